Context: an optimization exercise on an open-source flow, tuned for small area. The choices shown serve that exercise and are no tape-out recipe.
The RTL was checked by simulation tests, not by an equivalence proof against the original design.
The runs stand in the order in which they began. Some may have run side by side, so a run need not build on the results above it, and the first need not be the original design.
Not every run is shown, and edits may drop behaviour that the tests do not exercise.
No activity file was given, so power comes from the tool's default toggle rates.

$ cat flow/run.sh
#!/bin/bash
# synth_recipe.tcl (not shown) runs the flow's synth.tcl, then flattens the netlist and writes it again
# the make line also repeats each setting of config.mk as NAME=value (left out here)
make -C /OpenROAD-flow-scripts/flow DESIGN_CONFIG=/design/flow/config.mk WORK_HOME=/design/flow/orfs CLKGATE_MAP_FILE= SYNTH_SCRIPT=/design/flow/synth_recipe.tcl finish
$ cat flow/config.mk
export PLATFORM = sky130hd
export DESIGN_NAME = load_queue
export DESIGN_NICKNAME = load_queue
export VERILOG_FILES = /design/flow/design.v
export SDC_FILE = /design/flow/constraint.sdc
export NUM_CORES = 4
export LEC_CHECK = 0
export CAP_MARGIN = 20
export CORE_MARGIN = 2
export CORE_UTILIZATION = 40
export SLEW_MARGIN = 20
$ cat flow/constraint.sdc
create_clock -name core_clock -period 10.0 [get_ports {clk}]
set_input_delay 2.0000 -clock core_clock [delete_from_list [all_inputs] [get_ports {clk}]]
set_output_delay 2.0000 -clock core_clock [all_outputs]
set_load 0.01 [all_outputs]
$ cat flow/design.v
package lq_pkg;
    typedef logic [4:0]  lq_ptr_t;
    typedef logic [5:0]  rob_idx_t;
    typedef logic [6:0]  fwd_idx_t;    
    typedef logic [15:0] mem_addr_t;
    typedef logic [15:0] mem_data_t;
    typedef logic [5:0]  phy_reg_t;
    parameter int alloc_lanes = 4;
    parameter int lane_w = 8;           
    typedef enum logic [2:0] {
        st_idle,
        st_wait_grant,
        st_issued,
        st_mem_rdy,
        st_fwd_rdy,
        st_both_rdy,
        st_writeback
    } load_state_e;
    function automatic lq_ptr_t ptr_add(input logic [5:0] a, input logic [5:0] b,
                                        input int unsigned n);
        logic [6:0] sum;
        sum = {1'b0, a} + {1'b0, b};
        if (sum >= 7'(n))
            sum = sum - 7'(n);
        ptr_add = sum[4:0];
    endfunction
endpackage
`timescale 1ns/1ns
module lq_ptr_ctrl #(
    parameter int depth = 24
) (
    input  logic                                            clk,
    input  logic                                            rst,
    input  logic [lq_pkg::alloc_lanes*lq_pkg::lane_w-1:0]   indx_ld_al,
    input  logic                                            flsh,
    input  lq_pkg::lq_ptr_t                                 mis_pred_ld_ptr,
    input  lq_pkg::lq_ptr_t                                 cmmt_ld_ptr,
    input  logic [depth-1:0]                                occupied,
    output lq_pkg::lq_ptr_t                                 head,
    output logic [depth-1:0]                                alloc_en,
    output lq_pkg::fwd_idx_t [depth-1:0]                    alloc_idx,
    output logic [depth-1:0]                                commit_clr,
    output logic [depth-1:0]                                flush_clr,
    output logic                                            stll
);
    lq_pkg::lq_ptr_t tail;
    lq_pkg::lq_ptr_t lane_pos;
    lq_pkg::lq_ptr_t commit_len, flush_len;
    lq_pkg::lq_ptr_t commit_off, flush_off;
    logic [lq_pkg::alloc_lanes-1:0] lane_vld;
    logic [$clog2(lq_pkg::alloc_lanes+1)-1:0] lane_cnt;
    logic lane_run, lane_ok;
    logic cmmt;
    assign cmmt = (cmmt_ld_ptr != head);
    assign stll = occupied[tail];    
    always_comb begin
        lane_cnt = '0;
        lane_run = 1'b1;
        lane_ok  = 1'b1;
        for (int k = 0; k < lq_pkg::alloc_lanes; k++) begin
            lane_vld[k] = indx_ld_al[lq_pkg::lane_w*k + lq_pkg::lane_w - 1];
            if (lane_vld[k]) begin
                if (lane_run)
                    lane_cnt = lane_cnt + 1'b1;
                else
                    lane_ok = 1'b0;
            end else begin
                lane_run = 1'b0;
            end
        end
        if (!lane_ok)
            lane_cnt = '0;
    end
    always_comb begin
        alloc_en  = '0;
        alloc_idx = '0;
        lane_pos  = tail;
        for (int k = 0; k < lq_pkg::alloc_lanes; k++) begin
            lane_pos = lq_pkg::ptr_add({1'b0, tail}, 6'(k), depth);
            if (k < 32'(lane_cnt)) begin
                alloc_en[lane_pos]  = 1'b1;
                alloc_idx[lane_pos] = indx_ld_al[lq_pkg::lane_w*k +: 7];
            end
        end
    end
    always_comb begin
        commit_len = lq_pkg::ptr_add({1'b0, cmmt_ld_ptr}, 6'(depth) - {1'b0, head}, depth);
        flush_len  = lq_pkg::ptr_add({1'b0, tail}, 6'(depth) - {1'b0, mis_pred_ld_ptr}, depth);
        commit_off = '0;
        flush_off  = '0;
        for (int i = 0; i < depth; i++) begin
            commit_off    = lq_pkg::ptr_add(6'(i), 6'(depth) - {1'b0, head}, depth);
            flush_off     = lq_pkg::ptr_add(6'(i), 6'(depth) - {1'b0, mis_pred_ld_ptr}, depth);
            commit_clr[i] = cmmt & (commit_off < commit_len);
            flush_clr[i]  = flsh & (flush_off < flush_len);
        end
    end
    always_ff @(posedge clk or negedge rst) begin
        if (!rst) begin
            head <= '0;
            tail <= '0;
        end else begin
            head <= cmmt_ld_ptr;
            if (flsh)
                tail <= mis_pred_ld_ptr;    
            else
                tail <= lq_pkg::ptr_add({1'b0, tail}, 6'(lane_cnt), depth);
        end
    end
endmodule
`timescale 1ns/1ns
module lq_entry (
    input  logic              clk,
    input  logic              rst,
    input  logic              alloc_en,
    input  lq_pkg::fwd_idx_t  alloc_idx,
    input  logic              commit_clr,
    input  logic              flush_clr,
    input  logic              mem_rd,
    input  lq_pkg::rob_idx_t  indx_ls,
    input  lq_pkg::mem_addr_t addr_ls,
    input  lq_pkg::phy_reg_t  phy_addr_ld_in,
    input  logic              done_set,
    output logic              occupied,
    output logic              addr_known,
    output logic              done,
    output lq_pkg::mem_addr_t addr,
    output lq_pkg::phy_reg_t  phy,
    output lq_pkg::fwd_idx_t  idx
);
    logic upd;
    assign upd = mem_rd & occupied & (indx_ls == idx[6-1:0]);
    always_ff @(posedge clk or negedge rst) begin
        if (!rst) begin
            occupied   <= 1'b0;
            addr_known <= 1'b0;
            done       <= 1'b0;
        end else if (flush_clr) begin
            occupied <= 1'b0;
        end else if (commit_clr) begin
            occupied   <= 1'b0;
            addr_known <= 1'b0;
            done       <= 1'b0;
        end else if (alloc_en) begin
            occupied   <= 1'b1;
            addr_known <= 1'b0;    
            done       <= 1'b0;
        end else begin
            if (upd)
                addr_known <= 1'b1;
            if (done_set)
                done <= 1'b1;
        end
    end
    always_ff @(posedge clk) begin
        if (alloc_en)
            idx <= alloc_idx;
        if (upd) begin
            addr <= addr_ls;
            phy  <= phy_addr_ld_in;
        end
    end
endmodule
`timescale 1ns/1ns
module lq_issue_select #(
    parameter int depth = 24
) (
    input  logic                             clk,
    input  logic                             rst,
    input  lq_pkg::lq_ptr_t                  head,
    input  logic [depth-1:0]                 occupied,
    input  logic [depth-1:0]                 addr_known,
    input  logic [depth-1:0]                 done,
    input  lq_pkg::mem_addr_t [depth-1:0]    ent_addr,
    input  lq_pkg::phy_reg_t [depth-1:0]     ent_phy,
    input  lq_pkg::fwd_idx_t [depth-1:0]     ent_idx,
    input  logic                             busy,
    input  logic                             finished,
    output logic                             ld_rdy,
    output logic [depth-1:0]                 done_set,
    output lq_pkg::mem_addr_t                addr,
    output lq_pkg::phy_reg_t                 phy_addr_ld,
    output lq_pkg::rob_idx_t                 indx_ld,
    output lq_pkg::fwd_idx_t                 indx_fwd
);
    logic [depth-1:0] bid;
    logic [depth-1:0] rot_bid;    
    lq_pkg::lq_ptr_t sel_off;
    lq_pkg::lq_ptr_t current;
    assign bid    = occupied & addr_known & ~done & {depth{~busy}};
    assign ld_rdy = |bid;
    always_comb begin
        sel_off = '0;
        for (int j = 0; j < depth; j++) begin
            rot_bid[j] = bid[lq_pkg::ptr_add({1'b0, head}, 6'(j), depth)];
        end
        for (int j = depth - 1; j >= 0; j--) begin
            if (rot_bid[j])
                sel_off = 5'(j);
        end
    end
    always_ff @(posedge clk or negedge rst) begin
        if (!rst)
            current <= '0;
        else if (!busy)
            current <= lq_pkg::ptr_add({1'b0, head}, {1'b0, sel_off}, depth);
    end
    assign done_set    = {{(depth-1){1'b0}}, finished} << current;
    assign addr        = ent_addr[current];
    assign phy_addr_ld = ent_phy[current];
    assign indx_fwd    = ent_idx[current];
    assign indx_ld     = ent_idx[current][6-1:0];
endmodule
`timescale 1ns/1ns
module lq_load_ctrl (
    input  logic              clk,
    input  logic              rst,
    input  logic              ld_rdy,
    input  logic              ld_grnt,
    input  logic              done,
    input  lq_pkg::mem_data_t data_ca,
    input  logic              fwd,
    input  logic              fwd_rdy,
    input  lq_pkg::mem_data_t data_sq,
    output logic              ld_req,
    output logic              busy,
    output logic              finished,
    output logic              vld_ld,
    output logic              reg_wrt_ld,
    output lq_pkg::mem_data_t data_ld
);
    lq_pkg::load_state_e state, nxt_state;
    lq_pkg::mem_data_t ca_q, sq_q;
    logic fwd_q;
    always_ff @(posedge clk or negedge rst) begin
        if (!rst)
            state <= lq_pkg::st_idle;
        else
            state <= nxt_state;
    end
    always_comb begin
        nxt_state  = state;
        ld_req     = 1'b0;
        busy       = 1'b0;
        finished   = 1'b0;
        vld_ld     = 1'b0;
        reg_wrt_ld = 1'b0;
        case (state)
            lq_pkg::st_idle: begin
                if (ld_rdy)
                    nxt_state = lq_pkg::st_wait_grant;
            end
            lq_pkg::st_wait_grant: begin
                ld_req = 1'b1;    
                if (ld_grnt)
                    nxt_state = lq_pkg::st_issued;
            end
            lq_pkg::st_issued: begin
                busy = 1'b1;
                if (done && fwd_rdy)
                    nxt_state = lq_pkg::st_both_rdy;
                else if (done)
                    nxt_state = lq_pkg::st_mem_rdy;
                else if (fwd_rdy)
                    nxt_state = lq_pkg::st_fwd_rdy;
            end
            lq_pkg::st_mem_rdy: begin
                busy = 1'b1;
                if (fwd_rdy)
                    nxt_state = lq_pkg::st_writeback;
            end
            lq_pkg::st_fwd_rdy: begin
                busy = 1'b1;
                if (done)
                    nxt_state = lq_pkg::st_writeback;
            end
            lq_pkg::st_both_rdy: begin
                busy      = 1'b1;
                nxt_state = lq_pkg::st_writeback;
            end
            lq_pkg::st_writeback: begin
                busy       = 1'b1;
                finished   = 1'b1;
                vld_ld     = 1'b1;
                reg_wrt_ld = 1'b1;
                nxt_state  = lq_pkg::st_idle;
            end
            default: nxt_state = lq_pkg::st_idle;
        endcase
    end
    always_ff @(posedge clk or negedge rst) begin
        if (!rst)
            fwd_q <= 1'b0;
        else if (fwd_rdy)
            fwd_q <= fwd;
    end
    always_ff @(posedge clk) begin
        if (done)
            ca_q <= data_ca;
        if (fwd_rdy)
            sq_q <= data_sq;
    end
    assign data_ld = fwd_q ? sq_q : ca_q;    
endmodule
`timescale 1ns/1ns
module load_queue #(
    parameter int depth = 24
) (
    input  logic                                          clk,
    input  logic                                          rst,
    input  logic                                          flsh,
    input  lq_pkg::lq_ptr_t                               mis_pred_ld_ptr,
    input  lq_pkg::lq_ptr_t                               cmmt_ld_ptr,
    input  logic [lq_pkg::alloc_lanes*lq_pkg::lane_w-1:0] indx_ld_al,
    input  logic                                          mem_rd,
    input  lq_pkg::rob_idx_t                              indx_ls,
    input  lq_pkg::mem_addr_t                             addr_ls,
    input  lq_pkg::phy_reg_t                              phy_addr_ld_in,
    input  logic                                          ld_grnt,
    input  logic                                          done,
    input  lq_pkg::mem_data_t                             data_ca,
    input  logic                                          fwd,
    input  logic                                          fwd_rdy,
    input  lq_pkg::mem_data_t                             data_sq,
    output logic                                          stll,
    output logic                                          ld_req,
    output lq_pkg::mem_addr_t                             addr,
    output lq_pkg::phy_reg_t                              phy_addr_ld,
    output lq_pkg::rob_idx_t                              indx_ld,
    output lq_pkg::fwd_idx_t                              indx_fwd,
    output lq_pkg::mem_data_t                             data_ld,
    output logic                                          vld_ld,
    output logic                                          reg_wrt_ld
);
    lq_pkg::lq_ptr_t head;
    logic [depth-1:0] alloc_en, commit_clr, flush_clr;
    logic [depth-1:0] occupied, addr_known, ent_done, done_set;
    lq_pkg::fwd_idx_t [depth-1:0] alloc_idx, ent_idx;
    lq_pkg::mem_addr_t [depth-1:0] ent_addr;
    lq_pkg::phy_reg_t [depth-1:0] ent_phy;
    logic ld_rdy, busy, finished;
    lq_ptr_ctrl #(.depth(depth)) ptr_ctrl_i (
        .clk(clk), .rst(rst), .indx_ld_al(indx_ld_al), .flsh(flsh),
        .mis_pred_ld_ptr(mis_pred_ld_ptr), .cmmt_ld_ptr(cmmt_ld_ptr),
        .occupied(occupied), .head(head), .alloc_en(alloc_en), .alloc_idx(alloc_idx),
        .commit_clr(commit_clr), .flush_clr(flush_clr), .stll(stll)
    );
    for (genvar g = 0; g < depth; g++) begin : g_entry
        lq_entry entry_i (
            .clk(clk), .rst(rst), .alloc_en(alloc_en[g]), .alloc_idx(alloc_idx[g]),
            .commit_clr(commit_clr[g]), .flush_clr(flush_clr[g]), .mem_rd(mem_rd),
            .indx_ls(indx_ls), .addr_ls(addr_ls), .phy_addr_ld_in(phy_addr_ld_in),
            .done_set(done_set[g]), .occupied(occupied[g]), .addr_known(addr_known[g]),
            .done(ent_done[g]), .addr(ent_addr[g]), .phy(ent_phy[g]), .idx(ent_idx[g])
        );
    end
    lq_issue_select #(.depth(depth)) issue_select_i (
        .clk(clk), .rst(rst), .head(head), .occupied(occupied), .addr_known(addr_known),
        .done(ent_done), .ent_addr(ent_addr), .ent_phy(ent_phy), .ent_idx(ent_idx),
        .busy(busy), .finished(finished), .ld_rdy(ld_rdy), .done_set(done_set),
        .addr(addr), .phy_addr_ld(phy_addr_ld), .indx_ld(indx_ld), .indx_fwd(indx_fwd)
    );
    lq_load_ctrl load_ctrl_i (
        .clk(clk), .rst(rst), .ld_rdy(ld_rdy), .ld_grnt(ld_grnt), .done(done),
        .data_ca(data_ca), .fwd(fwd), .fwd_rdy(fwd_rdy), .data_sq(data_sq),
        .ld_req(ld_req), .busy(busy), .finished(finished), .vld_ld(vld_ld),
        .reg_wrt_ld(reg_wrt_ld), .data_ld(data_ld)
    );
endmodule
==> results of run 1 <==
[Yosys cell counts, types with 17 or more instances]
library cell	n
a211o_1	23
a211oi_1	40
a21o_1	102
a21oi_1	226
a221o_1	51
a221oi_1	22
a222oi_1	36
a31oi_1	57
a32o_1	32
a32oi_1	142
and2_1	36
and3_1	42
buf_1	33
buf_2	57
buf_4	23
clkbuf_1	206
dfrtp_1	91
edfxtp_1	728
ha_1	267
inv_1	152
mux2_2	26
mux2i_1	59
mux4_2	222
nand2_1	321
nand2b_1	18
nand3_1	157
nand3b_1	52
nand4_1	25
nor2_1	203
nor2b_1	36
nor3_1	69
nor4_1	41
o2111ai_1	17
o211a_1	19
o211ai_1	21
o21a_1	25
o21ai_0	152
o221ai_1	20
o22ai_1	70
or3_1	23
xnor2_1	206
xor2_1	78
[power by group]
| group | switching, W | internal, W | leakage, nW | total [W] |
|---|---|---|---|---|
| combinational | 0.00301 | 0.00214 | 12.0 | 0.00514 |
| sequential | 0.000160 | 0.00378 | 8.15 | 0.00394 |
| clock | 0.00150 | 0.00191 | 1.47 | 0.00341 |
| total | 0.00466 | 0.00783 | 21.6 | 0.0125 |
[flip-flops by register name, summed over array words and instances (netlist names), 16 cells and up]
register and flops:
g_entry.entry_i.idx 168, g_entry.entry_i.addr 384, load_ctrl_i.sq_q 16, g_entry.entry_i.done 24, g_entry.entry_i.addr_known 24, g_entry.entry_i.phy 144, g_entry.entry_i.occupied 24, load_ctrl_i.ca_q 16
[routing by layer]
| metal | up-vias | track usage [%] | routed length, um |
|---|---|---|---|
| met4 | 10 | 13.9 | 11200 |
| met3 | 537 | 6.81 | 20700 |
| met2 | 2649 | 41.2 | 83600 |
| met5 | - | 0.534 | 153 |
| met1 | 21115 | 37.4 | 77400 |
| li1 | 18188 | - | - |
[per-stage QoR]
step                      hold WS (ns)  util, %
after global placement           0.505     42.7
after floorplan                  0.476        -
after global routing             0.561     45.1
after detailed placement         0.520     42.7
after CTS                        0.534     45.0
final                            0.548     45.1
[logic make-up after synthesis]
family,count (synthesis),synth area share (%)
AOI/OAI and AO/OA,1240,17.2
xor gates and xnor gates,289,4.81
adders and majority gates,272,6.43
buffers and inverters,490,3.85
DFF,819,45.2
muxes,310,11.2
and+or+nand+nor,1147,11.3
[final cells by class]
type / instances / share of cell area (%)
Multi-Input combinational cell: 3258 / 45.8
Sequential cell: 819 / 40.3
Timing Repair Buffer: 274 / 4.09
Clock buffer: 118 / 4.01
Tap cell: 1768 / 3.69
Clock inverter: 54 / 1.08
Inverter: 162 / 1.02
Antenna cell: 2 / 0.00835
[worst paths after layout]
kind,from,end,slack [ns],cells after the start
hold reg to reg,g_entry[13].entry_i.done,g_entry[13].entry_i.done,0.55,1
setup / recovery,mis_pred_ld_ptr[0],g_entry[13].entry_i.done,2.96,19
min in group asynchronous,rst,ptr_ctrl_i.tail[2],1.27,1
hold / removal,g_entry[13].entry_i.done,g_entry[13].entry_i.done,0.55,1
setup reg to reg,ptr_ctrl_i.head[1],g_entry[11].entry_i.addr_known,3.41,19
max in group asynchronous,rst,issue_select_i.current[2],7.38,2
==> impl_metrics.env, run 1 <==
export IMPL_worst_slew_pin_slew_ns=1.23
export IMPL_criticalPathCategory="input port to flop"
export IMPL_yosysSeqAreaShare_pct=45.2
export IMPL_routed_wirelength_um=193000
export IMPL_nFillCells=12057
export IMPL_grt_first_pass_wirelength_um=279000
export IMPL_ir_drop_mv=0.279
export IMPL_cts_tree="done"
export IMPL_ant_nets=0
export IMPL_power_w=0.0125
export IMPL_synth_area_leaders="edfxtp_1, mux4_2, ha_1"
export IMPL_synth_flop_cell="edfxtp_1"
export IMPL_setup_viol=0
export IMPL_arrival_ns=7.67
export IMPL_cts_sinks=819
export IMPL_synth_warnings=4
export IMPL_p_leak_nw=21.6
export IMPL_layout_nets=4988
export IMPL_cts_root_buf="clkbuf_16"
export IMPL_worst_setup_path_end_kind="flop"
export IMPL_powerDensity_nw_per_um2=209
export IMPL_status="timing/DRC/antenna clean"
export IMPL_grt_ovfl_total=0
export IMPL_via_per_inst=6.58
export IMPL_slowest_stage="clkdlybuf4s50_1"
export IMPL_cts_hold_buf=0
export IMPL_clock_path_buffers=3
export IMPL_antenna_found_initial=5
export IMPL_grt_pass1_vias=39863
export IMPL_dieArea_um2=136000
export IMPL_syn_nets=4948
export IMPL_cts_resized=0
export IMPL_vias=42499
export IMPL_drc=0
export IMPL_gp_congestion=0.992
export IMPL_synth_top_area_share_pct=41.0
export IMPL_post_cts_buffers=0
export IMPL_wl_per_cell_um=29.9
export IMPL_synthToLayoutAreaGrowth_pct=12.3
export IMPL_track_usage_pct=27.6
export IMPL_startpoint_type="input port"
export IMPL_maxSlewHeadroom_pct=17.5
export IMPL_drive_gt1_share_pct=13.9
export IMPL_fmax_mhz=142
export IMPL_yosys_area_top_type="edfxtp_1"
export IMPL_place_hpwl_um=128000
export IMPL_synth_enable_flop_cells=728
export IMPL_netlist_instances=4567
export IMPL_mappedNetlistArea_um2=53400
export IMPL_multi_input_area_um2=27400
export IMPL_fin_cells=6455
export IMPL_crit_buf_inv=4
export IMPL_final_cell_mix="edfxtp_1, nand2_1, ha_1"
export IMPL_avgSynthCellArea_um2=11.7
export IMPL_core_area_um2=133000
export IMPL_fin_tns_setup_ns=0
export IMPL_cpPeakStageDelay_ns=0.87
export IMPL_std_cell_rows=134
export IMPL_hold_class="flop to flop"
export IMPL_crit_required_ns=10.62
export IMPL_layout_min_cycle_time_ns=7.04
export IMPL_pre_cts_slack_ns=2.30
export IMPL_async_reset_ff_share_pct=11.1
export IMPL_numCtsBuffers=92
export IMPL_clk_latency_ns=0.74
export IMPL_setup_ws_ns=2.96
export IMPL_ios=165
export IMPL_initial_core_util_pct=40.1
export IMPL_seqCellArea_um2=24200
export IMPL_critPathTopFamily="adder cells"
export IMPL_finClkSkew_ns=0.0537
export IMPL_finalCritPeriodShare_pct=70.4
export IMPL_cp_max_fo=24
export IMPL_design_area_um2=59900
export IMPL_synthDistinctLibCells=124
export IMPL_first_pass_iters=12
export IMPL_grt_max_degree=148
export IMPL_layout_commonest_cell="edfxtp_1"
export IMPL_drt_iter0_drc=5748
export IMPL_slew_viol_final=0
export IMPL_place_area_um2=56800
export IMPL_finalHoldViolCount=0
export IMPL_clkTransAtPathRegs_ns=0.06
export IMPL_synth_seq_cells=819
export IMPL_io_buffers=164
export IMPL_cts_htree_levels=3
export IMPL_path_cells="clkdlybuf4s50_1 > inv_1 > ha_1 > inv_1 > fa_1 > inv_1 > a21o_1 > a21oi_1 > xnor2_1 > ha_1 > a311oi_1 > nand2_1 > xnor2_4 > ha_1 > a21o_1 > nand2_1 > nand3b_1 > and3_1 > o21a_1"
export IMPL_rsz0062_at_grt="false"
export IMPL_maxCapViolCount=0
export IMPL_dp_cells=6280
export IMPL_fp_dieH_um=369
export IMPL_die_w_um=369
==> inputs of run 2 (changes only) <==
==> flow/design.v (replaced) <==
package lq_pkg;
    typedef logic [4:0]  lq_ptr_t;
    typedef logic [5:0]  rob_idx_t;
    typedef logic [6:0]  fwd_idx_t;    
    typedef logic [15:0] mem_addr_t;
    typedef logic [15:0] mem_data_t;
    typedef logic [5:0]  phy_reg_t;
endpackage
`timescale 1ns/1ns
module load_queue (
    input  logic        clk,
    input  logic        rst,
    input  logic        flsh,
    input  logic [4:0]  mis_pred_ld_ptr,
    input  logic [4:0]  cmmt_ld_ptr,
    input  logic [31:0] indx_ld_al,
    input  logic        mem_rd,
    input  logic [5:0]  indx_ls,
    input  logic [15:0] addr_ls,
    input  logic [5:0]  phy_addr_ld_in,
    input  logic        ld_grnt,
    input  logic        done,
    input  logic [15:0] data_ca,
    input  logic        fwd,
    input  logic        fwd_rdy,
    input  logic [15:0] data_sq,
    output logic        stll,
    output logic        ld_req,
    output logic [15:0] addr,
    output logic [5:0]  phy_addr_ld,
    output logic [5:0]  indx_ld,
    output logic [6:0]  indx_fwd,
    output logic [15:0] data_ld,
    output logic        vld_ld,
    output logic        reg_wrt_ld
);
    localparam int D = 24;
    logic [4:0] head, tail, tail_inc, tail_nxt;
    logic       full, full_nxt;
    logic [3:0] v;           
    logic       lanes_ok;    
    logic [3:0] a;           
    logic [2:0] n;
    always_comb begin
        for (int k = 0; k < 4; k++) v[k] = indx_ld_al[8*k+7];
        lanes_ok = (v[0] | ~v[1]) & (v[1] | ~v[2]) & (v[2] | ~v[3]);
        a = v & {4{lanes_ok}};
        n = 3'(a[0]) + 3'(a[1]) + 3'(a[2]) + 3'(a[3]);
    end
    always_comb begin
        logic [5:0] s;
        s = {1'b0, tail} + {3'b0, n};
        if (s >= 6'd24) s = s - 6'd24;
        tail_inc = s[4:0];
        tail_nxt = flsh ? mis_pred_ld_ptr : tail_inc;
        full_nxt = (tail_nxt == cmmt_ld_ptr) & (a[0] | (full & ~flsh));
    end
    always_ff @(posedge clk or negedge rst) begin
        if (!rst) begin
            head <= '0;
            tail <= '0;
            full <= 1'b0;
        end else begin
            head <= cmmt_ld_ptr;
            tail <= tail_nxt;
            full <= full_nxt;
        end
    end
    assign stll = full;
    logic [D-1:0] ge_head, lt_tail, occ, tail_oh, alloc_en;
    logic wrap;
    assign wrap = (tail < head) | full;
    always_comb begin
        for (int i = 0; i < D; i++) begin
            ge_head[i] = (5'(i) >= head);
            lt_tail[i] = (5'(i) < tail);
            tail_oh[i] = (5'(i) == tail);
            occ[i] = (ge_head[i] & lt_tail[i]) | (wrap & (ge_head[i] | lt_tail[i]));
        end
        for (int i = 0; i < D; i++) begin
            alloc_en[i] = (tail_oh[i] & a[0])
                        | (tail_oh[(i + D - 1) % D] & a[1])
                        | (tail_oh[(i + D - 2) % D] & a[2])
                        | (tail_oh[(i + D - 3) % D] & a[3]);
        end
    end
    logic [6:0] lane_rot [4];
    always_comb begin
        for (int j = 0; j < 4; j++)
            lane_rot[j] = indx_ld_al[8*((j - 32'(tail[1:0])) & 3) +: 7];
    end
    logic [6:0]  e_idx  [D];
    logic [15:0] e_addr [D];
    logic [5:0]  e_phy  [D];
    logic [D-1:0] pend, upd, cur, grant;
    logic         wb, busy;
    always_comb begin
        for (int i = 0; i < D; i++)
            upd[i] = mem_rd & occ[i] & (e_idx[i][5:0] == indx_ls);
    end
    always_ff @(posedge clk) begin
        for (int i = 0; i < D; i++) begin
            if (alloc_en[i])
                e_idx[i] <= lane_rot[i % 4];
            if (upd[i]) begin
                e_addr[i] <= addr_ls;
                e_phy[i]  <= phy_addr_ld_in;
            end
        end
    end
    always_ff @(posedge clk or negedge rst) begin
        if (!rst)
            pend <= '0;
        else
            pend <= (pend & ~({D{wb}} & cur)) | upd;
    end
    always_comb begin
        logic [D-1:0] hreq;
        logic         seen_h, seen;
        hreq = pend & ge_head;
        seen_h = 1'b0;
        seen = 1'b0;
        for (int i = 0; i < D; i++) begin
            grant[i] = hreq[i] & ~seen_h;
            seen_h = seen_h | hreq[i];
        end
        if (!seen_h) begin
            for (int i = 0; i < D; i++) begin
                grant[i] = pend[i] & ~seen;
                seen = seen | pend[i];
            end
        end
    end
    always_ff @(posedge clk) begin
        if (!busy)
            cur <= grant;
    end
    always_comb begin
        addr        = '0;
        phy_addr_ld = '0;
        indx_fwd    = '0;
        for (int i = 0; i < D; i++) begin
            addr        = addr        | (e_addr[i] & {16{cur[i]}});
            phy_addr_ld = phy_addr_ld | (e_phy[i]  & {6{cur[i]}});
            indx_fwd    = indx_fwd    | (e_idx[i]  & {7{cur[i]}});
        end
    end
    assign indx_ld = indx_fwd[5:0];
    typedef enum logic [2:0] {
        st_idle    = 3'b000,
        st_req     = 3'b001,
        st_wb      = 3'b010,
        st_both    = 3'b011,
        st_issued  = 3'b100,
        st_got_ca  = 3'b101,
        st_sq_miss = 3'b110,    
        st_sq_hit  = 3'b111     
    } st_e;
    st_e state, state_nxt;
    always_comb begin
        state_nxt = state;
        case (state)
            st_idle:    if (|pend) state_nxt = st_req;
            st_req:     if (ld_grnt) state_nxt = st_issued;
            st_issued: begin
                if (done & fwd_rdy)  state_nxt = st_both;
                else if (done)       state_nxt = st_got_ca;
                else if (fwd_rdy & fwd) state_nxt = st_sq_hit;
                else if (fwd_rdy)    state_nxt = st_sq_miss;
            end
            st_got_ca:  if (fwd_rdy) state_nxt = st_wb;
            st_sq_miss,
            st_sq_hit:  if (done) state_nxt = st_wb;
            st_both:    state_nxt = st_wb;
            st_wb:      state_nxt = st_idle;
            default:    state_nxt = st_idle;
        endcase
    end
    always_ff @(posedge clk or negedge rst) begin
        if (!rst)
            state <= st_idle;
        else
            state <= state_nxt;
    end
    assign ld_req     = (state == st_req);
    assign wb         = (state == st_wb);
    assign busy       = state[2] | state[1];
    assign vld_ld     = wb;
    assign reg_wrt_ld = wb;
    logic [15:0] data_q;
    always_ff @(posedge clk) begin
        if (fwd_rdy & fwd)
            data_q <= data_sq;
        else if (done & (state != st_sq_hit))
            data_q <= data_ca;
    end
    assign data_ld = data_q;
endmodule
==> run 2 against run 1 <==
  * Clock skew is 0.027 ns lower
  * First-iteration DRC count is 53% lower
  * Worst setup slack better by 1.5 ns
  * Critical endpoint is now full
  * Total power shrank 25%
  * Sequential power is 1% higher
  * Still clean
  * Fmax grew 28%
==> impl_metrics.env, run 2 <==
export IMPL_fp_dieH_um=288
export IMPL_largest_register="e_addr"
export IMPL_avgSynthCellArea_um2=15.4
export IMPL_layout_nets=2396
export IMPL_clock_path_buffers=3
export IMPL_drt_iter0_drc=2719
export IMPL_clkTransAtPathRegs_ns=0.06
export IMPL_synthToLayoutAreaGrowth_pct=17.2
export IMPL_synth_area_leaders="edfxtp_1, a22oi_1, xnor2_1"
export IMPL_cts_tree="done"
export IMPL_antenna_found_initial=3
export IMPL_worst_setup_path_end_kind="flop"
export IMPL_criticalPathCategory="input port to flop"
export IMPL_grt_ovfl_total=0
export IMPL_initial_core_util_pct=40.3
export IMPL_nFillCells=6947
export IMPL_rsz0062_at_grt="false"
export IMPL_die_w_um=288
export IMPL_core_area_um2=80200
export IMPL_cts_resized=0
export IMPL_drc=0
export IMPL_drive_gt1_share_pct=12.3
export IMPL_grt_first_pass_wirelength_um=155000
export IMPL_fin_tns_setup_ns=0
export IMPL_place_hpwl_um=63700
export IMPL_cts_hold_buf=0
export IMPL_grt_max_degree=39
export IMPL_antennaDiodeCount=0
export IMPL_synth_warnings=5
export IMPL_post_cts_buffers=0
export IMPL_crit_required_ns=10.56
export IMPL_yosys_area_top_type="edfxtp_1"
export IMPL_synth_top_area_share_pct=68.5
export IMPL_layout_min_cycle_time_ns=5.51
export IMPL_finClkSkew_ns=0.0266
export IMPL_synth_flop_cell="edfxtp_1"
export IMPL_std_cell_rows=104
export IMPL_ant_nets=0
export IMPL_io_buffers=164
export IMPL_cts_sinks=774
export IMPL_synthDistinctLibCells=68
export IMPL_finalHoldViolCount=0
export IMPL_syn_nets=2219
export IMPL_synth_enable_flop_cells=736
export IMPL_power_w=0.00933
export IMPL_hold_class="flop to flop"
export IMPL_fmax_mhz=181
export IMPL_netlist_instances=2098
export IMPL_first_pass_iters=5
export IMPL_ios=165
export IMPL_final_cell_mix="edfxtp_1, a22oi_1, clkdlybuf4s50_1"
export IMPL_clk_latency_ns=0.64
export IMPL_worst_slew_pin_slew_ns=1.20
export IMPL_ir_drop_mv=0.216
export IMPL_cts_root_buf="clkbuf_16"
export IMPL_mappedNetlistArea_um2=32300
export IMPL_async_reset_ff_share_pct=4.91
export IMPL_routed_wirelength_um=109000
export IMPL_dieArea_um2=83000
export IMPL_multi_input_area_um2=8700
export IMPL_synth_seq_cells=774
export IMPL_p_leak_nw=12.1
export IMPL_synthTopCellsByCount="edfxtp_1, a22oi_1, xnor2_1"
export IMPL_setup_viol=0
export IMPL_final_util_pct=47.2
export IMPL_grt_pass1_vias=21147
export IMPL_track_usage_pct=26.3
export IMPL_arrival_ns=6.07
export IMPL_slew_viol_final=0
export IMPL_finalCritPeriodShare_pct=55.1
export IMPL_seqCellArea_um2=23100
export IMPL_yosysSeqAreaShare_pct=71.4
export IMPL_cts_htree_levels=3
export IMPL_largest_reg_flops=384
export IMPL_numCtsBuffers=80
export IMPL_powerDensity_nw_per_um2=247
export IMPL_maxSlewHeadroom_pct=19.9
export IMPL_wl_per_cell_um=32.2
export IMPL_via_per_inst=6.28
export IMPL_gp_congestion=0.922
export IMPL_reg_top3="e_addr: 384 flops, e_idx: 168 flops, e_phy: 144 flops"
export IMPL_status="timing/DRC/antenna clean"
export IMPL_synth_most_common_cell="edfxtp_1"
export IMPL_layout_commonest_cell="edfxtp_1"
export IMPL_maxCapViolCount=0
export IMPL_vias=21355
export IMPL_startpoint_type="input port"
export IMPL_cp_max_fo=15
## run 2: cell count changes after synthesis, sizes merged, moves of 127 or more
| cell | delta |
|---|---|
| a21oi | -193 |
| a22oi | +224 |
| a32oi | -140 |
| ha | -259 |
| inv | -136 |
| mux4 | -197 |
| nand2 | -243 |
| nor2 | -127 |
| o21ai | -138 |
## run 2: logic make-up (layout without fill, tap and decap cells)
logic type      Yosys count  after routing  synth area share [%]
xor+xnor                151            151                  4.10
simple gates            416            416                  6.67
flops                   774            774                  71.4
mux                      50             50                  2.71
fa+ha+maj                33             33                  1.18
buf+inv                 167            407                  2.06
compound gates          507            507                  11.8
## run 2: final timing paths
path	start	to	slack, ns	depth (start not counted)
hold reg to reg	pend[18]	pend[18]	0.54	1
setup / recovery	indx_ld_al[15]	full	4.49	15
max in group asynchronous	rst	pend[10]	8.16	2
hold / removal	pend[18]	pend[18]	0.54	1
min in group asynchronous	rst	tail[2]	1.44	2
setup reg to reg	head[4]	e_addr[19][7]	6.26	9
## run 2: worst max-delay path, cell delays in order
cell             delay, ns
clkdlybuf4s50_1       0.68
nand2_1               0.16
o21ai_0               0.10
nand2_1               0.36
inv_1                 0.22
fa_1                  0.51
inv_1                 0.09
fa_1                  0.20
inv_1                 0.06
fa_1                  0.44
o31ai_1               0.37
mux2i_1               0.24
o311ai_0              0.24
xnor2_1               0.21
o2111a_1              0.18
## run 2: area by class of cell
| type | instances | share of cell area, % |
|---|---|---|
| Clock buffer | 103 | 5.52 |
| Clock inverter | 42 | 0.940 |
| Inverter | 24 | 0.238 |
| Multi-Input combinational cell | 1157 | 23.0 |
| Sequential cell | 774 | 61.0 |
| Tap cell | 1060 | 3.51 |
| Timing Repair Buffer | 238 | 5.81 |
## run 2: through the flow
step                hold slack, ns  setup slack (ns)  instance area (um2)  instances
global placement             0.504              4.14                35300       3251
floorplan                    0.482              4.28                32300       2098
CTS                          0.535              4.57                37800       3397
detailed placement           0.519              3.92                35400       3252
finish                       0.545              4.49                37800       3398
global route                 0.560              4.19                37800       3398
## run 2: routing by layer
layer,share of wire (%),up-vias,GRT usage (%)
met1,38,11006,34.8
li1,-,8790,-
met5,0.012,-,0
met3,9.5,225,4.13
met2,48,1332,43.4
met4,3.9,2,10.4
## run 2: where the power goes
group / internal (W) / total [W] / switching, W
Combinational: 0.000803 / 0.00253 / 0.00173
Clock: 0.00157 / 0.00281 / 0.00124
Sequential: 0.00378 / 0.00399 / 0.000208
Total: 0.00615 / 0.00933 / 0.00318
==> inputs of run 3 (changes only) <==
--- a/flow/config.mk
+++ b/flow/config.mk
@@ -6,6 +6,7 @@
 export NUM_CORES = 4
 export LEC_CHECK = 0
-export CAP_MARGIN = 20
+export CAP_MARGIN = 0
 export CORE_MARGIN = 2
-export CORE_UTILIZATION = 40
-export SLEW_MARGIN = 20
+export CORE_UTILIZATION = 60
+export CTS_BUF_LIST = sky130_fd_sc_hd__clkbuf_4
+export SLEW_MARGIN = 0
==> run 3 against run 2 <==
  * Critical path depth decreased by 8
  * Final area is 1.4% lower
  * Worst hold slack lost 0.016 ns
  * Critical path type is now flop to primary output
  * Largest cell class unchanged
  * Final cell count is 5.3% lower
  * Combinational power fell by 3%
  * Non-clock buffer count shrank 6
  * Clock skew up 0.038 ns
  * Synthesized cell count unchanged
==> impl_metrics.env, run 3 <==
export IMPL_ir_drop_mv=0.167
export IMPL_initial_core_util_pct=61.0
export IMPL_setup_ws_ns=4.15
export IMPL_rsz0062_at_grt="false"
export IMPL_crit_required_ns=8.00
export IMPL_antenna_found_initial=3
export IMPL_synth_flop_cell="edfxtp_1"
export IMPL_drt_iter0_drc=3129
export IMPL_cts_root_buf="clkbuf_4"
export IMPL_grt_pass1_vias=21795
export IMPL_synth_warnings=5
export IMPL_routed_wirelength_um=104000
export IMPL_cts_sinks=774
export IMPL_mappedNetlistArea_um2=32300
export IMPL_yosys_area_top_type="edfxtp_1"
export IMPL_cts_hold_buf=0
export IMPL_place_hpwl_um=60700
export IMPL_yosysSeqAreaShare_pct=71.4
export IMPL_first_pass_iters=7
export IMPL_worstHoldPathCells=1
export IMPL_startpoint_type="flop"
export IMPL_grt_ovfl_total=0
export IMPL_synth_top_area_share_pct=68.5
export IMPL_ios=165
export IMPL_synthDistinctLibCells=68
export IMPL_cts_tree="done"
export IMPL_criticalPathCategory="flop to primary output"
export IMPL_layout_min_cycle_time_ns=5.85
export IMPL_synth_enable_flop_cells=736
export IMPL_fmax_mhz=171
export IMPL_drc=0
export IMPL_synth_seq_cells=774
export IMPL_cts_resized=0
export IMPL_synthTopCellsByCount="edfxtp_1, a22oi_1, xnor2_1"
export IMPL_slew_viol_final=0
export IMPL_hold_ws_ns=0.528
export IMPL_grt_first_pass_wirelength_um=149000
export IMPL_post_cts_buffers=0
export IMPL_syn_nets=2219
export IMPL_place_area_um2=34900
export IMPL_clock_path_buffers=3
export IMPL_layout_nets=2497
export IMPL_via_per_inst=6.95
export IMPL_synth_most_common_cell="edfxtp_1"
export IMPL_clkTransAtPathRegs_ns=0.06
export IMPL_die_w_um=236
export IMPL_dieArea_um2=55700
export IMPL_final_cell_mix="edfxtp_1, clkbuf_4, a22oi_1"
export IMPL_fp_dieH_um=236
export IMPL_gp_congestion=0.983
export IMPL_layout_commonest_cell="edfxtp_1"
export IMPL_ant_nets=0
export IMPL_maxSlewHeadroom_pct=13.5
export IMPL_synth_area_leaders="edfxtp_1, a22oi_1, xnor2_1"
export IMPL_numCtsBuffers=187
export IMPL_status="timing/DRC/antenna clean"
export IMPL_powerDensity_nw_per_um2=243
export IMPL_r2r_cells=9
export IMPL_drive_gt1_share_pct=18.6
export IMPL_reg_top3="e_addr: 384 flops, e_idx: 168 flops, e_phy: 144 flops"
export IMPL_largest_register="e_addr"
export IMPL_arrival_ns=3.85
export IMPL_clk_latency_ns=1.05
export IMPL_pre_cts_slack_ns=4.04
export IMPL_finalHoldViolCount=0
export IMPL_largest_reg_flops=384
export IMPL_track_usage_pct=37.6
export IMPL_p_leak_nw=12.3
export IMPL_netlist_instances=2098
export IMPL_core_area_um2=52900
export IMPL_io_buffers=164
export IMPL_fin_tns_setup_ns=0
export IMPL_design_area_um2=37300
export IMPL_finalCritPeriodShare_pct=58.5
export IMPL_avgSynthCellArea_um2=15.4
export IMPL_worst_setup_path_end_kind="primary output"
export IMPL_vias=22380
export IMPL_worst_slew_pin_slew_ns=1.29
export IMPL_maxCapViolCount=0
export IMPL_wl_per_cell_um=32.3
export IMPL_setup_viol=0
export IMPL_hold_class="flop to flop"
export IMPL_finClkSkew_ns=0.0649
export IMPL_cts_htree_levels=4
export IMPL_grt_max_degree=39
export IMPL_cp_max_fo=16
export IMPL_synthToLayoutAreaGrowth_pct=15.6
export IMPL_std_cell_rows=84
export IMPL_power_w=0.00908
export IMPL_async_reset_ff_share_pct=4.91
run 3: cell counts after synthesis:
No cell type changed its count.
run 3: logic make-up after synthesis:
| group | count (synthesis) | share of synthesized area [%] |
|---|---|---|
| buffers and inverters | 167 | 2.06 |
| and+or+nand+nor | 416 | 6.67 |
| DFF | 774 | 71.4 |
| muxes | 50 | 2.71 |
| adders and majority gates | 33 | 1.18 |
| xor gates and xnor gates | 151 | 4.10 |
| AOI/OAI and AO/OA | 507 | 11.8 |
run 3: worst max-delay path, stage by stage, from the launching register on:
cell and delay [ns]:
edfxtp_1 0.82, buf_4 0.44, a22o_1 0.23, a221oi_1 0.26, nand3_1 0.17, nor2_1 0.13
nand4_1 0.21, clkdlybuf4s50_1 0.55
run 3: layer usage:
layer	global-route usage (%)	share of wire [%]	up-vias	wire length (um)
li1	-	-	9158	-
met1	51.0	37	11281	38400
met2	58.6	46	1642	48200
met3	9.01	12	299	12700
met4	16.9	4.5	0	4660
met5	0	0	-	0
run 3: worst paths after layout:
path,start,to,slack (ns)
setup / recovery,cur[14],indx_fwd[0],4.15
hold / removal,pend[18],pend[18],0.53
setup reg to reg,head[4],e_addr[6][9],5.84
hold reg to reg,pend[18],pend[18],0.53
max in group asynchronous,rst,tail[0],8.21
min in group asynchronous,rst,pend[0],1.10
run 3: layout make-up:
cell class	count	area [um2]
fill	3609	15600
inverter	24	90.1
tap	688	861
clock inverter	58	315
sequential	774	23100
timing repair buffer	232	2150
multi-input combinational	1157	8700
antenna	3	7.51
clock buffer	283	2120
run 3: where the power goes:
part | switching [W] | internal (W) | total [W]
Clock | 0.00126 | 0.00135 | 0.00261
Sequential | 0.000233 | 0.00378 | 0.00401
Combinational | 0.00166 | 0.000799 | 0.00246
Total | 0.00315 | 0.00593 | 0.00908
run 3: through the flow:
| stage | util, % | cells |
|---|---|---|
| final | 70.6 | 3219 |
| after global placement | 65.9 | 2875 |
| after CTS | 70.5 | 3216 |
| after floorplan | - | 2098 |
| after detailed placement | 65.9 | 2875 |
| after global routing | 70.6 | 3219 |
==> inputs of run 4 (changes only) <==
--- a/flow/config.mk
+++ b/flow/config.mk
@@ -9,4 +9,6 @@
 export CORE_MARGIN = 2
 export CORE_UTILIZATION = 60
-export CTS_BUF_LIST = sky130_fd_sc_hd__clkbuf_4
+export CTS_BUF_LIST = sky130_fd_sc_hd__clkbuf_8
+export CTS_CLUSTER_DIAMETER = 60
+export CTS_CLUSTER_SIZE = 16
 export SLEW_MARGIN = 0
==> run 4 against run 3 <==
  * Still clean
  * Via count fell by 4.3%
  * Synthesized cell count did not move
  * Critical path depth did not move
  * Utilization fell by 2.7 points
  * Largest power group unchanged
  * Highest routed layer unchanged
==> impl_metrics.env, run 4 <==
export IMPL_drive_gt1_share_pct=10.6
export IMPL_fp_dieH_um=236
export IMPL_cts_hold_buf=0
export IMPL_criticalPathCategory="flop to primary output"
export IMPL_maxCapViolCount=0
export IMPL_cts_resized=0
export IMPL_wl_per_cell_um=34.7
export IMPL_grt_ovfl_total=0
export IMPL_crit_required_ns=8.00
export IMPL_p_clk_share_pct=20.2
export IMPL_place_hpwl_um=60700
export IMPL_status="timing/DRC/antenna clean"
export IMPL_core_area_um2=52900
export IMPL_p_int_w=0.00519
export IMPL_cts_tree="done"
export IMPL_synth_top_area_share_pct=68.5
export IMPL_initial_core_util_pct=61.0
export IMPL_startpoint_type="flop"
export IMPL_muxShareOfSynthArea_pct=2.71
export IMPL_setup_viol=0
export IMPL_fmax_mhz=178
export IMPL_maxSlewHeadroom_pct=12.0
export IMPL_post_cts_buffers=0
export IMPL_synth_adder_area_share_pct=1.18
export IMPL_std_cell_rows=84
export IMPL_finalCritPeriodShare_pct=56.2
export IMPL_grt_first_pass_wirelength_um=146000
export IMPL_syn_nets=2219
export IMPL_finalHoldViolCount=0
export IMPL_reg_top3="e_addr: 384 flops, e_idx: 168 flops, e_phy: 144 flops"
export IMPL_synthSimpleGateAreaFrac_pct=6.67
export IMPL_synth_compound_area_share_pct=11.8
export IMPL_io_buffers=164
export IMPL_async_reset_ff_share_pct=4.91
export IMPL_cts_root_buf="clkbuf_8"
export IMPL_avgSynthCellArea_um2=15.4
export IMPL_yosysSeqAreaShare_pct=71.4
export IMPL_clkTransAtPathRegs_ns=0.10
export IMPL_clock_path_buffers=3
export IMPL_cts_htree_levels=2
export IMPL_grt_max_degree=39
export IMPL_p_sw_share_pct=35.9
export IMPL_ios=165
export IMPL_worst_slew_pin_slew_ns=1.32
export IMPL_arrival_ns=3.62
export IMPL_place_area_um2=34900
export IMPL_synth_flop_cell="edfxtp_1"
export IMPL_finClkSkew_ns=0.0482
export IMPL_dieArea_um2=55700
export IMPL_first_pass_iters=7
export IMPL_synthTopCellsByCount="edfxtp_1, a22oi_1, xnor2_1"
export IMPL_powerDensity_nw_per_um2=226
export IMPL_hold_class="flop to flop"
export IMPL_synth_enable_flop_cells=736
export IMPL_track_usage_pct=36.8
export IMPL_netlist_instances=2098
export IMPL_design_area_um2=35900
export IMPL_worst_setup_path_end_kind="primary output"
export IMPL_antennaDiodeCount=0
export IMPL_drc=0
export IMPL_cts_sinks=774
export IMPL_synth_seq_cells=774
export IMPL_p_switching_w=0.00291
export IMPL_cp_max_fo=16
export IMPL_power_frac_comb_pct=30.4
export IMPL_mappedNetlistArea_um2=32300
export IMPL_p_leak_nw=11.4
export IMPL_fin_tns_setup_ns=0
export IMPL_synth_area_leaders="edfxtp_1, a22oi_1, xnor2_1"
export IMPL_synthDistinctLibCells=68
export IMPL_ant_nets=0
export IMPL_final_cell_mix="edfxtp_1, a22oi_1, clkdlybuf4s50_1"
export IMPL_drt_iter0_drc=3044
export IMPL_vias=21420
export IMPL_slew_viol_final=0
export IMPL_layout_commonest_cell="edfxtp_1"
export IMPL_largest_register="e_addr"
export IMPL_synth_comb_area_leader="compound AO/OA/AOI/OAI gates"
export IMPL_routed_wirelength_um=103000
export IMPL_yosys_area_top_type="edfxtp_1"
export IMPL_ir_drop_mv=0.180
export IMPL_synth_most_common_cell="edfxtp_1"
export IMPL_hold_ws_ns=0.540
export IMPL_gp_congestion=0.983
export IMPL_layout_nets=2367
export IMPL_die_w_um=236
export IMPL_synth_xor_area_share_pct=4.10
export IMPL_via_per_inst=7.25
export IMPL_rsz0062_at_grt="false"
export IMPL_largest_reg_flops=384
export IMPL_slowest_stage="edfxtp_1"
export IMPL_layout_min_cycle_time_ns=5.62
export IMPL_clk_latency_ns=0.74
export IMPL_path_cells="buf_4 > a22o_1 > a221oi_1 > nand3_1 > nor2_1 > nand4_1 > clkdlybuf4s50_1"
export IMPL_synthToLayoutAreaGrowth_pct=11.1
export IMPL_grt_pass1_vias=20633
export IMPL_numCtsBuffers=57
export IMPL_seq_power_share_pct=49.5
export IMPL_cpPeakStageDelay_ns=0.85
export IMPL_synth_warnings=5
export IMPL_antenna_found_initial=2
-- run 4: through the flow --
stage | worst slack [ns] | total power (W) | util, % | std cells
after floorplan | 4.28 | 0.00538 | - | 2098
after global placement | 4.07 | 0.00641 | 65.9 | 2875
after detailed placement | 4.04 | 0.00645 | 65.9 | 2875
after CTS | 4.44 | 0.00802 | 67.8 | 2954
after global routing | 4.24 | 0.00833 | 67.8 | 2954
final | 4.38 | 0.00810 | 67.8 | 2954
-- run 4: power groups by stage --
stage	sequential (W)	combinational, W	clock, W
finish	0.00401	0.00246	0.00164
global route	0.00402	0.00255	0.00176
CTS	0.00399	0.00239	0.00164
detailed placement	0.00407	0.00238	0
global placement	0.00406	0.00235	0
floorplan	0.00393	0.00145	0
-- run 4: worst max-delay path: cells and delay by family (launching register included) --
family | cells | cell delay (ns)
compound gates | 2 | 0.49
simple gates | 3 | 0.55
buf+inv | 2 | 1.01
flops | 1 | 0.85
-- run 4: cells by family (layout without fill, tap and decap cells) --
group                      count (synthesis)  in the layout
adders and majority gates                 33             33
xor gates and xnor gates                 151            151
DFF                                      774            774
and+or+nand+nor                          416            416
muxes                                     50             50
AOI/OAI and AO/OA                        507            507
buffers and inverters                    167            335
-- run 4: worst paths after layout --
| path | from | to | slack [ns] | cells after the start |
|---|---|---|---|---|
| max | cur[14] | indx_fwd[0] | 4.38 | 7 |
| max reg2reg | head[4] | e_addr[6][15] | 5.77 | 9 |
| min in group asynchronous | rst | pend[16] | 1.43 | 1 |
| min reg2reg | pend[18] | pend[18] | 0.54 | 1 |
| min | pend[18] | pend[18] | 0.54 | 1 |
| max in group asynchronous | rst | tail[0] | 7.93 | 1 |
-- run 4: final cells by class --
cell class                      instances  area [um2]
Clock buffer                           58         798
Inverter                               24        90.1
Clock inverter                         21         208
Sequential cell                       774       23100
Timing Repair Buffer                  232        2150
Tap cell                              688         861
Fill cell                            3689       17000
Multi-Input combinational cell       1157        8700
-- run 4: routing by layer --
layer | wire length, um | global-route usage [%] | vias up
met2 | 48000 | 57.9 | 1624
met4 | 4450 | 14.8 | 0
met1 | 37900 | 51.6 | 10840
li1 | - | - | 8684
met5 | 0 | 0 | -
met3 | 12400 | 6.40 | 272
==> inputs of run 5 (changes only) <==
--- a/flow/config.mk
+++ b/flow/config.mk
@@ -9,6 +9,6 @@
 export CORE_MARGIN = 2
 export CORE_UTILIZATION = 60
-export CTS_BUF_LIST = sky130_fd_sc_hd__clkbuf_8
-export CTS_CLUSTER_DIAMETER = 60
-export CTS_CLUSTER_SIZE = 16
+export CTS_BUF_LIST = sky130_fd_sc_hd__clkbuf_16
+export CTS_CLUSTER_DIAMETER = 80
+export CTS_CLUSTER_SIZE = 22
 export SLEW_MARGIN = 0
==> run 5 against run 4 <==
  * Worst hold slack lost 0.0043 ns
  * Global-route usage decreased by 0.12 points
  * Fmax increased by 2.8%
  * Sequential share of layout area is 0.55 points lower
  * Utilization is 0.58 points higher
  * Worst setup slack better by 0.15 ns
  * Die area is the same
  * Register-to-register slack hardly changed
  * Wire length is 0.64% lower
  * Critical path type unchanged
  * Largest power group unchanged
==> impl_metrics.env, run 5 <==
export IMPL_status="timing/DRC/antenna clean"
export IMPL_setup_viol=0
export IMPL_cts_hold_buf=0
export IMPL_layout_nets=2354
export IMPL_drive_gt1_share_pct=10.1
export IMPL_r2r_setup_slack_ns=5.77
export IMPL_cts_sinks=774
export IMPL_multi_input_area_um2=8700
export IMPL_final_cell_mix="edfxtp_1, a22oi_1, clkdlybuf4s50_1"
export IMPL_worst_setup_path_end_kind="primary output"
export IMPL_fmax_mhz=183
export IMPL_synth_top_area_share_pct=68.5
export IMPL_finClkSkew_ns=0.0218
export IMPL_largest_register="e_addr"
export IMPL_ios=165
export IMPL_nFillCells=3636
export IMPL_synth_most_common_cell="edfxtp_1"
export IMPL_ir_drop_mv=0.169
export IMPL_cts_resized=0
export IMPL_criticalPathCategory="flop to primary output"
export IMPL_synthToLayoutAreaGrowth_pct=12.1
export IMPL_power_w=0.00838
export IMPL_finalCritPeriodShare_pct=54.6
export IMPL_grt_pass1_vias=20491
export IMPL_cts_htree_levels=2
export IMPL_finalHoldViolCount=0
export IMPL_mappedNetlistArea_um2=32300
export IMPL_slew_viol_final=0
export IMPL_fin_tns_setup_ns=0
export IMPL_die_w_um=236
export IMPL_r2r_start="head[4]"
export IMPL_avgSynthCellArea_um2=15.4
export IMPL_place_hpwl_um=60700
export IMPL_seq_power_share_pct=47.8
export IMPL_hp_start="pend[18]"
export IMPL_antennaDiodeCount=0
export IMPL_numCtsBuffers=44
export IMPL_place_area_um2=34900
export IMPL_hold_class="flop to flop"
export IMPL_fp_dieH_um=236
export IMPL_startpoint_type="flop"
export IMPL_grt_max_degree=39
export IMPL_worstHoldPathCells=1
export IMPL_core_area_um2=52900
export IMPL_vias=21244
export IMPL_r2r_cells=9
export IMPL_seqCellArea_um2=23100
export IMPL_arrival_ns=3.46
export IMPL_async_reset_ff_share_pct=4.91
export IMPL_path_cells="buf_4 > a22o_1 > a221oi_1 > nand3_1 > nor2_1 > nand4_1 > clkdlybuf4s50_1"
export IMPL_rsz0062_at_grt="false"
export IMPL_slowest_stage="edfxtp_1"
export IMPL_gp_congestion=0.983
export IMPL_netlist_instances=2098
export IMPL_largest_reg_flops=384
export IMPL_clkTransAtPathRegs_ns=0.08
export IMPL_synth_warnings=5
export IMPL_track_usage_pct=36.6
export IMPL_grt_first_pass_wirelength_um=146000
export IMPL_layout_min_cycle_time_ns=5.46
export IMPL_drt_iter0_drc=3115
export IMPL_synth_area_leaders="edfxtp_1, a22oi_1, xnor2_1"
export IMPL_clock_path_buffers=3
export IMPL_cpPeakStageDelay_ns=0.83
export IMPL_drc=0
export IMPL_synth_seq_cells=774
export IMPL_p_leak_nw=11.5
export IMPL_cts_root_buf="clkbuf_16"
export IMPL_power_frac_comb_pct=29.3
export IMPL_design_area_um2=36200
export IMPL_cp_max_fo=16
export IMPL_synthTopCellsByCount="edfxtp_1, a22oi_1, xnor2_1"
export IMPL_syn_nets=2219
export IMPL_antenna_found_initial=1
export IMPL_synth_flop_cell="edfxtp_1"
export IMPL_worst_slew_pin_slew_ns=1.29
export IMPL_ant_nets=0
export IMPL_yosys_area_top_type="edfxtp_1"
export IMPL_p_int_w=0.00545
export IMPL_p_clk_share_pct=22.8
export IMPL_critPathTopFamily="buffers and inverters"
export IMPL_first_pass_iters=7
export IMPL_cts_tree="done"
export IMPL_crit_buf_inv=2
export IMPL_post_cts_buffers=0
export IMPL_crit_required_ns=8.00
export IMPL_synth_enable_flop_cells=736
export IMPL_reg_top3="e_addr: 384 flops, e_idx: 168 flops, e_phy: 144 flops"
export IMPL_std_cell_rows=84
export IMPL_initial_core_util_pct=61.0
export IMPL_p_sw_share_pct=35.0
export IMPL_pre_cts_slack_ns=4.04
export IMPL_layout_commonest_cell="edfxtp_1"
export IMPL_yosysSeqAreaShare_pct=71.4
export IMPL_worst_hold_path_endpoint="pend[18]"
export IMPL_setup_ws_ns=4.54
export IMPL_io_buffers=164
export IMPL_wl_per_cell_um=34.8
export IMPL_maxSlewHeadroom_pct=13.6
export IMPL_clk_latency_ns=0.61
export IMPL_powerDensity_nw_per_um2=232
export IMPL_p_switching_w=0.00293
export IMPL_synthDistinctLibCells=68
export IMPL_via_per_inst=7.24
export IMPL_routed_wirelength_um=102000
export IMPL_grt_ovfl_total=0
export IMPL_maxCapViolCount=0
export IMPL_worstReg2RegEnd="e_addr[6][8]"
export IMPL_final_util_pct=68.4
export IMPL_dieArea_um2=55700
run 5: per-layer routing:
metal	vias up	part of all wire [%]	track usage [%]
met3	265	12	6.65
met4	0	4.3	13.2
li1	8664	-	-
met1	10785	38	51.1
met5	-	0	0
met2	1530	47	58.5
run 5: layout make-up:
cell class,instances,share of cell area (%)
Timing Repair Buffer,232,5.94
Sequential cell,774,63.7
Multi-Input combinational cell,1157,24.1
Inverter,24,0.249
Tap cell,688,2.38
Clock buffer,46,3.18
Clock inverter,14,0.450
run 5: stage by stage:
step | hold slack (ns) | std cells
global placement | 0.506 | 2875
global route | 0.552 | 2935
finish | 0.536 | 2935
detailed placement | 0.515 | 2875
floorplan | 0.482 | 2098
CTS | 0.530 | 2935
run 5: worst max-delay path by stage:
stage                    from  cells past startpoint       endpoint
2_1_floorplan      indx_ls[0]                      5  e_addr[15][0]
3_3_place_gp   indx_ld_al[15]                     15           full
3_5_place_dp   indx_ld_al[15]                     15           full
4_1_cts               cur[14]                      7    indx_fwd[0]
5_1_grt        indx_ld_al[15]                     15           full
6_report              cur[14]                      7    indx_fwd[0]
run 5: logic make-up (layout without fill, tap and decap cells):
family	after synthesis	count (layout)	share of synthesized area [%]
AO/OA/AOI/OAI	507	507	11.8
XOR/XNOR	151	151	4.10
adder cells (fa/ha/maj)	33	33	1.18
buffers and inverters	167	316	2.06
flip-flops	774	774	71.4
multiplexers	50	50	2.71
AND/OR/NAND/NOR	416	416	6.67
run 5: power by group through the flow:
| stage | Clock, W | Sequential [W] | Combinational, W |
|---|---|---|---|
| 3_3_place_gp | 0 | 0.00406 | 0.00235 |
| 5_1_grt | 0.00203 | 0.00402 | 0.00255 |
| 6_report | 0.00191 | 0.00401 | 0.00246 |
| 4_1_cts | 0.00191 | 0.00400 | 0.00239 |
| 2_1_floorplan | 0 | 0.00393 | 0.00145 |
| 3_5_place_dp | 0 | 0.00407 | 0.00238 |
==> inputs of run 6 (changes only) <==
==> flow/flow/run.sh (new file) <==
#!/bin/bash
# Own layout flow: the standard ORFS flow with
#  - the standard synthesis script, except that ABC maps for area (flow/abc_area.script)
#  - port buffers of the smallest buffer cell
#  - CTS with small clusters of clkbuf_8 and no dummy loads
set -euo pipefail
here=$(pwd)
export MY_ABC_SCRIPT=$here/flow/abc_area.script
export BUFFER_PORTS_ARGS="-buffer_cell sky130_fd_sc_hd__buf_1"
export CTS_ARGS="-sink_clustering_enable -repair_clock_nets -dont_use_dummy_load -buf_list sky130_fd_sc_hd__clkbuf_8 -sink_clustering_size 16 -sink_clustering_max_diameter 60"
bash standard.sh SYNTH_SCRIPT=$here/flow/synth_custom.tcl finish > $here/flow_make.log 2>&1
==> flow/flow/abc_area.script (new file) <==
&get -n
&st
&dch
&nf -a
&put
==> flow/flow/synth_custom.tcl (new file) <==
proc synth {args} { yosys synth -nofsm -noshare {*}$args }
set my_fh [open $::env(SCRIPTS_DIR)/synth.tcl]
set my_body [read $my_fh]
close $my_fh
set my_hook {source $::env(SCRIPTS_DIR)/synth_preamble.tcl}
set my_body [string map [list $my_hook "$my_hook\nset abc_args \[lreplace \$abc_args 1 1 \$::env(MY_ABC_SCRIPT)\]"] $my_body]
eval $my_body
# left out here: clear keep_hierarchy, flatten, clean up, hide names made inside functions, write 1_2_yosys.v
==> flow/standard.sh (new file) <==
#!/bin/bash
# synth_recipe.tcl (not shown) runs the flow's synth.tcl, then flattens the netlist and writes it again
# the make line also repeats each setting of config.mk as NAME=value (left out here)
make -C /OpenROAD-flow-scripts/flow DESIGN_CONFIG=/design/flow/config.mk WORK_HOME=/design/flow/orfs CLKGATE_MAP_FILE= SYNTH_SCRIPT=/design/flow/synth_recipe.tcl "${@:-finish}"
--- a/flow/config.mk
+++ b/flow/config.mk
@@ -9,6 +9,3 @@
 export CORE_MARGIN = 2
 export CORE_UTILIZATION = 60
-export CTS_BUF_LIST = sky130_fd_sc_hd__clkbuf_16
-export CTS_CLUSTER_DIAMETER = 80
-export CTS_CLUSTER_SIZE = 22
 export SLEW_MARGIN = 0
removed: flow/run.sh
==> run 6 against run 5 <==
  * Utilization down 2.0 points
  * Via count down 1.8%
  * Wire length shrank 8.7%
  * Register-to-register slack got worse by 1.9 ns
  * Final cell count decreased by 0.48%
  * Total power down 8.8%
==> impl_metrics.env, run 6 <==
export IMPL_status="timing/DRC/antenna clean"
export IMPL_die_w_um=233
export IMPL_wl_per_cell_um=31.9
export IMPL_synth_flop_cell="edfxtp_1"
export IMPL_io_buffers=164
export IMPL_gp_congestion=0.953
export IMPL_ios=165
export IMPL_synth_seq_cells=774
export IMPL_drt_iter0_drc=3270
export IMPL_via_per_inst=7.14
export IMPL_top_layer="met4"
export IMPL_met1_length_um=35100
export IMPL_finalCritPeriodShare_pct=66.6
export IMPL_cts_resized=0
export IMPL_netlist_instances=1963
export IMPL_vias=20865
export IMPL_startpoint_type="input port"
export IMPL_slew_viol_final=0
export IMPL_powerDensity_nw_per_um2=223
export IMPL_numCtsBuffers=56
export IMPL_async_reset_ff_share_pct=4.91
export IMPL_synthToLayoutAreaGrowth_pct=8.93
export IMPL_cp_max_fo=20
export IMPL_largest_register="e_addr"
export IMPL_wl_met2_um=44300
export IMPL_final_cell_mix="edfxtp_1, nand2_1, buf_1"
export IMPL_p_leak_nw=10.7
export IMPL_setup_viol=0
export IMPL_initial_core_util_pct=61.0
export IMPL_cts_hold_buf=0
export IMPL_layout_commonest_cell="edfxtp_1"
export IMPL_synth_top_area_share_pct=70.2
export IMPL_synth_area_leaders="edfxtp_1, a222oi_1, dfrtp_1"
export IMPL_rsz0062_at_grt="false"
export IMPL_hold_class="flop to flop"
export IMPL_ant_nets=0
export IMPL_fin_cells=2921
export IMPL_criticalPathCategory="input port to flop"
export IMPL_grt_max_degree=43
export IMPL_arrival_ns=7.26
export IMPL_place_area_um2=33500
export IMPL_place_hpwl_um=55900
export IMPL_syn_nets=2084
export IMPL_layout_min_cycle_time_ns=6.66
export IMPL_fmax_mhz=150
export IMPL_yosys_area_top_type="edfxtp_1"
export IMPL_fin_tns_setup_ns=0
export IMPL_ir_drop_mv=0.272
export IMPL_hp_start="pend[23]"
export IMPL_wl_met3_um=8620
export IMPL_synth_warnings=5
export IMPL_finClkSkew_ns=0.0954
export IMPL_reg_top3="e_addr: 384 flops, e_idx: 168 flops, e_phy: 144 flops"
export IMPL_post_cts_buffers=0
export IMPL_clkTransAtPathRegs_ns=0.09
export IMPL_dp_cells=2864
export IMPL_maxSlewHeadroom_pct=9.14
export IMPL_track_usage_pct=34.8
export IMPL_clk_latency_ns=0.72
export IMPL_grt_ovfl_total=0
export IMPL_cts_htree_levels=2
export IMPL_grt_pass1_vias=20338
export IMPL_grt_first_pass_wirelength_um=135000
export IMPL_clock_path_buffers=3
export IMPL_synthTopCellsByCount="edfxtp_1, nand2_1, a222oi_1"
export IMPL_mappedNetlistArea_um2=31500
export IMPL_first_pass_iters=6
export IMPL_design_area_um2=34300
export IMPL_cts_root_buf="clkbuf_8"
export IMPL_largest_reg_flops=384
export IMPL_avgSynthCellArea_um2=16.0
export IMPL_routed_wirelength_um=93200
export IMPL_worst_slew_pin_slew_ns=1.35
export IMPL_r2r_start="head[4]"
export IMPL_drive_gt1_share_pct=7.77
export IMPL_final_util_pct=66.5
export IMPL_cts_sinks=774
export IMPL_drc=0
export IMPL_nFillCells=3627
export IMPL_crit_start="indx_ld_al[15]"
export IMPL_synth_most_common_cell="edfxtp_1"
export IMPL_synthDistinctLibCells=53
export IMPL_maxCapViolCount=0
export IMPL_cts_tree="done"
export IMPL_dieArea_um2=54300
export IMPL_yosysSeqAreaShare_pct=73.2
export IMPL_synth_enable_flop_cells=736
export IMPL_antenna_found_initial=2
export IMPL_core_area_um2=51600
export IMPL_finalHoldViolCount=0
export IMPL_worst_setup_path_end_kind="flop"
export IMPL_fp_dieH_um=233
export IMPL_layout_nets=2363
export IMPL_std_cell_rows=83
export IMPL_power_w=0.00764
export IMPL_crit_required_ns=10.60
## run 6: cell type report
cell class                 instances  area (um2)  area share, %
antenna                            1        2.50        0.00730
clock buffer                      56         771           2.25
tap                              680         851           2.48
multi-input combinational       1145        8390           24.5
timing repair buffer             228        1100           3.20
sequential                       774       23100           67.2
inverter                          37         139          0.405
## run 6: worst max-delay path: stages
cell,delay [ns]
buf_1,0.10
and3_1,0.32
clkinv_1,0.39
o21a_1,0.67
clkinv_1,0.44
nand2_1,0.54
clkinv_1,0.38
fa_1,0.60
clkinv_1,0.08
fa_1,0.39
clkinv_1,0.08
fa_1,0.40
mux2_1,0.33
xor2_1,0.16
nor2_1,0.11
nand4_1,0.13
a21oi_1,0.13
## run 6: where the power goes
part,switching (W),internal (W)
sequential,0.000150,0.00377
clock,0.000938,0.000499
combinational,0.00161,0.000667
## run 6: final timing paths
| check | cells past startpoint | slack, ns | end |
|---|---|---|---|
| max | 17 | 3.34 | full |
| min | 1 | 0.56 | pend[23] |
| max reg2reg | 10 | 3.87 | cur[19] |
| min reg2reg | 1 | 0.56 | pend[23] |
| max in group asynchronous | 1 | 7.74 | tail[0] |
| min in group asynchronous | 1 | 1.52 | pend[15] |
## run 6: logic make-up (layout without fill, tap and decap cells)
logic type	Yosys count	after routing	synth area share, %
buf+inv	44	321	0.608
fa+ha+maj	29	29	1.08
compound gates	455	455	11.5
mux	47	47	2.68
xor+xnor	120	120	3.34
other cells	0	1	0
flops	774	774	73.2
simple gates	494	494	7.58
## run 6: routing by layer
metal	vias to the layer above	global-route usage (%)
li1	8763	-
met1	10563	47.5
met2	1296	56.0
met3	243	4.54
met4	0	17.3
met5	-	0
## run 6: through the flow
stage,hold slack (ns),worst slack (ns)
finish,0.556,3.34
global route,0.584,3.02
CTS,0.561,3.48
detailed placement,0.532,2.78
global placement,0.511,2.84
floorplan,0.482,3.83
==> inputs of run 7 (changes only) <==
--- a/flow/design.v
+++ b/flow/design.v
@@ -93,5 +93,5 @@
     logic [15:0] e_addr [D];
     logic [5:0]  e_phy  [D];
-    logic [D-1:0] pend, upd, cur, grant;
+    logic [D-1:0] pend, upd, cur;
     logic         wb, busy;
     always_comb begin
@@ -101,10 +101,7 @@
     always_ff @(posedge clk) begin
         for (int i = 0; i < D; i++) begin
-            if (alloc_en[i])
-                e_idx[i] <= lane_rot[i % 4];
-            if (upd[i]) begin
-                e_addr[i] <= addr_ls;
-                e_phy[i]  <= phy_addr_ld_in;
-            end
+            e_idx[i]  <= ({7{alloc_en[i]}} & lane_rot[i % 4]) | ({7{occ[i]}} & e_idx[i]);
+            e_addr[i] <= {16{~alloc_en[i]}} & (e_addr[i] | ({16{upd[i]}} & addr_ls));
+            e_phy[i]  <= {6{~alloc_en[i]}} & (e_phy[i] | ({6{upd[i]}} & phy_addr_ld_in));
         end
     end
@@ -115,24 +112,24 @@
             pend <= (pend & ~({D{wb}} & cur)) | upd;
     end
+    logic [4:0] grant_b, cur_b;
     always_comb begin
         logic [D-1:0] hreq;
-        logic         seen_h, seen;
+        logic [4:0]   gh, gl;
         hreq = pend & ge_head;
-        seen_h = 1'b0;
-        seen = 1'b0;
-        for (int i = 0; i < D; i++) begin
-            grant[i] = hreq[i] & ~seen_h;
-            seen_h = seen_h | hreq[i];
+        gh = '0;
+        gl = '0;
+        for (int i = D - 1; i >= 0; i--) begin
+            if (hreq[i]) gh = 5'(i);
+            if (pend[i]) gl = 5'(i);
         end
-        if (!seen_h) begin
-            for (int i = 0; i < D; i++) begin
-                grant[i] = pend[i] & ~seen;
-                seen = seen | pend[i];
-            end
-        end
+        grant_b = (|hreq) ? gh : gl;
+    end
+    always_comb begin
+        for (int i = 0; i < D; i++)
+            cur[i] = (cur_b == 5'(i));
     end
     always_ff @(posedge clk) begin
         if (!busy)
-            cur <= grant;
+            cur_b <= grant_b;
     end
     always_comb begin
@@ -189,10 +186,10 @@
     assign reg_wrt_ld = wb;
     logic [15:0] data_q;
-    always_ff @(posedge clk) begin
-        if (fwd_rdy & fwd)
-            data_q <= data_sq;
-        else if (done & (state != st_sq_hit))
-            data_q <= data_ca;
-    end
+    logic        sq_en, ca_en;
+    assign sq_en = fwd_rdy & fwd;
+    assign ca_en = done & ~sq_en & (state != st_sq_hit);
+    always_ff @(posedge clk)
+        data_q <= ({16{sq_en}} & data_sq) | ({16{ca_en}} & data_ca)
+                | ({16{~(sq_en | ca_en)}} & data_q);
     assign data_ld = data_q;
 endmodule
==> flow/flow/abc_area.script (replaced) <==
&get -n
&st
&syn2
&dch
&nf -a
&put
==> run 7 against run 6 <==
  * Area after synthesis shrank 4.6%
  * Sequential cell count shrank 19
  * Clock power is essentially flat
  * Via count grew 41%
  * Count of clock-buffer cells in the layout shrank 1
  * Worst hold slack lost 0.11 ns
  * Clock skew grew 0.049 ns
  * Non-clock buffer count grew 20
  * First-iteration DRC count grew 27%
  * Worst setup slack lost 0.47 ns
  * Final area shrank 3.6%
  * Sequential share of layout area shrank 21 points
  * Largest cell class unchanged
==> impl_metrics.env, run 7 <==
export IMPL_status="timing/DRC/antenna clean"
export IMPL_maxCapViolCount=0
export IMPL_reg_top3="e_addr: 384 flops, e_idx: 168 flops, e_phy: 144 flops"
export IMPL_synth_most_common_cell="dfxtp_1"
export IMPL_cts_htree_levels=2
export IMPL_synth_area_leaders="dfxtp_1, a21oi_1, nor2_1"
export IMPL_synth_warnings=5
export IMPL_synthTopCellsByCount="dfxtp_1, nor2_1, a21oi_1"
export IMPL_hold_class="flop to flop"
export IMPL_cts_root_buf="clkbuf_8"
export IMPL_drive_gt1_share_pct=6.16
export IMPL_maxSlewHeadroom_pct=12.1
export IMPL_layout_nets=3644
export IMPL_finClkSkew_ns=0.144
export IMPL_hold_ws_ns=0.445
export IMPL_mappedNetlistArea_um2=30000
export IMPL_fmax_mhz=140
export IMPL_async_reset_ff_share_pct=5.03
export IMPL_synth_enable_flop_cells=5
export IMPL_first_pass_iters=12
export IMPL_crit_required_ns=10.58
export IMPL_synth_seq_cells=755
export IMPL_post_cts_buffers=0
export IMPL_synth_flop_cell="dfxtp_1"
export IMPL_r2r_setup_slack_ns=5.65
export IMPL_initial_core_util_pct=61.1
export IMPL_place_hpwl_um=73800
export IMPL_place_area_um2=32300
export IMPL_nFillCells=3979
export IMPL_finalCritPeriodShare_pct=71.3
export IMPL_worst_slew_pin_slew_ns=1.32
export IMPL_avgSynthCellArea_um2=9.31
export IMPL_yosysSeqAreaShare_pct=51.1
export IMPL_rsz0062_at_grt="false"
export IMPL_layout_commonest_cell="dfxtp_1"
export IMPL_track_usage_pct=42.6
export IMPL_cts_hold_buf=0
export IMPL_grt_ovfl_total=0
export IMPL_io_buffers=164
export IMPL_grt_pass1_vias=28413
export IMPL_die_w_um=228
export IMPL_grt_max_degree=39
export IMPL_yosys_area_top_type="dfxtp_1"
export IMPL_final_cell_mix="dfxtp_1, a21oi_1, nor2_1"
export IMPL_arrival_ns=7.72
export IMPL_std_cell_rows=81
export IMPL_synth_top_area_share_pct=47.5
export IMPL_powerDensity_nw_per_um2=220
export IMPL_ir_drop_mv=0.184
export IMPL_ios=165
export IMPL_ant_nets=0
export IMPL_core_area_um2=49200
export IMPL_synthDistinctLibCells=53
export IMPL_largest_register="e_addr"
export IMPL_startpoint_type="input port"
export IMPL_cts_sinks=755
export IMPL_dieArea_um2=51900
export IMPL_netlist_instances=3225
export IMPL_fp_dieH_um=228
export IMPL_slew_viol_final=0
export IMPL_setup_viol=0
export IMPL_cp_max_fo=17
export IMPL_routed_wirelength_um=114000
export IMPL_p_leak_nw=12.7
export IMPL_drc=0
export IMPL_fin_tns_setup_ns=0
export IMPL_clk_latency_ns=0.73
export IMPL_layout_min_cycle_time_ns=7.13
export IMPL_syn_nets=3346
export IMPL_via_per_inst=7.02
export IMPL_clock_path_buffers=3
export IMPL_numCtsBuffers=55
export IMPL_wl_per_cell_um=27.3
export IMPL_drt_iter0_drc=4152
export IMPL_largest_reg_flops=384
export IMPL_synthToLayoutAreaGrowth_pct=10.1
export IMPL_vias=29367
export IMPL_clkTransAtPathRegs_ns=0.10
export IMPL_worst_setup_path_end_kind="flop"
export IMPL_design_area_um2=33100
export IMPL_cts_resized=0
export IMPL_criticalPathCategory="input port to flop"
export IMPL_finalHoldViolCount=0
export IMPL_cts_tree="done"
export IMPL_gp_congestion=0.991
export IMPL_antenna_found_initial=1
export IMPL_grt_first_pass_wirelength_um=171000
[run 7: cell types whose count changed after synthesis, moves of 62 or more]
cell,previous run,this run
edfxtp_1,736,5
dfxtp_1,0,712
nor2_1,57,615
a21oi_1,49,597
a22o_1,4,203
xnor2_1,73,135
[run 7: metal layers]
layer	share of wire, %	GRT usage, %	up-vias
met5	0	0	-
met4	7.8	30.3	0
li1	-	-	12721
met1	37	54.2	14065
met3	11	6.96	448
met2	44	66.1	2133
[run 7: kinds of logic (layout without fill, tap and decap cells)]
| group | after synthesis | after routing | synth area share, % |
|---|---|---|---|
| other cells | 0 | 1 | 0 |
| simple gates | 1044 | 1044 | 15.0 |
| buf+inv | 33 | 329 | 0.500 |
| mux | 15 | 15 | 1.09 |
| fa+ha+maj | 30 | 30 | 1.17 |
| compound gates | 1196 | 1196 | 26.7 |
| flops | 755 | 755 | 51.1 |
| xor+xnor | 152 | 152 | 4.43 |
[run 7: final cells by class]
cell class                 instances  area, um2  area share (%)
tap                              664        831            2.51
sequential                       755      15400            46.4
clock buffer                      55        757            2.29
inverter                          26       97.6           0.295
multi-input combinational       2437      14800            44.6
antenna                            1       2.50         0.00757
timing repair buffer             248       1250            3.80
[run 7: where the power goes]
part / switching (W) / total [W] / internal, W
Combinational: 0.00134 / 0.00192 / 0.000585
Sequential: 0.000376 / 0.00392 / 0.00354
Clock: 0.000937 / 0.00143 / 0.000490
Total: 0.00265 / 0.00727 / 0.00462
[run 7: per-stage QoR]
| step | utilization (%) | total power, W | cells | setup WS, ns |
|---|---|---|---|---|
| after floorplan | - | 0.00498 | 3225 | 3.72 |
| final | 67.3 | 0.00727 | 4186 | 2.87 |
| after detailed placement | 65.7 | 0.00582 | 4130 | 2.42 |
| after global placement | 65.7 | 0.00573 | 4130 | 2.64 |
| after global routing | 67.2 | 0.00755 | 4185 | 2.53 |
| after CTS | 67.2 | 0.00720 | 4185 | 3.09 |
[run 7: worst paths after layout]
kind / from / endpoint / depth (start not counted)
min in group asynchronous: rst / pend[17] / 1
setup reg to reg: head[1] / e_addr[13][8] / 14
setup / recovery: indx_ld_al[15] / full / 18
hold / removal: data_q[12] / data_q[12] / 2
max in group asynchronous: rst / pend[18] / 1
hold reg to reg: data_q[12] / data_q[12] / 2
[run 7: worst max-delay path: stages]
cell and delay [ns]:
buf_1 0.15, and3_1 0.59, clkinv_1 0.57, o21ai_0 0.21, buf_4 0.25, and2_0 0.73
clkinv_1 0.70, fa_1 0.74, fa_1 0.22, clkinv_1 0.09, fa_1 0.43, nand2_1 0.09
xor2_1 0.23, a211oi_1 0.14, a21oi_1 0.26, xnor2_1 0.16, nand2_1 0.06, nor2_1 0.08
==> inputs of run 8 (changes only) <==
--- a/flow/flow/run.sh
+++ b/flow/flow/run.sh
@@ -9,3 +9,4 @@
 export BUFFER_PORTS_ARGS="-buffer_cell sky130_fd_sc_hd__buf_1"
 export CTS_ARGS="-sink_clustering_enable -repair_clock_nets -dont_use_dummy_load -buf_list sky130_fd_sc_hd__clkbuf_8 -sink_clustering_size 16 -sink_clustering_max_diameter 60"
+for s in FLOORPLAN GLOBAL_PLACE RESIZE DETAIL_PLACE REPAIR_TIMING_POST_PLACE CTS GLOBAL_ROUTE; do export PRE_${s}_TCL=$here/flow/dont_use.tcl; done
 bash standard.sh SYNTH_SCRIPT=$here/flow/synth_custom.tcl finish > $here/flow_make.log 2>&1
==> flow/flow/dont_use.tcl (new file) <==
set_dont_use [get_lib_cells {sky130_fd_sc_hd__buf_2 sky130_fd_sc_hd__buf_4 sky130_fd_sc_hd__buf_6 sky130_fd_sc_hd__buf_8 sky130_fd_sc_hd__buf_12 sky130_fd_sc_hd__buf_16}]
==> run 8 against run 7 <==
  * Now fails the layout checks on max-capacitance violations, max-slew violations
  * Global-route usage up 0.44 points
  * Non-clock buffer count up 25
  * Final area down 0.69%
  * Critical path type is now flop to primary output
  * Critical endpoint is now addr[6]
  * Largest cell class unchanged
  * Highest routed layer unchanged
==> impl_metrics.env, run 8 <==
export IMPL_track_usage_pct=43.0
export IMPL_clk_latency_ns=0.75
export IMPL_ir_drop_mv=0.169
export IMPL_wl_per_cell_um=27.3
export IMPL_gp_congestion=0.985
export IMPL_dp_cells=4155
export IMPL_netlist_instances=3225
export IMPL_cts_root_buf="clkbuf_8"
export IMPL_async_reset_ff_share_pct=5.03
export IMPL_synthToLayoutAreaGrowth_pct=9.33
export IMPL_maxCapViolCount=1
export IMPL_cts_resized=0
export IMPL_synth_seq_cells=755
export IMPL_reg_top3="e_addr: 384 flops, e_idx: 168 flops, e_phy: 144 flops"
export IMPL_synth_warnings=5
export IMPL_grt_ovfl_total=0
export IMPL_synth_enable_flop_cells=5
export IMPL_startpoint_type="flop"
export IMPL_ant_nets=0
export IMPL_path_cells="or3b_1 > nor2_2 > buf_1 > a222oi_1 > nand4_1 > nor2_1 > nand3_1 > buf_1"
export IMPL_cp_max_fo=18
export IMPL_p_sw_share_pct=37.1
export IMPL_routed_wirelength_um=115000
export IMPL_worst_setup_path_end_kind="primary output"
export IMPL_via_per_inst=7.04
export IMPL_avgSynthCellArea_um2=9.31
export IMPL_finalCritPeriodShare_pct=64.3
export IMPL_criticalPathCategory="flop to primary output"
export IMPL_arrival_ns=4.43
export IMPL_grt_pass1_vias=28438
export IMPL_slowest_stage="nor2_2"
export IMPL_antenna_found_initial=0
export IMPL_syn_nets=3346
export IMPL_fp_dieH_um=228
export IMPL_synth_area_leaders="dfxtp_1, a21oi_1, nor2_1"
export IMPL_ios=165
export IMPL_final_cell_mix="dfxtp_1, a21oi_1, nor2_1"
export IMPL_largest_register="e_addr"
export IMPL_cpPeakStageDelay_ns=0.94
export IMPL_synthTopCellsByCount="dfxtp_1, nor2_1, a21oi_1"
export IMPL_drt_iter0_drc=4583
export IMPL_vias=29629
export IMPL_largest_reg_flops=384
export IMPL_grt_first_pass_wirelength_um=173000
export IMPL_fin_cells=4211
export IMPL_yosysSeqAreaShare_pct=51.1
export IMPL_maxSlewHeadroom_pct=-5.29
export IMPL_crit_required_ns=8.00
export IMPL_powerDensity_nw_per_um2=223
export IMPL_yosys_area_top_type="dfxtp_1"
export IMPL_place_hpwl_um=80600
export IMPL_first_pass_iters=10
export IMPL_finClkSkew_ns=0.131
export IMPL_slew_viol_final=7
export IMPL_layout_nets=3669
export IMPL_die_w_um=228
export IMPL_grt_max_degree=30
export IMPL_synthDistinctLibCells=53
export IMPL_p_switching_w=0.00272
export IMPL_power_frac_comb_pct=26.4
export IMPL_mappedNetlistArea_um2=30000
export IMPL_finalHoldViolCount=0
export IMPL_worst_slew_pin_slew_ns=1.58
export IMPL_numCtsBuffers=55
export IMPL_setup_viol=0
export IMPL_clock_path_buffers=3
export IMPL_initial_core_util_pct=61.1
export IMPL_so_faults="max-capacitance violations, max-slew violations"
export IMPL_pre_cts_slack_ns=3.32
export IMPL_p_leak_nw=12.4
export IMPL_cts_tree="done"
export IMPL_hold_class="flop to flop"
export IMPL_dieArea_um2=51900
export IMPL_rsz0062_at_grt="false"
export IMPL_std_cell_rows=81
export IMPL_io_buffers=164
export IMPL_synth_flop_cell="dfxtp_1"
export IMPL_fmax_mhz=155
export IMPL_status="finished with violations"
export IMPL_cts_hold_buf=0
export IMPL_core_area_um2=49200
export IMPL_post_cts_buffers=0
export IMPL_crit_top_cell="buf_1"
export IMPL_drc=0
export IMPL_drive_gt1_share_pct=3.75
export IMPL_synth_most_common_cell="dfxtp_1"
export IMPL_synth_top_area_share_pct=47.5
export IMPL_clkTransAtPathRegs_ns=0.08
export IMPL_p_clk_share_pct=19.7
export IMPL_layout_min_cycle_time_ns=6.43
export IMPL_setup_ws_ns=3.57
export IMPL_layout_commonest_cell="dfxtp_1"
export IMPL_cts_htree_levels=2
export IMPL_cts_sinks=755
export IMPL_seq_power_share_pct=53.9
export IMPL_p_int_w=0.00460
export IMPL_fin_tns_setup_ns=0
run 8: changes by cell type in the layout (fill, tap and decap cells not counted):
cell	change
nand2_1	+1
nand2_2	-1
nor2_4	-1
nor2_2	+1
buf_1	+108
clkbuf_2	+1
buf_4	-84
run 8: metal layers:
layer  share of wire (%)  global-route usage [%]  vias to the layer above
met1                  36                    54.1                    14168
met4                 8.4                    31.3                        0
met3                  12                    8.94                      460
met5                   0                       0                        -
met2                  44                    65.8                     2208
li1                    -                       -                    12793
run 8: per-stage QoR:
step / hold WS (ns) / util (%) / power [W] / instance area [um2]
finish: 0.451 / 66.8 / 0.00732 / 32800
global route: 0.477 / 66.8 / 0.00760 / 32800
CTS: 0.453 / 66.8 / 0.00723 / 32800
detailed placement: 0.443 / 65.2 / 0.00584 / 32100
global placement: 0.426 / 65.2 / 0.00576 / 32100
floorplan: 0.436 / - / 0.00498 / 30000
run 8: cells by family after synthesis:
logic type	count (synthesis)	share of synthesized area, %
buffers and inverters	33	0.500
AO/OA/AOI/OAI	1196	26.7
adder cells (fa/ha/maj)	30	1.17
flip-flops	755	51.1
AND/OR/NAND/NOR	1044	15.0
XOR/XNOR	152	4.43
multiplexers	15	1.09
run 8: worst paths after layout:
check / depth (start not counted) / to / start / slack, ns
hold reg to reg: 2 / data_q[12] / data_q[12] / 0.45
setup / recovery: 8 / addr[6] / cur_b[3] / 3.57
min in group asynchronous: 1 / pend[10] / rst / 1.34
setup reg to reg: 16 / e_phy[23][0] / head[1] / 4.40
max in group asynchronous: 2 / pend[1] / rst / 7.21
hold / removal: 2 / data_q[12] / data_q[12] / 0.45
run 8: power groups by stage:
stage          sequential [W]  clock [W]  combinational, W
3_3_place_gp          0.00396          0           0.00180
2_1_floorplan         0.00388          0           0.00110
4_1_cts               0.00392    0.00144           0.00187
5_1_grt               0.00400    0.00155           0.00206
6_report              0.00394    0.00144           0.00193
3_5_place_dp          0.00399          0           0.00186
run 8: area by class of cell:
| class | count | area [um2] |
|---|---|---|
| antenna | 1 | 2.50 |
| clock buffer | 55 | 757 |
| fill | 4108 | 16300 |
| inverter | 26 | 97.6 |
| multi-input combinational | 2437 | 14800 |
| sequential | 755 | 15400 |
| tap | 664 | 831 |
| timing repair buffer | 273 | 1030 |
run 8: critical path, delay by kind of cell, from the launching register on:
| kind | cells | cell delay, ns |
|---|---|---|
| flops | 1 | 0.46 |
| simple gates | 5 | 1.99 |
| compound gates | 1 | 0.37 |
| buf+inv | 2 | 0.97 |
==> inputs of run 9 (changes only) <==
--- a/flow/design.v
+++ b/flow/design.v
@@ -7,4 +7,22 @@
     typedef logic [5:0]  phy_reg_t;
 endpackage
+`timescale 1ns/1ns
+module lq_entry (
+    input  logic               clk,
+    input  logic [23:0]        a_en,
+    input  logic [23:0]        a_en_n,
+    input  logic [21:0]        a_z,
+    input  logic [23:0]        i_en,
+    input  logic [23:0]        i_en_n,
+    input  logic [3:0][6:0]    i_z,
+    output logic [23:0][28:0]  s
+);
+    always_ff @(posedge clk) begin
+        for (int i = 0; i < 24; i++) begin
+            s[i][21:0]  <= ~((s[i][21:0] | {22{a_en[i]}}) & ({22{a_en_n[i]}} | a_z));
+            s[i][28:22] <= ~((s[i][28:22] | {7{i_en[i]}}) & ({7{i_en_n[i]}} | i_z[i % 4]));
+        end
+    end
+endmodule
 `timescale 1ns/1ns
 module load_queue (
@@ -68,5 +86,5 @@
     end
     assign stll = full;
-    logic [D-1:0] ge_head, lt_tail, occ, tail_oh, alloc_en;
+    logic [D-1:0] ge_head, lt_tail, occ, alloc_en;
     logic wrap;
     assign wrap = (tail < head) | full;
@@ -75,35 +93,44 @@
             ge_head[i] = (5'(i) >= head);
             lt_tail[i] = (5'(i) < tail);
-            tail_oh[i] = (5'(i) == tail);
             occ[i] = (ge_head[i] & lt_tail[i]) | (wrap & (ge_head[i] | lt_tail[i]));
         end
         for (int i = 0; i < D; i++) begin
-            alloc_en[i] = (tail_oh[i] & a[0])
-                        | (tail_oh[(i + D - 1) % D] & a[1])
-                        | (tail_oh[(i + D - 2) % D] & a[2])
-                        | (tail_oh[(i + D - 3) % D] & a[3]);
-        end
-    end
-    logic [6:0] lane_rot [4];
+            logic lt_ti;
+            lt_ti = (5'(i) < tail_inc);
+            alloc_en[i] = a[0] & ((tail_inc > tail) ? (~lt_tail[i] & lt_ti) : (~lt_tail[i] | lt_ti));
+        end
+    end
+    logic [3:0][6:0] lane_rot;
     always_comb begin
         for (int j = 0; j < 4; j++)
             lane_rot[j] = indx_ld_al[8*((j - 32'(tail[1:0])) & 3) +: 7];
     end
-    logic [6:0]  e_idx  [D];
-    logic [15:0] e_addr [D];
-    logic [5:0]  e_phy  [D];
-    logic [D-1:0] pend, upd, cur;
+    logic         ph;
+    logic [D-1:0] pend, upd, upd_n, alloc_n, cur;
     logic         wb, busy;
-    always_comb begin
+    logic [D-1:0][28:0] ent;           
+    logic [5:0]   key;
+    logic [21:0]  wr_data;
+    logic [3:0][6:0] wr_idx;
+    always_ff @(posedge clk or negedge rst) begin
+        if (!rst)
+            ph <= 1'b0;
+        else
+            ph <= ~ph;
+    end
+    assign key     = indx_ls ^ {6{ph}};
+    assign wr_data = {phy_addr_ld_in, addr_ls} ^ {22{ph}};
+    always_comb begin
+        for (int j = 0; j < 4; j++)
+            wr_idx[j] = lane_rot[j] ^ {7{ph}};
         for (int i = 0; i < D; i++)
-            upd[i] = mem_rd & occ[i] & (e_idx[i][5:0] == indx_ls);
-    end
-    always_ff @(posedge clk) begin
-        for (int i = 0; i < D; i++) begin
-            e_idx[i]  <= ({7{alloc_en[i]}} & lane_rot[i % 4]) | ({7{occ[i]}} & e_idx[i]);
-            e_addr[i] <= {16{~alloc_en[i]}} & (e_addr[i] | ({16{upd[i]}} & addr_ls));
-            e_phy[i]  <= {6{~alloc_en[i]}} & (e_phy[i] | ({6{upd[i]}} & phy_addr_ld_in));
-        end
-    end
+            upd[i] = mem_rd & occ[i] & (ent[i][27:22] == key);
+    end
+    assign upd_n   = ~upd;
+    assign alloc_n = ~alloc_en;
+    lq_entry store_i (
+        .clk(clk), .a_en(upd), .a_en_n(upd_n), .a_z(wr_data),
+        .i_en(alloc_en), .i_en_n(alloc_n), .i_z(wr_idx), .s(ent)
+    );
     always_ff @(posedge clk or negedge rst) begin
         if (!rst)
@@ -133,13 +160,10 @@
             cur_b <= grant_b;
     end
-    always_comb begin
-        addr        = '0;
-        phy_addr_ld = '0;
-        indx_fwd    = '0;
-        for (int i = 0; i < D; i++) begin
-            addr        = addr        | (e_addr[i] & {16{cur[i]}});
-            phy_addr_ld = phy_addr_ld | (e_phy[i]  & {6{cur[i]}});
-            indx_fwd    = indx_fwd    | (e_idx[i]  & {7{cur[i]}});
-        end
+    logic [28:0] rd;
+    always_comb begin
+        rd = '0;
+        for (int i = 0; i < D; i++)
+            rd = rd | (ent[i] & {29{cur[i]}});
+        {indx_fwd, phy_addr_ld, addr} = rd ^ {29{ph}};
     end
     assign indx_ld = indx_fwd[5:0];
--- a/flow/flow/run.sh
+++ b/flow/flow/run.sh
@@ -2,9 +2,13 @@
 # Own layout flow: the standard ORFS flow with
 #  - the standard synthesis script, except that ABC maps for area (flow/abc_area.script)
-#  - port buffers of the smallest buffer cell
+#    and the entry storage module (lq_entry) is mapped on its own before the
+#    design is flattened, so that its enable and inverted-enable inputs stay
+#    separate signals for ABC
+#  - port buffers of the smallest buffer cell, and repair buffers of that size only
 #  - CTS with small clusters of clkbuf_8 and no dummy loads
 set -euo pipefail
 here=$(pwd)
 export MY_ABC_SCRIPT=$here/flow/abc_area.script
+export SYNTH_KEEP_MODULES=lq_entry
 export BUFFER_PORTS_ARGS="-buffer_cell sky130_fd_sc_hd__buf_1"
 export CTS_ARGS="-sink_clustering_enable -repair_clock_nets -dont_use_dummy_load -buf_list sky130_fd_sc_hd__clkbuf_8 -sink_clustering_size 16 -sink_clustering_max_diameter 60"
==> flow/flow/abc_area.script (replaced) <==
&get -n
&st
&dc2
&dc2
&syn2
&dch -f
&nf -a -E 100 -R 1000
&put
==> flow/flow/dont_use.tcl (replaced) <==
# Repair buffers: only the small buf_1 / buf_2
set_dont_use [get_lib_cells {sky130_fd_sc_hd__buf_4 sky130_fd_sc_hd__buf_6 sky130_fd_sc_hd__buf_8 sky130_fd_sc_hd__buf_12 sky130_fd_sc_hd__buf_16 sky130_fd_sc_hd__clkdlybuf4s* sky130_fd_sc_hd__dlygate4sd* sky130_fd_sc_hd__dlymetal6s*}]
--- a/flow/config.mk
+++ b/flow/config.mk
@@ -6,6 +6,6 @@
 export NUM_CORES = 4
 export LEC_CHECK = 0
-export CAP_MARGIN = 0
+export CAP_MARGIN = 10
 export CORE_MARGIN = 2
 export CORE_UTILIZATION = 60
-export SLEW_MARGIN = 0
+export SLEW_MARGIN = 10
==> run 9 against run 8 <==
  * The layout still fails its checks (max-capacitance violations, max-slew violations)
  * Fmax fell by 22%
  * Total power rose by 40%
  * Worst hold slack improved by 0.00074 ns
  * Non-clock buffer count rose by 4
  * Die area fell by 2.6%
  * Critical path type is now input port to flop
  * Largest cell class unchanged
  * Largest power group unchanged
==> impl_metrics.env, run 9 <==
export IMPL_status="finished with violations"
export IMPL_so_faults="max-capacitance violations, max-slew violations"
export IMPL_async_reset_ff_share_pct=5.16
export IMPL_grt_ovfl_total=0
export IMPL_post_cts_buffers=0
export IMPL_synth_enable_flop_cells=5
export IMPL_dieArea_um2=50500
export IMPL_layout_min_cycle_time_ns=8.24
export IMPL_fmax_mhz=121
export IMPL_reg_top3="store_i.s: 696 flops, pend: 24 flops, data_q: 16 flops"
export IMPL_gp_congestion=1.07
export IMPL_layout_nets=3370
export IMPL_final_cell_mix="o22ai_1, dfxtp_1, nand2_1"
export IMPL_synth_warnings=2
export IMPL_ios=165
export IMPL_cts_resized=0
export IMPL_io_buffers=164
export IMPL_largest_reg_flops=696
export IMPL_finalHoldViolCount=0
export IMPL_die_w_um=225
export IMPL_setup_viol=0
export IMPL_synth_top_area_share_pct=48.8
export IMPL_netlist_instances=2918
export IMPL_drt_iter0_drc=5987
export IMPL_ir_drop_mv=0.195
export IMPL_fp_dieH_um=225
export IMPL_pre_cts_slack_ns=1.20
export IMPL_grt_first_pass_wirelength_um=192000
export IMPL_final_util_pct=67.3
export IMPL_clock_path_buffers=3
export IMPL_place_area_um2=31500
export IMPL_fin_tns_setup_ns=0
export IMPL_crit_required_ns=10.65
export IMPL_slew_viol_final=16
export IMPL_clk_latency_ns=0.79
export IMPL_path_cells="buf_1 > nor2_1 > nand2_1 > nand2_1 > clkinv_1 > fa_1 > fa_1 > clkinv_1 > fa_1 > nand2_1 > xnor2_1 > nand2_1 > a21oi_1 > a31oi_1 > a21boi_0 > clkinv_1 > ha_1 > nand3_1 > or3_1 > a32oi_1 > nor2_1 > o31ai_1 > clkinv_1 > o22ai_1"
export IMPL_core_area_um2=47900
export IMPL_avgSynthCellArea_um2=10.0
export IMPL_numCtsBuffers=57
export IMPL_powerDensity_nw_per_um2=318
export IMPL_cts_hold_buf=0
export IMPL_via_per_inst=8.03
export IMPL_cpPeakStageDelay_ns=0.98
export IMPL_maxCapViolCount=4
export IMPL_slowest_stage="o31ai_1"
export IMPL_crit_start="indx_ld_al[23]"
export IMPL_synth_area_leaders="dfxtp_1, o22ai_1, a222oi_1"
export IMPL_criticalPathCategory="input port to flop"
export IMPL_synthDistinctLibCells=58
export IMPL_cts_htree_levels=2
export IMPL_track_usage_pct=51.8
export IMPL_drive_gt1_share_pct=4.78
export IMPL_cp_max_fo=9
export IMPL_finClkSkew_ns=0.131
export IMPL_p_leak_nw=11.5
export IMPL_setup_ws_ns=1.76
export IMPL_synth_most_common_cell="o22ai_1"
export IMPL_yosysSeqAreaShare_pct=52.6
export IMPL_worst_setup_path_end_kind="flop"
export IMPL_drc=0
export IMPL_vias=31057
export IMPL_arrival_ns=8.89
export IMPL_layout_commonest_cell="o22ai_1"
export IMPL_synth_seq_cells=756
export IMPL_hold_class="flop to flop"
export IMPL_yosys_area_top_type="dfxtp_1"
export IMPL_syn_nets=3041
export IMPL_grt_max_degree=40
export IMPL_r2r_setup_slack_ns=3.36
export IMPL_cts_root_buf="clkbuf_8"
export IMPL_antenna_found_initial=5
export IMPL_mappedNetlistArea_um2=29200
export IMPL_worst_slew_pin_slew_ns=1.51
export IMPL_startpoint_type="input port"
export IMPL_r2r_start="tail[0]"
export IMPL_place_hpwl_um=86400
export IMPL_synth_flop_cell="dfxtp_1"
export IMPL_finalCritPeriodShare_pct=82.4
export IMPL_synthToLayoutAreaGrowth_pct=10.4
export IMPL_hp_start="store_i.s[1]"
export IMPL_design_area_um2=32300
export IMPL_routed_wirelength_um=134000
export IMPL_ant_nets=0
export IMPL_first_pass_iters=9
export IMPL_largest_register="store_i.s"
export IMPL_std_cell_rows=80
export IMPL_synthTopCellsByCount="o22ai_1, dfxtp_1, nand2_1"
export IMPL_wl_per_cell_um=34.7
export IMPL_clkTransAtPathRegs_ns=0.08
export IMPL_rsz0062_at_grt="false"
export IMPL_initial_core_util_pct=61.0
export IMPL_cts_tree="done"
export IMPL_cts_sinks=756
export IMPL_maxSlewHeadroom_pct=-0.729
export IMPL_grt_pass1_vias=29359
-- run 9: final cells by class --
| class | count | area (um2) |
|---|---|---|
| fillers | 3793 | 15700 |
| well taps | 615 | 769 |
| clock buffers | 57 | 785 |
| multi-input cells | 2069 | 13900 |
| diodes | 6 | 15.0 |
| flip-flops and latches | 756 | 15400 |
| inverters | 86 | 323 |
| repair buffers | 277 | 1090 |
-- run 9: per-stage QoR --
stage               std cells  hold WS [ns]  power (W)
floorplan                2918         0.421    0.00714
global placement         3802         0.429    0.00843
detailed placement       3803         0.436    0.00858
CTS                      3860         0.451    0.00999
global route             3862         0.463     0.0106
finish                   3866         0.452     0.0103
-- run 9: layer usage --
layer | vias up | GRT usage, % | part of all wire, %
met5 | - | 0 | 0.0097
met4 | 2 | 42.4 | 11
met3 | 1074 | 17.8 | 16
met2 | 3090 | 74.5 | 40
met1 | 14414 | 62.7 | 33
li1 | 12477 | - | -
-- run 9: worst max-delay path, delay by kind of cell --
family / cells / cell delay (ns)
AOI/OAI and AO/OA: 6 / 2.60
adders and majority gates: 4 / 1.65
and+or+nand+nor: 8 / 1.23
buffers and inverters: 5 / 1.22
xor gates and xnor gates: 1 / 0.18
-- run 9: path summary, 6_finish.rpt --
path / to / cells after the start
hold reg to reg: store_i.s[1] / 1
max in group asynchronous: ph / 1
hold / removal: store_i.s[1] / 1
setup / recovery: store_i.s[56] / 24
setup reg to reg: store_i.s[56] / 19
min in group asynchronous: pend[0] / 1
-- run 9: cell families after synthesis --
logic type	Yosys count	synth area share, %
AOI/OAI and AO/OA	1266	29.8
xor gates and xnor gates	158	4.73
adders and majority gates	22	0.942
buffers and inverters	93	1.28
DFF	756	52.6
muxes	39	1.94
and+or+nand+nor	584	8.70
-- run 9: where the power goes --
part	internal (W)	total [W]	switching [W]	leakage, nW
clock	0.000507	0.00148	0.000972	0.410
combinational	0.00124	0.00326	0.00202	4.38
sequential	0.00433	0.00552	0.00119	6.68
total	0.00608	0.0103	0.00418	11.5
-- run 9: Yosys stat by module, one instance, submodules excluded --
module	cells	area [um2]
load_queue	1526	10900
lq_entry	1392	18300
==> inputs of run 10 (changes only) <==
--- a/flow/config.mk
+++ b/flow/config.mk
@@ -6,6 +6,6 @@
 export NUM_CORES = 4
 export LEC_CHECK = 0
-export CAP_MARGIN = 10
+export CAP_MARGIN = 20
 export CORE_MARGIN = 2
 export CORE_UTILIZATION = 60
-export SLEW_MARGIN = 10
+export SLEW_MARGIN = 20
==> run 10 against run 9 <==
  * Now clean on timing, DRC and antenna
  * Sequential share of layout area shrank 0.19 points
  * First-iteration DRC count shrank 1.7%
  * Largest cell class unchanged
  * Critical path type unchanged
  * Final area grew 0.39%
  * Critical path depth shrank 1
  * Sequential cell count is the same
  * Synthesized cell count is the same
  * Clock skew grew 0.031 ns
  * Highest routed layer is now met4
==> impl_metrics.env, run 10 <==
export IMPL_status="timing/DRC/antenna clean"
export IMPL_cpPeakStageDelay_ns=0.85
export IMPL_yosysSeqAreaShare_pct=52.6
export IMPL_yosys_area_top_type="dfxtp_1"
export IMPL_layout_min_cycle_time_ns=8.20
export IMPL_syn_nets=3041
export IMPL_hold_class="flop to flop"
export IMPL_gp_congestion=1.07
export IMPL_synth_top_area_share_pct=48.8
export IMPL_track_usage_pct=51.7
export IMPL_synthDistinctLibCells=58
export IMPL_seq_power_share_pct=53.7
export IMPL_worst_setup_path_end_kind="flop"
export IMPL_grt_ovfl_total=0
export IMPL_fmax_mhz=122
export IMPL_ir_drop_mv=0.205
export IMPL_dieArea_um2=50500
export IMPL_grt_max_degree=40
export IMPL_synth_flop_cell="dfxtp_1"
export IMPL_layout_commonest_cell="o22ai_1"
export IMPL_drive_gt1_share_pct=5.17
export IMPL_clkTransAtPathRegs_ns=0.10
export IMPL_final_cell_mix="o22ai_1, dfxtp_1, nand2_1"
export IMPL_p_int_w=0.00608
export IMPL_synth_enable_flop_cells=5
export IMPL_rsz0062_at_grt="false"
export IMPL_drt_iter0_drc=5887
export IMPL_powerDensity_nw_per_um2=317
export IMPL_synth_seq_cells=756
export IMPL_clk_latency_ns=0.79
export IMPL_p_clk_share_pct=14.4
export IMPL_cp_max_fo=9
export IMPL_std_cell_rows=80
export IMPL_cts_sinks=756
export IMPL_startpoint_type="input port"
export IMPL_avgSynthCellArea_um2=10.0
export IMPL_clock_path_buffers=3
export IMPL_vias=31079
export IMPL_first_pass_iters=10
export IMPL_crit_required_ns=10.66
export IMPL_via_per_inst=8.03
export IMPL_fp_dieH_um=225
export IMPL_largest_reg_flops=696
export IMPL_cts_tree="done"
export IMPL_p_sw_share_pct=40.8
export IMPL_criticalPathCategory="input port to flop"
export IMPL_maxSlewHeadroom_pct=8.01
export IMPL_arrival_ns=8.86
export IMPL_synth_area_leaders="dfxtp_1, o22ai_1, a222oi_1"
export IMPL_mappedNetlistArea_um2=29200
export IMPL_io_buffers=164
export IMPL_cts_hold_buf=0
export IMPL_post_cts_buffers=0
export IMPL_ios=165
export IMPL_worst_slew_pin_slew_ns=1.38
export IMPL_synth_most_common_cell="o22ai_1"
export IMPL_place_hpwl_um=86600
export IMPL_p_switching_w=0.00419
export IMPL_synthTopCellsByCount="o22ai_1, dfxtp_1, nand2_1"
export IMPL_largest_register="store_i.s"
export IMPL_die_w_um=225
export IMPL_initial_core_util_pct=61.0
export IMPL_finClkSkew_ns=0.162
export IMPL_finalHoldViolCount=0
export IMPL_grt_first_pass_wirelength_um=193000
export IMPL_maxCapViolCount=0
export IMPL_drc=0
export IMPL_ant_nets=0
export IMPL_wl_per_cell_um=34.8
export IMPL_synthToLayoutAreaGrowth_pct=10.8
export IMPL_netlist_instances=2918
export IMPL_slew_viol_final=0
export IMPL_cts_root_buf="clkbuf_8"
export IMPL_p_leak_nw=11.5
export IMPL_slowest_stage="a21oi_1"
export IMPL_path_cells="buf_1 > nand3_1 > nand2_1 > clkinv_1 > fa_1 > fa_1 > clkinv_1 > fa_1 > nand2_1 > xnor2_1 > nand2_1 > a21oi_1 > a31oi_1 > a21boi_0 > clkinv_1 > ha_1 > nand3_1 > or3_1 > a32oi_1 > a21oi_1 > a21oi_1 > clkinv_1 > o22ai_1"
export IMPL_layout_nets=3374
export IMPL_antenna_found_initial=4
export IMPL_power_frac_comb_pct=31.9
export IMPL_setup_viol=0
export IMPL_cts_htree_levels=2
export IMPL_synth_warnings=2
export IMPL_core_area_um2=47900
export IMPL_crit_top_cell="clkinv_1"
export IMPL_hold_ws_ns=0.455
export IMPL_cts_resized=0
export IMPL_fin_tns_setup_ns=0
export IMPL_finalCritPeriodShare_pct=82.0
export IMPL_numCtsBuffers=57
export IMPL_async_reset_ff_share_pct=5.16
export IMPL_reg_top3="store_i.s: 696 flops, pend: 24 flops, data_q: 16 flops"
export IMPL_grt_pass1_vias=29361
export IMPL_routed_wirelength_um=135000
## run 10: logic make-up after synthesis
logic type	share of synthesized area, %
compound gates	29.8
flops	52.6
simple gates	8.70
xor+xnor	4.73
buf+inv	1.28
mux	1.94
fa+ha+maj	0.942
## run 10: metrics by stage
stage / utilization (%) / power [W] / cells / setup slack [ns] / cell area, um2
floorplan: - / 0.00714 / 2918 / 2.18 / 29200
global placement: 65.6 / 0.00843 / 3802 / 1.39 / 31400
detailed placement: 65.7 / 0.00858 / 3805 / 1.16 / 31500
CTS: 67.3 / 0.00999 / 3862 / 1.88 / 32300
global route: 67.5 / 0.0106 / 3865 / 1.47 / 32400
finish: 67.6 / 0.0103 / 3870 / 1.80 / 32400
## run 10: metal layers
| layer | GRT usage [%] | vias up | share of wire [%] |
|---|---|---|---|
| met4 | 42.8 | 0 | 10 |
| met5 | 0.489 | - | 0 |
| met1 | 61.8 | 14489 | 34 |
| li1 | - | 12480 | - |
| met3 | 18.4 | 1008 | 16 |
| met2 | 74.7 | 3102 | 40 |
## run 10: cell type report
| class | count | area [um2] |
|---|---|---|
| clock buffer | 57 | 785 |
| fill | 3731 | 15500 |
| sequential | 756 | 15400 |
| inverter | 86 | 329 |
| antenna | 6 | 15.0 |
| multi-input combinational | 2069 | 14000 |
| timing repair buffer | 281 | 1160 |
| tap | 615 | 769 |
## run 10: final timing paths
path | from | end | slack [ns] | cells after the start
max | indx_ld_al[23] | store_i.s[317] | 1.80 | 23
min | store_i.s[34] | store_i.s[34] | 0.45 | 1
max reg2reg | tail[0] | store_i.s[317] | 3.38 | 19
min reg2reg | store_i.s[34] | store_i.s[34] | 0.45 | 1
max in group asynchronous | rst | ph | 7.83 | 1
min in group asynchronous | rst | pend[0] | 1.46 | 1
## run 10: modules after synthesis, one instance, submodules excluded
module	cell area (um2)	flip-flops and latches	times used	cells
load_queue	10900	60	1	1526
lq_entry	18300	696	1	1392
## run 10: critical path, delay by kind of cell
family | cells | cell delay (ns)
AO/OA/AOI/OAI | 7 | 2.67
XOR/XNOR | 1 | 0.17
adder cells (fa/ha/maj) | 4 | 1.68
buffers and inverters | 5 | 1.21
AND/OR/NAND/NOR | 6 | 1.12
## run 10: power groups by stage
stage               clock network [W]  registers [W]  logic (W)
floorplan                           0        0.00504    0.00210
global placement                    0        0.00543    0.00300
detailed placement                  0        0.00547    0.00311
CTS                           0.00144        0.00543    0.00312
global route                  0.00155        0.00559    0.00344
finish                        0.00148        0.00552    0.00327
==> inputs of run 11 (changes only) <==
--- a/flow/flow/run.sh
+++ b/flow/flow/run.sh
@@ -5,5 +5,5 @@
 #    design is flattened, so that its enable and inverted-enable inputs stay
 #    separate signals for ABC
-#  - port buffers of the smallest buffer cell, and repair buffers of that size only
+#  - port buffers of the smallest buffer cell, and only small buffers (buf_1, buf_2) for repair
 #  - CTS with small clusters of clkbuf_8 and no dummy loads
 set -euo pipefail
==> run 11 against run 10 <==
  * Total power is the same
  * Wire length is the same
  * Sequential power is essentially flat
  * Still clean on timing, DRC and antenna
  * Die area is the same
  * Critical path depth is the same
  * Final cell count is the same
  * Clock skew is the same
  * Utilization is the same
  * Final area is the same
  * First-iteration DRC count is the same
==> impl_metrics.env, run 11 <==
export IMPL_r2r_cells=19
export IMPL_worstReg2RegEnd="store_i.s[317]"
export IMPL_layout_min_cycle_time_ns=8.20
export IMPL_antenna_found_initial=4
export IMPL_finalCritPeriodShare_pct=82.0
export IMPL_cts_tree="done"
export IMPL_reg_top3="store_i.s: 696 flops, pend: 24 flops, data_q: 16 flops"
export IMPL_synth_top_area_share_pct=48.8
export IMPL_ant_nets=0
export IMPL_setup_viol=0
export IMPL_maxSlewHeadroom_pct=8.01
export IMPL_dieArea_um2=50500
export IMPL_crit_required_ns=10.66
export IMPL_synth_most_common_cell="o22ai_1"
export IMPL_grt_pass1_vias=29361
export IMPL_clock_path_buffers=3
export IMPL_finalHoldViolCount=0
export IMPL_slew_viol_final=0
export IMPL_mappedNetlistArea_um2=29200
export IMPL_die_w_um=225
export IMPL_cts_resized=0
export IMPL_powerDensity_nw_per_um2=317
export IMPL_synth_seq_cells=756
export IMPL_fin_tns_setup_ns=0
export IMPL_clk_latency_ns=0.79
export IMPL_grt_ovfl_total=0
export IMPL_post_cts_buffers=0
export IMPL_synthDistinctLibCells=58
export IMPL_drc=0
export IMPL_nFillCells=3731
export IMPL_numCtsBuffers=57
export IMPL_netlist_instances=2918
export IMPL_rsz0062_at_grt="false"
export IMPL_criticalPathCategory="input port to flop"
export IMPL_initial_core_util_pct=61.0
export IMPL_routed_wirelength_um=135000
export IMPL_wl_per_cell_um=34.8
export IMPL_synth_enable_flop_cells=5
export IMPL_multi_input_area_um2=14000
export IMPL_worstHoldPathCells=1
export IMPL_worst_hold_path_endpoint="store_i.s[34]"
export IMPL_synth_flop_cell="dfxtp_1"
export IMPL_largest_reg_flops=696
export IMPL_layout_commonest_cell="o22ai_1"
export IMPL_syn_nets=3041
export IMPL_hp_start="store_i.s[34]"
export IMPL_avgSynthCellArea_um2=10.0
export IMPL_grtUsageMet3_pct=18.4
export IMPL_ir_drop_mv=0.205
export IMPL_gp_congestion=1.07
export IMPL_maxCapViolCount=0
export IMPL_largest_register="store_i.s"
export IMPL_synth_area_leaders="dfxtp_1, o22ai_1, a222oi_1"
export IMPL_yosysSeqAreaShare_pct=52.6
export IMPL_r2r_start="tail[0]"
export IMPL_layout_nets=3374
export IMPL_seqCellArea_um2=15400
export IMPL_fmax_mhz=122
export IMPL_final_cell_mix="o22ai_1, dfxtp_1, nand2_1"
export IMPL_via_per_inst=8.03
export IMPL_drive_gt1_share_pct=5.17
export IMPL_arrival_ns=8.86
export IMPL_async_reset_ff_share_pct=5.16
export IMPL_r2r_setup_slack_ns=3.38
export IMPL_core_area_um2=47900
export IMPL_clkTransAtPathRegs_ns=0.10
export IMPL_ios=165
export IMPL_p_leak_nw=11.5
export IMPL_grt_first_pass_wirelength_um=193000
export IMPL_synth_warnings=2
export IMPL_cp_max_fo=9
export IMPL_synthTopCellsByCount="o22ai_1, dfxtp_1, nand2_1"
export IMPL_status="timing/DRC/antenna clean"
export IMPL_worst_slew_pin_slew_ns=1.38
export IMPL_top_usage_layer="met2"
export IMPL_io_buffers=164
export IMPL_hold_ws_ns=0.455
export IMPL_std_cell_rows=80
export IMPL_cts_root_buf="clkbuf_8"
export IMPL_yosys_area_top_type="dfxtp_1"
export IMPL_worst_setup_path_end_kind="flop"
export IMPL_place_hpwl_um=86600
export IMPL_met2_usage_pct=74.7
export IMPL_startpoint_type="input port"
export IMPL_track_usage_pct=51.7
export IMPL_crit_start="indx_ld_al[23]"
export IMPL_fp_dieH_um=225
export IMPL_gr_usage_met1_pct=61.8
export IMPL_first_pass_iters=10
export IMPL_cts_htree_levels=2
export IMPL_drt_iter0_drc=5887
export IMPL_finClkSkew_ns=0.162
export IMPL_synthToLayoutAreaGrowth_pct=10.8
export IMPL_hold_class="flop to flop"
export IMPL_cts_sinks=756
export IMPL_vias=31079
export IMPL_cts_hold_buf=0
export IMPL_grt_max_degree=40
export IMPL_power_w=0.0103
## run 11: layout make-up
type | instances | share of cell area (%)
Clock buffer | 57 | 2.42
Antenna cell | 6 | 0.0463
Timing Repair Buffer | 281 | 3.59
Sequential cell | 756 | 47.5
Tap cell | 615 | 2.37
Inverter | 86 | 1.02
Multi-Input combinational cell | 2069 | 43.1
## run 11: Yosys stat by module (local to each module, per instance)
module / cell area, um2 / cells inside / copies in the design
load_queue: 10900 / 1526 / 1
lq_entry: 18300 / 1392 / 1
## run 11: cells by family (layout without fill, tap and decap cells)
group	count (synthesis)	count (layout)	share of synthesized area (%)
DFF	756	756	52.6
and+or+nand+nor	584	584	8.70
buffers and inverters	93	424	1.28
AOI/OAI and AO/OA	1266	1266	29.8
adders and majority gates	22	22	0.942
xor gates and xnor gates	158	158	4.73
muxes	39	39	1.94
other	0	6	0
## run 11: stage by stage
| step | instance area [um2] | instances | setup WS (ns) | utilization [%] |
|---|---|---|---|---|
| after global routing | 32400 | 3865 | 1.47 | 67.5 |
| after detailed placement | 31500 | 3805 | 1.16 | 65.7 |
| after CTS | 32300 | 3862 | 1.88 | 67.3 |
| after global placement | 31400 | 3802 | 1.39 | 65.6 |
| final | 32400 | 3870 | 1.80 | 67.6 |
| after floorplan | 29200 | 2918 | 2.18 | - |
## run 11: worst max-delay path, stage by stage
cell and delay (ns):
buf_1 0.12, nand3_1 0.13, nand2_1 0.35, clkinv_1 0.40, fa_1 0.59, fa_1 0.44, clkinv_1 0.07, fa_1 0.33
nand2_1 0.13, xnor2_1 0.17, nand2_1 0.08, a21oi_1 0.04, a31oi_1 0.38, a21boi_0 0.41, clkinv_1 0.17, ha_1 0.32
nand3_1 0.09, or3_1 0.34, a32oi_1 0.58, a21oi_1 0.15, a21oi_1 0.85, clkinv_1 0.45, o22ai_1 0.26
## run 11: worst max-delay path by stage
stage | end | cells past startpoint
after global placement | store_i.s[56] | 24
final | store_i.s[317] | 23
after global routing | store_i.s[491] | 24
after detailed placement | store_i.s[57] | 23
after floorplan | store_i.s[56] | 23
after CTS | store_i.s[56] | 23
## run 11: metal layers
layer / part of all wire, % / routed length [um] / up-vias
met4: 10 / 14000 / 0
met5: 0 / 0 / -
met3: 16 / 21000 / 1008
met1: 34 / 45100 / 14489
li1: - / - / 12480
met2: 40 / 54400 / 3102
## run 11: power by group
part | leakage (nW) | internal (W) | total (W) | switching, W
logic | 4.45 | 0.00125 | 0.00327 | 0.00203
clock network | 0.410 | 0.000507 | 0.00148 | 0.000973
registers | 6.68 | 0.00433 | 0.00552 | 0.00119
==> inputs of run 12 (changes only) <==
==> flow/flow/run.sh (replaced) <==
#!/bin/bash
# Own layout flow: the standard ORFS flow with
#  - the standard synthesis script, except that ABC maps for area (flow/abc_area.script)
#    and the entry storage module (lq_entry) is mapped on its own before the
#    design is flattened, so that its enable and inverted-enable inputs stay
#    separate signals for ABC
#  - port buffers of the smallest buffer cell, and only small buffers (buf_1, buf_2) for repair
#  - CTS with clusters of up to 18 sinks on clkbuf_8 and no dummy loads
#  - a 40% repair margin for the repair on global-route parasitics
set -euo pipefail
here=$(pwd)
export MY_ABC_SCRIPT=$here/flow/abc_area.script
export SYNTH_KEEP_MODULES=lq_entry
export BUFFER_PORTS_ARGS="-buffer_cell sky130_fd_sc_hd__buf_1"
export CTS_ARGS="-sink_clustering_enable -repair_clock_nets -dont_use_dummy_load -buf_list sky130_fd_sc_hd__clkbuf_8 -sink_clustering_size 18 -sink_clustering_max_diameter 60"
for s in FLOORPLAN GLOBAL_PLACE RESIZE DETAIL_PLACE REPAIR_TIMING_POST_PLACE CTS; do export PRE_${s}_TCL=$here/flow/dont_use.tcl; done
export PRE_GLOBAL_ROUTE_TCL=$here/flow/grt.tcl
bash standard.sh SYNTH_SCRIPT=$here/flow/synth_custom.tcl finish > $here/flow_make.log 2>&1
==> flow/flow/abc_area.script (replaced) <==
&get -n
&st
&dc2
&dc2
&syn2
&dch -f
&nf -a -E 100 -R 1000
&st
&dc2
&dch -f
&nf -a -E 100 -R 1000
&put
==> flow/flow/grt.tcl (new file) <==
# Before global routing: small repair buffers only, and a wider repair margin
# for the repair that runs on global-route parasitics, which read lower than
# the extracted parasitics of the routed layout
source [file join [file dirname [info script]] dont_use.tcl]
set ::env(CAP_MARGIN) 40
set ::env(SLEW_MARGIN) 40
==> run 12 against run 11 <==
  * Still clean on timing, DRC and antenna
  * Die area fell by 0.25%
  * Critical path depth rose by 1
  * Utilization rose by 1.1 points
  * Synthesized cell count fell by 1.3%
  * Non-clock buffer count rose by 6
  * Global-route usage rose by 1.7 points
  * Count of clock-buffer cells in the layout fell by 5
  * Via count rose by 1.0%
  * Register-to-register slack got worse by 0.18 ns
==> impl_metrics.env, run 12 <==
export IMPL_status="timing/DRC/antenna clean"
export IMPL_hold_ws_ns=0.451
export IMPL_gp_congestion=1.15
export IMPL_cts_sinks=756
export IMPL_io_buffers=164
export IMPL_synth_most_common_cell="o22ai_1"
export IMPL_drc=0
export IMPL_synth_enable_flop_cells=5
export IMPL_largest_reg_flops=696
export IMPL_clkTransAtPathRegs_ns=0.09
export IMPL_startpoint_type="input port"
export IMPL_yosys_area_top_type="dfxtp_1"
export IMPL_cp_max_fo=13
export IMPL_numCtsBuffers=52
export IMPL_post_cts_buffers=0
export IMPL_slowest_stage="a2bb2oi_1"
export IMPL_synth_comb_area_leader="compound AO/OA/AOI/OAI gates"
export IMPL_wl_per_cell_um=36.2
export IMPL_p_leak_nw=11.9
export IMPL_hold_class="flop to flop"
export IMPL_synth_flop_cell="dfxtp_1"
export IMPL_first_pass_iters=10
export IMPL_std_cell_rows=80
export IMPL_layout_min_cycle_time_ns=8.27
export IMPL_grt_first_pass_wirelength_um=198000
export IMPL_synth_compound_area_share_pct=31.5
export IMPL_synth_warnings=2
export IMPL_nFillCells=3789
export IMPL_place_hpwl_um=86300
export IMPL_path_cells="buf_1 > clkinv_1 > o31ai_1 > buf_1 > nand2_1 > fa_1 > fa_1 > clkinv_1 > fa_1 > nand2_1 > xnor2_1 > o211ai_1 > o31ai_1 > a31oi_1 > clkinv_1 > ha_1 > nand3_1 > or3_1 > nand3_1 > and2_0 > nor2_1 > a2bb2oi_1 > clkinv_1 > o22ai_1"
export IMPL_reg_top3="store_i.s: 696 flops, pend: 24 flops, data_q: 16 flops"
export IMPL_cts_resized=0
export IMPL_fin_tns_setup_ns=0
export IMPL_syn_nets=3004
export IMPL_cts_tree="done"
export IMPL_maxSlewHeadroom_pct=30.1
export IMPL_die_w_um=224
export IMPL_criticalPathCategory="input port to flop"
export IMPL_fp_dieH_um=224
export IMPL_yosysSeqAreaShare_pct=52.7
export IMPL_ios=165
export IMPL_largest_register="store_i.s"
export IMPL_synth_adder_area_share_pct=0.635
export IMPL_crit_buf_inv=6
export IMPL_grt_pass1_vias=29658
export IMPL_powerDensity_nw_per_um2=324
export IMPL_routed_wirelength_um=139000
export IMPL_synthDistinctLibCells=55
export IMPL_worst_setup_path_end_kind="flop"
export IMPL_seqCellArea_um2=15400
export IMPL_via_per_inst=8.19
export IMPL_cts_root_buf="clkbuf_8"
export IMPL_synthSimpleGateAreaFrac_pct=7.59
export IMPL_multi_input_area_um2=14100
export IMPL_slew_viol_final=0
export IMPL_cts_hold_buf=0
export IMPL_crit_top_cell="clkinv_1"
export IMPL_grt_ovfl_total=0
export IMPL_setup_viol=0
export IMPL_synthToLayoutAreaGrowth_pct=12.8
export IMPL_finClkSkew_ns=0.125
export IMPL_drive_gt1_share_pct=8.15
export IMPL_track_usage_pct=53.4
export IMPL_antenna_found_initial=4
export IMPL_crit_required_ns=10.62
export IMPL_critPathTopFamily="compound AO/OA/AOI/OAI gates"
export IMPL_layout_commonest_cell="o22ai_1"
export IMPL_finalCritPeriodShare_pct=82.7
export IMPL_cpPeakStageDelay_ns=0.73
export IMPL_grt_max_degree=40
export IMPL_finalHoldViolCount=0
export IMPL_async_reset_ff_share_pct=5.16
export IMPL_vias=31389
export IMPL_fmax_mhz=121
export IMPL_synth_top_area_share_pct=48.9
export IMPL_ant_nets=0
export IMPL_core_area_um2=47800
export IMPL_netlist_instances=2881
export IMPL_worst_slew_pin_slew_ns=1.05
export IMPL_dieArea_um2=50400
export IMPL_arrival_ns=8.88
export IMPL_synth_xor_area_share_pct=4.23
export IMPL_rsz0062_at_grt="false"
export IMPL_mappedNetlistArea_um2=29200
export IMPL_final_cell_mix="o22ai_1, dfxtp_1, nand2_1"
export IMPL_avgSynthCellArea_um2=10.1
export IMPL_maxCapViolCount=0
export IMPL_ir_drop_mv=0.194
export IMPL_synthTopCellsByCount="o22ai_1, dfxtp_1, nand2_1"
export IMPL_synth_seq_cells=756
export IMPL_clock_path_buffers=3
export IMPL_clk_latency_ns=0.78
export IMPL_initial_core_util_pct=60.9
export IMPL_synth_area_leaders="dfxtp_1, o22ai_1, a222oi_1"
export IMPL_drt_iter0_drc=5824
export IMPL_cts_htree_levels=2
export IMPL_layout_nets=3338
export IMPL_muxShareOfSynthArea_pct=1.95
-- run 12: changes by cell type after synthesis, sizes merged, moves of 12 or more --
cell / change
o22ai: +12
o21ai: -13
a21oi: +18
nand2: -81
o31ai: +14
nor2: +14
-- run 12: path summary, 6_finish.rpt --
kind / start / depth (start not counted) / slack (ns) / endpoint
min in group asynchronous: rst / 1 / 1.30 / state[0]
setup reg to reg: tail[0] / 19 / 3.20 / store_i.s[230]
max in group asynchronous: rst / 1 / 8.27 / ph
setup / recovery: indx_ld_al[7] / 24 / 1.73 / store_i.s[230]
hold reg to reg: store_i.s[676] / 1 / 0.45 / store_i.s[676]
hold / removal: store_i.s[676] / 1 / 0.45 / store_i.s[676]
-- run 12: routing by layer --
metal | wire [um] | GRT usage, %
met2 | 54200 | 74.2
met4 | 15300 | 43.8
met3 | 24100 | 22.9
met1 | 45100 | 64.1
met5 | 33 | 0
-- run 12: through the flow --
stage / worst slack, ns / std cells / utilization [%] / cell area [um2] / total power (W)
floorplan: 2.02 / 2881 / - / 29200 / 0.00736
CTS: 1.99 / 3813 / 67.1 / 32100 / 0.0102
global placement: 1.38 / 3758 / 65.4 / 31300 / 0.00867
finish: 1.73 / 3831 / 68.7 / 32900 / 0.0106
detailed placement: 1.31 / 3761 / 65.6 / 31400 / 0.00884
global route: 1.39 / 3828 / 68.7 / 32900 / 0.0110
-- run 12: cell type report --
| cell class | count | area share [%] |
|---|---|---|
| Sequential cell | 756 | 46.8 |
| Timing Repair Buffer | 287 | 4.64 |
| Antenna cell | 3 | 0.0228 |
| Multi-Input combinational cell | 2024 | 42.9 |
| Clock buffer | 52 | 2.18 |
| Inverter | 94 | 1.11 |
| Tap cell | 615 | 2.34 |
-- run 12: kinds of logic (layout without fill, tap and decap cells) --
| group | count (synthesis) | after routing |
|---|---|---|
| buffers and inverters | 101 | 433 |
| AO/OA/AOI/OAI | 1325 | 1325 |
| adder cells (fa/ha/maj) | 13 | 13 |
| flip-flops | 756 | 756 |
| other | 0 | 3 |
| multiplexers | 39 | 39 |
| AND/OR/NAND/NOR | 506 | 506 |
| XOR/XNOR | 141 | 141 |
-- run 12: report_power, final --
group	internal [W]	total [W]	switching, W
Clock	0.000465	0.00142	0.000957
Sequential	0.00441	0.00568	0.00127
Combinational	0.00137	0.00355	0.00218
-- run 12: modules after synthesis (local to each module, per instance) --
module,cell area (um2),times used,flip-flops and latches,cells
load_queue,10900,1,60,1489
lq_entry,18300,1,696,1392
==> inputs of run 13 (changes only) <==
--- a/flow/flow/run.sh
+++ b/flow/flow/run.sh
@@ -7,5 +7,5 @@
 #  - port buffers of the smallest buffer cell, and only small buffers (buf_1, buf_2) for repair
 #  - CTS with clusters of up to 18 sinks on clkbuf_8 and no dummy loads
-#  - a 40% repair margin for the repair on global-route parasitics
+#  - a 25% repair margin for the repair on global-route parasitics
 set -euo pipefail
 here=$(pwd)
--- a/flow/flow/grt.tcl
+++ b/flow/flow/grt.tcl
@@ -3,4 +3,4 @@
 # the extracted parasitics of the routed layout
 source [file join [file dirname [info script]] dont_use.tcl]
-set ::env(CAP_MARGIN) 40
-set ::env(SLEW_MARGIN) 40
+set ::env(CAP_MARGIN) 25
+set ::env(SLEW_MARGIN) 25
==> run 13 against run 12 <==
  * First-iteration DRC count fell by 5.4%
  * Die area did not move
  * Critical path depth did not move
  * Non-clock buffer count fell by 11
  * Global-route usage did not move
  * Sequential share of layout area rose by 0.76 points
  * Count of clock-buffer cells in the layout did not move
  * Critical endpoint unchanged
  * Highest routed layer is now met4
==> impl_metrics.env, run 13 <==
export IMPL_place_area_um2=31400
export IMPL_avgSynthCellArea_um2=10.1
export IMPL_p_leak_nw=11.6
export IMPL_powerDensity_nw_per_um2=327
export IMPL_first_pass_iters=13
export IMPL_routed_wirelength_um=138000
export IMPL_post_cts_buffers=0
export IMPL_ant_nets=0
export IMPL_status="timing/DRC/antenna clean"
export IMPL_hp_start="store_i.s[585]"
export IMPL_clk_latency_ns=0.78
export IMPL_cts_sinks=756
export IMPL_setup_viol=0
export IMPL_layout_nets=3327
export IMPL_largest_reg_flops=696
export IMPL_cts_hold_buf=0
export IMPL_via_per_inst=8.17
export IMPL_worstHoldPathCells=1
export IMPL_dieArea_um2=50400
export IMPL_synth_enable_flop_cells=5
export IMPL_fmax_mhz=122
export IMPL_worstReg2RegEnd="store_i.s[230]"
export IMPL_slowest_stage="a2bb2oi_1"
export IMPL_ir_drop_mv=0.204
export IMPL_layout_min_cycle_time_ns=8.22
export IMPL_die_w_um=224
export IMPL_fin_tns_setup_ns=0
export IMPL_maxCapViolCount=0
export IMPL_synth_flop_cell="dfxtp_1"
export IMPL_cts_resized=0
export IMPL_synthTopCellsByCount="o22ai_1, dfxtp_1, nand2_1"
export IMPL_fp_dieH_um=224
export IMPL_syn_nets=3004
export IMPL_cts_root_buf="clkbuf_8"
export IMPL_synth_most_common_cell="o22ai_1"
export IMPL_drc=0
export IMPL_ios=165
export IMPL_synthToLayoutAreaGrowth_pct=10.9
export IMPL_antennaDiodeCount=0
export IMPL_std_cell_rows=80
export IMPL_clkTransAtPathRegs_ns=0.10
export IMPL_cp_max_fo=13
export IMPL_grt_max_degree=40
export IMPL_finalHoldViolCount=0
export IMPL_grt_first_pass_wirelength_um=198000
export IMPL_cts_tree="done"
export IMPL_core_area_um2=47800
export IMPL_reg_top3="store_i.s: 696 flops, pend: 24 flops, data_q: 16 flops"
export IMPL_r2r_cells=19
export IMPL_initial_core_util_pct=60.9
export IMPL_finalCritPeriodShare_pct=82.2
export IMPL_crit_required_ns=10.62
export IMPL_design_area_um2=32400
export IMPL_layout_commonest_cell="o22ai_1"
export IMPL_synth_top_area_share_pct=48.9
export IMPL_finClkSkew_ns=0.123
export IMPL_worst_slew_pin_slew_ns=1.29
export IMPL_slew_viol_final=0
export IMPL_vias=31199
export IMPL_largest_register="store_i.s"
export IMPL_place_hpwl_um=86300
export IMPL_synth_area_leaders="dfxtp_1, o22ai_1, a222oi_1"
export IMPL_drive_gt1_share_pct=6.15
export IMPL_yosysSeqAreaShare_pct=52.7
export IMPL_wl_per_cell_um=36.3
export IMPL_grt_pass1_vias=29658
export IMPL_final_cell_mix="o22ai_1, dfxtp_1, buf_1"
export IMPL_worst_hold_path_endpoint="store_i.s[585]"
export IMPL_path_cells="buf_1 > clkinv_1 > o31ai_1 > buf_1 > nand2_1 > fa_1 > fa_1 > clkinv_1 > fa_1 > nand2_1 > xnor2_1 > o211ai_1 > o31ai_1 > a31oi_1 > clkinv_1 > ha_1 > nand3_1 > or3_1 > nand3_1 > and2_0 > nor2_1 > a2bb2oi_1 > clkinv_1 > o22ai_1"
export IMPL_mappedNetlistArea_um2=29200
export IMPL_worst_setup_path_end_kind="flop"
export IMPL_startpoint_type="input port"
export IMPL_hold_class="flop to flop"
export IMPL_drt_iter0_drc=5510
export IMPL_arrival_ns=8.85
export IMPL_async_reset_ff_share_pct=5.16
export IMPL_synth_warnings=2
export IMPL_numCtsBuffers=52
export IMPL_clock_path_buffers=3
export IMPL_rsz0062_at_grt="false"
export IMPL_r2r_setup_slack_ns=3.20
export IMPL_gp_congestion=1.15
export IMPL_grt_ovfl_total=0
export IMPL_crit_top_cell="clkinv_1"
export IMPL_synthDistinctLibCells=55
export IMPL_synth_seq_cells=756
export IMPL_track_usage_pct=53.4
export IMPL_cpPeakStageDelay_ns=0.73
export IMPL_io_buffers=164
export IMPL_netlist_instances=2881
export IMPL_antenna_found_initial=3
export IMPL_criticalPathCategory="input port to flop"
export IMPL_yosys_area_top_type="dfxtp_1"
export IMPL_maxSlewHeadroom_pct=14.2
export IMPL_cts_htree_levels=2
export IMPL_r2r_start="tail[0]"
run 13: changes by cell type in the layout (fill, tap and decap cells not counted), sizes merged:
cell,before,now
buf,227,259
clkbuf,109,66
clkinv,84,90
diode,3,0
inv,10,4
run 13: modules after synthesis, one instance, submodules excluded:
module / cells / times used
lq_entry: 1392 / 1
load_queue: 1489 / 1
run 13: worst max path at each step:
| stage | start | to | slack (ns) |
|---|---|---|---|
| global route | indx_ld_al[7] | store_i.s[85] | 1.42 |
| global placement | indx_ld_al[7] | store_i.s[632] | 1.38 |
| CTS | indx_ld_al[7] | store_i.s[172] | 1.99 |
| finish | indx_ld_al[7] | store_i.s[230] | 1.78 |
| floorplan | indx_ld_al[7] | store_i.s[85] | 2.02 |
| detailed placement | indx_ld_al[7] | store_i.s[634] | 1.31 |
run 13: layout make-up:
| type | instances | area, um2 |
|---|---|---|
| Timing Repair Buffer | 276 | 1200 |
| Clock buffer | 52 | 716 |
| Multi-Input combinational cell | 2024 | 13900 |
| Sequential cell | 756 | 15400 |
| Inverter | 94 | 362 |
| Fill cell | 3885 | 15500 |
| Tap cell | 615 | 769 |
run 13: where the power goes:
group	internal [W]	switching [W]	total, W
Sequential	0.00441	0.00127	0.00568
Clock	0.000465	0.000962	0.00143
Combinational	0.00131	0.00215	0.00347
Total	0.00619	0.00438	0.0106
run 13: cells by family after synthesis:
kind of cell	Yosys count	synth area share [%]
AO/OA/AOI/OAI	1325	31.5
XOR/XNOR	141	4.23
adder cells (fa/ha/maj)	13	0.635
buffers and inverters	101	1.39
flip-flops	756	52.7
multiplexers	39	1.95
AND/OR/NAND/NOR	506	7.59
run 13: routing by layer:
| layer | part of all wire (%) | global-route usage, % |
|---|---|---|
| met4 | 11 | 43.8 |
| met1 | 33 | 64.1 |
| met5 | 0 | 0 |
| met2 | 39 | 74.2 |
| met3 | 17 | 22.9 |
run 13: worst max-delay path: cells and delay by family:
kind	cells	cell delay, ns
AO/OA/AOI/OAI	6	1.98
AND/OR/NAND/NOR	7	1.78
adder cells (fa/ha/maj)	4	1.57
buffers and inverters	6	1.32
XOR/XNOR	1	0.18
run 13: through the flow:
step                hold slack [ns]  instances  worst slack, ns  power, W  utilization (%)
finish                        0.453       3817             1.78    0.0106             67.6
global route                  0.459       3817             1.42    0.0109             67.6
CTS                           0.449       3813             1.99    0.0102             67.1
detailed placement            0.438       3761             1.31   0.00884             65.6
global placement              0.429       3758             1.38   0.00867             65.4
floorplan                     0.421       2881             2.02   0.00736                -
==> inputs of run 14 (changes only) <==
--- a/flow/flow/run.sh
+++ b/flow/flow/run.sh
@@ -7,5 +7,5 @@
 #  - port buffers of the smallest buffer cell, and only small buffers (buf_1, buf_2) for repair
 #  - CTS with clusters of up to 18 sinks on clkbuf_8 and no dummy loads
-#  - a 25% repair margin for the repair on global-route parasitics
+#  - a 30% repair margin for the repair on global-route parasitics
 set -euo pipefail
 here=$(pwd)
--- a/flow/flow/grt.tcl
+++ b/flow/flow/grt.tcl
@@ -3,4 +3,4 @@
 # the extracted parasitics of the routed layout
 source [file join [file dirname [info script]] dont_use.tcl]
-set ::env(CAP_MARGIN) 25
-set ::env(SLEW_MARGIN) 25
+set ::env(CAP_MARGIN) 30
+set ::env(SLEW_MARGIN) 30
==> run 14 against run 13 <==
  * Critical path type unchanged
  * Final area is 0.21% higher
  * Highest routed layer is now met5
  * Sequential share of layout area is 0.099 points lower
  * Area after synthesis stayed put
==> impl_metrics.env, run 14 <==
export IMPL_numCtsBuffers=52
export IMPL_p_leak_nw=11.6
export IMPL_dieArea_um2=50400
export IMPL_power_w=0.0106
export IMPL_yosys_area_top_type="dfxtp_1"
export IMPL_grt_ovfl_total=0
export IMPL_core_area_um2=47800
export IMPL_initial_core_util_pct=60.9
export IMPL_vias=31351
export IMPL_worst_setup_path_end_kind="flop"
export IMPL_worst_slew_pin_slew_ns=1.23
export IMPL_clkTransAtPathRegs_ns=0.10
export IMPL_setup_viol=0
export IMPL_crit_required_ns=10.57
export IMPL_powerDensity_nw_per_um2=326
export IMPL_routed_wirelength_um=138000
export IMPL_avgSynthCellArea_um2=10.1
export IMPL_clk_latency_ns=0.78
export IMPL_first_pass_iters=13
export IMPL_die_w_um=224
export IMPL_synth_enable_flop_cells=5
export IMPL_drc=0
export IMPL_largest_register="store_i.s"
export IMPL_criticalPathCategory="input port to flop"
export IMPL_layout_min_cycle_time_ns=8.24
export IMPL_cp_max_fo=13
export IMPL_startpoint_type="input port"
export IMPL_io_buffers=164
export IMPL_rsz0062_at_grt="false"
export IMPL_synthTopCellsByCount="o22ai_1, dfxtp_1, nand2_1"
export IMPL_cts_hold_buf=0
export IMPL_std_cell_rows=80
export IMPL_place_hpwl_um=86300
export IMPL_ios=165
export IMPL_finalHoldViolCount=0
export IMPL_drt_iter0_drc=5813
export IMPL_ir_drop_mv=0.206
export IMPL_final_cell_mix="o22ai_1, dfxtp_1, buf_1"
export IMPL_cts_htree_levels=2
export IMPL_layout_nets=3327
export IMPL_r2r_cells=20
export IMPL_wl_per_cell_um=36.2
export IMPL_synth_top_area_share_pct=48.9
export IMPL_nFillCells=3867
export IMPL_fin_tns_setup_ns=0
export IMPL_hold_class="flop to flop"
export IMPL_synth_warnings=2
export IMPL_finalCritPeriodShare_pct=82.4
export IMPL_reg_top3="store_i.s: 696 flops, pend: 24 flops, data_q: 16 flops"
export IMPL_grt_max_degree=40
export IMPL_synthToLayoutAreaGrowth_pct=11.2
export IMPL_synth_area_leaders="dfxtp_1, o22ai_1, a222oi_1"
export IMPL_gp_congestion=1.15
export IMPL_layout_commonest_cell="o22ai_1"
export IMPL_ant_nets=0
export IMPL_drive_gt1_share_pct=6.87
export IMPL_cts_root_buf="clkbuf_8"
export IMPL_antenna_found_initial=3
export IMPL_synth_seq_cells=756
export IMPL_fp_dieH_um=224
export IMPL_netlist_instances=2881
export IMPL_synth_flop_cell="dfxtp_1"
export IMPL_clock_path_buffers=3
export IMPL_maxCapViolCount=0
export IMPL_syn_nets=3004
export IMPL_yosysSeqAreaShare_pct=52.7
export IMPL_maxSlewHeadroom_pct=17.3
export IMPL_largest_reg_flops=696
export IMPL_via_per_inst=8.21
export IMPL_mappedNetlistArea_um2=29200
export IMPL_post_cts_buffers=0
export IMPL_status="timing/DRC/antenna clean"
export IMPL_synth_most_common_cell="o22ai_1"
export IMPL_cts_sinks=756
export IMPL_cts_tree="done"
export IMPL_async_reset_ff_share_pct=5.16
export IMPL_grt_first_pass_wirelength_um=198000
export IMPL_grt_pass1_vias=29658
export IMPL_worstHoldPathCells=1
export IMPL_slew_viol_final=0
export IMPL_fmax_mhz=121
export IMPL_cts_resized=0
export IMPL_synthDistinctLibCells=55
export IMPL_arrival_ns=8.81
export IMPL_finClkSkew_ns=0.129
export IMPL_track_usage_pct=53.4
run 14: cell counts after synthesis:
No cell type changed its count.
run 14: path summary, 6_finish.rpt:
check | startpoint | end | slack, ns
setup / recovery | indx_ld_al[7] | store_i.s[85] | 1.76
min in group asynchronous | rst | state[0] | 1.30
max in group asynchronous | rst | ph | 8.29
hold reg to reg | store_i.s[509] | store_i.s[509] | 0.45
setup reg to reg | tail[0] | store_i.s[85] | 3.19
hold / removal | store_i.s[509] | store_i.s[509] | 0.45
run 14: where the power goes:
group	leakage, nW	internal (W)	switching, W
Combinational	4.56	0.00132	0.00216
Clock	0.374	0.000465	0.000960
Sequential	6.69	0.00441	0.00127
Total	11.6	0.00620	0.00439
run 14: modules after synthesis (local to each module, per instance):
module	copies in the design	area, um2	cells inside	flops+latches
load_queue	1	10900	1489	60
lq_entry	1	18300	1392	696
run 14: kinds of logic (layout without fill, tap and decap cells):
family / Yosys count / in the layout / synth area share [%]
compound gates: 1325 / 1325 / 31.5
flops: 756 / 756 / 52.7
xor+xnor: 141 / 141 / 4.23
buf+inv: 101 / 422 / 1.39
fa+ha+maj: 13 / 13 / 0.635
mux: 39 / 39 / 1.95
other cells: 0 / 3 / 0
simple gates: 506 / 506 / 7.59
run 14: per-layer routing:
| metal | part of all wire [%] | track usage (%) |
|---|---|---|
| met1 | 32 | 64.1 |
| met2 | 39 | 74.2 |
| met3 | 17 | 22.9 |
| met4 | 11 | 43.8 |
| met5 | 0.022 | 0 |
run 14: stage by stage:
stage          utilization [%]  worst slack (ns)  instances  hold slack, ns  cell area [um2]
3_3_place_gp              65.4              1.38       3758           0.429            31300
2_1_floorplan                -              2.02       2881           0.421            29200
5_1_grt                   67.7              1.42       3817           0.459            32400
3_5_place_dp              65.6              1.31       3761           0.438            31400
6_report                  67.8              1.76       3820           0.454            32400
4_1_cts                   67.1              1.99       3813           0.449            32100
run 14: final cells by class:
class / instances / area [um2] / area share (%)
Antenna cell: 3 / 7.51 / 0.0232
Clock buffer: 52 / 716 / 2.21
Inverter: 94 / 363 / 1.12
Multi-Input combinational cell: 2024 / 14000 / 43.1
Sequential cell: 756 / 15400 / 47.4
Tap cell: 615 / 769 / 2.37
Timing Repair Buffer: 276 / 1210 / 3.72
run 14: critical path: stages:
cell	delay, ns
buf_1	0.12
clkinv_1	0.07
o31ai_1	0.35
buf_1	0.52
nand2_1	0.16
fa_1	0.50
fa_1	0.44
clkinv_1	0.07
fa_1	0.31
nand2_1	0.14
xnor2_1	0.18
o211ai_1	0.11
o31ai_1	0.21
a31oi_1	0.34
clkinv_1	0.15
ha_1	0.32
nand3_1	0.08
or3_1	0.31
nand3_1	0.09
and2_0	0.61
buf_1	0.21
nor2_1	0.05
o31ai_1	0.76
clkinv_1	0.43
o22ai_1	0.27

-- separate check: timing with driven ports --
The flow's constraints put no driver on any port. The routed layouts listed below were extracted and timed again, unchanged, in two steps.
Step 1 sets driving cells, clkbuf_16 on the clock port and buf_2 on the other inputs (assumed; they add their load-dependent delay and slew).
Step 2 adds t to the input delays and takes it off the output delays; t is the mean of the earliest and latest rising clock arrival at the registers after step 1. Input paths then give back, and output paths get back, about the clock's delay inside the block.
Three values: ideal, step 1, step 2; two values: the first two.
run	t (ns)	setup slack, ns	worst data-port slew with drivers (ns)	pins driven straight from the clock port
run 1	0.792	2.956 / 3.017 / 2.225	0.14	1
run 2	0.694	4.488 / 4.531 / 3.837	0.14	1
run 3	1.075	4.149 / 4.092 / 3.906	0.09	1
run 4	0.773	4.384 / 4.325 / 3.854	0.09	1
run 5	0.656	4.539 / 4.478 / 3.923	0.09	1
run 6	0.736	3.336 / 3.376 / 2.640	0.09	1
run 7	0.719	2.866 / 2.905 / 2.186	0.08	1
run 8	0.742	3.566 / 3.508 / 3.192	0.09	1
run 9	0.781	1.759 / 1.797 / 1.016	0.04	1
run 10	0.771	1.797 / 1.834 / 1.063	0.05	1
run 11	0.771	1.797 / 1.834 / 1.063	0.05	1
run 12	0.777	1.734 / 1.769 / 0.992	0.04	1
run 13	0.779	1.775 / 1.812 / 1.032	0.04	1
run 14	0.778	1.757 / 1.794 / 1.015	0.04	1
